This is an optimization exercise on Yosys and OpenROAD, whose aim is small area and a short achievable clock period, not a production implementation.
Only simulation tests tie the RTL to the original design; equivalence was not proved.
Runs are listed by start time; runs that overlapped did not see each other's results, and the first one shown may already differ from the original design.
Not every run is shown, and edits may drop behaviour that the tests do not exercise.

[config.mk]
export PLATFORM = sky130hd
export DESIGN_NAME = event_core
export DESIGN_NICKNAME = event_core
export VERILOG_FILES = /design/flow/design.v
export SDC_FILE = /design/flow/constraint.sdc
export NUM_CORES = 4
export LEC_CHECK = 0
export ABC_CLOCK_PERIOD_IN_PS = 16000
export CAP_MARGIN = 20
export CORE_MARGIN = 2
export CORE_UTILIZATION = 25
export PLACE_DENSITY = 0.35
export SETUP_SLACK_MARGIN = 0.2
export SLEW_MARGIN = 20
[constraint.sdc]
create_clock -name core_clock -period 20.0 [get_ports {clk_frame}]
set_input_delay 4.0000 -clock core_clock [delete_from_list [all_inputs] [get_ports {clk_frame}]]
set_output_delay 4.0000 -clock core_clock [all_outputs]
set_load 0.01 [all_outputs]
[design.v]
`timescale 1ns/100ps
module frame_control (
    input  logic       clk_frame,
    input  logic       rst,
    input  logic       en,
    output logic       move,    
    output logic       anim,    
    output logic       die,     
    output logic       swing,   
    output logic       odd      
);
    logic [7:0] frame_cnt;
    always_ff @(posedge clk_frame or posedge rst) begin
        if (rst)
            frame_cnt <= '0;
        else if (en)
            frame_cnt <= frame_cnt + 8'd1;
    end
    assign move  = frame_cnt == 8'd128;
    assign anim  = frame_cnt[4:0] == 5'd16;
    assign die   = frame_cnt[2:0] == 3'd4;
    assign swing = frame_cnt[6];
    assign odd   = frame_cnt[0];
endmodule
`timescale 1ns/100ps
module alien_table (
    input  logic                           clk_frame,
    input  logic                           rst,
    input  logic                           en,
    input  logic                           move,
    input  logic                           anim,
    input  logic                           die,
    input  logic                           swing,
    input  logic                           odd,
    input  logic                           spawn_object,
    input  logic [25-1:0]               spawn_data,
    input  logic [8-1:0]          hit_me,
    output logic [8*22-1:0]    slots,    
    output logic                           all_clear,
    output logic                           game_over,
    output logic [3:0]                     object_count
);
    logic [8-1:0] act, dying, free, spawn_sel;
    function automatic logic [8:0] theta_step(input logic [8:0] theta, input logic up,
                                              input logic [1:0] step);
        logic [9:0] sum;
        sum = 10'(theta) + 10'(step);
        if (up) begin
            theta_step = (sum > 359) ? 9'(sum - (359 + 1)) : sum[8:0];
        end else if (theta < 9'(step)) begin
            theta_step = 9'(10'(theta) + 10'(359 + 1) - 10'(step));
        end else begin
            theta_step = theta - 9'(step);
        end
    endfunction
    always_comb begin
        for (int i = 0; i < 8; i++) begin
            act[i]   = slots[i*22];
            dying[i] = !slots[i*22] && slots[i*22 + 2];
            free[i]  = !slots[i*22] && !slots[i*22 + 2];
        end
    end
    always_comb begin
        logic seen;
        seen = 1'b0;
        for (int i = 0; i < 8; i++) begin
            spawn_sel[i] = spawn_object && free[i] && !seen;
            seen         = seen || free[i];
        end
    end
    for (genvar i = 0; i < 8; i++) begin : g_slot
        logic [3:0] r, hp;
        logic [8:0] theta;
        logic [1:0] kind, frame;
        logic       a;
        logic [3:0] r_n, hp_n;
        logic [8:0] theta_n;
        logic [1:0] kind_n, frame_n;
        logic       a_n;
        logic       up;
        logic [1:0] step;
        assign {r, theta, hp, kind, frame, a} = slots[i*22 +: 22];
        always_comb begin
            case (kind)
                2'd0:    begin up = !swing; step = 2'd1; end
                2'd1:    begin up = swing;  step = 2'd1; end
                2'd2:    begin up = 1'b1;   step = odd ? 2'd2 : 2'd1; end
                default: begin up = 1'b0;   step = odd ? 2'd2 : 2'd1; end
            endcase
        end
        always_comb begin
            r_n     = r;
            theta_n = theta;
            hp_n    = hp;
            kind_n  = kind;
            frame_n = frame;
            a_n     = a;
            if (spawn_sel[i]) begin
                r_n     = spawn_data[24:21];
                theta_n = spawn_data[20:12];
                hp_n    = spawn_data[11:8];
                kind_n  = spawn_data[5:4];
                frame_n = spawn_data[3:2];
                a_n     = 1'b1;
            end else if (a) begin
                if (move && r != 4'd0)
                    r_n = r - 4'd1;
                theta_n = theta_step(theta, up, step);
                if (anim)
                    frame_n[0] = !frame[0];
                if (hit_me[i]) begin
                    hp_n = hp - 4'd1;
                    if (hp == 4'd1) begin
                        a_n     = 1'b0;
                        frame_n = 2'd2;
                    end
                end
            end else if (frame[1] && die) begin
                if (frame[0])
                    frame_n[1] = 1'b0;    
                else
                    frame_n[0] = 1'b1;
            end
        end
        always_ff @(posedge clk_frame or posedge rst) begin
            if (rst) begin
                slots[i*22]     <= 1'b0;
                slots[i*22 + 2] <= 1'b0;
            end else if (en) begin
                slots[i*22]     <= a_n;
                slots[i*22 + 2] <= frame_n[1];
            end
        end
        always_ff @(posedge clk_frame) begin
            if (en) begin
                slots[i*22 + 18 +: 4] <= r_n;
                slots[i*22 + 9 +: 9]  <= theta_n;
                slots[i*22 + 5 +: 4]  <= hp_n;
                slots[i*22 + 3 +: 2]  <= kind_n;
                slots[i*22 + 1]       <= frame_n[0];
            end
        end
    end
    always_comb begin
        all_clear    = free == '1;
        game_over    = 1'b0;
        object_count = '0;
        for (int i = 0; i < 8; i++) begin
            object_count = object_count + 4'(act[i]);
            if (act[i] && slots[i*22 + 18 +: 4] == 4'd0)
                game_over = 1'b1;
        end
    end
endmodule
`timescale 1ns/100ps
module laser_unit (
    input  logic                           clk_frame,
    input  logic                           rst,
    input  logic                           en,
    input  logic                           spawn_laser,
    input  logic [1:0]                     dir,
    input  logic [8*22-1:0]    slots,
    output logic [14-1:0]               laser,
    output logic [8-1:0]          hit_me,   
    output logic [16-1:0]            score
);
    logic             l_act;
    logic [3:0]       l_r;
    logic [1:0]       l_dir;
    logic             l_fired;    
    logic [14:0]      s_half;     
    logic [8:0]       deg;
    logic             at_rim;
    logic [8-1:0] match;
    logic [8-1:0] found;
    logic             hit;
    logic             kill;
    always_comb begin
        case (l_dir)
            2'd0:    deg = 9'd45;
            2'd1:    deg = 9'd135;
            2'd2:    deg = 9'd225;
            default: deg = 9'd315;
        endcase
        if (!l_fired)
            deg = 9'd0;
    end
    assign laser  = {l_act, l_r, deg};
    assign score  = {s_half, 1'b0};
    assign at_rim = l_r == 4'(15);
    function automatic logic in_cone(input logic [8:0] theta, input logic [1:0] d);
        case (d)
            2'd0:    in_cone = theta >= 9'd35  && theta <= 9'd55;
            2'd1:    in_cone = theta >= 9'd125 && theta <= 9'd145;
            2'd2:    in_cone = theta >= 9'd215 && theta <= 9'd235;
            default: in_cone = theta >= 9'd305 && theta <= 9'd325;
        endcase
    endfunction
    always_comb begin
        for (int i = 0; i < 8; i++)
            match[i] = slots[i*22] && slots[i*22 + 18 +: 4] == l_r
                       && in_cone(slots[i*22 + 9 +: 9], l_dir);
    end
    always_comb begin
        logic seen;
        seen = 1'b0;
        for (int i = 0; i < 8; i++) begin
            found[i] = match[i] && !seen;
            seen     = seen || match[i];
        end
    end
    assign hit    = l_act && !at_rim && match != '0;
    assign hit_me = (l_act && !at_rim) ? found : '0;
    always_comb begin
        kill = 1'b0;
        for (int i = 0; i < 8; i++)
            if (found[i] && slots[i*22 + 5 +: 4] == 4'd1)
                kill = 1'b1;
    end
    always_ff @(posedge clk_frame or posedge rst) begin
        if (rst) begin
            l_act   <= 1'b0;
            l_r     <= '0;
            l_dir   <= '0;
            l_fired <= 1'b0;
            s_half  <= '0;
        end else if (en) begin
            if (l_act) begin
                if (at_rim || hit)
                    l_act <= 1'b0;
                else
                    l_r <= l_r + 4'd1;
                if (hit)
                    s_half <= s_half + (kill ? 15'd50 : 15'd5);
            end else if (spawn_laser) begin
                l_act   <= 1'b1;
                l_r     <= '0;
                l_dir   <= dir;
                l_fired <= 1'b1;
            end
        end
    end
endmodule
`timescale 1ns/100ps
module distance_sorter (
    input  logic                           clk_frame,
    input  logic [8*22-1:0]    unordered,
    output logic [8*25-1:0]    ordered
);
    localparam int N = 8;
    logic [N-1:0]       valid;          
    logic [N-1:0][3:0]  r_eff;          
    logic [N-1:0][22:0] rec;            
    logic [N-1:0][2:0]  rank;
    logic [N-1:0][N-1:0] sel;           
    logic [N-1:0][22:0] out_rec;
    logic [N-1:0][3:0]  out_r;
    always_comb begin
        for (int i = 0; i < N; i++) begin
            logic [22-1:0] s;
            s        = unordered[i*22 +: 22];
            valid[i] = s[0] | s[2];
            r_eff[i] = valid[i] ? s[21:18] : 4'(15);
            rec[i]   = valid[i] ? {s[21:18], s[17:9], s[8:5],
                                   !s[0], s[0], s[4:3], s[2:1]}
                                : '0;
        end
    end
    always_comb begin
        for (int i = 0; i < N; i++) begin
            rank[i] = '0;
            for (int j = 0; j < N; j++) begin
                if (j < i && r_eff[j] <= r_eff[i])
                    rank[i] = rank[i] + 3'd1;
                else if (j > i && r_eff[j] < r_eff[i])
                    rank[i] = rank[i] + 3'd1;
            end
        end
    end
    always_comb begin
        for (int k = 0; k < N; k++)
            for (int i = 0; i < N; i++)
                sel[k][i] = rank[i] == 3'(k);
    end
    always_comb begin
        for (int k = 0; k < N; k++) begin
            out_rec[k] = '0;
            out_r[k]   = '0;
            for (int i = 0; i < N; i++) begin
                out_rec[k] = out_rec[k] | (sel[k][i] ? rec[i] : '0);
                out_r[k]   = out_r[k]   | (sel[k][i] ? r_eff[i] : '0);
            end
        end
    end
    always_ff @(posedge clk_frame) begin
        for (int k = 0; k < N; k++)
            ordered[k*25 +: 25] <= {out_r[k], out_rec[k][18:0], 2'b00};
    end
endmodule
`timescale 1ns/100ps
module event_core (
    input  logic                           clk_frame,
    input  logic                           rst,
    input  logic                           en,
    input  logic                           spawn_laser,
    input  logic [1:0]                     dir,
    input  logic                           spawn_object,
    input  logic [25-1:0]               spawn_data,
    output logic [16-1:0]            score,
    output logic                           all_clear,
    output logic                           game_over,
    output logic [3:0]                     object_count,
    output logic [14-1:0]               laser,
    output logic [8*25-1:0]    sorted_aliens   
);
    logic                        move, anim, die, swing, odd;
    logic [8-1:0]       hit_me;
    logic [8*22-1:0] slots;
    frame_control frame_control_inst (
        .clk_frame (clk_frame),
        .rst       (rst),
        .en        (en),
        .move      (move),
        .anim      (anim),
        .die       (die),
        .swing     (swing),
        .odd       (odd)
    );
    alien_table alien_table_inst (
        .clk_frame    (clk_frame),
        .rst          (rst),
        .en           (en),
        .move         (move),
        .anim         (anim),
        .die          (die),
        .swing        (swing),
        .odd          (odd),
        .spawn_object (spawn_object),
        .spawn_data   (spawn_data),
        .hit_me       (hit_me),
        .slots        (slots),
        .all_clear    (all_clear),
        .game_over    (game_over),
        .object_count (object_count)
    );
    laser_unit laser_unit_inst (
        .clk_frame   (clk_frame),
        .rst         (rst),
        .en          (en),
        .spawn_laser (spawn_laser),
        .dir         (dir),
        .slots       (slots),
        .laser       (laser),
        .hit_me      (hit_me),
        .score       (score)
    );
    distance_sorter distance_sorter_inst (
        .clk_frame (clk_frame),
        .unordered (slots),
        .ordered   (sorted_aliens)
    );
endmodule
[run.sh]
#!/bin/bash
# synth_recipe.tcl (not shown) runs the flow's synth.tcl, then flattens the netlist and writes it again
# the make line also repeats each setting of config.mk as NAME=value (left out here)
make -C /OpenROAD-flow-scripts/flow DESIGN_CONFIG=/design/flow/config.mk WORK_HOME=/design/flow/orfs CLKGATE_MAP_FILE= SYNTH_SCRIPT=/design/flow/synth_recipe.tcl finish
==> results of run 1 <==
==> worst max-delay path: cells and delay by family, from the launching register on <==
family / cells / cell delay (ps)
AND/OR/NAND/NOR: 12 / 3700
AO/OA/AOI/OAI: 10 / 1720
adder cells (fa/ha/maj): 6 / 1600
buffers and inverters: 6 / 1420
flip-flops: 1 / 700
XOR/XNOR: 1 / 520
==> cell usage in the layout (no fill, tap or decap), drive strengths merged, types with 63 or more instances in the layout <==
cell | netlist | layout
o211ai | 88 | 88
clkbuf | 318 | 63
buf | 84 | 179
nor3 | 113 | 113
nand4 | 74 | 74
inv | 245 | 251
clkdlybuf4s50 | 0 | 245
a221oi | 114 | 114
a22oi | 207 | 207
nand2 | 415 | 415
dfxtp | 184 | 184
o22ai | 72 | 72
o21ai | 226 | 226
xor2 | 88 | 88
nand3 | 227 | 227
xnor2 | 206 | 206
ha | 377 | 377
a21oi | 283 | 283
nor2 | 421 | 421
edfxtp | 160 | 160
a22o | 112 | 112
==> state kept, by name, summed over array words and instances, names as in the netlist <==
name	cells
laser_unit_inst.l_act	1
frame_control_inst.frame_cnt	8
laser_unit_inst.l_r	4
laser_unit_inst.s_half	15
alien_table_inst.slots	176
laser_unit_inst.l_fired	1
distance_sorter_inst.ordered	184
laser_unit_inst.l_dir	2
==> per-stage QoR <==
stage               cell area [um2]  setup slack [ps]  hold WS (ps)
finish                        47400             10200           466
global route                  47400              9720           488
floorplan                     40400             12750           434
CTS                           47400             10310           467
global placement              45600             10280           453
detailed placement            45600             10380           453
==> cells by family (layout without fill, tap and decap cells) <==
kind of cell	Yosys count	count (layout)	share of synthesized area
mux	47	47	0.0120
fa+ha+maj	406	406	0.131
simple gates	1586	1586	0.193
xor+xnor	313	313	0.0775
other cells	1	20	0.0000929
compound gates	1596	1596	0.282
flops	391	391	0.239
buf+inv	661	778	0.0649
==> path summary, 6_finish.rpt <==
path | from | to | slack, ps | depth (start not counted)
min in group asynchronous | rst | laser_unit_inst.s_half[14] | 3810 | 3
min reg2reg | frame_control_inst.frame_cnt[7] | frame_control_inst.frame_cnt[7] | 470 | 1
max | alien_table_inst.slots[44] | distance_sorter_inst.ordered[19] | 10200 | 35
max in group asynchronous | rst | alien_table_inst.slots[44] | 15670 | 3
min | frame_control_inst.frame_cnt[7] | frame_control_inst.frame_cnt[7] | 470 | 1
max reg2reg | alien_table_inst.slots[44] | distance_sorter_inst.ordered[19] | 10200 | 35
==> metal layers <==
| layer | vias to the layer above | track usage | share of wire |
|---|---|---|---|
| met5 | - | 0 | 0.00027 |
| met4 | 10 | 0.0937 | 0.040 |
| met3 | 508 | 0.0564 | 0.092 |
| met2 | 2502 | 0.409 | 0.42 |
| met1 | 21392 | 0.395 | 0.45 |
| li1 | 18875 | - | - |
==> layout make-up <==
cell class,count,share of cell area
Multi-Input combinational cell,3965,0.601
Clock inverter,32,0.00816
Timing Repair Buffer,424,0.0800
Clock buffer,63,0.0294
Inverter,259,0.0205
Antenna cell,3,0.000158
Tap cell,2160,0.0570
Sequential cell,391,0.204
==> summary.json, run 1 <==
{
  "floorplan": {
    "initial_core_util": 0.252,
    "full_die_area_um2": 165000,
    "die_width_um": 406,
    "chipHeight_um": 406,
    "ioPinCount": 268,
    "rows": 147,
    "floorplan.core_area_um2": 161000
  },
  "outcome": {
    "outcome": "complete, no violations"
  },
  "global_route": {
    "largest_net_degree_at_the_start_of_global_routing": 48,
    "grt_use_total": 0.276,
    "grt-ovfl-total": 0,
    "first_global_vias": 41132,
    "grt_first_pass_wirelength_mm": 327,
    "grt_antenna_before_repair": 22
  },
  "synthesis": {
    "synth_enable_flop_cells": 160,
    "cells_taking_the_most_area_after_synthesis": "edfxtp_1 12%, ha_1 12%, dfxtp_1 9.1%, xnor2_1 4.3%, nor2_1 3.9%",
    "synth.cell_area_um2": 40400,
    "synth_top_area_share": 0.119,
    "seq_area_frac_synth": 0.239,
    "synth_cells": 5001,
    "yosysTopAreaCell": "edfxtp_1",
    "yosys_register_bits": 391,
    "synth.yosys.warnings": 4,
    "synthMostInstantiatedCell": "nor2_1",
    "synthTopCellsByCount": "421 x nor2_1, 413 x nand2_1, 377 x ha_1",
    "avgSynthCellArea_um2": 8.08,
    "yosys.cell_types.count": 110,
    "yosys_most_used_dff": "dfxtp_1",
    "async_reset_ff_frac": 0.120
  },
  "sta": {
    "timing.fmax_mhz": 102,
    "post-route-min-period_ps": 9800,
    "fin_worst_skew_ps": 69.7,
    "rsz0062_at_grt": "false",
    "slew_violations": 0,
    "hold_violations": 0,
    "worst_slew_margin_rel": 0.139,
    "tns_ps": 0,
    "timing.final.setup_violations": 0,
    "timing_worst_slew_pin_value_ps": 1290,
    "layout_worst_path_cycle_share": 0.490
  },
  "clock_network": {
    "cts_root_buffer": "clkbuf_16",
    "clockBufferDepth": 3,
    "cts-htree-levels": 2,
    "cts_inserted_buffers": 51,
    "cts_tree": "built",
    "cts.repair_timing.setup_buffer_count": 0,
    "cts_hold_buffers": 0,
    "cts.clk_slew.worst_paths_ps": 60,
    "clkLatencyLatePin_ps": 690,
    "clkSinkCount": 391,
    "post_cts.resized_instances": 0
  },
  "detailed_routing": {
    "drtPass1Iterations": 9,
    "drtIter0Drc": 5886,
    "drt.antenna.violating_nets": 0,
    "via_count": 43287,
    "detail_route.drc_violations": 0,
    "post_drt_wl_per_cell_um": 32.3,
    "via_per_inst": 5.93,
    "routed_wirelength_mm": 236
  },
  "worst_setup_path": {
    "startpoint_type": "flip-flop",
    "worstPathArrival_ps": 10370,
    "critical_path_required_ps": 20570,
    "worst_path_class_setup": "flip-flop to flip-flop",
    "critical_path.slowest_cell": "nor3_4",
    "critical_path.max_stage_delay_ps": 930,
    "maximum_fanout_encountered_on_the_critical_timing_path": 16,
    "setup.worst_path.end_class": "flip-flop",
    "critPathMostFrequentCell": "ha_1"
  },
  "placement": {
    "detailed_place_hpwl_mm": 176,
    "gp_routability_congestion": 0.978,
    "dp_cells": 7198,
    "buffer_ports.inserted": 246
  },
  "cells_and_area": {
    "register_cell_area_after_layout_um2": 9660,
    "instances_no_fill": 7297,
    "finish.utilization": 0.295,
    "multiInputGateArea_um2": 28500,
    "area_growth_from_synthesis_to_layout_pct": 17.4,
    "layout.nets": 5530,
    "fillerInstances": 17241,
    "layout-drive-gt1-share": 0.0787
  },
  "worst_hold_path": {
    "min_path_type": "flip-flop to flip-flop"
  },
  "job": {
    "max_cap_violations": 0
  }
}
Power of run 1 is left out: the tool's default activity adds up to more than one toggle a clock period on the data nets, which glitch-free logic cannot reach.
==> run 2: changes to the inputs <==
--- a/design.v
+++ b/design.v
@@ -36,22 +36,26 @@
     input  logic [25-1:0]               spawn_data,
     input  logic [8-1:0]          hit_me,
     output logic [8*22-1:0]    slots,    
+    output logic [8*4-1:0]        key_step,  
+    output logic [8-1:0]          spawn_tgt,  
     output logic                           all_clear,
     output logic                           game_over,
     output logic [3:0]                     object_count
 );
     logic [8-1:0] act, dying, free, spawn_sel;
     function automatic logic [8:0] theta_step(input logic [8:0] theta, input logic up,
-                                              input logic [1:0] step);
-        logic [9:0] sum;
-        sum = 10'(theta) + 10'(step);
-        if (up) begin
-            theta_step = (sum > 359) ? 9'(sum - (359 + 1)) : sum[8:0];
-        end else if (theta < 9'(step)) begin
-            theta_step = 9'(10'(theta) + 10'(359 + 1) - 10'(step));
-        end else begin
-            theta_step = theta - 9'(step);
-        end
+                                              input logic s2);
+        logic       wrap_up, wrap_dn;
+        logic [8:0] k;
+        wrap_up = up && (theta > 9'd358 || (s2 && theta == 9'd358));
+        wrap_dn = !up && (theta == 9'd0 || (s2 && theta == 9'd1));
+        k[8:2]  = !up ? 7'b1111111 : wrap_up ? 7'b0100110 : 7'b0000000;
+        k[1]    = s2 || !up;
+        k[0]    = !s2;
+        if (wrap_dn)
+            theta_step = {8'b10110011, theta[0] || !s2};
+        else
+            theta_step = theta + k;
     endfunction
     always_comb begin
         for (int i = 0; i < 8; i++) begin
@@ -64,7 +68,8 @@
         logic seen;
         seen = 1'b0;
         for (int i = 0; i < 8; i++) begin
-            spawn_sel[i] = spawn_object && free[i] && !seen;
+            spawn_tgt[i] = free[i] && !seen;
+            spawn_sel[i] = spawn_object && spawn_tgt[i];
             seen         = seen || free[i];
         end
     end
@@ -77,49 +82,59 @@
         logic [8:0] theta_n;
         logic [1:0] kind_n, frame_n;
         logic       a_n;
+        logic [3:0] r_u, hp_u;
+        logic [8:0] theta_u;
+        logic [1:0] frame_u;
+        logic       a_u;
         logic       up;
-        logic [1:0] step;
+        logic       s2;
         assign {r, theta, hp, kind, frame, a} = slots[i*22 +: 22];
         always_comb begin
-            case (kind)
-                2'd0:    begin up = !swing; step = 2'd1; end
-                2'd1:    begin up = swing;  step = 2'd1; end
-                2'd2:    begin up = 1'b1;   step = odd ? 2'd2 : 2'd1; end
-                default: begin up = 1'b0;   step = odd ? 2'd2 : 2'd1; end
-            endcase
+            up = kind[1] ? !kind[0] : (kind[0] ^ !swing);
+            s2 = kind[1] && odd;
         end
         always_comb begin
-            r_n     = r;
-            theta_n = theta;
-            hp_n    = hp;
-            kind_n  = kind;
-            frame_n = frame;
-            a_n     = a;
-            if (spawn_sel[i]) begin
-                r_n     = spawn_data[24:21];
-                theta_n = spawn_data[20:12];
-                hp_n    = spawn_data[11:8];
-                kind_n  = spawn_data[5:4];
-                frame_n = spawn_data[3:2];
-                a_n     = 1'b1;
-            end else if (a) begin
+            r_u     = r;
+            theta_u = theta;
+            hp_u    = hp;
+            frame_u = frame;
+            a_u     = a;
+            if (a) begin
                 if (move && r != 4'd0)
-                    r_n = r - 4'd1;
-                theta_n = theta_step(theta, up, step);
+                    r_u = r - 4'd1;
+                theta_u = theta_step(theta, up, s2);
                 if (anim)
-                    frame_n[0] = !frame[0];
+                    frame_u[0] = !frame[0];
                 if (hit_me[i]) begin
-                    hp_n = hp - 4'd1;
+                    hp_u = hp - 4'd1;
                     if (hp == 4'd1) begin
-                        a_n     = 1'b0;
-                        frame_n = 2'd2;
+                        a_u     = 1'b0;
+                        frame_u = 2'd2;
                     end
                 end
             end else if (frame[1] && die) begin
                 if (frame[0])
-                    frame_n[1] = 1'b0;    
+                    frame_u[1] = 1'b0;    
                 else
-                    frame_n[0] = 1'b1;
+                    frame_u[0] = 1'b1;
+            end
+        end
+        assign key_step[i*4 +: 4] = (a_u || frame_u[1]) ? r_u : 4'(15);
+        always_comb begin
+            if (spawn_sel[i]) begin
+                r_n     = spawn_data[24:21];
+                theta_n = spawn_data[20:12];
+                hp_n    = spawn_data[11:8];
+                kind_n  = spawn_data[5:4];
+                frame_n = spawn_data[3:2];
+                a_n     = 1'b1;
+            end else begin
+                r_n     = r_u;
+                theta_n = theta_u;
+                hp_n    = hp_u;
+                kind_n  = kind;
+                frame_n = frame_u;
+                a_n     = a_u;
             end
         end
         always_ff @(posedge clk_frame or posedge rst) begin
@@ -141,16 +156,40 @@
             end
         end
     end
+    logic [8-1:0] kill, stay_valid, stay_over;
+    logic                  any_free, any_kill, spawn_ok;
+    logic [3:0]            count_q;
+    logic                  clear_q, over_q;
     always_comb begin
-        all_clear    = free == '1;
-        game_over    = 1'b0;
-        object_count = '0;
         for (int i = 0; i < 8; i++) begin
-            object_count = object_count + 4'(act[i]);
-            if (act[i] && slots[i*22 + 18 +: 4] == 4'd0)
-                game_over = 1'b1;
+            logic [3:0] r, hp;
+            r  = slots[i*22 + 18 +: 4];
+            hp = slots[i*22 + 5 +: 4];
+            kill[i]       = act[i] && hit_me[i] && hp == 4'd1;
+            stay_valid[i] = act[i] || (dying[i] && !(die && slots[i*22 + 1]));
+            stay_over[i]  = act[i] && !kill[i] && (r == 4'd0 || (r == 4'd1 && move));
+        end
+        any_free = free != '0;
+        any_kill = kill != '0;
+        spawn_ok = spawn_object && any_free;
+    end
+    always_ff @(posedge clk_frame or posedge rst) begin
+        if (rst) begin
+            count_q <= '0;
+            clear_q <= 1'b1;
+            over_q  <= 1'b0;
+        end else if (en) begin
+            if (spawn_ok)
+                count_q <= any_kill ? count_q : count_q + 4'd1;
+            else
+                count_q <= any_kill ? count_q - 4'd1 : count_q;
+            clear_q <= !spawn_ok && stay_valid == '0;
+            over_q  <= (stay_over != '0) || (spawn_ok && spawn_data[24:21] == 4'd0);
         end
     end
+    assign object_count = count_q;
+    assign all_clear    = clear_q;
+    assign game_over    = over_q;
 endmodule
 `timescale 1ns/100ps
 module laser_unit (
@@ -166,26 +205,15 @@
 );
     logic             l_act;
     logic [3:0]       l_r;
-    logic [1:0]       l_dir;
-    logic             l_fired;    
+    logic [8:0]       l_deg;
+    logic [1:0]       l_dir;      
     logic [14:0]      s_half;     
-    logic [8:0]       deg;
     logic             at_rim;
     logic [8-1:0] match;
     logic [8-1:0] found;
     logic             hit;
     logic             kill;
-    always_comb begin
-        case (l_dir)
-            2'd0:    deg = 9'd45;
-            2'd1:    deg = 9'd135;
-            2'd2:    deg = 9'd225;
-            default: deg = 9'd315;
-        endcase
-        if (!l_fired)
-            deg = 9'd0;
-    end
-    assign laser  = {l_act, l_r, deg};
+    assign laser  = {l_act, l_r, l_deg};
     assign score  = {s_half, 1'b0};
     assign at_rim = l_r == 4'(15);
     function automatic logic in_cone(input logic [8:0] theta, input logic [1:0] d);
@@ -221,8 +249,8 @@
         if (rst) begin
             l_act   <= 1'b0;
             l_r     <= '0;
+            l_deg   <= '0;
             l_dir   <= '0;
-            l_fired <= 1'b0;
             s_half  <= '0;
         end else if (en) begin
             if (l_act) begin
@@ -235,8 +263,8 @@
             end else if (spawn_laser) begin
                 l_act   <= 1'b1;
                 l_r     <= '0;
+                l_deg   <= 9'(dir) * 9'd90 + 9'd45;
                 l_dir   <= dir;
-                l_fired <= 1'b1;
             end
         end
     end
@@ -244,7 +272,13 @@
 `timescale 1ns/100ps
 module distance_sorter (
     input  logic                           clk_frame,
+    input  logic                           rst,
     input  logic [8*22-1:0]    unordered,
+    input  logic                           en,
+    input  logic                           spawn_object,
+    input  logic [3:0]                     spawn_r,
+    input  logic [8*4-1:0]        key_step,    
+    input  logic [8-1:0]          spawn_tgt,   
     output logic [8*25-1:0]    ordered
 );
     localparam int N = 8;
@@ -266,17 +300,62 @@
                                 : '0;
         end
     end
+    function automatic logic gt4(input logic [3:0] a, input logic [3:0] b);
+        logic [3:0] g, l;
+        g   = a & ~b;
+        l   = ~a & b;
+        gt4 = g[3] | (~l[3] & (g[2] | (~l[2] & (g[1] | (~l[1] & g[0])))));
+    endfunction
+    logic [N-1:0][N-1:0] le_q;
+    logic [N-1:0][N-1:0] beats;
+    logic [N-1:0][N-1:0] le_d;
+    logic [N-1:0]        sp_le, le_sp;    
+    always_comb begin
+        for (int i = 0; i < N; i++) begin
+            sp_le[i] = !gt4(spawn_r, key_step[i*4 +: 4]);
+            le_sp[i] = !gt4(key_step[i*4 +: 4], spawn_r);
+        end
+        le_d = '1;
+        for (int i = 0; i < N; i++)
+            for (int j = 0; j < i; j++) begin
+                le_d[i][j] = !gt4(key_step[j*4 +: 4], key_step[i*4 +: 4]);
+                if (spawn_object && spawn_tgt[j])
+                    le_d[i][j] = sp_le[i];
+                else if (spawn_object && spawn_tgt[i])
+                    le_d[i][j] = le_sp[j];
+            end
+    end
+    always_ff @(posedge clk_frame or posedge rst) begin
+        if (rst)
+            le_q <= '1;    
+        else if (en)
+            le_q <= le_d;
+    end
     always_comb begin
         for (int i = 0; i < N; i++) begin
-            rank[i] = '0;
-            for (int j = 0; j < N; j++) begin
-                if (j < i && r_eff[j] <= r_eff[i])
-                    rank[i] = rank[i] + 3'd1;
-                else if (j > i && r_eff[j] < r_eff[i])
-                    rank[i] = rank[i] + 3'd1;
+            beats[i][i] = 1'b0;
+            for (int j = 0; j < i; j++) begin
+                beats[i][j] = le_q[i][j];
+                beats[j][i] = !le_q[i][j];
             end
         end
     end
+    function automatic logic [1:0] fa(input logic a, input logic b, input logic c);
+        fa = {(a & b) | (a & c) | (b & c), a ^ b ^ c};
+    endfunction
+    always_comb begin
+        for (int i = 0; i < N; i++) begin
+            logic [N-2:0] v;
+            logic [1:0]   x, y, z, w;
+            for (int j = 0; j < N - 1; j++)
+                v[j] = (j < i) ? beats[i][j] : beats[i][j+1];
+            x       = fa(v[0], v[1], v[2]);
+            y       = fa(v[3], v[4], v[5]);
+            z       = fa(x[0], y[0], v[6]);
+            w       = fa(x[1], y[1], z[1]);
+            rank[i] = {w, z[0]};
+        end
+    end
     always_comb begin
         for (int k = 0; k < N; k++)
             for (int i = 0; i < N; i++)
@@ -316,6 +395,8 @@
     logic                        move, anim, die, swing, odd;
     logic [8-1:0]       hit_me;
     logic [8*22-1:0] slots;
+    logic [8*4-1:0]     key_step;
+    logic [8-1:0]       spawn_tgt;
     frame_control frame_control_inst (
         .clk_frame (clk_frame),
         .rst       (rst),
@@ -339,6 +420,8 @@
         .spawn_data   (spawn_data),
         .hit_me       (hit_me),
         .slots        (slots),
+        .key_step     (key_step),
+        .spawn_tgt    (spawn_tgt),
         .all_clear    (all_clear),
         .game_over    (game_over),
         .object_count (object_count)
@@ -356,7 +439,13 @@
     );
     distance_sorter distance_sorter_inst (
         .clk_frame (clk_frame),
+        .rst       (rst),
         .unordered (slots),
+        .en           (en),
+        .spawn_object (spawn_object),
+        .spawn_r      (spawn_data[24:21]),
+        .key_step     (key_step),
+        .spawn_tgt    (spawn_tgt),
         .ordered   (sorted_aliens)
     );
 endmodule
==> summary.json, run 2 <==
{
  "sta": {
    "hold_violations": 0,
    "slew_violations": 0,
    "post-route-min-period_ps": 7190,
    "timing.fmax_mhz": 139,
    "layout_worst_path_cycle_share": 0.360,
    "fin_worst_skew_ps": 32.4,
    "worst_slew_margin_rel": 0.124,
    "tns_ps": 0,
    "setup_ws_ps": 12810,
    "timing.final.setup_violations": 0,
    "rsz0062_at_grt": "false",
    "timing_worst_slew_pin_value_ps": 1310
  },
  "synthesis": {
    "async_reset_ff_frac": 0.202,
    "synth_enable_flop_cells": 160,
    "synth.yosys.warnings": 4,
    "synthXorXnorAreaFrac": 0.0429,
    "dominant_combinational_cell_family_by_area_after_synthesis": "compound AO/OA/AOI/OAI gates",
    "yosys_most_used_dff": "dfxtp_1",
    "synth_top_area_share": 0.139,
    "adder_and_majority_cell_fraction_of_the_synthesized_area": 0.0795,
    "yosys_register_bits": 431,
    "seq_area_frac_synth": 0.309,
    "synth_compound_area_frac": 0.293,
    "synth.area.mux_share": 0.00640,
    "yosys.cell_types.count": 92,
    "cells_taking_the_most_area_after_synthesis": "edfxtp_1 14%, dfxtp_1 11%, nand2_1 5.6%, a221oi_1 5.5%, o22ai_1 5.5%",
    "avgSynthCellArea_um2": 8.01,
    "yosysTopAreaCell": "edfxtp_1",
    "synthMostInstantiatedCell": "nand2_1",
    "synth.cell_area_um2": 34600,
    "post_synth_and_or_nand_nor_area_fraction": 0.201,
    "synthTopCellsByCount": "521 x nand2_1, 367 x nor2_1, 344 x clkbuf_1",
    "synth_cells": 4322
  },
  "placement": {
    "gp_routability_congestion": 1.01,
    "buffer_ports.inserted": 246,
    "dpl_worst_slack_ps": 12220,
    "detailed_place_hpwl_mm": 166
  },
  "clock_network": {
    "cts_tree": "built",
    "cts_hold_buffers": 0,
    "cts.clk_slew.worst_paths_ps": 60,
    "cts.repair_timing.setup_buffer_count": 0,
    "clkSinkCount": 431,
    "post_cts.resized_instances": 0,
    "clkLatencyLatePin_ps": 710,
    "cts_inserted_buffers": 57,
    "cts-htree-levels": 2,
    "clockBufferDepth": 3,
    "cts_root_buffer": "clkbuf_16"
  },
  "cells_and_area": {
    "register_with_the_most_flip_flops": "distance_sorter_inst.ordered",
    "area_growth_from_synthesis_to_layout_pct": 18.0,
    "layout-drive-gt1-share": 0.0852,
    "mostFrequentLayoutCells": "520 x nand2_1, 356 x nor2_1, 306 x o22ai_1",
    "layout_commonest_cell": "nand2_1",
    "layout.nets": 4545,
    "largest_register_ffs": 184,
    "biggestRegsByFlops": "distance_sorter_inst.ordered (184), alien_table_inst.slots (176), distance_sorter_inst.le_q (28)"
  },
  "worst_setup_path": {
    "path_cells": "clkdlybuf4s50_1 -> nand4_1 -> nor3_1 -> nand4_1 -> buf_4 -> a21oi_2 -> a21o_1",
    "cp_num_buf_inv": 2,
    "critPathMostFrequentCell": "nand4_1",
    "critical_path_required_ps": 20410,
    "worstPathArrival_ps": 7610,
    "critical_path.slowest_cell": "nand4_1",
    "critical_path.max_stage_delay_ps": 750,
    "critical_path.top_delay_family": "simple AND/OR/NAND/NOR gates",
    "worst_path_class_setup": "primary input to flip-flop",
    "setup.worst_path.end_class": "flip-flop",
    "startpoint_type": "primary input",
    "ff2ff_setup_slack_ps": 14330,
    "maximum_fanout_encountered_on_the_critical_timing_path": 27
  },
  "detailed_routing": {
    "post_drt_wl_per_cell_um": 37.5,
    "via_count": 39289,
    "drt.antenna.violating_nets": 0,
    "drtIter0Drc": 6006,
    "detail_route.drc_violations": 0,
    "routed_wirelength_mm": 233,
    "drtPass1Iterations": 7,
    "via_per_inst": 6.33
  },
  "floorplan": {
    "rows": 136,
    "ioPinCount": 268,
    "chipHeight_um": 376,
    "full_die_area_um2": 141000,
    "die_width_um": 376,
    "floorplan.core_area_um2": 137000,
    "initial_core_util": 0.252
  },
  "outcome": {
    "outcome": "complete, no violations"
  },
  "global_route": {
    "grt_first_pass_wirelength_mm": 317,
    "grt-ovfl-total": 0,
    "grt_antenna_before_repair": 16,
    "grt_use_total": 0.317,
    "largest_net_degree_at_the_start_of_global_routing": 60,
    "first_global_vias": 37141
  },
  "worst_hold_path": {
    "min_path_type": "flip-flop to flip-flop"
  },
  "job": {
    "max_cap_violations": 0
  }
}
==> run 2: changes by cell type in the layout (fill, tap and decap cells not counted), moves of 87 or more <==
cell and change:
ha_1 -260, o22ai_1 +234, nand3_1 -159, nand2_1 +107, a221oi_1 +105, a22o_1 -105, o21ai_0 -92, a22oi_1 -87
==> run 2: worst paths after layout <==
path                                                from                             to  cells after the start
worst max-delay path                        spawn_object    alien_table_inst.slots[155]                      7
worst min-delay path            laser_unit_inst.l_deg[0]       laser_unit_inst.l_deg[0]                      1
worst max register to register    laser_unit_inst.l_r[2]     laser_unit_inst.s_half[10]                     15
worst min register to register  laser_unit_inst.l_deg[0]       laser_unit_inst.l_deg[0]                      1
max in group asynchronous                            rst    alien_table_inst.slots[154]                      3
min in group asynchronous                            rst  distance_sorter_inst.le_q[62]                      2
==> run 2: final cells by class <==
cell class / count / area, um2
clock buffer: 82 / 1760
clock inverter: 25 / 205
timing repair buffer: 368 / 3380
multi-input combinational: 3308 / 21800
inverter: 188 / 708
tap: 1794 / 2240
fill: 14751 / 96600
antenna: 8 / 20.0
sequential: 431 / 10700
==> run 2: kinds of logic after synthesis <==
kind of cell    Yosys count
mux                      21
buf+inv                 599
simple gates           1449
xor+xnor                168
other cells               1
compound gates         1450
fa+ha+maj               203
flops                   431
==> run 2: per-layer routing <==
metal,wire [um],track usage,vias up
li1,-,-,16305
met1,95900,0.423,19359
met2,95300,0.460,2855
met3,26500,0.0947,758
met4,14900,0.163,12
met5,70,0,-
==> run 2: per-stage QoR <==
step	area, um2	hold WS [ps]	std cells	util
finish	40800	478	6204	0.297
global route	40800	494	6196	0.297
CTS	40800	480	6196	0.297
detailed placement	38900	458	6089	0.283
global placement	38900	463	6089	0.283
floorplan	34700	451	4338	-
Power of run 2 is left out for the same reason.
==> run 3: changes to the inputs <==
==> flow/run.sh (new file) <==
#!/bin/bash
set -euo pipefail
cd "$(dirname "$0")/.."
MARGIN=$(cat flow/margin.txt)
bash standard.sh SETUP_SLACK_MARGIN="$MARGIN" finish > flow_make.log 2>&1
==> flow/margin.txt (new file) <==
14.5
==> standard.sh (new file) <==
#!/bin/bash
# synth_recipe.tcl (not shown) runs the flow's synth.tcl, then flattens the netlist and writes it again
# the make line also repeats each setting of config.mk as NAME=value (left out here)
make -C /OpenROAD-flow-scripts/flow DESIGN_CONFIG=/design/flow/config.mk WORK_HOME=/design/flow/orfs CLKGATE_MAP_FILE= SYNTH_SCRIPT=/design/flow/synth_recipe.tcl "${@:-finish}"
--- a/config.mk
+++ b/config.mk
@@ -10,5 +10,4 @@
 export CORE_MARGIN = 2
 export CORE_UTILIZATION = 25
 export PLACE_DENSITY = 0.35
-export SETUP_SLACK_MARGIN = 0.2
 export SLEW_MARGIN = 20
removed: run.sh
==> summary.json, run 3 <==
{
  "cells_and_area": {
    "layout_commonest_cell": "nand2_1",
    "largest_register_ffs": 184,
    "fillerInstances": 14696,
    "stdcell_area_um2": 41200,
    "instances_no_fill": 6229,
    "layout-drive-gt1-share": 0.101,
    "register_cell_area_after_layout_um2": 10700,
    "area_growth_from_synthesis_to_layout_pct": 19.1,
    "mostFrequentLayoutCells": "516 x nand2_1, 349 x nor2_1, 305 x o22ai_1",
    "biggestRegsByFlops": "distance_sorter_inst.ordered (184), alien_table_inst.slots (176), distance_sorter_inst.le_q (28)",
    "layout.nets": 4572,
    "register_with_the_most_flip_flops": "distance_sorter_inst.ordered",
    "multiInputGateArea_um2": 22100
  },
  "global_route": {
    "grt_first_pass_wirelength_mm": 318,
    "grt_antenna_before_repair": 19,
    "largest_net_degree_at_the_start_of_global_routing": 57,
    "grt-ovfl-total": 0,
    "grt_use_total": 0.319,
    "first_global_vias": 37051
  },
  "detailed_routing": {
    "detail_route.drc_violations": 0,
    "via_count": 39295,
    "drtIter0Drc": 5170,
    "routed_wirelength_mm": 235,
    "post_drt_wl_per_cell_um": 37.8,
    "drtPass1Iterations": 6,
    "via_per_inst": 6.31,
    "drt.antenna.violating_nets": 0
  },
  "synthesis": {
    "synthMostInstantiatedCell": "nand2_1",
    "synth.cell_area_um2": 34600,
    "yosys_most_used_dff": "dfxtp_1",
    "synth_cells": 4322,
    "yosys.cell_types.count": 92,
    "yosysTopAreaCell": "edfxtp_1",
    "synth_top_area_share": 0.139,
    "synthTopCellsByCount": "521 x nand2_1, 367 x nor2_1, 344 x clkbuf_1",
    "avgSynthCellArea_um2": 8.01,
    "seq_area_frac_synth": 0.309,
    "cells_taking_the_most_area_after_synthesis": "edfxtp_1 14%, dfxtp_1 11%, nand2_1 5.6%, a221oi_1 5.5%, o22ai_1 5.5%",
    "synth_enable_flop_cells": 160,
    "yosys_register_bits": 431,
    "synth.yosys.warnings": 4,
    "async_reset_ff_frac": 0.202
  },
  "worst_setup_path": {
    "maximum_fanout_encountered_on_the_critical_timing_path": 22,
    "worstPathArrival_ps": 5850,
    "critical_path_required_ps": 20380,
    "timing.rr.start": "alien_table_inst.slots[32]",
    "worst_path_class_setup": "primary input to flip-flop",
    "critical_path.top_delay_family": "buffers and inverters",
    "critical_path.max_stage_delay_ps": 420,
    "startpoint_type": "primary input",
    "setup.worst_path.end_class": "flip-flop",
    "critical_path.slowest_cell": "buf_4",
    "path_cells": "buf_6 -> nand4_1 -> nor3_2 -> buf_4 -> nand2_1 -> clkinvlp_4",
    "cp_num_buf_inv": 3,
    "critical_path.startpoint": "spawn_object"
  },
  "floorplan": {
    "initial_core_util": 0.252,
    "rows": 136,
    "full_die_area_um2": 141000,
    "ioPinCount": 268,
    "chipHeight_um": 376,
    "die_width_um": 376,
    "floorplan.core_area_um2": 137000
  },
  "clock_network": {
    "clkLatencyLatePin_ps": 700,
    "cts_inserted_buffers": 56,
    "clkSinkCount": 431,
    "cts-htree-levels": 2,
    "cts.clk_slew.worst_paths_ps": 60,
    "cts_root_buffer": "clkbuf_16",
    "cts_tree": "built",
    "clockBufferDepth": 3
  },
  "sta": {
    "tns_ps": 0,
    "worst_slew_margin_rel": 0.127,
    "timing_worst_slew_pin_value_ps": 1310,
    "slew_violations": 0,
    "worst_hold_slack_ps": 471,
    "layout_worst_path_cycle_share": 0.274,
    "hold_violations": 0,
    "timing.final.setup_violations": 0,
    "post-route-min-period_ps": 5470,
    "fin_worst_skew_ps": 28.7,
    "rsz0062_at_grt": "false",
    "timing.fmax_mhz": 183
  },
  "placement": {
    "placed_cell_area_um2": 38900,
    "gp_routability_congestion": 1.01,
    "dp_cells": 6083,
    "detailed_place_hpwl_mm": 169,
    "buffer_ports.inserted": 246
  },
  "outcome": {
    "outcome": "complete, no violations"
  },
  "worst_hold_path": {
    "min_path_type": "flip-flop to flip-flop",
    "min-delay-start": "laser_unit_inst.l_deg[0]"
  },
  "job": {
    "max_cap_violations": 0
  }
}
==> run 3: cell counts after synthesis <==
No cell type changed its count.
==> run 3: through the flow <==
| stage | setup slack (ps) | util |
|---|---|---|
| global route | 14510 | 0.300 |
| finish | 14530 | 0.300 |
| CTS | 14500 | 0.298 |
| global placement | 12560 | 0.283 |
| detailed placement | 12620 | 0.283 |
| floorplan | 14480 | - |
==> run 3: cell families after synthesis <==
logic type               after synthesis  synth area share
AO/OA/AOI/OAI                       1450             0.293
AND/OR/NAND/NOR                     1449             0.201
buffers and inverters                599            0.0681
flip-flops                           431             0.309
adder cells (fa/ha/maj)              203            0.0795
XOR/XNOR                             168            0.0429
multiplexers                          21           0.00640
other                                  1          0.000108
==> run 3: final timing paths <==
path                       slack [ps]  depth (start not counted)                     endpoint
max                             14530                          6   alien_table_inst.slots[92]
min                               470                          1     laser_unit_inst.l_deg[0]
max reg2reg                     14730                         14   laser_unit_inst.s_half[14]
min reg2reg                       470                          1     laser_unit_inst.l_deg[0]
max in group asynchronous       14830                          3       laser_unit_inst.l_r[0]
min in group asynchronous        3790                          2  alien_table_inst.count_q[2]
==> run 3: final cells by class <==
| class | count | share of cell area |
|---|---|---|
| multi-input cells | 3308 | 0.535 |
| flip-flops and latches | 431 | 0.260 |
| repair buffers | 396 | 0.0850 |
| well taps | 1794 | 0.0544 |
| clock buffers | 79 | 0.0401 |
| inverters | 188 | 0.0181 |
| clock inverters | 25 | 0.00652 |
| diodes | 8 | 0.000486 |
==> run 3: routing by layer <==
metal	vias to the layer above	share of wire	global-route usage
met1	19491	0.42	0.432
met2	2712	0.41	0.465
met5	-	0.00045	0
met4	18	0.064	0.165
met3	714	0.10	0.0809
li1	16360	-	-
==> run 3: worst register-to-register path: stages, from the launching register on <==
cell,delay (ps)
edfxtp_1,630
a2111o_1,500
a41oi_1,250
o31ai_2,190
o211ai_1,620
nand2_1,330
o41ai_4,730
inv_1,160
ha_1,260
fa_1,410
a21o_1,210
a31o_2,240
a21oi_1,340
nor3b_1,120
xor2_1,160
==> run 3: timing repair <==
action                                  CTS  global route
setup buffers                            23             7
pin swaps                                 8             7
gates cloned                              1             3
resized for setup                       300            14
hold buffers                              0             0
endpoints found under the setup margin  464            46
Power of run 3 is left out for the same reason.
==> run 4: changes to the inputs <==
--- a/design.v
+++ b/design.v
@@ -36,8 +36,6 @@
     input  logic [25-1:0]               spawn_data,
     input  logic [8-1:0]          hit_me,
     output logic [8*22-1:0]    slots,    
-    output logic [8*4-1:0]        key_step,  
-    output logic [8-1:0]          spawn_tgt,  
     output logic                           all_clear,
     output logic                           game_over,
     output logic [3:0]                     object_count
@@ -68,8 +66,7 @@
         logic seen;
         seen = 1'b0;
         for (int i = 0; i < 8; i++) begin
-            spawn_tgt[i] = free[i] && !seen;
-            spawn_sel[i] = spawn_object && spawn_tgt[i];
+            spawn_sel[i] = spawn_object && free[i] && !seen;
             seen         = seen || free[i];
         end
     end
@@ -82,10 +79,6 @@
         logic [8:0] theta_n;
         logic [1:0] kind_n, frame_n;
         logic       a_n;
-        logic [3:0] r_u, hp_u;
-        logic [8:0] theta_u;
-        logic [1:0] frame_u;
-        logic       a_u;
         logic       up;
         logic       s2;
         assign {r, theta, hp, kind, frame, a} = slots[i*22 +: 22];
@@ -94,47 +87,37 @@
             s2 = kind[1] && odd;
         end
         always_comb begin
-            r_u     = r;
-            theta_u = theta;
-            hp_u    = hp;
-            frame_u = frame;
-            a_u     = a;
-            if (a) begin
+            r_n     = r;
+            theta_n = theta;
+            hp_n    = hp;
+            kind_n  = kind;
+            frame_n = frame;
+            a_n     = a;
+            if (spawn_sel[i]) begin
+                r_n     = spawn_data[24:21];
+                theta_n = spawn_data[20:12];
+                hp_n    = spawn_data[11:8];
+                kind_n  = spawn_data[5:4];
+                frame_n = spawn_data[3:2];
+                a_n     = 1'b1;
+            end else if (a) begin
                 if (move && r != 4'd0)
-                    r_u = r - 4'd1;
-                theta_u = theta_step(theta, up, s2);
+                    r_n = r - 4'd1;
+                theta_n = theta_step(theta, up, s2);
                 if (anim)
-                    frame_u[0] = !frame[0];
+                    frame_n[0] = !frame[0];
                 if (hit_me[i]) begin
-                    hp_u = hp - 4'd1;
+                    hp_n = hp - 4'd1;
                     if (hp == 4'd1) begin
-                        a_u     = 1'b0;
-                        frame_u = 2'd2;
+                        a_n     = 1'b0;
+                        frame_n = 2'd2;
                     end
                 end
             end else if (frame[1] && die) begin
                 if (frame[0])
-                    frame_u[1] = 1'b0;    
+                    frame_n[1] = 1'b0;    
                 else
-                    frame_u[0] = 1'b1;
-            end
-        end
-        assign key_step[i*4 +: 4] = (a_u || frame_u[1]) ? r_u : 4'(15);
-        always_comb begin
-            if (spawn_sel[i]) begin
-                r_n     = spawn_data[24:21];
-                theta_n = spawn_data[20:12];
-                hp_n    = spawn_data[11:8];
-                kind_n  = spawn_data[5:4];
-                frame_n = spawn_data[3:2];
-                a_n     = 1'b1;
-            end else begin
-                r_n     = r_u;
-                theta_n = theta_u;
-                hp_n    = hp_u;
-                kind_n  = kind;
-                frame_n = frame_u;
-                a_n     = a_u;
+                    frame_n[0] = 1'b1;
             end
         end
         always_ff @(posedge clk_frame or posedge rst) begin
@@ -272,13 +255,7 @@
 `timescale 1ns/100ps
 module distance_sorter (
     input  logic                           clk_frame,
-    input  logic                           rst,
     input  logic [8*22-1:0]    unordered,
-    input  logic                           en,
-    input  logic                           spawn_object,
-    input  logic [3:0]                     spawn_r,
-    input  logic [8*4-1:0]        key_step,    
-    input  logic [8-1:0]          spawn_tgt,   
     output logic [8*25-1:0]    ordered
 );
     localparam int N = 8;
@@ -306,37 +283,13 @@
         l   = ~a & b;
         gt4 = g[3] | (~l[3] & (g[2] | (~l[2] & (g[1] | (~l[1] & g[0])))));
     endfunction
-    logic [N-1:0][N-1:0] le_q;
     logic [N-1:0][N-1:0] beats;
-    logic [N-1:0][N-1:0] le_d;
-    logic [N-1:0]        sp_le, le_sp;    
-    always_comb begin
-        for (int i = 0; i < N; i++) begin
-            sp_le[i] = !gt4(spawn_r, key_step[i*4 +: 4]);
-            le_sp[i] = !gt4(key_step[i*4 +: 4], spawn_r);
-        end
-        le_d = '1;
-        for (int i = 0; i < N; i++)
-            for (int j = 0; j < i; j++) begin
-                le_d[i][j] = !gt4(key_step[j*4 +: 4], key_step[i*4 +: 4]);
-                if (spawn_object && spawn_tgt[j])
-                    le_d[i][j] = sp_le[i];
-                else if (spawn_object && spawn_tgt[i])
-                    le_d[i][j] = le_sp[j];
-            end
-    end
-    always_ff @(posedge clk_frame or posedge rst) begin
-        if (rst)
-            le_q <= '1;    
-        else if (en)
-            le_q <= le_d;
-    end
     always_comb begin
         for (int i = 0; i < N; i++) begin
             beats[i][i] = 1'b0;
             for (int j = 0; j < i; j++) begin
-                beats[i][j] = le_q[i][j];
-                beats[j][i] = !le_q[i][j];
+                beats[i][j] = !gt4(r_eff[j], r_eff[i]);
+                beats[j][i] = !beats[i][j];
             end
         end
     end
@@ -395,8 +348,6 @@
     logic                        move, anim, die, swing, odd;
     logic [8-1:0]       hit_me;
     logic [8*22-1:0] slots;
-    logic [8*4-1:0]     key_step;
-    logic [8-1:0]       spawn_tgt;
     frame_control frame_control_inst (
         .clk_frame (clk_frame),
         .rst       (rst),
@@ -420,8 +371,6 @@
         .spawn_data   (spawn_data),
         .hit_me       (hit_me),
         .slots        (slots),
-        .key_step     (key_step),
-        .spawn_tgt    (spawn_tgt),
         .all_clear    (all_clear),
         .game_over    (game_over),
         .object_count (object_count)
@@ -439,13 +388,7 @@
     );
     distance_sorter distance_sorter_inst (
         .clk_frame (clk_frame),
-        .rst       (rst),
         .unordered (slots),
-        .en           (en),
-        .spawn_object (spawn_object),
-        .spawn_r      (spawn_data[24:21]),
-        .key_step     (key_step),
-        .spawn_tgt    (spawn_tgt),
         .ordered   (sorted_aliens)
     );
 endmodule
--- a/config.mk
+++ b/config.mk
@@ -8,6 +8,6 @@
 export ABC_CLOCK_PERIOD_IN_PS = 16000
 export CAP_MARGIN = 20
 export CORE_MARGIN = 2
-export CORE_UTILIZATION = 25
-export PLACE_DENSITY = 0.35
+export CORE_UTILIZATION = 45
+export PLACE_DENSITY = 0.6
 export SLEW_MARGIN = 20
==> summary.json, run 4 <==
{
  "outcome": {
    "outcome": "complete, no violations"
  },
  "synthesis": {
    "avgSynthCellArea_um2": 8.11,
    "synth.yosys.warnings": 4,
    "synthTopCellsByCount": "448 x nand2_1, 418 x o22ai_1, 315 x clkbuf_1",
    "yosys.cell_types.count": 92,
    "seq_area_frac_synth": 0.319,
    "yosysTopAreaCell": "edfxtp_1",
    "synth_top_area_share": 0.154,
    "async_reset_ff_frac": 0.146,
    "synth_cells": 3858,
    "yosys_most_used_dff": "dfxtp_1",
    "synth_enable_flop_cells": 160,
    "yosys_register_bits": 403,
    "cells_taking_the_most_area_after_synthesis": "edfxtp_1 15%, dfxtp_1 12%, o22ai_1 8.4%, a221oi_1 5.8%, nand2_1 5.4%",
    "synth.cell_area_um2": 31300,
    "synthMostInstantiatedCell": "nand2_1"
  },
  "detailed_routing": {
    "drtIter0Drc": 7865,
    "routed_wirelength_mm": 197,
    "drt.antenna.violating_nets": 0,
    "via_per_inst": 7.60,
    "detail_route.drc_violations": 0,
    "post_drt_wl_per_cell_um": 39.7,
    "drtPass1Iterations": 17,
    "via_count": 37797
  },
  "worst_setup_path": {
    "startpoint_type": "flip-flop",
    "ff2ff_setup_slack_ps": 14390,
    "setup.worst_path.end_class": "flip-flop",
    "ff2ff_path_depth": 12,
    "maximum_fanout_encountered_on_the_critical_timing_path": 18,
    "crit_end": "distance_sorter_inst.ordered[159]",
    "worstPathArrival_ps": 6130,
    "worst_path_class_setup": "flip-flop to flip-flop",
    "critical_path.startpoint": "alien_table_inst.slots[154]",
    "r2r_end": "distance_sorter_inst.ordered[159]",
    "critical_path_required_ps": 20520,
    "timing.rr.start": "alien_table_inst.slots[154]"
  },
  "floorplan": {
    "ioPinCount": 268,
    "die_width_um": 268,
    "full_die_area_um2": 71600,
    "initial_core_util": 0.455,
    "rows": 96,
    "chipHeight_um": 268,
    "floorplan.core_area_um2": 68700
  },
  "clock_network": {
    "cts.clk_slew.worst_paths_ps": 70,
    "cts-htree-levels": 2,
    "cts_tree": "built",
    "clockBufferDepth": 3,
    "clkSinkCount": 403,
    "clkLatencyLatePin_ps": 640,
    "cts_inserted_buffers": 46,
    "cts_root_buffer": "clkbuf_16"
  },
  "cells_and_area": {
    "layout_commonest_cell": "nand2_1",
    "biggestRegsByFlops": "distance_sorter_inst.ordered (184), alien_table_inst.slots (176), laser_unit_inst.s_half (15)",
    "finish.utilization": 0.546,
    "layout-drive-gt1-share": 0.120,
    "stdcell_area_um2": 37500,
    "area_growth_from_synthesis_to_layout_pct": 20.0,
    "register_with_the_most_flip_flops": "distance_sorter_inst.ordered",
    "layout.nets": 4182,
    "mostFrequentLayoutCells": "429 x nand2_1, 418 x o22ai_1, 279 x nor2_1",
    "largest_register_ffs": 184
  },
  "sta": {
    "hold_violations": 0,
    "timing.final.setup_violations": 0,
    "timing.fmax_mhz": 178,
    "fin_worst_skew_ps": 34.1,
    "layout_worst_path_cycle_share": 0.281,
    "worst_slew_margin_rel": 0.216,
    "slew_violations": 0,
    "post-route-min-period_ps": 5610,
    "timing_worst_slew_pin_value_ps": 1170,
    "tns_ps": 0,
    "rsz0062_at_grt": "true"
  },
  "placement": {
    "buffer_ports.inserted": 246,
    "placed_cell_area_um2": 34300,
    "gp_routability_congestion": 1.14,
    "detailed_place_hpwl_mm": 135
  },
  "global_route": {
    "largest_net_degree_at_the_start_of_global_routing": 60,
    "grt-ovfl-total": 0,
    "grt_use_total": 0.533,
    "first_global_vias": 34300,
    "grt_first_pass_wirelength_mm": 267,
    "grt_antenna_before_repair": 14
  },
  "worst_hold_path": {
    "min_path_type": "flip-flop to flip-flop"
  },
  "job": {
    "max_cap_violations": 0
  }
}
==> run 4: cell count changes after synthesis, moves of 28 or more <==
cell | before | now
clkbuf_1 | 344 | 315
a22oi_1 | 120 | 80
inv_1 | 187 | 127
nand2_1 | 521 | 448
o22ai_1 | 306 | 418
nor2_1 | 367 | 309
dfstp_2 | 29 | 1
a21oi_1 | 242 | 209
o21bai_1 | 33 | 1
o2111ai_1 | 79 | 35
==> run 4: cell families (layout without fill, tap and decap cells) <==
logic type	after synthesis	after routing	share of synthesized area
DFF	403	403	0.319
muxes	9	9	0.00312
adders and majority gates	185	185	0.0820
AOI/OAI and AO/OA	1308	1308	0.286
other	1	29	0.000120
buffers and inverters	514	662	0.0657
and+or+nand+nor	1274	1281	0.198
xor gates and xnor gates	164	164	0.0459
==> run 4: layer usage <==
metal	part of all wire	track usage	vias to the layer above
li1	-	-	14784
met1	0.34	0.611	17776
met2	0.37	0.715	3847
met3	0.17	0.306	1366
met4	0.11	0.417	24
met5	0.0044	0.0665	-
==> run 4: worst min-delay path by stage <==
stage,from,depth (start not counted),endpoint
2_1_floorplan,frame_control_inst.frame_cnt[7],1,frame_control_inst.frame_cnt[7]
3_3_place_gp,frame_control_inst.frame_cnt[7],1,frame_control_inst.frame_cnt[7]
3_5_place_dp,frame_control_inst.frame_cnt[7],1,frame_control_inst.frame_cnt[7]
4_1_cts,frame_control_inst.frame_cnt[7],1,frame_control_inst.frame_cnt[7]
5_1_grt,laser_unit_inst.l_deg[0],1,laser_unit_inst.l_deg[0]
6_report,frame_control_inst.frame_cnt[7],1,frame_control_inst.frame_cnt[7]
==> run 4: area by class of cell <==
class / instances / area [um2]
fillers: 6501 / 31200
multi-input cells: 2964 / 20100
flip-flops and latches: 403 / 10000
repair buffers: 447 / 4250
clock buffers: 68 / 1330
well taps: 931 / 1160
inverters: 128 / 485
clock inverters: 18 / 140
diodes: 12 / 30.0
repair inverters: 1 / 5.00
==> run 4: per-stage QoR <==
stage               hold slack, ps  instances  worst slack, ps
CTS                            471       4902            14340
detailed placement             458       4760            12890
global route                   494       4963            14450
global placement               459       4757            12900
finish                         469       4972            14390
floorplan                      434       3874            14550
==> run 4: repair_timing <==
item	4_1_cts	5_1_grt
resized for setup	201	113
cloned	7	1
hold buffers	0	0
setup buffers	49	55
endpoints found under the setup margin	479	254
pin swaps	12	14
==> run 4: worst max-delay path: stages, from the launching register on <==
cell and delay (ps):
dfrtp_1 410, buf_8 250, nor2_4 130, nor2_1 900, o21ai_0 250, maj3_1 510
fa_1 530, fa_1 410, fa_2 580, buf_4 160, and3b_1 850, a221oi_1 200
nand2_1 290
Power of run 4 is left out for the same reason.
==> run 5: changes to the inputs <==
==> flow/run.sh (replaced) <==
#!/bin/bash
# Standard ORFS layout (standard synthesis, floorplan, place, CTS, route, finish) with
#  - a tighter setup-repair target: repair_timing aims for SETUP_SLACK_MARGIN of slack at
#    the design's clock period, so the resizer also speeds up paths that meet 20 ns;
#  - every port still buffered, with a plain buffer cell instead of a delay cell.
# The clock, SDC and every other setting stay the standard flow's. Make's output goes to flow_make.log,
# each ORFS step's log to orfs/logs/.
set -euo pipefail
cd "$(dirname "$0")/.."
MARGIN=$(cat flow/margin.txt)
bash standard.sh SETUP_SLACK_MARGIN="$MARGIN" \
    "BUFFER_PORTS_ARGS=-buffer_cell sky130_fd_sc_hd__buf_2" finish > flow_make.log 2>&1
==> flow/margin.txt (replaced) <==
14.8
--- a/config.mk
+++ b/config.mk
@@ -8,6 +8,6 @@
 export ABC_CLOCK_PERIOD_IN_PS = 16000
 export CAP_MARGIN = 20
 export CORE_MARGIN = 2
-export CORE_UTILIZATION = 45
-export PLACE_DENSITY = 0.6
+export CORE_UTILIZATION = 32
+export PLACE_DENSITY = 0.42
 export SLEW_MARGIN = 20
==> summary.json, run 5 <==
{
  "clock_network": {
    "clockBufferDepth": 3,
    "cts_tree": "built",
    "clkSinkCount": 403,
    "cts_inserted_buffers": 50,
    "cts_root_buffer": "clkbuf_16",
    "cts-htree-levels": 2,
    "cts_hold_buffers": 0,
    "clkLatencyLatePin_ps": 720,
    "cts.clk_slew.worst_paths_ps": 70
  },
  "synthesis": {
    "yosys.cell_types.count": 92,
    "synthTopCellsByCount": "448 x nand2_1, 418 x o22ai_1, 315 x clkbuf_1",
    "cells_taking_the_most_area_after_synthesis": "edfxtp_1 15%, dfxtp_1 12%, o22ai_1 8.4%, a221oi_1 5.8%, nand2_1 5.4%",
    "seq_area_frac_synth": 0.319,
    "synth.yosys.warnings": 4,
    "synthMostInstantiatedCell": "nand2_1",
    "synth_enable_flop_cells": 160,
    "adder_and_majority_cell_fraction_of_the_synthesized_area": 0.0820,
    "async_reset_ff_frac": 0.146,
    "avgSynthCellArea_um2": 8.11,
    "yosys_register_bits": 403,
    "synth.cell_area_um2": 31300,
    "synthXorXnorAreaFrac": 0.0459,
    "synth_compound_area_frac": 0.286,
    "synth_cells": 3858,
    "synth.area.mux_share": 0.00312,
    "yosysTopAreaCell": "edfxtp_1",
    "post_synth_and_or_nand_nor_area_fraction": 0.198,
    "synth_top_area_share": 0.154,
    "yosys_most_used_dff": "dfxtp_1",
    "dominant_combinational_cell_family_by_area_after_synthesis": "compound AO/OA/AOI/OAI gates"
  },
  "cells_and_area": {
    "largest_register_ffs": 184,
    "fillerInstances": 10091,
    "mostFrequentLayoutCells": "427 x nand2_1, 418 x o22ai_1, 273 x nor2_1",
    "layout_commonest_cell": "nand2_1",
    "layout-drive-gt1-share": 0.223,
    "biggestRegsByFlops": "distance_sorter_inst.ordered (184), alien_table_inst.slots (176), laser_unit_inst.s_half (15)",
    "instances_no_fill": 5490,
    "area_growth_from_synthesis_to_layout_pct": 24.1,
    "layout.nets": 4342,
    "register_with_the_most_flip_flops": "distance_sorter_inst.ordered"
  },
  "detailed_routing": {
    "via_per_inst": 6.86,
    "drtIter0Drc": 6086,
    "drt.antenna.violating_nets": 0,
    "via_count": 37645,
    "drtPass1Iterations": 9,
    "routed_wirelength_mm": 218,
    "post_drt_wl_per_cell_um": 39.7,
    "detail_route.drc_violations": 0
  },
  "floorplan": {
    "floorplan.core_area_um2": 96900,
    "ioPinCount": 268,
    "initial_core_util": 0.323,
    "rows": 114,
    "chipHeight_um": 317,
    "die_width_um": 317,
    "full_die_area_um2": 100000
  },
  "worst_setup_path": {
    "path_cells": "buf_6",
    "critical_path.top_delay_family": "flip-flops",
    "setup.worst_path.end_class": "output port",
    "worstPathArrival_ps": 1430,
    "startpoint_type": "flip-flop",
    "critical_path_required_ps": 16000,
    "worst_path_class_setup": "flip-flop to output port",
    "cp_num_buf_inv": 1,
    "maximum_fanout_encountered_on_the_critical_timing_path": 2,
    "critical_path.slowest_cell": "dfstp_2",
    "critical_path.max_stage_delay_ps": 590
  },
  "placement": {
    "detailed_place_hpwl_mm": 149,
    "dp_cells": 5109,
    "gp_routability_congestion": 1.08,
    "buffer_ports.inserted": 246
  },
  "sta": {
    "timing.final.setup_violations": 0,
    "worst_slew_margin_rel": 0.105,
    "hold_violations": 0,
    "post-route-min-period_ps": 5430,
    "timing_worst_slew_pin_value_ps": 1340,
    "rsz0062_at_grt": "true",
    "timing.fmax_mhz": 184,
    "tns_ps": 0,
    "layout_worst_path_cycle_share": 0.271,
    "slew_violations": 0,
    "fin_worst_skew_ps": 72.6
  },
  "global_route": {
    "largest_net_degree_at_the_start_of_global_routing": 60,
    "grt_use_total": 0.420,
    "first_global_vias": 34455,
    "grt_antenna_before_repair": 28,
    "grt-ovfl-total": 0,
    "grt_first_pass_wirelength_mm": 291
  },
  "worst_hold_path": {
    "min_path_type": "flip-flop to flip-flop"
  },
  "job": {
    "max_cap_violations": 0
  },
  "outcome": {
    "outcome": "complete, no violations"
  }
}
[run 5: cells by family (layout without fill, tap and decap cells)]
| logic type | count (synthesis) | count (layout) |
|---|---|---|
| compound gates | 1308 | 1308 |
| simple gates | 1274 | 1282 |
| buf+inv | 514 | 825 |
| flops | 403 | 403 |
| fa+ha+maj | 185 | 185 |
| xor+xnor | 164 | 164 |
| mux | 9 | 9 |
| other cells | 1 | 38 |
[run 5: timing repair]
item | CTS | global route
pin swaps | 27 | 35
setup endpoints to repair | 339 | 288
gates cloned | 7 | 1
resized for setup | 239 | 101
setup buffers | 128 | 129
[run 5: routing by layer]
| metal | wire length [um] | vias to the layer above | track usage |
|---|---|---|---|
| met3 | 28800 | 1054 | 0.160 |
| met2 | 86600 | 3229 | 0.589 |
| met1 | 81200 | 18206 | 0.520 |
| met4 | 21500 | 12 | 0.313 |
| li1 | - | 15144 | - |
| met5 | 76 | - | 0 |
[run 5: final cells by class]
type                            count  area (um2)  area share
Timing Repair Buffer              603        4750       0.122
Inverter                          128         494      0.0127
Tap cell                         1276        1600      0.0411
Sequential cell                   403       10000       0.258
Clock buffer                       63        1320      0.0340
Clock inverter                     31         290     0.00748
Antenna cell                       21        52.6     0.00135
Multi-Input combinational cell   2965       20300       0.523
[run 5: worst paths after layout]
check                                           startpoint                           endpoint  slack (ps)  depth (start not counted)
max                               alien_table_inst.clear_q                          all_clear       14570                          1
min                        frame_control_inst.frame_cnt[7]    frame_control_inst.frame_cnt[7]         470                          1
max reg2reg                      alien_table_inst.slots[0]  distance_sorter_inst.ordered[168]       14780                         15
min reg2reg                frame_control_inst.frame_cnt[7]    frame_control_inst.frame_cnt[7]         470                          1
max in group asynchronous                              rst         alien_table_inst.slots[90]       15700                          3
min in group asynchronous                              rst          laser_unit_inst.s_half[4]        3570                          3
[run 5: stage by stage]
step           utilization  instance area [um2]  hold slack [ps]  worst slack (ps)
6_report             0.401                38800              469             14570
2_1_floorplan            -                31500              434             14610
5_1_grt              0.400                38800              489             14560
4_1_cts              0.385                37300              472             14570
3_3_place_gp         0.347                33600              451             13260
3_5_place_dp         0.347                33600              451             13240
Power of run 5 is left out for the same reason.
==> run 6: changes to the inputs <==
--- a/design.v
+++ b/design.v
@@ -142,7 +142,7 @@
     logic [8-1:0] kill, stay_valid, stay_over;
     logic                  any_free, any_kill, spawn_ok;
     logic [3:0]            count_q;
-    logic                  clear_q, over_q;
+    logic                  busy_q, over_q;    
     always_comb begin
         for (int i = 0; i < 8; i++) begin
             logic [3:0] r, hp;
@@ -159,19 +159,19 @@
     always_ff @(posedge clk_frame or posedge rst) begin
         if (rst) begin
             count_q <= '0;
-            clear_q <= 1'b1;
+            busy_q  <= 1'b0;
             over_q  <= 1'b0;
         end else if (en) begin
             if (spawn_ok)
                 count_q <= any_kill ? count_q : count_q + 4'd1;
             else
                 count_q <= any_kill ? count_q - 4'd1 : count_q;
-            clear_q <= !spawn_ok && stay_valid == '0;
+            busy_q  <= spawn_ok || stay_valid != '0;
             over_q  <= (stay_over != '0) || (spawn_ok && spawn_data[24:21] == 4'd0);
         end
     end
     assign object_count = count_q;
-    assign all_clear    = clear_q;
+    assign all_clear    = !busy_q;
     assign game_over    = over_q;
 endmodule
 `timescale 1ns/100ps
==> flow/margin.txt (replaced) <==
14.9
--- a/config.mk
+++ b/config.mk
@@ -8,6 +8,6 @@
 export ABC_CLOCK_PERIOD_IN_PS = 16000
 export CAP_MARGIN = 20
 export CORE_MARGIN = 2
-export CORE_UTILIZATION = 32
-export PLACE_DENSITY = 0.42
+export CORE_UTILIZATION = 35
+export PLACE_DENSITY = 0.45
 export SLEW_MARGIN = 20
==> summary.json, run 6 <==
{
  "worst_setup_path": {
    "worst_path_class_setup": "flip-flop to output port",
    "critical_path.slowest_cell": "dfrtp_2",
    "path_cells": "buf_12 -> buf_6",
    "critical_path.max_stage_delay_ps": 420,
    "maximum_fanout_encountered_on_the_critical_timing_path": 2,
    "worstPathArrival_ps": 1350,
    "ff2ff_setup_slack_ps": 14880,
    "critical_path.startpoint": "laser_unit_inst.l_r[1]",
    "startpoint_type": "flip-flop",
    "r2r_end": "distance_sorter_inst.ordered[27]",
    "critical_path_required_ps": 16000,
    "setup.worst_path.end_class": "output port",
    "ff2ff_path_depth": 17,
    "crit_end": "laser[10]",
    "timing.rr.start": "alien_table_inst.slots[88]"
  },
  "global_route": {
    "grt_use_total": 0.423,
    "groute.layer.met2.usage": 0.608,
    "global_route.peak_usage_layer": "met2",
    "largest_net_degree_at_the_start_of_global_routing": 60,
    "grtUsageMet3": 0.153,
    "grt_first_pass_wirelength_mm": 280,
    "grt_antenna_before_repair": 16,
    "first_global_vias": 34796,
    "grt_util_met1": 0.524,
    "grt-ovfl-total": 0
  },
  "cells_and_area": {
    "instances_no_fill": 5397,
    "largest_register_ffs": 184,
    "stdcell_area_um2": 39600,
    "layout_commonest_cell": "nand2_1",
    "layout.nets": 4364,
    "area_growth_from_synthesis_to_layout_pct": 24.7,
    "mostFrequentLayoutCells": "432 x nand2_1, 396 x o22ai_1, 280 x nor2_1",
    "layout-drive-gt1-share": 0.247,
    "fillerInstances": 9077,
    "register_with_the_most_flip_flops": "distance_sorter_inst.ordered",
    "biggestRegsByFlops": "distance_sorter_inst.ordered (184), alien_table_inst.slots (176), laser_unit_inst.s_half (15)"
  },
  "synthesis": {
    "yosys_most_used_dff": "dfxtp_1",
    "async_reset_ff_frac": 0.146,
    "synth_cells": 3932,
    "cells_taking_the_most_area_after_synthesis": "edfxtp_1 15%, dfxtp_1 12%, o22ai_1 7.8%, a221oi_1 5.5%, nand2_1 5.4%",
    "yosysTopAreaCell": "edfxtp_1",
    "yosys.cell_types.count": 100,
    "synthMostInstantiatedCell": "nand2_1",
    "seq_area_frac_synth": 0.314,
    "avgSynthCellArea_um2": 8.08,
    "yosys_register_bits": 403,
    "synth.yosys.warnings": 4,
    "synthTopCellsByCount": "457 x nand2_1, 396 x o22ai_1, 321 x nor2_1",
    "synth_top_area_share": 0.151,
    "synth_enable_flop_cells": 160,
    "synth.cell_area_um2": 31800
  },
  "detailed_routing": {
    "via_per_inst": 6.94,
    "routed_wirelength_mm": 205,
    "drtPass1Iterations": 8,
    "detail_route.drc_violations": 0,
    "drt.antenna.violating_nets": 0,
    "via_count": 37452,
    "post_drt_wl_per_cell_um": 38.0,
    "drtIter0Drc": 6279
  },
  "sta": {
    "worst_hold_slack_ps": 470,
    "hold_violations": 0,
    "post-route-min-period_ps": 5350,
    "fin_worst_skew_ps": 58.7,
    "timing_worst_slew_pin_value_ps": 1250,
    "timing.fmax_mhz": 187,
    "slew_violations": 0,
    "layout_worst_path_cycle_share": 0.268,
    "rsz0062_at_grt": "true",
    "tns_ps": 0,
    "timing.final.setup_violations": 0,
    "worst_slew_margin_rel": 0.165
  },
  "placement": {
    "placed_cell_area_um2": 33900,
    "detailed_place_hpwl_mm": 139,
    "gp_routability_congestion": 1.06,
    "buffer_ports.inserted": 246,
    "dp_cells": 5072
  },
  "clock_network": {
    "cts-htree-levels": 2,
    "clkLatencyLatePin_ps": 700,
    "cts.clk_slew.worst_paths_ps": 50,
    "clkSinkCount": 403,
    "clockBufferDepth": 3,
    "cts_inserted_buffers": 49,
    "cts_tree": "built",
    "cts_root_buffer": "clkbuf_16"
  },
  "floorplan": {
    "floorplan.core_area_um2": 90000,
    "die_width_um": 305,
    "full_die_area_um2": 93200,
    "initial_core_util": 0.353,
    "rows": 110,
    "ioPinCount": 268,
    "chipHeight_um": 305
  },
  "outcome": {
    "outcome": "complete, no violations"
  },
  "worst_hold_path": {
    "min_path_type": "flip-flop to flip-flop"
  },
  "job": {
    "max_cap_violations": 0
  }
}
==> run 6: cell types whose count changed in the layout (fill, tap and decap cells not counted), sizes merged, moves of 12 or more <==
cell    previous run  this run
a211oi            29        48
clkbuf            65        77
xnor2            109       138
o21ai            119       135
xor2              55        31
nor3              46        58
nor2             309       321
buf              601       560
diode             21         7
o22ai            418       396
inv              127       158
nand2b            56        30
o21bai             1        34
==> run 6: cell type report <==
| type | count | area [um2] | share of cell area |
|---|---|---|---|
| clock buffers | 74 | 1480 | 0.0374 |
| flip-flops and latches | 403 | 10100 | 0.256 |
| clock inverters | 18 | 149 | 0.00376 |
| diodes | 7 | 17.5 | 0.000442 |
| inverters | 158 | 624 | 0.0158 |
| well taps | 1176 | 1470 | 0.0371 |
| repair buffers | 563 | 5130 | 0.130 |
| multi-input cells | 2998 | 20600 | 0.520 |
==> run 6: logic make-up (layout without fill, tap and decap cells) <==
group,count (synthesis),count (layout),share of synthesized area
DFF,403,403,0.314
other,1,24,0.000118
buffers and inverters,558,813,0.0737
AOI/OAI and AO/OA,1338,1338,0.290
muxes,6,6,0.00209
and+or+nand+nor,1272,1283,0.193
adders and majority gates,185,185,0.0808
xor gates and xnor gates,169,169,0.0466
==> run 6: worst min-delay path by stage <==
stage                                    startpoint                         endpoint  slack (ps)  cells past startpoint
global route               laser_unit_inst.l_deg[0]         laser_unit_inst.l_deg[0]         480                      1
global placement           laser_unit_inst.l_deg[0]         laser_unit_inst.l_deg[0]         450                      1
detailed placement  frame_control_inst.frame_cnt[7]  frame_control_inst.frame_cnt[7]         450                      1
floorplan           frame_control_inst.frame_cnt[7]  frame_control_inst.frame_cnt[7]         430                      1
CTS                 frame_control_inst.frame_cnt[7]  frame_control_inst.frame_cnt[7]         470                      1
finish                     laser_unit_inst.l_deg[0]         laser_unit_inst.l_deg[0]         470                      1
==> run 6: timing repair <==
item                                    in CTS  in global routing
hold buffers                                 0                  0
setup buffers                              136                 78
endpoints found under the setup margin     532                407
pin swaps                                   27                 31
resized for setup                          287                271
cloned                                      11                  1
==> run 6: per-stage QoR <==
stage	utilization	worst slack, ps
after floorplan	-	14370
after global placement	0.377	13250
after detailed placement	0.377	13260
after CTS	0.421	14630
after global routing	0.440	14620
final	0.440	14650
==> run 6: critical path, delay by kind of cell (launching register included) <==
kind                   cells  cell delay [ps]
DFF                        1              420
buffers and inverters      2              250
==> run 6: layer usage <==
| metal | vias to the layer above | routed length (um) | part of all wire |
|---|---|---|---|
| li1 | 15195 | - | - |
| met1 | 18007 | 76300 | 0.37 |
| met2 | 3211 | 82600 | 0.40 |
| met3 | 1031 | 27700 | 0.13 |
| met4 | 8 | 18500 | 0.090 |
| met5 | - | 190 | 0.00093 |
Power of run 6 is left out for the same reason.
==> run 7: changes to the inputs <==
--- a/design.v
+++ b/design.v
@@ -261,10 +261,12 @@
     localparam int N = 8;
     logic [N-1:0]       valid;          
     logic [N-1:0][3:0]  r_eff;          
-    logic [N-1:0][22:0] rec;            
+    logic [N-1:0][17:0] rec;            
     logic [N-1:0][2:0]  rank;
     logic [N-1:0][N-1:0] sel;           
-    logic [N-1:0][22:0] out_rec;
+    logic [N-1:0][N-1:0] selv;          
+    logic [N-1:0][17:0] out_rec;
+    logic [N-1:0][21:0] ord_q;          
     logic [N-1:0][3:0]  out_r;
     always_comb begin
         for (int i = 0; i < N; i++) begin
@@ -272,9 +274,7 @@
             s        = unordered[i*22 +: 22];
             valid[i] = s[0] | s[2];
             r_eff[i] = valid[i] ? s[21:18] : 4'(15);
-            rec[i]   = valid[i] ? {s[21:18], s[17:9], s[8:5],
-                                   !s[0], s[0], s[4:3], s[2:1]}
-                                : '0;
+            rec[i]   = {s[17:9], s[8:5], s[0], s[4:3], s[2:1]};
         end
     end
     function automatic logic gt4(input logic [3:0] a, input logic [3:0] b);
@@ -312,21 +312,29 @@
     always_comb begin
         for (int k = 0; k < N; k++)
             for (int i = 0; i < N; i++)
-                sel[k][i] = rank[i] == 3'(k);
+            begin
+                sel[k][i]  = rank[i] == 3'(k);
+                selv[k][i] = sel[k][i] && valid[i];
+            end
     end
     always_comb begin
         for (int k = 0; k < N; k++) begin
             out_rec[k] = '0;
             out_r[k]   = '0;
             for (int i = 0; i < N; i++) begin
-                out_rec[k] = out_rec[k] | (sel[k][i] ? rec[i] : '0);
+                out_rec[k] = out_rec[k] | (selv[k][i] ? rec[i] : '0);
                 out_r[k]   = out_r[k]   | (sel[k][i] ? r_eff[i] : '0);
             end
         end
     end
     always_ff @(posedge clk_frame) begin
         for (int k = 0; k < N; k++)
-            ordered[k*25 +: 25] <= {out_r[k], out_rec[k][18:0], 2'b00};
+            ord_q[k] <= {out_r[k], out_rec[k]};
+    end
+    always_comb begin
+        for (int k = 0; k < N; k++)
+            ordered[k*25 +: 25] = {ord_q[k][21:5], !ord_q[k][4] && ord_q[k][1],
+                                         ord_q[k][4:0], 2'b00};
     end
 endmodule
 `timescale 1ns/100ps
==> flow/margin.txt (replaced) <==
14.65
==> summary.json, run 7 <==
{
  "worst_setup_path": {
    "worstPathArrival_ps": 5670,
    "timing.rr.start": "alien_table_inst.slots[0]",
    "r2r_end": "distance_sorter_inst.ord_q[105]",
    "setup.worst_path.end_class": "flip-flop",
    "path_cells": "buf_12 -> o21ai_4 -> nor4_4 -> o21ai_4 -> or4_4 -> buf_12 -> a21oi_4 -> buf_12 -> buf_12",
    "maximum_fanout_encountered_on_the_critical_timing_path": 6,
    "critical_path.slowest_cell": "or4_4",
    "ff2ff_setup_slack_ps": 14700,
    "critPathMostFrequentCell": "buf_12",
    "worst_path_class_setup": "primary input to flip-flop",
    "critical_path.max_stage_delay_ps": 550,
    "ff2ff_path_depth": 22,
    "startpoint_type": "primary input",
    "critical_path_required_ps": 20330
  },
  "synthesis": {
    "synth_compound_area_frac": 0.298,
    "avgSynthCellArea_um2": 8.34,
    "synth_enable_flop_cells": 160,
    "cells_taking_the_most_area_after_synthesis": "edfxtp_1 16%, dfxtp_1 11%, a22oi_1 7.9%, dfrtp_1 4.8%, ha_1 4.7%",
    "async_reset_ff_frac": 0.149,
    "synth_top_area_share": 0.156,
    "synthXorXnorAreaFrac": 0.0469,
    "synthTopCellsByCount": "349 x nor2_1, 331 x clkbuf_1, 325 x a22oi_1",
    "synth.area.mux_share": 0.00292,
    "synthMostInstantiatedCell": "nor2_1",
    "yosys_register_bits": 395,
    "yosys.cell_types.count": 88,
    "seq_area_frac_synth": 0.318,
    "synth.cell_area_um2": 30800,
    "post_synth_and_or_nand_nor_area_fraction": 0.180,
    "adder_and_majority_cell_fraction_of_the_synthesized_area": 0.0854,
    "synth.yosys.warnings": 4,
    "dominant_combinational_cell_family_by_area_after_synthesis": "compound AO/OA/AOI/OAI gates",
    "yosys_most_used_dff": "dfxtp_1",
    "synth_cells": 3696,
    "yosysTopAreaCell": "edfxtp_1"
  },
  "detailed_routing": {
    "via_count": 34937,
    "drtIter0Drc": 5634,
    "drtPass1Iterations": 12,
    "detail_route.drc_violations": 0,
    "routed_wirelength_mm": 169,
    "drt.antenna.violating_nets": 0,
    "via_per_inst": 6.74,
    "post_drt_wl_per_cell_um": 32.6
  },
  "cells_and_area": {
    "layout.nets": 4182,
    "biggestRegsByFlops": "alien_table_inst.slots (176), distance_sorter_inst.ord_q (176), laser_unit_inst.s_half (15)",
    "area_growth_from_synthesis_to_layout_pct": 23.7,
    "layout_commonest_cell": "a22oi_1",
    "mostFrequentLayoutCells": "325 x a22oi_1, 292 x buf_4, 280 x nor2_1",
    "layout-drive-gt1-share": 0.232
  },
  "outcome": {
    "outcome": "complete, no violations"
  },
  "floorplan": {
    "full_die_area_um2": 90500,
    "rows": 108,
    "initial_core_util": 0.354,
    "floorplan.core_area_um2": 87000,
    "ioPinCount": 268,
    "chipHeight_um": 301,
    "die_width_um": 301
  },
  "placement": {
    "detailed_place_hpwl_mm": 117,
    "gp_routability_congestion": 0.963,
    "buffer_ports.inserted": 246
  },
  "global_route": {
    "grt_use_total": 0.356,
    "grt_first_pass_wirelength_mm": 237,
    "grt_antenna_before_repair": 9,
    "largest_net_degree_at_the_start_of_global_routing": 60,
    "grt-ovfl-total": 0,
    "first_global_vias": 32681
  },
  "sta": {
    "slew_violations": 0,
    "hold_violations": 0,
    "layout_worst_path_cycle_share": 0.267,
    "post-route-min-period_ps": 5340,
    "rsz0062_at_grt": "true",
    "timing.fmax_mhz": 187,
    "tns_ps": 0,
    "timing.final.setup_violations": 0,
    "fin_worst_skew_ps": 19.0,
    "worst_slew_margin_rel": 0.215,
    "timing_worst_slew_pin_value_ps": 1180
  },
  "clock_network": {
    "cts-htree-levels": 2,
    "cts_root_buffer": "clkbuf_16",
    "clkSinkCount": 395,
    "clockBufferDepth": 3,
    "clkLatencyLatePin_ps": 630,
    "cts_inserted_buffers": 49,
    "cts_tree": "built",
    "cts.clk_slew.worst_paths_ps": 50,
    "cts_hold_buffers": 0
  },
  "worst_hold_path": {
    "min_path_type": "flip-flop to flip-flop",
    "min-delay-start": "frame_control_inst.frame_cnt[7]",
    "worstHoldEndpoint": "frame_control_inst.frame_cnt[7]",
    "min_delay_path_depth": 1
  },
  "job": {
    "max_cap_violations": 0
  }
}
[run 7: changes by cell type after synthesis, sizes merged, moves of 39 or more]
cell,delta
buf,-39
a22oi,+247
a221oi,-59
nand2,-269
a22o,+129
o22ai,-259
and2,-56
nand3,+124
[run 7: area by class of cell]
type | count | area, um2
diodes | 3 | 7.51
repair buffers | 619 | 4830
well taps | 1155 | 1450
inverters | 142 | 554
clock inverters | 26 | 189
clock buffers | 61 | 1340
flip-flops and latches | 395 | 9840
fillers | 8655 | 48900
multi-input cells | 2784 | 19900
[run 7: logic make-up (layout without fill, tap and decap cells)]
| logic type | after synthesis | after routing |
|---|---|---|
| AOI/OAI and AO/OA | 1296 | 1296 |
| and+or+nand+nor | 1105 | 1106 |
| DFF | 395 | 395 |
| buffers and inverters | 534 | 848 |
| adders and majority gates | 192 | 192 |
| muxes | 8 | 8 |
| xor gates and xnor gates | 165 | 165 |
| other | 1 | 20 |
[run 7: through the flow]
| stage | instances | cell area, um2 | utilization | worst slack, ps | hold slack [ps] |
|---|---|---|---|---|---|
| finish | 5185 | 38100 | 0.438 | 14660 | 460 |
| global route | 5182 | 38100 | 0.438 | 14610 | 484 |
| CTS | 5067 | 36800 | 0.423 | 14440 | 465 |
| detailed placement | 4831 | 33100 | 0.381 | 12940 | 448 |
| global placement | 4829 | 33100 | 0.380 | 13050 | 444 |
| floorplan | 3712 | 31100 | - | 14240 | 434 |
[run 7: metal layers]
| layer | vias to the layer above | share of wire | GRT usage |
|---|---|---|---|
| met1 | 17035 | 0.40 | 0.484 |
| met3 | 559 | 0.14 | 0.119 |
| met5 | - | 0.00018 | 0 |
| li1 | 14547 | - | - |
| met2 | 2792 | 0.42 | 0.525 |
| met4 | 4 | 0.045 | 0.121 |
[run 7: worst max path at each step]
stage | startpoint | endpoint | slack, ps
floorplan | spawn_object | alien_table_inst.slots[133] | 14240
global placement | alien_table_inst.slots[0] | distance_sorter_inst.ord_q[75] | 13050
detailed placement | alien_table_inst.slots[0] | distance_sorter_inst.ord_q[75] | 12940
CTS | spawn_object | alien_table_inst.slots[89] | 14440
global route | alien_table_inst.slots[0] | distance_sorter_inst.ord_q[30] | 14610
finish | spawn_object | alien_table_inst.slots[147] | 14660
[run 7: critical path: cells and delay by family]
family | cells | cell delay (ps)
AO/OA/AOI/OAI | 3 | 340
buffers and inverters | 4 | 540
AND/OR/NAND/NOR | 2 | 780
[run 7: timing repair]
| item | CTS | global route |
|---|---|---|
| gates resized for setup | 144 | 109 |
| gates cloned | 0 | 5 |
| pin swaps | 48 | 28 |
| setup buffers | 149 | 110 |
| endpoints found under the setup margin | 398 | 266 |
Power of run 7 is left out for the same reason.
==> run 8: changes to the inputs <==
--- a/config.mk
+++ b/config.mk
@@ -9,5 +9,7 @@
 export CAP_MARGIN = 20
 export CORE_MARGIN = 2
 export CORE_UTILIZATION = 35
+export CTS_CLUSTER_DIAMETER = 80
+export CTS_CLUSTER_SIZE = 20
 export PLACE_DENSITY = 0.45
 export SLEW_MARGIN = 20
==> summary.json, run 8 <==
{
  "outcome": {
    "outcome": "complete, no violations"
  },
  "clock_network": {
    "cts-htree-levels": 2,
    "cts_root_buffer": "clkbuf_16",
    "cts_inserted_buffers": 35,
    "clkLatencyLatePin_ps": 620,
    "clkSinkCount": 395,
    "cts.clk_slew.worst_paths_ps": 70,
    "cts_tree": "built",
    "cts_hold_buffers": 0,
    "clockBufferDepth": 3
  },
  "sta": {
    "setup_ws_ps": 14610,
    "timing_worst_slew_pin_value_ps": 1220,
    "fin_worst_skew_ps": 46.1,
    "hold_violations": 0,
    "timing.fmax_mhz": 186,
    "layout_worst_path_cycle_share": 0.270,
    "slew_violations": 0,
    "timing.final.setup_violations": 0,
    "post-route-min-period_ps": 5390,
    "worst_slew_margin_rel": 0.184,
    "rsz0062_at_grt": "true",
    "tns_ps": 0
  },
  "floorplan": {
    "rows": 108,
    "chipHeight_um": 301,
    "floorplan.core_area_um2": 87000,
    "full_die_area_um2": 90500,
    "die_width_um": 301,
    "ioPinCount": 268,
    "initial_core_util": 0.354
  },
  "worst_setup_path": {
    "maximum_fanout_encountered_on_the_critical_timing_path": 5,
    "cp_num_buf_inv": 4,
    "worst_path_class_setup": "primary input to flip-flop",
    "critical_path.slowest_cell": "or4_4",
    "startpoint_type": "primary input",
    "critical_path_required_ps": 20310,
    "critical_path.top_delay_family": "simple AND/OR/NAND/NOR gates",
    "setup.worst_path.end_class": "flip-flop",
    "critical_path.max_stage_delay_ps": 440,
    "path_cells": "buf_12 -> o21ai_4 -> nor4_4 -> o21ai_4 -> buf_6 -> or4_4 -> buf_12 -> buf_8 -> nor2_4 -> a31o_4",
    "worstPathArrival_ps": 5700
  },
  "synthesis": {
    "synth.yosys.warnings": 4,
    "synthTopCellsByCount": "349 x nor2_1, 331 x clkbuf_1, 325 x a22oi_1",
    "cells_taking_the_most_area_after_synthesis": "edfxtp_1 16%, dfxtp_1 11%, a22oi_1 7.9%, dfrtp_1 4.8%, ha_1 4.7%",
    "yosys.cell_types.count": 88,
    "synthXorXnorAreaFrac": 0.0469,
    "avgSynthCellArea_um2": 8.34,
    "yosysTopAreaCell": "edfxtp_1",
    "synth.area.mux_share": 0.00292,
    "synth_enable_flop_cells": 160,
    "yosys_register_bits": 395,
    "async_reset_ff_frac": 0.149,
    "seq_area_frac_synth": 0.318,
    "yosys_most_used_dff": "dfxtp_1",
    "synth_top_area_share": 0.156,
    "synthMostInstantiatedCell": "nor2_1",
    "synth_compound_area_frac": 0.298,
    "dominant_combinational_cell_family_by_area_after_synthesis": "compound AO/OA/AOI/OAI gates",
    "post_synth_and_or_nand_nor_area_fraction": 0.180,
    "synth_cells": 3696,
    "synth.cell_area_um2": 30800,
    "adder_and_majority_cell_fraction_of_the_synthesized_area": 0.0854
  },
  "detailed_routing": {
    "post_drt_wl_per_cell_um": 32.7,
    "detail_route.drc_violations": 0,
    "routed_wirelength_mm": 169,
    "via_count": 34958,
    "via_per_inst": 6.77,
    "drtIter0Drc": 5754,
    "drt.antenna.violating_nets": 0,
    "drtPass1Iterations": 9
  },
  "cells_and_area": {
    "layout_commonest_cell": "a22oi_1",
    "layout.nets": 4174,
    "mostFrequentLayoutCells": "325 x a22oi_1, 288 x buf_4, 276 x nor2_1",
    "biggestRegsByFlops": "alien_table_inst.slots (176), distance_sorter_inst.ord_q (176), laser_unit_inst.s_half (15)",
    "area_growth_from_synthesis_to_layout_pct": 23.0,
    "layout-drive-gt1-share": 0.233,
    "fillerInstances": 8649
  },
  "job": {
    "max_cap_violations": 0
  },
  "placement": {
    "dpl_worst_slack_ps": 12940,
    "gp_routability_congestion": 0.963,
    "detailed_place_hpwl_mm": 117,
    "buffer_ports.inserted": 246
  },
  "global_route": {
    "largest_net_degree_at_the_start_of_global_routing": 60,
    "grt_first_pass_wirelength_mm": 237,
    "grt_antenna_before_repair": 11,
    "first_global_vias": 32719,
    "grt_use_total": 0.356,
    "grt-ovfl-total": 0
  },
  "worst_hold_path": {
    "min_path_type": "flip-flop to flip-flop"
  }
}
run 8: what timing repair did:
action	in CTS	in global routing
setup buffers	155	110
pin swaps	46	34
gates resized for setup	153	118
endpoints found under the setup margin	401	284
cloned	2	3
run 8: final timing paths:
kind / startpoint / end / slack, ps / cells after the start
setup / recovery: spawn_object / alien_table_inst.slots[151] / 14610 / 10
hold reg to reg: frame_control_inst.frame_cnt[7] / frame_control_inst.frame_cnt[7] / 460 / 1
hold / removal: frame_control_inst.frame_cnt[7] / frame_control_inst.frame_cnt[7] / 460 / 1
max in group asynchronous: rst / alien_table_inst.slots[134] / 15640 / 3
setup reg to reg: alien_table_inst.slots[68] / distance_sorter_inst.ord_q[96] / 14700 / 16
min in group asynchronous: rst / alien_table_inst.slots[0] / 3640 / 3
run 8: layout make-up:
| cell class | count | area (um2) | area share |
|---|---|---|---|
| multi-input combinational | 2784 | 20000 | 0.527 |
| timing repair buffer | 625 | 4950 | 0.131 |
| sequential | 395 | 9840 | 0.259 |
| inverter | 142 | 554 | 0.0146 |
| antenna | 4 | 10.0 | 0.000264 |
| clock buffer | 37 | 915 | 0.0241 |
| clock inverter | 22 | 251 | 0.00663 |
| tap | 1155 | 1450 | 0.0381 |
run 8: layer usage:
metal	part of all wire	vias to the layer above	GRT usage	wire length [um]
li1	-	14535	-	-
met1	0.40	17038	0.485	67900
met2	0.42	2815	0.526	70800
met3	0.13	560	0.116	22600
met4	0.044	10	0.120	7450
met5	0.00041	-	0	70
run 8: kinds of logic after synthesis:
logic type / count (synthesis)
AO/OA/AOI/OAI: 1296
AND/OR/NAND/NOR: 1105
buffers and inverters: 534
flip-flops: 395
adder cells (fa/ha/maj): 192
XOR/XNOR: 165
multiplexers: 8
other: 1
run 8: stage by stage:
step / cells / hold slack, ps / utilization / area (um2)
detailed placement: 4831 / 448 / 0.381 / 33100
CTS: 5047 / 467 / 0.420 / 36600
global route: 5160 / 485 / 0.436 / 37900
floorplan: 3712 / 434 / - / 31100
finish: 5164 / 462 / 0.436 / 37900
global placement: 4829 / 444 / 0.380 / 33100
Power of run 8 is left out for the same reason.
==> run 9: changes to the inputs <==
--- a/design.v
+++ b/design.v
@@ -62,13 +62,27 @@
             free[i]  = !slots[i*22] && !slots[i*22 + 2];
         end
     end
-    always_comb begin
+    logic [8-1:0] tgt_q, free_u, tgt_ns, tgt_s;
+    function automatic logic [8-1:0] lowest(input logic [8-1:0] x);
         logic seen;
         seen = 1'b0;
         for (int i = 0; i < 8; i++) begin
-            spawn_sel[i] = spawn_object && free[i] && !seen;
-            seen         = seen || free[i];
+            lowest[i] = x[i] && !seen;
+            seen      = seen || x[i];
         end
+    endfunction
+    always_comb begin
+        for (int i = 0; i < 8; i++)
+            free_u[i] = free[i] || (dying[i] && die && slots[i*22 + 1]);
+        tgt_ns    = lowest(free_u);
+        tgt_s     = lowest(free_u & ~tgt_q);
+        spawn_sel = spawn_object ? tgt_q : '0;
+    end
+    always_ff @(posedge clk_frame or posedge rst) begin
+        if (rst)
+            tgt_q <= 8'(1);    
+        else if (en)
+            tgt_q <= spawn_object ? tgt_s : tgt_ns;
     end
     for (genvar i = 0; i < 8; i++) begin : g_slot
         logic [3:0] r, hp;
@@ -152,7 +166,7 @@
             stay_valid[i] = act[i] || (dying[i] && !(die && slots[i*22 + 1]));
             stay_over[i]  = act[i] && !kill[i] && (r == 4'd0 || (r == 4'd1 && move));
         end
-        any_free = free != '0;
+        any_free = tgt_q != '0;
         any_kill = kill != '0;
         spawn_ok = spawn_object && any_free;
     end
--- a/config.mk
+++ b/config.mk
@@ -9,7 +9,5 @@
 export CAP_MARGIN = 20
 export CORE_MARGIN = 2
 export CORE_UTILIZATION = 35
-export CTS_CLUSTER_DIAMETER = 80
-export CTS_CLUSTER_SIZE = 20
 export PLACE_DENSITY = 0.45
 export SLEW_MARGIN = 20
==> summary.json, run 9 <==
{
  "sta": {
    "slew_violations": 0,
    "tns_ps": 0,
    "layout_worst_path_cycle_share": 0.267,
    "worst_slew_margin_rel": 0.257,
    "post-route-min-period_ps": 5340,
    "rsz0062_at_grt": "true",
    "hold_violations": 0,
    "timing.fmax_mhz": 187,
    "timing.final.setup_violations": 0,
    "fin_worst_skew_ps": 53.3,
    "timing_worst_slew_pin_value_ps": 1110
  },
  "worst_hold_path": {
    "worstHoldEndpoint": "frame_control_inst.frame_cnt[7]",
    "min_delay_path_depth": 1,
    "min_path_type": "flip-flop to flip-flop",
    "min-delay-start": "frame_control_inst.frame_cnt[7]"
  },
  "synthesis": {
    "synthMostInstantiatedCell": "nor2_1",
    "async_reset_ff_frac": 0.166,
    "yosys_register_bits": 403,
    "yosysTopAreaCell": "edfxtp_1",
    "cells_taking_the_most_area_after_synthesis": "edfxtp_1 15%, dfxtp_1 11%, a22oi_1 7.8%, dfrtp_1 5.3%, a221oi_1 5.3%",
    "avgSynthCellArea_um2": 8.34,
    "synthTopCellsByCount": "350 x nor2_1, 333 x clkbuf_1, 325 x a22oi_1",
    "synth_cells": 3740,
    "synth.yosys.warnings": 4,
    "synth_enable_flop_cells": 160,
    "seq_area_frac_synth": 0.321,
    "synth_top_area_share": 0.154,
    "yosys_most_used_dff": "dfxtp_1",
    "synth.cell_area_um2": 31200,
    "yosys.cell_types.count": 88
  },
  "worst_setup_path": {
    "setup.worst_path.end_class": "output port",
    "startpoint_type": "flip-flop",
    "ff2ff_path_depth": 18,
    "timing.rr.start": "alien_table_inst.slots[66]",
    "r2r_end": "distance_sorter_inst.ord_q[142]",
    "critical_path.startpoint": "laser_unit_inst.l_r[2]",
    "worst_path_class_setup": "flip-flop to output port",
    "maximum_fanout_encountered_on_the_critical_timing_path": 2,
    "ff2ff_setup_slack_ps": 14670,
    "critical_path_required_ps": 16000,
    "worstPathArrival_ps": 1340
  },
  "clock_network": {
    "clockBufferDepth": 3,
    "cts_root_buffer": "clkbuf_16",
    "cts-htree-levels": 2,
    "cts_tree": "built",
    "cts_hold_buffers": 0,
    "clkSinkCount": 403,
    "cts_inserted_buffers": 49,
    "cts.clk_slew.worst_paths_ps": 60,
    "clkLatencyLatePin_ps": 700
  },
  "floorplan": {
    "ioPinCount": 268,
    "initial_core_util": 0.353,
    "rows": 109,
    "full_die_area_um2": 91500,
    "die_width_um": 303,
    "chipHeight_um": 303,
    "floorplan.core_area_um2": 88400
  },
  "global_route": {
    "first_global_vias": 32754,
    "grt_antenna_before_repair": 11,
    "grt_use_total": 0.370,
    "largest_net_degree_at_the_start_of_global_routing": 68,
    "grt_first_pass_wirelength_mm": 245,
    "grt-ovfl-total": 0
  },
  "detailed_routing": {
    "drtIter0Drc": 5558,
    "drt.antenna.violating_nets": 0,
    "post_drt_wl_per_cell_um": 34.1,
    "detail_route.drc_violations": 0,
    "via_per_inst": 6.79,
    "drtPass1Iterations": 7,
    "routed_wirelength_mm": 176,
    "via_count": 35068
  },
  "job": {
    "max_cap_violations": 0
  },
  "placement": {
    "placed_cell_area_um2": 33600,
    "buffer_ports.inserted": 246,
    "detailed_place_hpwl_mm": 125,
    "gp_routability_congestion": 1.03,
    "dp_cells": 4915
  },
  "cells_and_area": {
    "area_growth_from_synthesis_to_layout_pct": 19.8,
    "layout-drive-gt1-share": 0.198,
    "layout.nets": 4151,
    "layout_commonest_cell": "a22oi_1",
    "finish.utilization": 0.423,
    "instances_no_fill": 5168,
    "mostFrequentLayoutCells": "325 x a22oi_1, 300 x nor2_1, 255 x buf_4",
    "stdcell_area_um2": 37400,
    "biggestRegsByFlops": "alien_table_inst.slots (176), distance_sorter_inst.ord_q (176), laser_unit_inst.s_half (15)"
  },
  "outcome": {
    "outcome": "complete, no violations"
  }
}
==> run 9: changes by cell type after synthesis, sizes merged, moves of 17 or more <==
cell,change
inv,+20
nand2,+58
o211ai,+17
or4,-23
xnor2,+17
a221oi,+49
o22ai,-46
==> run 9: critical path, cell delays in order, from the launching register on <==
cell	delay, ps
dfrtp_2	420
buf_12	140
buf_6	110
==> run 9: how the worst max path moves through the flow <==
stage	endpoint	slack [ps]	cells past startpoint
finish	laser[11]	14660	2
global placement	alien_table_inst.slots[80]	13070	5
floorplan	alien_table_inst.count_q[3]	14540	9
global route	laser_unit_inst.s_half[8]	14580	18
CTS	laser[11]	14630	2
detailed placement	alien_table_inst.slots[80]	13060	5
==> run 9: area by class of cell <==
class,count,area [um2]
Antenna cell,3,7.51
Clock buffer,67,1410
Clock inverter,24,298
Fill cell,8787,51000
Inverter,161,614
Multi-Input combinational cell,2797,19600
Sequential cell,403,10000
Tap cell,1165,1460
Timing Repair Buffer,548,3930
==> run 9: per-layer routing <==
metal  GRT usage  vias to the layer above  share of wire
li1            -                    14519              -
met1       0.502                    17239           0.41
met2       0.538                     2733           0.41
met3       0.120                      573           0.13
met4       0.151                        4          0.050
met5           0                        -        0.00012
==> run 9: metrics by stage <==
step	hold slack, ps	setup slack [ps]
after global routing	493	14580
after global placement	447	13070
after detailed placement	465	13060
after floorplan	438	14540
final	472	14660
after CTS	476	14630
==> run 9: cells by family (layout without fill, tap and decap cells) <==
group                      Yosys count  after routing  synth area share
AOI/OAI and AO/OA                 1302           1302             0.301
xor gates and xnor gates           170            170            0.0477
adders and majority gates          187            187            0.0829
buffers and inverters              556            800            0.0701
DFF                                403            403             0.321
muxes                               10             10           0.00353
other                                1             20          0.000120
and+or+nand+nor                   1111           1111             0.174
==> run 9: what timing repair did <==
action                     CTS  global route
gates resized for setup    107            67
setup buffers               65            94
setup endpoints to repair  259           149
pin swaps                   25            23
Power of run 9 is left out for the same reason.
==> run 10: changes to the inputs <==
--- a/flow/run.sh
+++ b/flow/run.sh
@@ -9,4 +9,4 @@
 cd "$(dirname "$0")/.."
 MARGIN=$(cat flow/margin.txt)
 bash standard.sh SETUP_SLACK_MARGIN="$MARGIN" \
-    "BUFFER_PORTS_ARGS=-buffer_cell sky130_fd_sc_hd__buf_2" finish > flow_make.log 2>&1
+    "BUFFER_PORTS_ARGS=-buffer_cell sky130_fd_sc_hd__buf_1" finish > flow_make.log 2>&1
--- a/config.mk
+++ b/config.mk
@@ -8,6 +8,6 @@
 export ABC_CLOCK_PERIOD_IN_PS = 16000
 export CAP_MARGIN = 20
 export CORE_MARGIN = 2
-export CORE_UTILIZATION = 35
-export PLACE_DENSITY = 0.45
+export CORE_UTILIZATION = 42
+export PLACE_DENSITY = 0.55
 export SLEW_MARGIN = 20
==> summary.json, run 10 <==
{
  "outcome": {
    "outcome": "complete, no violations"
  },
  "synthesis": {
    "synth_top_area_share": 0.154,
    "seq_area_frac_synth": 0.321,
    "synth_cells": 3740,
    "yosys.cell_types.count": 88,
    "avgSynthCellArea_um2": 8.34,
    "synthMostInstantiatedCell": "nor2_1",
    "yosys_most_used_dff": "dfxtp_1",
    "synth.cell_area_um2": 31200,
    "synth_enable_flop_cells": 160,
    "synth.yosys.warnings": 4,
    "yosysTopAreaCell": "edfxtp_1",
    "cells_taking_the_most_area_after_synthesis": "edfxtp_1 15%, dfxtp_1 11%, a22oi_1 7.8%, dfrtp_1 5.3%, a221oi_1 5.3%",
    "async_reset_ff_frac": 0.166,
    "yosys_register_bits": 403,
    "synthTopCellsByCount": "350 x nor2_1, 333 x clkbuf_1, 325 x a22oi_1"
  },
  "global_route": {
    "global_route.peak_usage_layer": "met2",
    "groute.layer.met2.usage": 0.564,
    "grt_use_total": 0.401,
    "largest_net_degree_at_the_start_of_global_routing": 68,
    "grt_util_met1": 0.544,
    "grt_antenna_before_repair": 10,
    "grtUsageMet3": 0.151,
    "grt_first_pass_wirelength_mm": 228,
    "first_global_vias": 31996,
    "grt-ovfl-total": 0
  },
  "sta": {
    "setup_ws_ps": 14620,
    "rsz0062_at_grt": "true",
    "tns_ps": 0,
    "timing.final.setup_violations": 0,
    "timing_worst_slew_pin_value_ps": 1190,
    "worst_slew_margin_rel": 0.205,
    "fin_worst_skew_ps": 28.2,
    "timing.fmax_mhz": 186,
    "layout_worst_path_cycle_share": 0.269,
    "post-route-min-period_ps": 5380,
    "hold_violations": 0,
    "slew_violations": 0
  },
  "clock_network": {
    "cts_inserted_buffers": 49,
    "clockBufferDepth": 3,
    "cts_hold_buffers": 0,
    "cts-htree-levels": 2,
    "cts.clk_slew.worst_paths_ps": 60,
    "cts_tree": "built",
    "clkLatencyLatePin_ps": 630,
    "clkSinkCount": 403,
    "cts_root_buffer": "clkbuf_16"
  },
  "worst_setup_path": {
    "maximum_fanout_encountered_on_the_critical_timing_path": 9,
    "ff2ff_path_depth": 19,
    "critical_path.max_stage_delay_ps": 600,
    "path_cells": "buf_1 -> nor4_1 -> a2111o_1 -> or4b_1 -> o32a_1",
    "startpoint_type": "primary input",
    "worst_path_class_setup": "primary input to flip-flop",
    "path_depth": 5,
    "critical_path.slowest_cell": "buf_1",
    "worstPathArrival_ps": 5870,
    "critical_path_required_ps": 20500,
    "setup.worst_path.end_class": "flip-flop",
    "critical_path.top_delay_family": "compound AO/OA/AOI/OAI gates",
    "cp_num_buf_inv": 1
  },
  "worst_hold_path": {
    "min_delay_path_depth": 1,
    "min_path_type": "flip-flop to flip-flop"
  },
  "cells_and_area": {
    "layout_commonest_cell": "a22oi_1",
    "mostFrequentLayoutCells": "325 x a22oi_1, 303 x nor2_1, 262 x buf_4",
    "finish.utilization": 0.505,
    "area_growth_from_synthesis_to_layout_pct": 18.4,
    "fillerInstances": 7114,
    "layout-drive-gt1-share": 0.140,
    "biggestRegsByFlops": "alien_table_inst.slots (176), distance_sorter_inst.ord_q (176), laser_unit_inst.s_half (15)",
    "layout.nets": 4160
  },
  "floorplan": {
    "floorplan.core_area_um2": 73200,
    "full_die_area_um2": 76500,
    "chipHeight_um": 277,
    "die_width_um": 277,
    "ioPinCount": 268,
    "rows": 99,
    "initial_core_util": 0.426
  },
  "placement": {
    "buffer_ports.inserted": 246,
    "gp_routability_congestion": 1.05,
    "dpl_worst_slack_ps": 13350,
    "detailed_place_hpwl_mm": 111
  },
  "detailed_routing": {
    "drtPass1Iterations": 8,
    "drt.antenna.violating_nets": 0,
    "drtIter0Drc": 5806,
    "post_drt_wl_per_cell_um": 32.3,
    "routed_wirelength_mm": 161,
    "via_count": 35109,
    "detail_route.drc_violations": 0,
    "via_per_inst": 7.06
  },
  "job": {
    "max_cap_violations": 0
  }
}
-- run 10: changes by cell type in the layout (fill, tap and decap cells not counted), moves of 5 or more --
cell	previous run	this run
a221oi_2	7	2
buf_6	23	15
buf_12	24	33
buf_1	0	241
buf_4	255	262
a221oi_1	181	186
buf_2	242	2
-- run 10: path summary, 6_finish.rpt --
| check | startpoint | end | slack (ps) |
|---|---|---|---|
| setup / recovery | spawn_data[21] | alien_table_inst.over_q | 14620 |
| hold / removal | frame_control_inst.frame_cnt[7] | frame_control_inst.frame_cnt[7] | 470 |
| setup reg to reg | alien_table_inst.slots[132] | distance_sorter_inst.ord_q[30] | 14720 |
| hold reg to reg | frame_control_inst.frame_cnt[7] | frame_control_inst.frame_cnt[7] | 470 |
| max in group asynchronous | rst | alien_table_inst.slots[90] | 15600 |
| min in group asynchronous | rst | laser_unit_inst.s_half[11] | 3680 |
-- run 10: logic make-up (layout without fill, tap and decap cells) --
kind of cell,count (synthesis),after routing,synth area share
buf+inv,556,809,0.0701
other cells,1,22,0.000120
compound gates,1302,1302,0.301
xor+xnor,170,170,0.0477
mux,10,10,0.00353
simple gates,1111,1111,0.174
fa+ha+maj,187,187,0.0829
flops,403,403,0.321
-- run 10: layout make-up --
type | instances | area (um2) | share of cell area
antenna | 5 | 12.5 | 0.000339
multi-input combinational | 2797 | 19600 | 0.531
sequential | 403 | 10000 | 0.271
clock buffer | 68 | 1450 | 0.0393
inverter | 161 | 614 | 0.0166
timing repair buffer | 557 | 3740 | 0.101
clock inverter | 23 | 293 | 0.00793
tap | 959 | 1200 | 0.0325
-- run 10: through the flow --
| stage | hold slack, ps | cell area [um2] | std cells |
|---|---|---|---|
| after global routing | 487 | 36900 | 4969 |
| after floorplan | 438 | 31300 | 3756 |
| after global placement | 451 | 32800 | 4692 |
| after detailed placement | 463 | 32800 | 4692 |
| after CTS | 472 | 35900 | 4860 |
| final | 465 | 36900 | 4973 |
-- run 10: worst reg2reg max path, stage by stage (launching register included) --
cell	delay [ps]
dfrtp_1	320
buf_4	370
nor2_4	140
or2_2	460
o221ai_1	240
o21ai_0	120
maj3_1	490
fa_1	570
inv_1	60
fa_2	330
inv_1	90
fa_2	470
buf_12	170
nor3_2	270
buf_4	210
nor2b_1	170
buf_4	320
a22o_1	180
a221oi_1	50
nand3_1	160
-- run 10: per-layer routing --
metal / vias to the layer above / part of all wire
met2: 3006 / 0.40
li1: 14536 / -
met3: 723 / 0.15
met5: - / 0.00062
met4: 14 / 0.061
met1: 16830 / 0.39
-- run 10: timing repair --
| action | in CTS | in global routing |
|---|---|---|
| setup endpoints to repair | 259 | 186 |
| pin swaps | 28 | 20 |
| resized for setup | 106 | 57 |
| setup buffers | 77 | 108 |
Power of run 10 is left out for the same reason.
==> run 11: changes to the inputs <==
--- a/config.mk
+++ b/config.mk
@@ -8,6 +8,7 @@
 export ABC_CLOCK_PERIOD_IN_PS = 16000
 export CAP_MARGIN = 20
 export CORE_MARGIN = 2
-export CORE_UTILIZATION = 42
-export PLACE_DENSITY = 0.55
+export CORE_UTILIZATION = 35
+export CTS_BUF_LIST = sky130_fd_sc_hd__clkbuf_8
+export PLACE_DENSITY = 0.45
 export SLEW_MARGIN = 20
==> summary.json, run 11 <==
{
  "sta": {
    "hold_violations": 0,
    "layout_worst_path_cycle_share": 0.268,
    "timing.final.setup_violations": 0,
    "timing.fmax_mhz": 187,
    "post-route-min-period_ps": 5360,
    "worst_slew_margin_rel": 0.297,
    "timing_worst_slew_pin_value_ps": 1050,
    "fin_worst_skew_ps": 40.0,
    "rsz0062_at_grt": "true",
    "tns_ps": 0,
    "slew_violations": 0,
    "worst_hold_slack_ps": 470
  },
  "floorplan": {
    "rows": 109,
    "ioPinCount": 268,
    "die_width_um": 303,
    "floorplan.core_area_um2": 88400,
    "full_die_area_um2": 91500,
    "chipHeight_um": 303,
    "initial_core_util": 0.353
  },
  "synthesis": {
    "synth.yosys.warnings": 4,
    "yosysTopAreaCell": "edfxtp_1",
    "yosys_register_bits": 403,
    "synth_cells": 3740,
    "yosys_most_used_dff": "dfxtp_1",
    "synth.cell_area_um2": 31200,
    "seq_area_frac_synth": 0.321,
    "avgSynthCellArea_um2": 8.34,
    "synth_top_area_share": 0.154,
    "yosys.cell_types.count": 88,
    "synthTopCellsByCount": "350 x nor2_1, 333 x clkbuf_1, 325 x a22oi_1",
    "async_reset_ff_frac": 0.166,
    "cells_taking_the_most_area_after_synthesis": "edfxtp_1 15%, dfxtp_1 11%, a22oi_1 7.8%, dfrtp_1 5.3%, a221oi_1 5.3%",
    "synth_enable_flop_cells": 160,
    "synthMostInstantiatedCell": "nor2_1"
  },
  "global_route": {
    "grt-ovfl-total": 0,
    "first_global_vias": 31876,
    "grt_first_pass_wirelength_mm": 232,
    "grt_antenna_before_repair": 5,
    "grt_use_total": 0.347,
    "largest_net_degree_at_the_start_of_global_routing": 68
  },
  "placement": {
    "detailed_place_hpwl_mm": 115,
    "dp_cells": 4918,
    "placed_cell_area_um2": 33200,
    "buffer_ports.inserted": 246,
    "gp_routability_congestion": 1.04
  },
  "detailed_routing": {
    "detail_route.drc_violations": 0,
    "drt.antenna.violating_nets": 0,
    "via_per_inst": 6.58,
    "routed_wirelength_mm": 165,
    "drtPass1Iterations": 9,
    "drtIter0Drc": 5374,
    "via_count": 34343,
    "post_drt_wl_per_cell_um": 31.6
  },
  "cells_and_area": {
    "layout-drive-gt1-share": 0.147,
    "layout_commonest_cell": "a22oi_1",
    "layout.nets": 4191,
    "instances_no_fill": 5223,
    "fillerInstances": 9030,
    "register_cell_area_after_layout_um2": 10100,
    "area_growth_from_synthesis_to_layout_pct": 17.9,
    "mostFrequentLayoutCells": "325 x a22oi_1, 317 x nor2_1, 282 x buf_4",
    "biggestRegsByFlops": "alien_table_inst.slots (176), distance_sorter_inst.ord_q (176), laser_unit_inst.s_half (15)",
    "multiInputGateArea_um2": 19500,
    "stdcell_area_um2": 36800
  },
  "worst_setup_path": {
    "startpoint_type": "flip-flop",
    "critical_path.slowest_cell": "dfrtp_1",
    "setup.worst_path.end_class": "output port",
    "worstPathArrival_ps": 1360,
    "critical_path_required_ps": 16000,
    "worst_path_class_setup": "flip-flop to output port",
    "maximum_fanout_encountered_on_the_critical_timing_path": 2,
    "path_cells": "buf_12 -> buf_6",
    "critical_path.max_stage_delay_ps": 390
  },
  "clock_network": {
    "cts_inserted_buffers": 76,
    "cts-htree-levels": 3,
    "cts_root_buffer": "clkbuf_8",
    "cts.clk_slew.worst_paths_ps": 60,
    "cts_tree": "built",
    "clockBufferDepth": 3,
    "clkLatencyLatePin_ps": 740,
    "cts_hold_buffers": 0,
    "clkSinkCount": 403
  },
  "outcome": {
    "outcome": "complete, no violations"
  },
  "job": {
    "max_cap_violations": 0
  },
  "worst_hold_path": {
    "min_path_type": "flip-flop to flip-flop"
  }
}
[run 11: layout make-up]
type / count / area share
clock inverter: 45 / 0.00918
tap: 1165 / 0.0396
sequential: 403 / 0.273
antenna: 3 / 0.000204
inverter: 161 / 0.0166
timing repair buffer: 561 / 0.0987
clock buffer: 88 / 0.0329
multi-input combinational: 2797 / 0.530
[run 11: cells by family (layout without fill, tap and decap cells)]
kind of cell | after synthesis | after routing | synth area share
AO/OA/AOI/OAI | 1302 | 1302 | 0.301
XOR/XNOR | 170 | 170 | 0.0477
adder cells (fa/ha/maj) | 187 | 187 | 0.0829
buffers and inverters | 556 | 855 | 0.0701
flip-flops | 403 | 403 | 0.321
multiplexers | 10 | 10 | 0.00353
other | 1 | 20 | 0.000120
AND/OR/NAND/NOR | 1111 | 1111 | 0.174
[run 11: through the flow]
stage / setup WS (ps) / util
6_report: 14640 / 0.416
5_1_grt: 14580 / 0.416
4_1_cts: 14570 / 0.404
3_5_place_dp: 12810 / 0.376
3_3_place_gp: 12800 / 0.376
2_1_floorplan: 14540 / -
[run 11: worst paths after layout]
path	endpoint	cells after the start	start	slack [ps]
worst max-delay path	laser[10]	2	laser_unit_inst.l_r[1]	14640
worst min-delay path	laser_unit_inst.s_half[14]	1	laser_unit_inst.s_half[14]	470
worst max register to register	distance_sorter_inst.ord_q[71]	20	alien_table_inst.slots[0]	14690
worst min register to register	laser_unit_inst.s_half[14]	1	laser_unit_inst.s_half[14]	470
max in group asynchronous	alien_table_inst.tgt_q[0]	4	rst	16060
min in group asynchronous	laser_unit_inst.s_half[2]	3	rst	3310
[run 11: critical path, delay by kind of cell, from the launching register on]
kind / cells / cell delay [ps]
buf+inv: 2 / 240
flops: 1 / 390
[run 11: layer usage]
metal	track usage	vias to the layer above	part of all wire
met5	0.00466	-	0.00047
met4	0.159	8	0.054
met3	0.111	617	0.13
met2	0.492	2582	0.41
met1	0.476	16537	0.41
li1	-	14599	-
[run 11: repair_timing]
item                                   in CTS  in global routing
pin swaps                                  18                 18
cloned                                      0                  0
endpoints found under the hold margin       0                  0
setup buffers                              61                106
setup endpoints to repair                 299                158
gates resized for setup                   107                 59
Power of run 11 is left out for the same reason.
==> run 12: changes to the inputs <==
--- a/config.mk
+++ b/config.mk
@@ -8,7 +8,7 @@
 export ABC_CLOCK_PERIOD_IN_PS = 16000
 export CAP_MARGIN = 20
 export CORE_MARGIN = 2
-export CORE_UTILIZATION = 35
+export CORE_UTILIZATION = 42
 export CTS_BUF_LIST = sky130_fd_sc_hd__clkbuf_8
-export PLACE_DENSITY = 0.45
+export PLACE_DENSITY = 0.55
 export SLEW_MARGIN = 20
==> summary.json, run 12 <==
{
  "synthesis": {
    "avgSynthCellArea_um2": 8.34,
    "yosys.cell_types.count": 88,
    "synth_cells": 3740,
    "async_reset_ff_frac": 0.166,
    "yosysTopAreaCell": "edfxtp_1",
    "synth_top_area_share": 0.154,
    "yosys_register_bits": 403,
    "synth_enable_flop_cells": 160,
    "synth.cell_area_um2": 31200,
    "synthMostInstantiatedCell": "nor2_1",
    "synth.yosys.warnings": 4,
    "yosys_most_used_dff": "dfxtp_1",
    "seq_area_frac_synth": 0.321,
    "cells_taking_the_most_area_after_synthesis": "edfxtp_1 15%, dfxtp_1 11%, a22oi_1 7.8%, dfrtp_1 5.3%, a221oi_1 5.3%",
    "synthTopCellsByCount": "350 x nor2_1, 333 x clkbuf_1, 325 x a22oi_1"
  },
  "placement": {
    "buffer_ports.inserted": 246,
    "dp_cells": 4692,
    "gp_routability_congestion": 1.05,
    "dpl_worst_slack_ps": 13350,
    "detailed_place_hpwl_mm": 111
  },
  "global_route": {
    "grt_antenna_before_repair": 8,
    "grt_use_total": 0.403,
    "grt_first_pass_wirelength_mm": 229,
    "largest_net_degree_at_the_start_of_global_routing": 68,
    "grt-ovfl-total": 0,
    "first_global_vias": 32384
  },
  "clock_network": {
    "cts_inserted_buffers": 76,
    "cts-htree-levels": 3,
    "clkSinkCount": 403,
    "clockBufferDepth": 3,
    "cts.clk_slew.worst_paths_ps": 60,
    "cts_hold_buffers": 0,
    "cts_tree": "built",
    "cts_root_buffer": "clkbuf_8",
    "clkLatencyLatePin_ps": 710
  },
  "worst_setup_path": {
    "maximum_fanout_encountered_on_the_critical_timing_path": 11,
    "worstPathArrival_ps": 5740,
    "critical_path_required_ps": 20400,
    "r2r_end": "distance_sorter_inst.ord_q[140]",
    "startpoint_type": "primary input",
    "worst_path_class_setup": "primary input to flip-flop",
    "ff2ff_path_depth": 15,
    "setup.worst_path.end_class": "flip-flop",
    "ff2ff_setup_slack_ps": 14690,
    "timing.rr.start": "alien_table_inst.slots[66]"
  },
  "detailed_routing": {
    "via_count": 35390,
    "routed_wirelength_mm": 162,
    "maxUsedRoutingLayer": "met5",
    "dr_wl_met3_mm": 24.6,
    "post_drt_wl_per_cell_um": 32.2,
    "drtPass1Iterations": 12,
    "via_per_inst": 7.05,
    "detail_route.drc_violations": 0,
    "routed-wl-met2_mm": 63.0,
    "drtIter0Drc": 5927,
    "drt.antenna.violating_nets": 0,
    "met1_routed_wirelength_after_detailed_routing_mm": 63.3
  },
  "worst_hold_path": {
    "worstHoldEndpoint": "frame_control_inst.frame_cnt[7]",
    "min_path_type": "flip-flop to flip-flop",
    "min-delay-start": "frame_control_inst.frame_cnt[7]",
    "min_delay_path_depth": 1
  },
  "cells_and_area": {
    "layout_commonest_cell": "a22oi_1",
    "layout.nets": 4186,
    "instances_no_fill": 5021,
    "mostFrequentLayoutCells": "325 x a22oi_1, 301 x nor2_1, 265 x buf_4",
    "biggestRegsByFlops": "alien_table_inst.slots (176), distance_sorter_inst.ord_q (176), laser_unit_inst.s_half (15)",
    "layout-drive-gt1-share": 0.146,
    "area_growth_from_synthesis_to_layout_pct": 17.9,
    "fillerInstances": 7197
  },
  "sta": {
    "rsz0062_at_grt": "true",
    "worst_hold_slack_ps": 466,
    "setup_ws_ps": 14660,
    "hold_violations": 0,
    "timing.fmax_mhz": 187,
    "slew_violations": 0,
    "layout_worst_path_cycle_share": 0.267,
    "worst_slew_margin_rel": 0.241,
    "fin_worst_skew_ps": 40.5,
    "timing.final.setup_violations": 0,
    "tns_ps": 0,
    "post-route-min-period_ps": 5340,
    "timing_worst_slew_pin_value_ps": 1140
  },
  "floorplan": {
    "ioPinCount": 268,
    "rows": 99,
    "full_die_area_um2": 76500,
    "floorplan.core_area_um2": 73200,
    "initial_core_util": 0.426,
    "chipHeight_um": 277,
    "die_width_um": 277
  },
  "job": {
    "max_cap_violations": 0
  },
  "outcome": {
    "outcome": "complete, no violations"
  }
}
run 12: worst max path at each step:
stage | startpoint | end | depth (start not counted)
floorplan | spawn_object | alien_table_inst.count_q[3] | 9
global placement | alien_table_inst.slots[156] | distance_sorter_inst.ord_q[8] | 16
detailed placement | spawn_object | alien_table_inst.slots[80] | 6
CTS | spawn_object | alien_table_inst.count_q[3] | 11
global route | spawn_object | alien_table_inst.slots[77] | 7
finish | spawn_object | alien_table_inst.slots[133] | 7
run 12: routing by layer:
layer | vias to the layer above | global-route usage
met5 | - | 0.00188
met4 | 8 | 0.198
met3 | 776 | 0.153
met2 | 3088 | 0.561
met1 | 16901 | 0.541
li1 | 14617 | -
run 12: stage by stage:
stage                     area (um2)   util
after detailed placement       32800  0.449
final                          36800  0.502
after global routing           36800  0.502
after global placement         32800  0.449
after CTS                      35700  0.487
after floorplan                31300      -
run 12: final cells by class:
cell class              count  area (um2)  area share
diodes                      7        17.5    0.000476
flip-flops and latches    403       10000       0.273
inverters                 161         617      0.0168
well taps                 959        1200      0.0326
clock inverters            52         408      0.0111
multi-input cells        2797       19600       0.534
repair buffers            556        3690       0.100
clock buffers              86        1180      0.0322
run 12: worst max-delay path, stage by stage:
cell    delay [ps]
buf_1           80
buf_6          130
buf_4          110
and2_1         520
nor2_1         110
nor2_2         600
a21o_1         170
run 12: timing repair:
action,in CTS,in global routing
setup buffers,74,108
pin swaps,24,27
cloned,0,2
setup endpoints to repair,247,173
resized for setup,105,77
run 12: logic make-up after synthesis:
kind of cell,share of synthesized area
compound gates,0.301
xor+xnor,0.0477
fa+ha+maj,0.0829
buf+inv,0.0701
flops,0.321
mux,0.00353
other cells,0.000120
simple gates,0.174
Power of run 12 is left out for the same reason.
==> run 13: changes to the inputs <==
--- a/config.mk
+++ b/config.mk
@@ -8,7 +8,6 @@
 export ABC_CLOCK_PERIOD_IN_PS = 16000
 export CAP_MARGIN = 20
 export CORE_MARGIN = 2
-export CORE_UTILIZATION = 42
-export CTS_BUF_LIST = sky130_fd_sc_hd__clkbuf_8
-export PLACE_DENSITY = 0.55
+export CORE_UTILIZATION = 50
+export PLACE_DENSITY = 0.62
 export SLEW_MARGIN = 20
==> summary.json, run 13 <==
{
  "sta": {
    "timing.final.setup_violations": 0,
    "fin_worst_skew_ps": 39.6,
    "post-route-min-period_ps": 5480,
    "layout_worst_path_cycle_share": 0.274,
    "setup_ws_ps": 14520,
    "rsz0062_at_grt": "true",
    "hold_violations": 0,
    "slew_violations": 0,
    "timing.fmax_mhz": 183,
    "tns_ps": 0,
    "worst_slew_margin_rel": 0.244,
    "timing_worst_slew_pin_value_ps": 1130
  },
  "floorplan": {
    "chipHeight_um": 254,
    "floorplan.core_area_um2": 61700,
    "initial_core_util": 0.505,
    "die_width_um": 254,
    "rows": 91,
    "ioPinCount": 268,
    "full_die_area_um2": 64400
  },
  "detailed_routing": {
    "dr_wl_met3_mm": 28.4,
    "drtIter0Drc": 7410,
    "drt.antenna.violating_nets": 0,
    "routed-wl-met2_mm": 64.7,
    "routed_wirelength_mm": 166,
    "detail_route.drc_violations": 0,
    "via_per_inst": 7.56,
    "maxUsedRoutingLayer": "met5",
    "met1_routed_wirelength_after_detailed_routing_mm": 59.2,
    "via_count": 36678,
    "drtPass1Iterations": 14,
    "post_drt_wl_per_cell_um": 34.3
  },
  "clock_network": {
    "cts.clk_slew.worst_paths_ps": 60,
    "cts_inserted_buffers": 44,
    "cts_tree": "built",
    "cts-htree-levels": 2,
    "clkLatencyLatePin_ps": 640,
    "clkSinkCount": 403,
    "cts_hold_buffers": 0,
    "clockBufferDepth": 3,
    "cts_root_buffer": "clkbuf_16"
  },
  "synthesis": {
    "synthTopCellsByCount": "350 x nor2_1, 333 x clkbuf_1, 325 x a22oi_1",
    "avgSynthCellArea_um2": 8.34,
    "yosys.cell_types.count": 88,
    "synthMostInstantiatedCell": "nor2_1",
    "yosysTopAreaCell": "edfxtp_1",
    "synth_enable_flop_cells": 160,
    "cells_taking_the_most_area_after_synthesis": "edfxtp_1 15%, dfxtp_1 11%, a22oi_1 7.8%, dfrtp_1 5.3%, a221oi_1 5.3%",
    "seq_area_frac_synth": 0.321,
    "synth_top_area_share": 0.154,
    "yosys_most_used_dff": "dfxtp_1",
    "yosys_register_bits": 403,
    "synth.cell_area_um2": 31200,
    "async_reset_ff_frac": 0.166,
    "synth.yosys.warnings": 4,
    "synth_cells": 3740
  },
  "global_route": {
    "grt_antenna_before_repair": 10,
    "first_global_vias": 33886,
    "grt_use_total": 0.493,
    "grt_first_pass_wirelength_mm": 232,
    "grt-ovfl-total": 0,
    "largest_net_degree_at_the_start_of_global_routing": 68
  },
  "cells_and_area": {
    "layout-drive-gt1-share": 0.150,
    "layout.nets": 4164,
    "layout_commonest_cell": "a22oi_1",
    "mostFrequentLayoutCells": "325 x a22oi_1, 287 x nor2_1, 251 x buf_4",
    "area_growth_from_synthesis_to_layout_pct": 19.3,
    "biggestRegsByFlops": "alien_table_inst.slots (176), distance_sorter_inst.ord_q (176), laser_unit_inst.s_half (15)",
    "fillerInstances": 5353
  },
  "worst_setup_path": {
    "worstPathArrival_ps": 6020,
    "critical_path.slowest_cell": "a21oi_4",
    "startpoint_type": "primary input",
    "critical_path.startpoint": "spawn_object",
    "r2r_end": "distance_sorter_inst.ord_q[69]",
    "critical_path.max_stage_delay_ps": 280,
    "path_depth": 11,
    "setup.worst_path.end_class": "flip-flop",
    "timing.rr.start": "alien_table_inst.slots[88]",
    "maximum_fanout_encountered_on_the_critical_timing_path": 4,
    "ff2ff_setup_slack_ps": 14640,
    "ff2ff_path_depth": 22,
    "critical_path.top_delay_family": "compound AO/OA/AOI/OAI gates",
    "cp_num_buf_inv": 4,
    "worst_path_class_setup": "primary input to flip-flop",
    "path_cells": "buf_6 -> buf_6 -> clkinvlp_4 -> a21oi_4 -> clkinv_4 -> ha_4 -> a21o_1 -> a21oi_4 -> o311ai_4 -> a21oi_2 -> xor2_1",
    "critical_path_required_ps": 20540,
    "crit_end": "alien_table_inst.count_q[3]"
  },
  "worst_hold_path": {
    "min_path_type": "flip-flop to flip-flop"
  },
  "placement": {
    "detailed_place_hpwl_mm": 112,
    "dpl_worst_slack_ps": 12990,
    "gp_routability_congestion": 1.05,
    "buffer_ports.inserted": 246
  },
  "outcome": {
    "outcome": "complete, no violations"
  },
  "job": {
    "max_cap_violations": 0
  }
}
## run 13: changes by cell type in the layout (fill, tap and decap cells not counted), sizes merged
cell	change
clkbuf	-25
inv	-23
buf	+11
clkinv	-8
bufinv	-2
clkinvlp	+2
clkdlybuf4s15	-1
diode	+1
## run 13: worst min-delay path by stage
stage | slack [ps] | endpoint | startpoint | cells past startpoint
detailed placement | 460 | laser_unit_inst.l_deg[0] | laser_unit_inst.l_deg[0] | 1
CTS | 480 | laser_unit_inst.s_half[14] | laser_unit_inst.s_half[14] | 1
global route | 490 | laser_unit_inst.s_half[14] | laser_unit_inst.s_half[14] | 1
floorplan | 440 | frame_control_inst.frame_cnt[7] | frame_control_inst.frame_cnt[7] | 1
global placement | 450 | laser_unit_inst.l_deg[0] | laser_unit_inst.l_deg[0] | 1
finish | 480 | laser_unit_inst.s_half[14] | laser_unit_inst.s_half[14] | 1
## run 13: repair_timing
| action | 4_1_cts | 5_1_grt |
|---|---|---|
| gates resized for setup | 124 | 95 |
| endpoints found under the setup margin | 265 | 192 |
| gates cloned | 0 | 1 |
| pin swaps | 32 | 50 |
| setup buffers | 92 | 121 |
## run 13: cell families (layout without fill, tap and decap cells)
family / Yosys count / count (layout) / share of synthesized area
flops: 403 / 403 / 0.321
xor+xnor: 170 / 170 / 0.0477
buf+inv: 556 / 809 / 0.0701
compound gates: 1302 / 1302 / 0.301
simple gates: 1111 / 1111 / 0.174
mux: 10 / 10 / 0.00353
other cells: 1 / 25 / 0.000120
fa+ha+maj: 187 / 187 / 0.0829
## run 13: layout make-up
cell class / instances / area [um2] / share of cell area
multi-input cells: 2797 / 19900 / 0.534
flip-flops and latches: 403 / 10000 / 0.270
repair buffers: 566 / 4070 / 0.109
clock buffers: 61 / 1300 / 0.0349
well taps: 837 / 1050 / 0.0282
inverters: 161 / 617 / 0.0166
clock inverters: 21 / 256 / 0.00690
diodes: 8 / 20.0 / 0.000538
## run 13: worst reg2reg max path, stage by stage, from the launching register on
cell	delay [ps]
dfrtp_1	390
buf_8	190
nor2_4	320
nor2_4	90
buf_12	150
buf_4	170
o211ai_1	150
o221ai_1	120
o21ai_0	140
o21a_1	150
a21o_1	190
inv_1	90
fa_1	550
inv_1	60
fa_1	390
inv_1	90
fa_2	440
buf_4	210
nor3b_4	210
nor2b_4	220
a22o_1	240
a221oi_1	250
nand3_2	310
## run 13: metal layers
metal	up-vias	GRT usage
li1	14546	-
met1	17340	0.624
met2	3670	0.678
met3	1096	0.231
met4	26	0.283
met5	-	0.0440
## run 13: through the flow
stage / cell area, um2 / std cells / util / hold slack [ps]
2_1_floorplan: 31300 / 3756 / - / 438
3_3_place_gp: 32600 / 4549 / 0.528 / 447
3_5_place_dp: 32600 / 4550 / 0.528 / 459
4_1_cts: 35700 / 4724 / 0.578 / 480
5_1_grt: 37200 / 4847 / 0.603 / 493
6_report: 37200 / 4854 / 0.603 / 479
Power of run 13 is left out for the same reason.
==> run 14: changes to the inputs <==
--- a/config.mk
+++ b/config.mk
@@ -8,6 +8,7 @@
 export ABC_CLOCK_PERIOD_IN_PS = 16000
 export CAP_MARGIN = 20
 export CORE_MARGIN = 2
-export CORE_UTILIZATION = 50
-export PLACE_DENSITY = 0.62
+export CORE_UTILIZATION = 35
+export CTS_BUF_LIST = sky130_fd_sc_hd__clkbuf_4
+export PLACE_DENSITY = 0.45
 export SLEW_MARGIN = 20
==> summary.json, run 14 <==
{
  "outcome": {
    "outcome": "complete, no violations"
  },
  "clock_network": {
    "cts_root_buffer": "clkbuf_4",
    "clockBufferDepth": 3,
    "clkSinkCount": 403,
    "cts.clk_slew.worst_paths_ps": 70,
    "clkLatencyLatePin_ps": 1010,
    "cts_inserted_buffers": 113,
    "cts_tree": "built",
    "cts-htree-levels": 3
  },
  "worst_setup_path": {
    "worstPathArrival_ps": 1610,
    "startpoint_type": "flip-flop",
    "path_cells": "nor2b_1 -> buf_2",
    "critical_path.slowest_cell": "dfxtp_2",
    "critical_path.top_delay_family": "flip-flops",
    "cp_num_buf_inv": 1,
    "critical_path_required_ps": 16000,
    "critical_path.max_stage_delay_ps": 340,
    "maximum_fanout_encountered_on_the_critical_timing_path": 2,
    "worst_path_class_setup": "flip-flop to output port",
    "setup.worst_path.end_class": "output port"
  },
  "cells_and_area": {
    "finish.utilization": 0.432,
    "mostFrequentLayoutCells": "325 x a22oi_1, 319 x nor2_1, 314 x buf_4",
    "area_growth_from_synthesis_to_layout_pct": 22.4,
    "layout-drive-gt1-share": 0.241,
    "stdcell_area_um2": 38200,
    "layout_commonest_cell": "a22oi_1",
    "layout.nets": 4266,
    "biggestRegsByFlops": "alien_table_inst.slots (176), distance_sorter_inst.ord_q (176), laser_unit_inst.s_half (15)"
  },
  "synthesis": {
    "adder_and_majority_cell_fraction_of_the_synthesized_area": 0.0829,
    "synth.area.mux_share": 0.00353,
    "synthXorXnorAreaFrac": 0.0477,
    "post_synth_and_or_nand_nor_area_fraction": 0.174,
    "synth_top_area_share": 0.154,
    "synth.cell_area_um2": 31200,
    "yosys_register_bits": 403,
    "synth_enable_flop_cells": 160,
    "synthTopCellsByCount": "350 x nor2_1, 333 x clkbuf_1, 325 x a22oi_1",
    "synth_compound_area_frac": 0.301,
    "seq_area_frac_synth": 0.321,
    "async_reset_ff_frac": 0.166,
    "yosysTopAreaCell": "edfxtp_1",
    "synth.yosys.warnings": 4,
    "synthMostInstantiatedCell": "nor2_1",
    "avgSynthCellArea_um2": 8.34,
    "synth_cells": 3740,
    "dominant_combinational_cell_family_by_area_after_synthesis": "compound AO/OA/AOI/OAI gates",
    "cells_taking_the_most_area_after_synthesis": "edfxtp_1 15%, dfxtp_1 11%, a22oi_1 7.8%, dfrtp_1 5.3%, a221oi_1 5.3%",
    "yosys_most_used_dff": "dfxtp_1",
    "yosys.cell_types.count": 88
  },
  "placement": {
    "gp_routability_congestion": 1.04,
    "placed_cell_area_um2": 33200,
    "detailed_place_hpwl_mm": 115,
    "buffer_ports.inserted": 246,
    "dpl_worst_slack_ps": 12810
  },
  "detailed_routing": {
    "drtIter0Drc": 4946,
    "detail_route.drc_violations": 0,
    "routed_wirelength_mm": 166,
    "via_count": 34996,
    "post_drt_wl_per_cell_um": 31.1,
    "drtPass1Iterations": 8,
    "drt.antenna.violating_nets": 0,
    "via_per_inst": 6.56
  },
  "floorplan": {
    "chipHeight_um": 303,
    "initial_core_util": 0.353,
    "ioPinCount": 268,
    "die_width_um": 303,
    "floorplan.core_area_um2": 88400,
    "full_die_area_um2": 91500,
    "rows": 109
  },
  "global_route": {
    "grt-ovfl-total": 0,
    "first_global_vias": 32514,
    "grt_antenna_before_repair": 8,
    "largest_net_degree_at_the_start_of_global_routing": 68,
    "grt_use_total": 0.348,
    "grt_first_pass_wirelength_mm": 234
  },
  "sta": {
    "timing.final.setup_violations": 0,
    "timing.fmax_mhz": 178,
    "setup_ws_ps": 14390,
    "layout_worst_path_cycle_share": 0.281,
    "fin_worst_skew_ps": 97.2,
    "hold_violations": 0,
    "rsz0062_at_grt": "true",
    "post-route-min-period_ps": 5610,
    "worst_slew_margin_rel": 0.149,
    "timing_worst_slew_pin_value_ps": 1270,
    "tns_ps": 0,
    "slew_violations": 0
  },
  "job": {
    "max_cap_violations": 0
  },
  "worst_hold_path": {
    "min_path_type": "flip-flop to flip-flop"
  }
}
-- run 14: cell counts after synthesis --
Identical to the previous run, type by type.
-- run 14: worst reg2reg max path, delay by kind of cell, from the launching register on --
kind / cells / cell delay (ps)
adder cells (fa/ha/maj): 3 / 1980
AO/OA/AOI/OAI: 4 / 690
AND/OR/NAND/NOR: 5 / 1770
buffers and inverters: 1 / 50
flip-flops: 1 / 710
-- run 14: path summary, 6_finish.rpt --
kind,start,end,slack [ps],cells after the start
worst max-delay path,distance_sorter_inst.ord_q[1],sorted_aliens[7],14390,2
worst min-delay path,frame_control_inst.frame_cnt[7],frame_control_inst.frame_cnt[7],470,1
worst max register to register,alien_table_inst.slots[134],distance_sorter_inst.ord_q[147],14630,13
worst min register to register,frame_control_inst.frame_cnt[7],frame_control_inst.frame_cnt[7],470,1
max in group asynchronous,rst,alien_table_inst.slots[2],15900,3
min in group asynchronous,rst,alien_table_inst.slots[88],3340,3
-- run 14: stage by stage --
stage,hold slack [ps],instances
after floorplan,438,3756
after global placement,459,4917
after detailed placement,461,4918
after CTS,472,5197
after global routing,488,5335
final,470,5336
-- run 14: metal layers --
layer,vias up,GRT usage,wire length [um]
met3,636,0.109,21100
met5,-,0,41
met4,6,0.162,9440
met2,2701,0.496,67700
li1,14815,-,-
met1,16838,0.476,67900
-- run 14: logic make-up after synthesis --
logic type	after synthesis
compound gates	1302
simple gates	1111
buf+inv	556
flops	403
fa+ha+maj	187
xor+xnor	170
mux	10
other cells	1
-- run 14: area by class of cell --
class	instances	area [um2]
antenna	6	15.0
multi-input combinational	2797	19500
clock buffer	163	1220
fill	8906	50200
sequential	403	10200
tap	1165	1460
timing repair buffer	599	4930
inverter	161	612
clock inverter	42	272
-- run 14: what timing repair did --
item                       CTS  global route
setup endpoints to repair  464           358
hold buffers                 0             0
setup buffers               74           131
gates cloned                 0             2
gates resized for setup    449           148
pin swaps                   17            16
Power of run 14 is left out for the same reason.
==> run 15: changes to the inputs <==
--- a/config.mk
+++ b/config.mk
@@ -6,9 +6,9 @@
 export NUM_CORES = 4
 export LEC_CHECK = 0
 export ABC_CLOCK_PERIOD_IN_PS = 16000
-export CAP_MARGIN = 20
+export CAP_MARGIN = 5
 export CORE_MARGIN = 2
 export CORE_UTILIZATION = 35
-export CTS_BUF_LIST = sky130_fd_sc_hd__clkbuf_4
+export CTS_BUF_LIST = sky130_fd_sc_hd__clkbuf_8
 export PLACE_DENSITY = 0.45
-export SLEW_MARGIN = 20
+export SLEW_MARGIN = 5
==> summary.json, run 15 <==
{
  "clock_network": {
    "clkLatencyLatePin_ps": 750,
    "clkSinkCount": 403,
    "cts.clk_slew.worst_paths_ps": 60,
    "cts_root_buffer": "clkbuf_8",
    "cts_hold_buffers": 0,
    "clockBufferDepth": 3,
    "cts_tree": "built",
    "cts_inserted_buffers": 75,
    "cts-htree-levels": 3
  },
  "worst_setup_path": {
    "cp_num_buf_inv": 2,
    "path_depth": 2,
    "startpoint_type": "flip-flop",
    "path_cells": "buf_12 -> buf_6",
    "worstPathArrival_ps": 1380,
    "critical_path.slowest_cell": "dfrtp_1",
    "critical_path.max_stage_delay_ps": 390,
    "ff2ff_path_depth": 19,
    "maximum_fanout_encountered_on_the_critical_timing_path": 2,
    "worst_path_class_setup": "flip-flop to output port",
    "critical_path_required_ps": 16000,
    "critical_path.top_delay_family": "flip-flops",
    "setup.worst_path.end_class": "output port"
  },
  "synthesis": {
    "yosys_most_used_dff": "dfxtp_1",
    "synth_top_area_share": 0.154,
    "yosys.cell_types.count": 88,
    "yosys_register_bits": 403,
    "yosysTopAreaCell": "edfxtp_1",
    "synth_cells": 3740,
    "cells_taking_the_most_area_after_synthesis": "edfxtp_1 15%, dfxtp_1 11%, a22oi_1 7.8%, dfrtp_1 5.3%, a221oi_1 5.3%",
    "synthMostInstantiatedCell": "nor2_1",
    "synth.yosys.warnings": 4,
    "async_reset_ff_frac": 0.166,
    "synth.cell_area_um2": 31200,
    "synth_enable_flop_cells": 160,
    "avgSynthCellArea_um2": 8.34,
    "synthTopCellsByCount": "350 x nor2_1, 333 x clkbuf_1, 325 x a22oi_1",
    "seq_area_frac_synth": 0.321
  },
  "detailed_routing": {
    "post_drt_wl_per_cell_um": 31.6,
    "drtPass1Iterations": 10,
    "drt.antenna.violating_nets": 0,
    "via_count": 34503,
    "drtIter0Drc": 4947,
    "via_per_inst": 6.58,
    "routed_wirelength_mm": 165,
    "met1_routed_wirelength_after_detailed_routing_mm": 67.3,
    "dr_wl_met3_mm": 21.6,
    "detail_route.drc_violations": 0,
    "routed-wl-met2_mm": 67.8,
    "maxUsedRoutingLayer": "met5"
  },
  "sta": {
    "timing.fmax_mhz": 186,
    "slew_violations": 0,
    "rsz0062_at_grt": "true",
    "hold_violations": 0,
    "post-route-min-period_ps": 5380,
    "tns_ps": 0,
    "worst_slew_margin_rel": 0.199,
    "timing_worst_slew_pin_value_ps": 1200,
    "layout_worst_path_cycle_share": 0.269,
    "timing.final.setup_violations": 0,
    "fin_worst_skew_ps": 43.5
  },
  "worst_hold_path": {
    "min_path_type": "flip-flop to flip-flop",
    "min_delay_path_depth": 1
  },
  "floorplan": {
    "die_width_um": 303,
    "rows": 109,
    "chipHeight_um": 303,
    "full_die_area_um2": 91500,
    "floorplan.core_area_um2": 88400,
    "ioPinCount": 268,
    "initial_core_util": 0.353
  },
  "global_route": {
    "grt_first_pass_wirelength_mm": 233,
    "grt-ovfl-total": 0,
    "grt_use_total": 0.347,
    "first_global_vias": 32085,
    "grt_antenna_before_repair": 9,
    "largest_net_degree_at_the_start_of_global_routing": 68
  },
  "cells_and_area": {
    "mostFrequentLayoutCells": "325 x a22oi_1, 316 x nor2_1, 293 x buf_4",
    "area_growth_from_synthesis_to_layout_pct": 18.1,
    "fillerInstances": 9047,
    "layout_commonest_cell": "a22oi_1",
    "biggestRegsByFlops": "alien_table_inst.slots (176), distance_sorter_inst.ord_q (176), laser_unit_inst.s_half (15)",
    "layout.nets": 4201,
    "layout-drive-gt1-share": 0.149
  },
  "placement": {
    "gp_routability_congestion": 1.04,
    "buffer_ports.inserted": 246,
    "detailed_place_hpwl_mm": 115
  },
  "job": {
    "max_cap_violations": 0
  },
  "outcome": {
    "outcome": "complete, no violations"
  }
}
==> run 15: cell families (layout without fill, tap and decap cells) <==
| kind of cell | count (synthesis) | count (layout) | share of synthesized area |
|---|---|---|---|
| compound gates | 1302 | 1302 | 0.301 |
| xor+xnor | 170 | 170 | 0.0477 |
| fa+ha+maj | 187 | 187 | 0.0829 |
| buf+inv | 556 | 870 | 0.0701 |
| flops | 403 | 403 | 0.321 |
| mux | 10 | 10 | 0.00353 |
| other cells | 1 | 25 | 0.000120 |
| simple gates | 1111 | 1111 | 0.174 |
==> run 15: stage by stage <==
step	instance area [um2]	std cells	hold WS, ps	utilization	setup slack, ps
6_report	36800	5243	466	0.417	14620
5_1_grt	36800	5239	488	0.417	14570
4_1_cts	35700	5121	472	0.404	14560
3_3_place_gp	33200	4917	459	0.376	12800
2_1_floorplan	31300	3756	438	-	14540
3_5_place_dp	33200	4917	458	0.376	12810
==> run 15: path summary, 6_finish.rpt <==
check                                                   to                       startpoint  slack, ps
min                        frame_control_inst.frame_cnt[7]  frame_control_inst.frame_cnt[7]        470
max in group asynchronous      alien_table_inst.slots[154]                              rst      15680
min reg2reg                frame_control_inst.frame_cnt[7]  frame_control_inst.frame_cnt[7]        470
min in group asynchronous        laser_unit_inst.s_half[2]                              rst       3590
max reg2reg                distance_sorter_inst.ord_q[112]       alien_table_inst.slots[88]      14710
max                                              laser[10]           laser_unit_inst.l_r[1]      14620
==> run 15: timing repair <==
action / 4_1_cts / 5_1_grt
setup buffers: 67 / 114
pin swaps: 19 / 23
gates resized for setup: 111 / 55
setup endpoints to repair: 297 / 167
==> run 15: routing by layer <==
layer	track usage	vias up
li1	-	14634
met1	0.471	16760
met2	0.498	2501
met3	0.120	602
met4	0.148	6
met5	0.00518	-
==> run 15: cell type report <==
class / count / area [um2] / share of cell area
multi-input cells: 2797 / 19500 / 0.529
clock inverters: 53 / 337 / 0.00914
well taps: 1165 / 1460 / 0.0396
repair buffers: 572 / 3700 / 0.101
inverters: 161 / 612 / 0.0166
clock buffers: 84 / 1160 / 0.0314
diodes: 8 / 20.0 / 0.000544
flip-flops and latches: 403 / 10100 / 0.273
Power of run 15 is left out for the same reason.
==> run 16: changes to the inputs <==
--- a/config.mk
+++ b/config.mk
@@ -10,5 +10,6 @@
 export CORE_MARGIN = 2
 export CORE_UTILIZATION = 35
 export CTS_BUF_LIST = sky130_fd_sc_hd__clkbuf_8
+export GPL_TIMING_DRIVEN = 1
 export PLACE_DENSITY = 0.45
 export SLEW_MARGIN = 5
==> summary.json, run 16 <==
{
  "synthesis": {
    "synth_enable_flop_cells": 160,
    "synthXorXnorAreaFrac": 0.0477,
    "yosys_most_used_dff": "dfxtp_1",
    "synth.area.mux_share": 0.00353,
    "synth_top_area_share": 0.154,
    "synth_cells": 3740,
    "adder_and_majority_cell_fraction_of_the_synthesized_area": 0.0829,
    "synthTopCellsByCount": "350 x nor2_1, 333 x clkbuf_1, 325 x a22oi_1",
    "yosysTopAreaCell": "edfxtp_1",
    "seq_area_frac_synth": 0.321,
    "synth_compound_area_frac": 0.301,
    "synth.cell_area_um2": 31200,
    "dominant_combinational_cell_family_by_area_after_synthesis": "compound AO/OA/AOI/OAI gates",
    "post_synth_and_or_nand_nor_area_fraction": 0.174,
    "synthMostInstantiatedCell": "nor2_1",
    "synth.yosys.warnings": 4,
    "avgSynthCellArea_um2": 8.34,
    "yosys.cell_types.count": 88,
    "async_reset_ff_frac": 0.166,
    "cells_taking_the_most_area_after_synthesis": "edfxtp_1 15%, dfxtp_1 11%, a22oi_1 7.8%, dfrtp_1 5.3%, a221oi_1 5.3%",
    "yosys_register_bits": 403
  },
  "global_route": {
    "largest_net_degree_at_the_start_of_global_routing": 68,
    "grt_antenna_before_repair": 9,
    "grt-ovfl-total": 0,
    "grt_first_pass_wirelength_mm": 233,
    "first_global_vias": 32085,
    "grt_use_total": 0.347
  },
  "floorplan": {
    "rows": 109,
    "chipHeight_um": 303,
    "full_die_area_um2": 91500,
    "initial_core_util": 0.353,
    "die_width_um": 303,
    "floorplan.core_area_um2": 88400,
    "ioPinCount": 268
  },
  "sta": {
    "rsz0062_at_grt": "true",
    "layout_worst_path_cycle_share": 0.269,
    "slew_violations": 0,
    "hold_violations": 0,
    "post-route-min-period_ps": 5380,
    "tns_ps": 0,
    "fin_worst_skew_ps": 43.5,
    "timing.final.setup_violations": 0,
    "timing_worst_slew_pin_value_ps": 1200,
    "timing.fmax_mhz": 186,
    "worst_slew_margin_rel": 0.199
  },
  "clock_network": {
    "clkSinkCount": 403,
    "cts.clk_slew.worst_paths_ps": 60,
    "cts_tree": "built",
    "cts_root_buffer": "clkbuf_8",
    "clockBufferDepth": 3,
    "cts_inserted_buffers": 75,
    "cts-htree-levels": 3,
    "cts_hold_buffers": 0,
    "clkLatencyLatePin_ps": 750
  },
  "detailed_routing": {
    "maxUsedRoutingLayer": "met5",
    "drtPass1Iterations": 10,
    "drt.antenna.violating_nets": 0,
    "routed_wirelength_mm": 165,
    "post_drt_wl_per_cell_um": 31.6,
    "detail_route.drc_violations": 0,
    "drtIter0Drc": 4947,
    "met1_routed_wirelength_after_detailed_routing_mm": 67.3,
    "dr_wl_met3_mm": 21.6,
    "routed-wl-met2_mm": 67.8,
    "via_count": 34503,
    "via_per_inst": 6.58
  },
  "placement": {
    "placed_cell_area_um2": 33200,
    "detailed_place_hpwl_mm": 115,
    "buffer_ports.inserted": 246,
    "gp_routability_congestion": 1.04
  },
  "cells_and_area": {
    "biggestRegsByFlops": "alien_table_inst.slots (176), distance_sorter_inst.ord_q (176), laser_unit_inst.s_half (15)",
    "mostFrequentLayoutCells": "325 x a22oi_1, 316 x nor2_1, 293 x buf_4",
    "stdcell_area_um2": 36800,
    "layout_commonest_cell": "a22oi_1",
    "area_growth_from_synthesis_to_layout_pct": 18.1,
    "fillerInstances": 9047,
    "layout-drive-gt1-share": 0.149,
    "layout.nets": 4201
  },
  "worst_setup_path": {
    "critical_path.max_stage_delay_ps": 390,
    "maximum_fanout_encountered_on_the_critical_timing_path": 2,
    "worst_path_class_setup": "flip-flop to output port",
    "startpoint_type": "flip-flop",
    "setup.worst_path.end_class": "output port",
    "worstPathArrival_ps": 1380,
    "path_cells": "buf_12 -> buf_6",
    "critical_path_required_ps": 16000,
    "critical_path.slowest_cell": "dfrtp_1"
  },
  "worst_hold_path": {
    "min_path_type": "flip-flop to flip-flop"
  },
  "job": {
    "max_cap_violations": 0
  },
  "outcome": {
    "outcome": "complete, no violations"
  }
}
==> run 16: cell counts after synthesis <==
Identical to the previous run, type by type.
==> run 16: critical path: cells and delay by family, from the launching register on <==
kind | cells | cell delay, ps
DFF | 1 | 390
buffers and inverters | 2 | 240
==> run 16: cells by family after synthesis <==
family,Yosys count
AO/OA/AOI/OAI,1302
XOR/XNOR,170
adder cells (fa/ha/maj),187
buffers and inverters,556
flip-flops,403
multiplexers,10
other,1
AND/OR/NAND/NOR,1111
==> run 16: per-layer routing <==
layer | global-route usage | vias up
li1 | - | 14634
met1 | 0.471 | 16760
met2 | 0.498 | 2501
met3 | 0.120 | 602
met4 | 0.148 | 6
met5 | 0.00518 | -
==> run 16: final timing paths <==
check / cells past startpoint / slack, ps / to / startpoint
max in group asynchronous: 3 / 15680 / alien_table_inst.slots[154] / rst
worst min-delay path: 1 / 470 / frame_control_inst.frame_cnt[7] / frame_control_inst.frame_cnt[7]
worst min register to register: 1 / 470 / frame_control_inst.frame_cnt[7] / frame_control_inst.frame_cnt[7]
worst max-delay path: 2 / 14620 / laser[10] / laser_unit_inst.l_r[1]
worst max register to register: 19 / 14710 / distance_sorter_inst.ord_q[112] / alien_table_inst.slots[88]
min in group asynchronous: 3 / 3590 / laser_unit_inst.s_half[2] / rst
==> run 16: timing repair <==
item                                    CTS  global route
setup buffers                            67           114
pin swaps                                19            23
gates resized for setup                 111            55
endpoints found under the setup margin  297           167
==> run 16: metrics by stage <==
stage	setup slack, ps	hold slack, ps	cells	util
global route	14570	488	5239	0.417
floorplan	14540	438	3756	-
finish	14620	466	5243	0.417
detailed placement	12810	458	4917	0.376
global placement	12800	459	4917	0.376
CTS	14560	472	5121	0.404
==> run 16: layout make-up <==
type / count / area, um2 / share of cell area
Antenna cell: 8 / 20.0 / 0.000544
Clock buffer: 84 / 1160 / 0.0314
Clock inverter: 53 / 337 / 0.00914
Inverter: 161 / 612 / 0.0166
Multi-Input combinational cell: 2797 / 19500 / 0.529
Sequential cell: 403 / 10100 / 0.273
Tap cell: 1165 / 1460 / 0.0396
Timing Repair Buffer: 572 / 3700 / 0.101
Power of run 16 is left out for the same reason.

re-timing with driven ports:
The flow's constraints put no driver on any port. The routed layouts listed below were extracted and timed again, unchanged, in two steps.
Step 1 sets driving cells, clkbuf_16 on the clock port and buf_2 on the other inputs (assumed; they add their load-dependent delay and slew).
Step 2 moves the port delays by t, midway between the first and last clock arrival at a register: inputs arrive t later, outputs are due t later. That takes back most of the time a late clock gives input paths.
Slacks: ideal ports / drivers / drivers and shift; pairs: ideal ports / drivers.
run | t (ns) | setup slack, ns | pins driven straight from the clock port
run 1 | 0.746 | 10.196 / 10.196 / 10.196 | 1
run 2 | 0.772 | 12.805 / 12.708 / 11.936 | 1
run 3 | 0.768 | 14.526 / 14.484 / 13.796 | 1
run 4 | 0.697 | 14.388 / 14.388 / 13.803 | 1
run 5 | 0.756 | 14.575 / 14.506 / 14.019 | 1
run 6 | 0.749 | 14.647 / 14.571 / 14.030 | 1
run 7 | 0.695 | 14.661 / 14.624 / 13.973 | 1
run 8 | 0.669 | 14.609 / 14.614 / 13.945 | 1
run 9 | 0.744 | 14.663 / 14.589 / 14.019 | 1
run 10 | 0.691 | 14.621 / 14.630 / 13.977 | 1
run 11 | 0.784 | 14.639 / 14.578 / 13.866 | 1
run 12 | 0.752 | 14.658 / 14.622 / 13.933 | 1
run 13 | 0.685 | 14.525 / 14.544 / 13.859 | 1
run 14 | 1.036 | 14.388 / 14.318 / 13.683 | 1
run 15 | 0.786 | 14.623 / 14.563 / 13.870 | 1
run 16 | 0.786 | 14.623 / 14.563 / 13.870 | 1
After both steps setup and hold are still met in every run listed. For run 2, which loses most, drivers alone change the setup slack by -0.097 ns; drivers and shift together by -0.869 ns.
